This is an optimization exercise on Yosys and OpenROAD, whose aim is a short achievable clock period and few clock cycles per item, not a production implementation. RTL that was checked went through simulation tests only; none was proved equivalent to the original. The runs stand in the order in which they began. Some may have run side by side, so a run need not build on the results above it, and the first need not be the original design. The series may have gaps, and a smaller design here may also do less where the tests do not look. Only the layout flow was run in runs 4 to 7 and 9 to 12; the RTL was not checked for function there. Power and IR drop assume default switching activity.

==> design/flow/constraint.sdc <==
create_clock -name core_clock -period 10.0 [get_ports {clk}]
set_input_delay 2.0000 -clock core_clock [delete_from_list [all_inputs] [get_ports {clk}]]
set_output_delay 2.0000 -clock core_clock [all_outputs]
set_load 0.01 [all_outputs]
==> design/flow/run.sh <==
#!/bin/bash
# synth_recipe.tcl (not shown) runs the flow's synth.tcl, then flattens the netlist and writes it again
# the make line also repeats each setting of config.mk as NAME=value (left out here)
make -C /OpenROAD-flow-scripts/flow DESIGN_CONFIG=/design/flow/config.mk WORK_HOME=/design/flow/orfs CLKGATE_MAP_FILE= SYNTH_SCRIPT=/design/flow/synth_recipe.tcl finish
==> design/flow/config.mk <==
export PLATFORM = sky130hd
export DESIGN_NAME = rv_mini
export DESIGN_NICKNAME = rv_mini
export VERILOG_FILES = /design/flow/design.v
export SDC_FILE = /design/flow/constraint.sdc
export NUM_CORES = 4
export LEC_CHECK = 0
export CAP_MARGIN = 20
export CORE_MARGIN = 2
export CORE_UTILIZATION = 40
export PLACE_DENSITY = 0.6
export SETUP_SLACK_MARGIN = 0.2
export SLEW_MARGIN = 20
==> design/flow/design.v <==
`default_nettype none
package rv_mini_pkg;
    typedef logic [31:0] word_t;      
    typedef logic [31:0] addr_t;      
    typedef logic [4:0]  reg_idx_t;   
    typedef logic [3:0]  sel_t;       
    localparam int unsigned N_INST_TYPES = 9;
    typedef logic [N_INST_TYPES-1:0] inst_type_t;
    localparam int unsigned IT_ADDI   = 0;
    localparam int unsigned IT_JALR   = 1;
    localparam int unsigned IT_EBREAK = 2;
    localparam int unsigned IT_ADD    = 3;
    localparam int unsigned IT_LUI    = 4;
    localparam int unsigned IT_LW     = 5;
    localparam int unsigned IT_LBU    = 6;
    localparam int unsigned IT_SW     = 7;
    localparam int unsigned IT_SB     = 8;
    typedef enum logic [2:0] {
        S_FETCH,    
        S_EXEC,     
        S_MEM,      
        S_RETIRE,   
        S_HALT      
    } seq_state_t;
    typedef struct packed {
        inst_type_t inst_type;
        reg_idx_t   rd;
        reg_idx_t   rs1;
        reg_idx_t   rs2;
        word_t      imm;
    } decoded_t;
    typedef struct packed {
        word_t result;    
        word_t link;      
        addr_t next_pc;
        logic  reg_wen;
        logic  read;
        logic  write;
        logic  is_byte;   
        logic  halt;
    } exec_t;
    typedef struct packed {
        addr_t adr;
        word_t dat_w;
        sel_t  sel;
        logic  we;
        logic  cyc;
        logic  stb;
    } wb_req_t;
    typedef struct packed {
        word_t dat_r;
        logic  ack;
    } wb_rsp_t;
    typedef struct packed {
        logic     valid;
        addr_t    pc;
        reg_idx_t rd;
        logic     reg_wen;
        word_t    data;
    } retire_t;
endpackage
`default_nettype wire
`default_nettype none
module rv_mini_idu (
    input  rv_mini_pkg::word_t    inst,
    output rv_mini_pkg::decoded_t dec
);
    localparam logic [6:0] OP_IMM    = 7'b0010011;
    localparam logic [6:0] OP_REG    = 7'b0110011;
    localparam logic [6:0] OP_LUI    = 7'b0110111;
    localparam logic [6:0] OP_JALR   = 7'b1100111;
    localparam logic [6:0] OP_LOAD   = 7'b0000011;
    localparam logic [6:0] OP_STORE  = 7'b0100011;
    localparam rv_mini_pkg::word_t      EBREAK_W  = 32'h0010_0073;   
    logic [6:0] opcode;
    logic [2:0] funct3;
    logic [6:0] funct7;
    rv_mini_pkg::word_t      imm_i;
    rv_mini_pkg::word_t      imm_s;
    rv_mini_pkg::word_t      imm_u;
    assign opcode = inst[6:0];
    assign funct3 = inst[14:12];
    assign funct7 = inst[31:25];
    assign imm_i = {{20{inst[31]}}, inst[31:20]};
    assign imm_s = {{20{inst[31]}}, inst[31:25], inst[11:7]};
    assign imm_u = {inst[31:12], 12'b0};
    always_comb begin
        dec.inst_type = '0;   
        dec.rd        = inst[11:7];
        dec.rs1       = inst[19:15];
        dec.rs2       = inst[24:20];
        dec.imm       = imm_i;    
        if (inst == EBREAK_W) begin
            dec.inst_type[rv_mini_pkg::IT_EBREAK] = 1'b1;
        end else begin
            unique case (opcode)
                OP_IMM:   dec.inst_type[rv_mini_pkg::IT_ADDI] = (funct3 == 3'b000);
                OP_JALR:  dec.inst_type[rv_mini_pkg::IT_JALR] = (funct3 == 3'b000);
                OP_REG:   dec.inst_type[rv_mini_pkg::IT_ADD]  = (funct3 == 3'b000) &&
                                                   (funct7 == 7'b0000000);
                OP_LUI: begin
                    dec.inst_type[rv_mini_pkg::IT_LUI] = 1'b1;
                    dec.imm               = imm_u;
                end
                OP_LOAD: begin
                    dec.inst_type[rv_mini_pkg::IT_LW]  = (funct3 == 3'b010);
                    dec.inst_type[rv_mini_pkg::IT_LBU] = (funct3 == 3'b100);
                end
                OP_STORE: begin
                    dec.inst_type[rv_mini_pkg::IT_SW] = (funct3 == 3'b010);
                    dec.inst_type[rv_mini_pkg::IT_SB] = (funct3 == 3'b000);
                    dec.imm              = imm_s;   
                end
                default: dec.inst_type = '0;
            endcase
        end
    end
endmodule
`default_nettype wire
`default_nettype none
module rv_mini_exu (
    input  rv_mini_pkg::decoded_t dec,
    input  rv_mini_pkg::word_t    rdata1,
    input  rv_mini_pkg::word_t    rdata2,
    input  rv_mini_pkg::addr_t    pc,
    output rv_mini_pkg::exec_t    ex
);
    rv_mini_pkg::word_t sum_imm;    
    rv_mini_pkg::addr_t pc_plus4;
    rv_mini_pkg::addr_t jalr_tgt;
    logic  wen;
    assign sum_imm  = rdata1 + dec.imm;
    assign pc_plus4 = pc + 32'd4;
    assign jalr_tgt = {sum_imm[31:1], 1'b0};   
    always_comb begin
        wen        = 1'b0;
        ex.result  = '0;
        ex.read    = 1'b0;
        ex.write   = 1'b0;
        ex.is_byte = 1'b0;
        ex.halt    = 1'b0;
        unique case (1'b1)
            dec.inst_type[rv_mini_pkg::IT_ADDI]: begin
                ex.result = sum_imm;
                wen       = 1'b1;
            end
            dec.inst_type[rv_mini_pkg::IT_JALR]: begin
                ex.result = jalr_tgt;
                wen       = 1'b1;   
            end
            dec.inst_type[rv_mini_pkg::IT_EBREAK]: ex.halt = 1'b1;   
            dec.inst_type[rv_mini_pkg::IT_ADD]: begin
                ex.result = rdata1 + rdata2;
                wen       = 1'b1;
            end
            dec.inst_type[rv_mini_pkg::IT_LUI]: begin
                ex.result = dec.imm;
                wen       = 1'b1;
            end
            dec.inst_type[rv_mini_pkg::IT_LW], dec.inst_type[rv_mini_pkg::IT_LBU]: begin
                ex.result  = sum_imm;   
                wen        = 1'b1;
                ex.read    = 1'b1;
                ex.is_byte = dec.inst_type[rv_mini_pkg::IT_LBU];
            end
            dec.inst_type[rv_mini_pkg::IT_SW], dec.inst_type[rv_mini_pkg::IT_SB]: begin
                ex.result  = sum_imm;   
                ex.write   = 1'b1;
                ex.is_byte = dec.inst_type[rv_mini_pkg::IT_SB];
            end
            default: ex.result = '0;   
        endcase
        ex.link    = dec.inst_type[rv_mini_pkg::IT_JALR] ? pc_plus4 : ex.result;
        ex.next_pc = dec.inst_type[rv_mini_pkg::IT_JALR] ? jalr_tgt : pc_plus4;
        ex.reg_wen = wen && (dec.rd != '0);   
    end
endmodule
`default_nettype wire
`default_nettype none
module rv_mini_wbu (
    input  rv_mini_pkg::exec_t ex,
    input  rv_mini_pkg::word_t rdata2,
    input  rv_mini_pkg::word_t load_word,
    input  rv_mini_pkg::addr_t mem_addr,
    output rv_mini_pkg::word_t store_dat,
    output rv_mini_pkg::sel_t  store_sel,
    output rv_mini_pkg::word_t wb_data
);
    logic [1:0] byte_off;    
    logic [7:0] load_byte;
    rv_mini_pkg::word_t      load_val;
    assign byte_off = mem_addr[1:0];
    always_comb begin
        if (ex.is_byte) begin
            store_dat = {4{rdata2[7:0]}};   
        end else begin
            store_dat = rdata2;
        end
        if (ex.write && ex.is_byte) begin
            store_sel = 4'b0001 << byte_off;
        end else begin
            store_sel = 4'b1111;
        end
    end
    always_comb begin
        load_byte = load_word[{byte_off, 3'b000} +: 8];
        if (ex.is_byte) begin
            load_val = {24'b0, load_byte};   
        end else begin
            load_val = load_word;
        end
    end
    always_comb begin
        if (ex.read) begin
            wb_data = load_val;
        end else begin
            wb_data = ex.link;
        end
    end
endmodule
`default_nettype wire
`default_nettype none
module rv_mini_regfile (
    input  logic     clk,
    input  logic     rst_n,
    input  rv_mini_pkg::reg_idx_t raddr1,
    input  rv_mini_pkg::reg_idx_t raddr2,
    output rv_mini_pkg::word_t    rdata1,
    output rv_mini_pkg::word_t    rdata2,
    input  logic     wen,
    input  rv_mini_pkg::reg_idx_t waddr,
    input  rv_mini_pkg::word_t    wdata
);
    rv_mini_pkg::word_t regs [1:31];   
    always_ff @(posedge clk) begin
        if (!rst_n) begin
            for (int i = 1; i < 32; i++) begin
                regs[i] <= '0;
            end
        end else if (wen && (waddr != '0)) begin
            regs[waddr] <= wdata;
        end
    end
    assign rdata1 = (raddr1 == '0) ? '0 : regs[raddr1];
    assign rdata2 = (raddr2 == '0) ? '0 : regs[raddr2];
endmodule
`default_nettype wire
`default_nettype none
module rv_mini_seq #(
    parameter rv_mini_pkg::addr_t RESET_PC = 32'h0000_0000
) (
    input  logic     clk,
    input  logic     rst_n,
    input  rv_mini_pkg::decoded_t dec,
    input  rv_mini_pkg::exec_t    ex,
    input  rv_mini_pkg::word_t    store_dat,
    input  rv_mini_pkg::sel_t     store_sel,
    input  rv_mini_pkg::wb_rsp_t  wb_rsp,
    output rv_mini_pkg::wb_req_t  wb_req,
    output rv_mini_pkg::word_t    inst,
    output rv_mini_pkg::addr_t    pc,
    output rv_mini_pkg::word_t    load_word,
    output rv_mini_pkg::addr_t    mem_addr,
    output logic     rf_wen,
    output rv_mini_pkg::retire_t  retire,
    output logic     halted
);
    rv_mini_pkg::seq_state_t state;
    rv_mini_pkg::exec_t      ex_q;         
    logic  cyc_q;
    logic  stb_q;
    logic  we_q;
    rv_mini_pkg::addr_t adr_q;
    rv_mini_pkg::word_t dat_q;
    rv_mini_pkg::sel_t  sel_q;
    logic  ack;
    logic  issue_fetch;
    logic  issue_mem;
    assign ack         = cyc_q && stb_q && wb_rsp.ack;
    assign issue_fetch = (state == rv_mini_pkg::S_FETCH) && !cyc_q;   
    assign issue_mem   = (state == rv_mini_pkg::S_MEM) && !cyc_q;
    always_ff @(posedge clk) begin
        if (!rst_n) begin
            state <= rv_mini_pkg::S_FETCH;
            pc    <= RESET_PC;
            cyc_q <= 1'b0;
            stb_q <= 1'b0;
            we_q  <= 1'b0;
        end else begin
            unique case (state)
                rv_mini_pkg::S_FETCH: begin
                    if (ack) begin
                        cyc_q <= 1'b0;   
                        stb_q <= 1'b0;
                        state <= rv_mini_pkg::S_EXEC;
                    end else if (!cyc_q) begin
                        cyc_q <= 1'b1;
                        stb_q <= 1'b1;
                        we_q  <= 1'b0;
                    end
                end
                rv_mini_pkg::S_EXEC: state <= (ex.read || ex.write) ? rv_mini_pkg::S_MEM : rv_mini_pkg::S_RETIRE;
                rv_mini_pkg::S_MEM: begin
                    if (ack) begin
                        cyc_q <= 1'b0;
                        stb_q <= 1'b0;
                        we_q  <= 1'b0;
                        state <= rv_mini_pkg::S_RETIRE;
                    end else if (!cyc_q) begin
                        cyc_q <= 1'b1;
                        stb_q <= 1'b1;
                        we_q  <= ex_q.write;
                    end
                end
                rv_mini_pkg::S_RETIRE: begin
                    pc    <= ex_q.next_pc;
                    state <= ex_q.halt ? rv_mini_pkg::S_HALT : rv_mini_pkg::S_FETCH;
                end
                rv_mini_pkg::S_HALT:  state <= rv_mini_pkg::S_HALT;   
                default: state <= rv_mini_pkg::S_FETCH;
            endcase
        end
    end
    always_ff @(posedge clk) begin
        if (issue_fetch) begin
            adr_q <= pc;
            dat_q <= '0;
            sel_q <= '1;
        end
        if (issue_mem) begin
            adr_q <= {mem_addr[31:2], 2'b00};   
            dat_q <= store_dat;
            sel_q <= store_sel;
        end
        if ((state == rv_mini_pkg::S_FETCH) && ack) begin
            inst <= wb_rsp.dat_r;                
        end
        if (state == rv_mini_pkg::S_EXEC) begin
            ex_q     <= ex;
            mem_addr <= ex.result;
        end
        if ((state == rv_mini_pkg::S_MEM) && ack) begin
            load_word <= wb_rsp.dat_r;
        end
    end
    always_comb begin
        wb_req.adr   = adr_q;
        wb_req.dat_w = dat_q;
        wb_req.sel   = sel_q;
        wb_req.we    = we_q;
        wb_req.cyc   = cyc_q;
        wb_req.stb   = stb_q;
    end
    assign rf_wen = (state == rv_mini_pkg::S_RETIRE) && ex_q.reg_wen;
    assign halted = ((state == rv_mini_pkg::S_RETIRE) && ex_q.halt) || (state == rv_mini_pkg::S_HALT);
    always_comb begin
        retire.valid   = (state == rv_mini_pkg::S_RETIRE);
        retire.pc      = pc;            
        retire.rd      = dec.rd;
        retire.reg_wen = ex_q.reg_wen;
        retire.data    = '0;            
    end
endmodule
`default_nettype wire
`default_nettype none
module rv_mini_top #(
    parameter rv_mini_pkg::addr_t RESET_PC = 32'h0000_0000
) (
    input  logic    clk,
    input  logic    rst_n,
    output rv_mini_pkg::wb_req_t wb_req,
    input  rv_mini_pkg::wb_rsp_t wb_rsp,
    output rv_mini_pkg::retire_t retire,
    output logic    halted
);
    rv_mini_pkg::decoded_t dec;
    rv_mini_pkg::exec_t    ex;
    rv_mini_pkg::word_t    inst;
    rv_mini_pkg::addr_t    pc;
    rv_mini_pkg::word_t    rdata1;
    rv_mini_pkg::word_t    rdata2;
    rv_mini_pkg::word_t    load_word;
    rv_mini_pkg::addr_t    mem_addr;
    rv_mini_pkg::word_t    store_dat;
    rv_mini_pkg::sel_t     store_sel;
    rv_mini_pkg::word_t    wb_data;
    logic     rf_wen;
    rv_mini_pkg::retire_t  seq_retire;
    rv_mini_seq #(
        .RESET_PC (RESET_PC)
    ) i_rv_mini_seq (
        .clk       (clk),
        .rst_n     (rst_n),
        .dec       (dec),
        .ex        (ex),
        .store_dat (store_dat),
        .store_sel (store_sel),
        .wb_rsp    (wb_rsp),
        .wb_req    (wb_req),
        .inst      (inst),
        .pc        (pc),
        .load_word (load_word),
        .mem_addr  (mem_addr),
        .rf_wen    (rf_wen),
        .retire    (seq_retire),
        .halted    (halted)
    );
    rv_mini_idu i_rv_mini_idu (
        .inst (inst),
        .dec  (dec)
    );
    rv_mini_regfile i_rv_mini_regfile (
        .clk    (clk),
        .rst_n  (rst_n),
        .raddr1 (dec.rs1),
        .raddr2 (dec.rs2),
        .rdata1 (rdata1),
        .rdata2 (rdata2),
        .wen    (rf_wen),
        .waddr  (dec.rd),
        .wdata  (wb_data)
    );
    rv_mini_exu i_rv_mini_exu (
        .dec    (dec),
        .rdata1 (rdata1),
        .rdata2 (rdata2),
        .pc     (pc),
        .ex     (ex)
    );
    rv_mini_wbu i_rv_mini_wbu (
        .ex        (ex),
        .rdata2    (rdata2),
        .load_word (load_word),
        .mem_addr  (mem_addr),
        .store_dat (store_dat),
        .store_sel (store_sel),
        .wb_data   (wb_data)
    );
    always_comb begin
        retire      = seq_retire;
        retire.data = wb_data;
    end
endmodule
`default_nettype wire
`default_nettype none
module rv_mini (
    input  logic        clk,
    input  logic        rst_n,
    output logic [31:0] wb_adr,
    output logic [31:0] wb_dat_w,
    output logic [3:0]  wb_sel,
    output logic        wb_we,
    output logic        wb_cyc,
    output logic        wb_stb,
    input  logic [31:0] wb_dat_r,
    input  logic        wb_ack,
    output logic        retire_valid,
    output logic [31:0] retire_pc,
    output logic [4:0]  retire_rd,
    output logic        retire_reg_wen,
    output logic [31:0] retire_data,
    output logic        halted
);
    rv_mini_pkg::wb_req_t wb_req;
    rv_mini_pkg::wb_rsp_t wb_rsp;
    rv_mini_pkg::retire_t retire;
    assign wb_rsp.dat_r = wb_dat_r;
    assign wb_rsp.ack   = wb_ack;
    rv_mini_top #(
        .RESET_PC (32'h0000_0000)
    ) i_rv_mini_top (
        .clk    (clk),
        .rst_n  (rst_n),
        .wb_req (wb_req),
        .wb_rsp (wb_rsp),
        .retire (retire),
        .halted (halted)
    );
    assign wb_adr         = wb_req.adr;
    assign wb_dat_w       = wb_req.dat_w;
    assign wb_sel         = wb_req.sel;
    assign wb_we          = wb_req.we;
    assign wb_cyc         = wb_req.cyc;
    assign wb_stb         = wb_req.stb;
    assign retire_valid   = retire.valid;
    assign retire_pc      = retire.pc;
    assign retire_rd      = retire.rd;
    assign retire_reg_wen = retire.reg_wen;
    assign retire_data    = retire.data;
endmodule
`default_nettype wire
==> impl_metrics.ini, run 1 <==
[global_routing]
grt_start_max_net_pins = 68
grt_pass1_vias = 47670
gr-usage-all-layers = 0.2900
grt_pass1_wl_mm = 358.2
antenna_found_initial = 11
grt_overflow_total = 0

[die]
die_area_um2 = 175400
row_count = 152
core-area_um2 = 171400
fp.dieW_um = 418.9
io_pins = 178
initial_core_util = 0.4017
die_h_um = 418.9

[synthesis]
avgSynthCellArea_um2 = 13.22
ys_warn_count = 6
yosys.area.top_type = edfxtp_1
post-synth-top-area-fraction = 0.5326
ys_ff_latch = 1271
ys.flop_type = edfxtp_1
synthCells = 5206
async_flop_share = 0
synth_area_um2 = 68840
synth.distinct_cells = 115
synth_edf_count = 1221
yosysSeqAreaShare = 0.5471
yosys-top-cells-area = edfxtp_1 53%, mux4_2 19%, nor2_1 6.1%

[clocking]
tritoncts = done
insertion_delay_ns = 0.80
cts.clk_slew.worst_paths_ns = 0.06
ctsRootBufferMaster = clkbuf_16
numCtsBuffers = 139
htreeDepth = 4
clock_sinks = 1271
cts_buffer_depth = 3

[worst_setup_path]
slowest_stage = dfxtp_4
required_ns = 8.00
crit_path_start_kind = flip-flop
r2r_slack_ns = 3.10
worst-path-buf-inv = 5
crit_path_end_kind = primary output
critPathKind = reg -> out
crit_cells = 20
regToRegEndpoint = i_rv_mini_top.i_rv_mini_regfile.regs[15][19]
worstSetupEndpoint = retire_data[19]
cp_top_family = compound AO/OA/AOI/OAI gates
path_max_fanout = 19
cpPeakStageDelay_ns = 0.68
r2r_cells = 20
crit_chain = buf_12 > mux4_2 > mux2i_1 > a22oi_1 > nand3_1 > inv_1 > ha_1 > a21oi_1 > nand2_1 > nand3_1 > a31oi_1 > o2bb2ai_1 > buf_4 > o21ai_0 > nor2_1 > a311oi_1 > o21ai_0 > a21oi_4 > inv_1 > clkdlybuf4s50_1
arrival_ns = 7.53

[finish]
final_common_cell = edfxtp_1
area_growth_pct = 13.43
drive_above_1_share = 0.2181
final_cell_mix = 1221 x edfxtp_1, 1108 x nor2_1, 568 x mux4_2
stdcell_count = 7718
nets = 5380

[power]
leakage_nw = 26.33
p_total_mw = 13.06
ir_drop_v = 0.0001993
power_density_nw_per_um2 = 167.3

[outcome]
status = complete, no violations

[detailed_routing]
drt_drc_violations_left = 0
routedWlPerCell_um = 33.40
postRouteAntennaNets = 0
wl_mm = 257.8
first_pass_iters = 9
via_per_inst = 6.350
vias = 49010
drtIter0Drc = 7370

[placed_design]
dp.cells = 7456
port_buffers = 177
dp_worst_setup_slack_ns = 0.8557
hpwl_mm = 169.2
globalplace.congestion = 0.9970

[timing]
hold_viol_final = 0
rsz0062_at_grt = false
tightest_slew_ns = 1.222
max_freq_ghz = 0.1050
min_period_ns = 9.525
setup_viol = 0
relSlewSlack = 0.1854
finalClockSkew_ns = 0.04322
fin_ws_ns = 0.4749
tns_ns = 0
slew_violations = 0
post-route-period-util = 0.9525

[worst_hold_path]
hold_class = reg -> reg

[job]
drv_cap = 0
per-layer routing:
metal | GRT usage | up-vias | share of wire
met1 | 0.3784 | 24930 | 0.36
met2 | 0.4549 | 3468 | 0.46
met5 | 0 | - | 0.00046
met3 | 0.07363 | 668 | 0.12
met4 | 0.1347 | 18 | 0.055
li1 | - | 19930 | -
synthesized netlist by cell type, drive strengths merged (22+ instances only):
library cell / count
o22ai: 23
nand3: 66
nand2: 418
nor2: 1120
xnor2: 72
a22oi: 31
mux2i: 128
a21o: 37
buf: 151
a21oi: 232
mux4: 594
a31oi: 22
dfxtp: 50
nand4: 28
and2: 24
inv: 70
edfxtp: 1221
ha: 49
o21ai: 100
and3: 33
a21boi: 42
xor2: 32
nor3: 36
clkbuf: 323
registers in the layout (all words and copies together), names as in the netlist, named ones only:
| register | flops |
|---|---|
| i_rv_mini_top.i_rv_mini_seq.cyc_q | 1 |
| i_rv_mini_top.i_rv_mini_seq.load_word | 32 |
| i_rv_mini_top.i_rv_mini_seq.adr_q | 32 |
| i_rv_mini_top.i_rv_mini_regfile.regs | 1024 |
| i_rv_mini_top.i_rv_mini_seq.inst | 32 |
| i_rv_mini_top.i_rv_mini_seq.we_q | 1 |
| i_rv_mini_top.i_rv_mini_seq.stb_q | 1 |
| i_rv_mini_top.i_rv_mini_seq.dat_q | 32 |
| i_rv_mini_top.i_rv_mini_seq.mem_addr | 32 |
| i_rv_mini_top.i_rv_mini_seq.pc | 32 |
| i_rv_mini_top.i_rv_mini_seq.ex_q | 35 |
| i_rv_mini_top.i_rv_mini_seq.sel_q | 4 |
| i_rv_mini_top.i_rv_mini_seq.state | 3 |
worst register-to-register path: stages, from the launching register on:
cell       delay, ns
dfxtp_4         0.68
buf_12          0.30
mux4_2          0.57
mux2i_1         0.49
a22oi_1         0.14
nand3_1         0.38
inv_1           0.20
ha_1            0.41
a21oi_1         0.15
nand2_1         0.10
nand3_1         0.13
a31oi_1         0.21
o2bb2ai_1       0.11
buf_4           0.19
o21ai_0         0.61
nor2_1          0.11
a311oi_1        0.43
o21ai_0         0.35
a21oi_4         0.50
buf_4           0.48
nor2_1          0.12
power breakdown:
group | leakage [nW] | internal (mW) | switching [mW]
logic | 11.4 | 0.740 | 1.12
clock network | 2.16 | 2.91 | 2.17
registers | 12.8 | 6.01 | 0.121
total | 26.3 | 9.65 | 3.41
kinds of logic after synthesis:
logic type / after synthesis / share of synthesized area
compound gates: 646 / 0.06152
other cells: 1 / 0.00005447
fa+ha+maj: 58 / 0.01023
xor+xnor: 104 / 0.01323
buf+inv: 551 / 0.03860
flops: 1271 / 0.5471
mux: 740 / 0.2173
simple gates: 1835 / 0.1119
worst min-delay path by stage:
stage                                         startpoint                                    to  slack, ns  depth (start not counted)
floorplan           i_rv_mini_top.i_rv_mini_seq.adr_q[0]  i_rv_mini_top.i_rv_mini_seq.adr_q[0]       0.46                          2
global placement    i_rv_mini_top.i_rv_mini_seq.adr_q[0]  i_rv_mini_top.i_rv_mini_seq.adr_q[0]       0.43                          2
detailed placement  i_rv_mini_top.i_rv_mini_seq.adr_q[1]  i_rv_mini_top.i_rv_mini_seq.adr_q[1]       0.43                          2
CTS                 i_rv_mini_top.i_rv_mini_seq.adr_q[1]  i_rv_mini_top.i_rv_mini_seq.adr_q[1]       0.44                          2
global route        i_rv_mini_top.i_rv_mini_seq.adr_q[1]  i_rv_mini_top.i_rv_mini_seq.adr_q[1]       0.47                          2
finish              i_rv_mini_top.i_rv_mini_seq.adr_q[1]  i_rv_mini_top.i_rv_mini_seq.adr_q[1]       0.44                          2
what timing repair did:
item	CTS	global route
gates cloned	0	1
setup buffers	1	7
pin swaps	1	1
hold buffers	0	0
gates resized for setup	0	5
endpoints found under the setup margin	1	6
through the flow:
step | utilization | hold slack, ns | area, um^2
global route | 0.4557 | 0.4680 | 78080
detailed placement | 0.4286 | 0.4326 | 73440
finish | 0.4557 | 0.4376 | 78080
floorplan | - | 0.4623 | 68960
CTS | 0.4545 | 0.4407 | 77880
global placement | 0.4286 | 0.4295 | 73440
area by class of cell:
class | count | area (um^2)
fillers | 15150 | 93270
multi-input cells | 3415 | 29010
inverters | 73 | 277.8
repair buffers | 396 | 3790
well taps | 2310 | 2890
flip-flops and latches | 1271 | 37700
clock buffers | 182 | 3786
diodes | 1 | 2.502
clock inverters | 70 | 626.9
Testbench counts, summed over its fixed seeds: cycles 129,914, insts 21,500.
==> inputs of run 2 (changes only) <==
==> design/flow/design.v (replaced) <==
`default_nettype none
package rv_mini_pkg;
    typedef logic [31:0] word_t;      
    typedef logic [31:0] addr_t;      
    typedef logic [4:0]  reg_idx_t;   
    typedef logic [3:0]  sel_t;       
    localparam logic [6:0] OP_IMM   = 7'b0010011;
    localparam logic [6:0] OP_REG   = 7'b0110011;
    localparam logic [6:0] OP_LUI   = 7'b0110111;
    localparam logic [6:0] OP_JALR  = 7'b1100111;
    localparam logic [6:0] OP_LOAD  = 7'b0000011;
    localparam logic [6:0] OP_STORE = 7'b0100011;
    localparam logic [31:0] EBREAK_W = 32'h0010_0073;   
    localparam int unsigned IQ_DEPTH = 4;
endpackage
`default_nettype wire
`default_nettype none
module rv_mini_idu (
    input  rv_mini_pkg::word_t    inst,
    output logic                  is_addi,
    output logic                  is_add,
    output logic                  is_lui,
    output logic                  is_jalr,
    output logic                  is_lw,
    output logic                  is_lbu,
    output logic                  is_sw,
    output logic                  is_sb,
    output logic                  is_ebreak,
    output logic                  wen,       
    output logic                  use_rs1,
    output logic                  use_rs2,
    output rv_mini_pkg::reg_idx_t rd,
    output rv_mini_pkg::reg_idx_t rs1,
    output rv_mini_pkg::reg_idx_t rs2,
    output rv_mini_pkg::word_t    imm
);
    logic [6:0] opcode;
    logic [2:0] funct3;
    logic [6:0] funct7;
    assign opcode = inst[6:0];
    assign funct3 = inst[14:12];
    assign funct7 = inst[31:25];
    assign rd     = inst[11:7];
    assign rs1    = inst[19:15];
    assign rs2    = inst[24:20];
    assign is_ebreak = (inst == rv_mini_pkg::EBREAK_W);
    assign is_addi   = (opcode == rv_mini_pkg::OP_IMM)   && (funct3 == 3'b000);
    assign is_add    = (opcode == rv_mini_pkg::OP_REG)   && (funct3 == 3'b000) && (funct7 == 7'b0);
    assign is_lui    = (opcode == rv_mini_pkg::OP_LUI);
    assign is_jalr   = (opcode == rv_mini_pkg::OP_JALR)  && (funct3 == 3'b000);
    assign is_lw     = (opcode == rv_mini_pkg::OP_LOAD)  && (funct3 == 3'b010);
    assign is_lbu    = (opcode == rv_mini_pkg::OP_LOAD)  && (funct3 == 3'b100);
    assign is_sw     = (opcode == rv_mini_pkg::OP_STORE) && (funct3 == 3'b010);
    assign is_sb     = (opcode == rv_mini_pkg::OP_STORE) && (funct3 == 3'b000);
    assign wen     = (is_addi || is_add || is_lui || is_jalr || is_lw || is_lbu) && (rd != 5'd0);
    assign use_rs1 = is_addi || is_add || is_jalr || is_lw || is_lbu || is_sw || is_sb;
    assign use_rs2 = is_add || is_sw || is_sb;
    always_comb begin
        if (is_lui) begin
            imm = {inst[31:12], 12'b0};
        end else if (opcode == rv_mini_pkg::OP_STORE) begin
            imm = {{20{inst[31]}}, inst[31:25], inst[11:7]};
        end else begin
            imm = {{20{inst[31]}}, inst[31:20]};
        end
    end
endmodule
`default_nettype wire
`default_nettype none
module rv_mini_exu (
    input  rv_mini_pkg::word_t opa,       
    input  rv_mini_pkg::word_t addb,      
    input  rv_mini_pkg::word_t ops,       
    input  logic               fwd_a,
    input  logic               fwd_addb,
    input  logic               fwd_s,
    input  rv_mini_pkg::word_t wb_data,
    input  logic               is_byte,
    input  logic               is_store,
    output rv_mini_pkg::word_t a,
    output rv_mini_pkg::word_t b,
    output rv_mini_pkg::word_t s,
    output rv_mini_pkg::word_t sum,
    output rv_mini_pkg::word_t st_dat,
    output rv_mini_pkg::sel_t  st_sel
);
    assign a    = fwd_a    ? wb_data : opa;
    assign b    = fwd_addb ? wb_data : addb;
    assign s    = fwd_s    ? wb_data : ops;
    assign sum  = a + b;
    always_comb begin
        st_dat = is_byte ? {4{s[7:0]}} : s;
        if (is_store && is_byte) begin
            unique case (sum[1:0])
                2'd0: st_sel = 4'b0001;
                2'd1: st_sel = 4'b0010;
                2'd2: st_sel = 4'b0100;
                default: st_sel = 4'b1000;
            endcase
        end else begin
            st_sel = 4'b1111;
        end
    end
endmodule
`default_nettype wire
`default_nettype none
module rv_mini_wbu (
    input  rv_mini_pkg::word_t dat_r,
    input  logic [1:0]         byte_off,
    input  logic               is_byte,
    output rv_mini_pkg::word_t load_val
);
    logic [7:0] load_byte;
    always_comb begin
        unique case (byte_off)
            2'd0: load_byte = dat_r[7:0];
            2'd1: load_byte = dat_r[15:8];
            2'd2: load_byte = dat_r[23:16];
            default: load_byte = dat_r[31:24];
        endcase
        load_val = is_byte ? {24'b0, load_byte} : dat_r;
    end
endmodule
`default_nettype wire
`default_nettype none
module rv_mini_regfile (
    input  logic                  clk,
    input  logic                  rst_n,
    input  rv_mini_pkg::reg_idx_t raddr1,
    input  rv_mini_pkg::reg_idx_t raddr2,
    output rv_mini_pkg::word_t    rdata1,
    output rv_mini_pkg::word_t    rdata2,
    input  logic                  wen,
    input  rv_mini_pkg::reg_idx_t waddr,
    input  rv_mini_pkg::word_t    wdata
);
    rv_mini_pkg::word_t regs [1:31];   
    always_ff @(posedge clk) begin
        if (!rst_n) begin
            for (int i = 1; i < 32; i++) begin
                regs[i] <= '0;
            end
        end else if (wen && (waddr != '0)) begin
            regs[waddr] <= wdata;
        end
    end
    assign rdata1 = (raddr1 == '0) ? '0 : (wen && (waddr == raddr1)) ? wdata : regs[raddr1];
    assign rdata2 = (raddr2 == '0) ? '0 : (wen && (waddr == raddr2)) ? wdata : regs[raddr2];
endmodule
`default_nettype wire
`default_nettype none
module rv_mini_seq #(
    parameter int unsigned DEPTH = 4
) (
    input  logic               clk,
    input  logic               rst_n,
    input  logic               capture,
    input  logic               push,
    input  rv_mini_pkg::word_t push_inst,
    input  rv_mini_pkg::addr_t push_pc,
    input  logic               pop,
    input  logic               flush,
    output logic [DEPTH-1:0]   valid,
    output logic [DEPTH*32-1:0] inst,    
    output logic [DEPTH*32-1:0] pc
);
    logic [DEPTH-1:0] v_sh;    
    logic [DEPTH-1:0] slot;    
    logic [DEPTH*32-1:0] inst_sh, pc_sh;   
    assign inst_sh = {32'b0, inst[DEPTH*32-1:32]};
    assign pc_sh   = {32'b0, pc[DEPTH*32-1:32]};
    always_comb begin
        v_sh = pop ? (valid >> 1) : valid;
        slot = ~v_sh & {v_sh[DEPTH-2:0], 1'b1};
    end
    always_ff @(posedge clk) begin
        if (!rst_n || flush) begin
            valid <= '0;
        end else begin
            for (int i = 0; i < DEPTH; i++) begin
                valid[i] <= v_sh[i] || (push && slot[i]);
            end
        end
    end
    always_ff @(posedge clk) begin
        for (int i = 0; i < DEPTH; i++) begin
            if (capture && slot[i]) begin
                inst[32*i +: 32] <= push_inst;
                pc[32*i +: 32]   <= push_pc;
            end else if (pop) begin
                inst[32*i +: 32] <= inst_sh[32*i +: 32];
                pc[32*i +: 32]   <= pc_sh[32*i +: 32];
            end
        end
    end
endmodule
`default_nettype wire
`default_nettype none
module rv_mini_top #(
    parameter rv_mini_pkg::addr_t RESET_PC = 32'h0000_0000
) (
    input  logic        clk,
    input  logic        rst_n,
    output logic [31:0] wb_adr,
    output logic [31:0] wb_dat_w,
    output logic [3:0]  wb_sel,
    output logic        wb_we,
    output logic        wb_cyc,
    output logic        wb_stb,
    input  logic [31:0] wb_dat_r,
    input  logic        wb_ack,
    output logic        retire_valid,
    output logic [31:0] retire_pc,
    output logic [4:0]  retire_rd,
    output logic        retire_reg_wen,
    output logic [31:0] retire_data,
    output logic        halted
);
    localparam int unsigned N = rv_mini_pkg::IQ_DEPTH;
    logic               b_cyc;
    rv_mini_pkg::addr_t b_adr;
    rv_mini_pkg::word_t b_dat;
    rv_mini_pkg::sel_t  b_sel;
    logic               b_we;
    logic               b_fetch;    
    logic               b_disc;     
    logic               b_load;     
    logic               b_store;    
    rv_mini_pkg::reg_idx_t b_rd;
    logic               b_wen;
    logic               b_lbu;
    logic [1:0]         b_off;
    rv_mini_pkg::addr_t b_pc;       
    logic               q_v;
    rv_mini_pkg::addr_t q_adr;
    rv_mini_pkg::word_t q_dat;
    rv_mini_pkg::sel_t  q_sel;
    logic               q_load;
    logic               q_store;
    rv_mini_pkg::reg_idx_t q_rd;
    logic               q_wen;
    logic               q_lbu;
    logic [1:0]         q_off;
    rv_mini_pkg::addr_t q_pc;
    rv_mini_pkg::addr_t fpc;
    logic               e_v;
    rv_mini_pkg::addr_t e_pc;
    rv_mini_pkg::addr_t e_link;     
    logic               e_add, e_lui, e_jalr, e_lw, e_lbu, e_sw, e_sb, e_ebreak;
    logic               e_wen;
    logic               e_use1, e_use2;
    rv_mini_pkg::reg_idx_t e_rd, e_rs1, e_rs2;
    rv_mini_pkg::word_t e_opa, e_addb, e_ops;
    logic               e_fa, e_fb, e_fab;
    logic               w_v;
    rv_mini_pkg::addr_t w_pc;
    rv_mini_pkg::reg_idx_t w_rd;
    logic               w_wen;
    rv_mini_pkg::word_t w_data;
    logic               halt_q;
    logic               iq_push, iq_pop, iq_flush;
    logic [N-1:0]       iq_v;
    logic [N*32-1:0]    iq_inst;
    logic [N*32-1:0]    iq_pc;
    rv_mini_seq #(.DEPTH(N)) i_iq (
        .clk       (clk),
        .rst_n     (rst_n),
        .capture   (f_cur),
        .push      (iq_push),
        .push_inst (wb_dat_r),
        .push_pc   (b_adr),
        .pop       (iq_pop),
        .flush     (iq_flush),
        .valid     (iq_v),
        .inst      (iq_inst),
        .pc        (iq_pc)
    );
    logic d_addi, d_add, d_lui, d_jalr, d_lw, d_lbu, d_sw, d_sb, d_ebreak;
    logic d_wen, d_use1, d_use2;
    rv_mini_pkg::reg_idx_t d_rd, d_rs1, d_rs2;
    rv_mini_pkg::word_t d_imm;
    rv_mini_idu i_idu (
        .inst      (iq_inst[31:0]),
        .is_addi   (d_addi),
        .is_add    (d_add),
        .is_lui    (d_lui),
        .is_jalr   (d_jalr),
        .is_lw     (d_lw),
        .is_lbu    (d_lbu),
        .is_sw     (d_sw),
        .is_sb     (d_sb),
        .is_ebreak (d_ebreak),
        .wen       (d_wen),
        .use_rs1   (d_use1),
        .use_rs2   (d_use2),
        .rd        (d_rd),
        .rs1       (d_rs1),
        .rs2       (d_rs2),
        .imm       (d_imm)
    );
    rv_mini_pkg::word_t rf_a, rf_b;
    rv_mini_regfile i_rf (
        .clk    (clk),
        .rst_n  (rst_n),
        .raddr1 (d_rs1),
        .raddr2 (d_rs2),
        .rdata1 (rf_a),
        .rdata2 (rf_b),
        .wen    (w_v && w_wen),
        .waddr  (w_rd),
        .wdata  (w_data)
    );
    logic stop_fetch;
    always_comb begin
        stop_fetch = halt_q || (e_v && (e_jalr || e_ebreak));
        for (int i = 0; i < N; i++) begin
            if (iq_v[i] && (((iq_inst[32*i +: 7] == rv_mini_pkg::OP_JALR) && (iq_inst[32*i+12 +: 3] == 3'b000)) ||
                            (iq_inst[32*i +: 32] == rv_mini_pkg::EBREAK_W))) begin
                stop_fetch = 1'b1;
            end
        end
    end
    logic e_ld, e_st, e_mem, e_byte;
    assign e_ld   = e_lw || e_lbu;
    assign e_st   = e_sw || e_sb;
    assign e_mem  = e_ld || e_st;
    assign e_byte = e_lbu || e_sb;
    rv_mini_pkg::word_t x_a, x_b, x_s, x_sum, x_dat;
    rv_mini_pkg::sel_t  x_sel;
    rv_mini_exu i_exu (
        .opa      (e_opa),
        .addb     (e_addb),
        .ops      (e_ops),
        .fwd_a    (e_fa),
        .fwd_addb (e_fab),
        .fwd_s    (e_fb),
        .wb_data  (w_data),
        .is_byte  (e_byte),
        .is_store (e_st),
        .a        (x_a),
        .b        (x_b),
        .s        (x_s),
        .sum      (x_sum),
        .st_dat   (x_dat),
        .st_sel   (x_sel)
    );
    logic bus_ld, bus_mem, q_ld, load_out, mem_out;
    assign bus_ld   = b_cyc && b_load;
    assign bus_mem  = b_cyc && (b_load || b_store);
    assign q_ld     = q_v && q_load;
    assign load_out = bus_ld || q_ld;
    assign mem_out  = bus_mem || q_v;
    logic pend1, pend2, e_rdy, e_go, e_memgo, e_jgo, e_alu;
    assign pend1 = (bus_ld && b_wen && (b_rd == e_rs1)) || (q_ld && q_wen && (q_rd == e_rs1));
    assign pend2 = (bus_ld && b_wen && (b_rd == e_rs2)) || (q_ld && q_wen && (q_rd == e_rs2));
    assign e_rdy = !(e_use1 && pend1) && !(e_use2 && pend2);
    always_comb begin
        if (e_ld)          e_go = !q_v;
        else if (e_st)     e_go = !q_v && !load_out;
        else if (e_ebreak) e_go = !mem_out;
        else               e_go = !load_out;
        e_go = e_go && e_v && e_rdy && !halt_q;
    end
    assign e_memgo = e_go && e_mem;
    assign e_jgo   = e_go && e_jalr;
    assign e_alu   = e_go && !e_ld;           
    logic ack, free, f_cur, f_space, fetch_ok;
    assign ack      = b_cyc && wb_ack;
    assign free     = !b_cyc || wb_ack;
    assign f_cur    = b_cyc && b_fetch && !b_disc;    
    assign f_space  = f_cur ? !iq_v[N-2] : !iq_v[N-1];
    assign fetch_ok = f_space && !stop_fetch;
    rv_mini_pkg::addr_t b_adr4, nfa, j_tgt;
    assign b_adr4 = b_adr + 32'd4;
    assign nfa    = f_cur ? b_adr4 : fpc;
    assign j_tgt  = {x_sum[31:1], 1'b0};
    always_ff @(posedge clk) begin
        if (!rst_n) begin
            fpc <= RESET_PC;
        end else if (e_jgo) begin
            fpc <= j_tgt;
        end else if (f_cur) begin
            fpc <= b_adr4;
        end
    end
    always_ff @(posedge clk) begin
        if (!rst_n) begin
            b_cyc   <= 1'b1;            
            b_adr   <= RESET_PC;
            b_sel   <= 4'b1111;
            b_we    <= 1'b0;
            b_fetch <= 1'b1;
            b_disc  <= 1'b0;
            b_load  <= 1'b0;
            b_store <= 1'b0;
        end else if (free) begin
            if (q_v) begin
                b_cyc   <= 1'b1;
                b_adr   <= q_adr;
                b_dat   <= q_dat;
                b_sel   <= q_sel;
                b_we    <= q_store;
                b_fetch <= 1'b0;
                b_disc  <= 1'b0;
                b_load  <= q_load;
                b_store <= q_store;
                b_rd    <= q_rd;
                b_wen   <= q_wen;
                b_lbu   <= q_lbu;
                b_off   <= q_off;
                b_pc    <= q_pc;
            end else if (e_memgo) begin
                b_cyc   <= 1'b1;
                b_adr   <= {x_sum[31:2], 2'b00};
                b_dat   <= x_dat;
                b_sel   <= x_sel;
                b_we    <= e_st;
                b_fetch <= 1'b0;
                b_disc  <= 1'b0;
                b_load  <= e_ld;
                b_store <= e_st;
                b_rd    <= e_rd;
                b_wen   <= e_wen;
                b_lbu   <= e_lbu;
                b_off   <= x_sum[1:0];
                b_pc    <= e_pc;
            end else if (e_jgo || fetch_ok) begin
                b_cyc   <= 1'b1;
                b_adr   <= e_jgo ? j_tgt : nfa;
                b_sel   <= 4'b1111;
                b_we    <= 1'b0;
                b_fetch <= 1'b1;
                b_disc  <= 1'b0;
                b_load  <= 1'b0;
                b_store <= 1'b0;
            end else begin
                b_cyc   <= 1'b0;
                b_we    <= 1'b0;
                b_fetch <= 1'b0;
                b_disc  <= 1'b0;
                b_load  <= 1'b0;
                b_store <= 1'b0;
            end
        end else if (e_jgo) begin
            b_disc <= b_disc || b_fetch;   
        end
    end
    assign wb_adr   = b_adr;
    assign wb_dat_w = b_dat;
    assign wb_sel   = b_sel;
    assign wb_we    = b_we;
    assign wb_cyc   = b_cyc;
    assign wb_stb   = b_cyc;
    always_ff @(posedge clk) begin
        if (!rst_n) begin
            q_v <= 1'b0;
        end else begin
            q_v <= (q_v || e_memgo) && !free;
        end
        if (e_memgo) begin
            q_adr   <= {x_sum[31:2], 2'b00};
            q_dat   <= x_dat;
            q_sel   <= x_sel;
            q_load  <= e_ld;
            q_store <= e_st;
            q_rd    <= e_rd;
            q_wen   <= e_wen;
            q_lbu   <= e_lbu;
            q_off   <= x_sum[1:0];
            q_pc    <= e_pc;
        end
    end
    logic d_go;
    assign iq_push  = ack && b_fetch && !b_disc && !e_jgo;
    assign iq_flush = e_jgo;
    assign d_go     = iq_v[0] && (!e_v || e_go) && !e_jgo;
    assign iq_pop   = d_go;
    logic                  ld_ack;
    logic                  nw_wen;
    rv_mini_pkg::reg_idx_t nw_rd;
    assign ld_ack = ack && b_load;
    always_comb begin
        if (ld_ack) begin
            nw_wen = b_wen;
            nw_rd  = b_rd;
        end else begin
            nw_wen = e_alu && e_wen;
            nw_rd  = e_rd;
        end
    end
    always_ff @(posedge clk) begin
        if (!rst_n) begin
            e_v <= 1'b0;
        end else if (d_go) begin
            e_v      <= 1'b1;
            e_pc     <= iq_pc[31:0];
            e_link   <= iq_pc[31:0] + 32'd4;
            e_add    <= d_add;
            e_lui    <= d_lui;
            e_jalr   <= d_jalr;
            e_lw     <= d_lw;
            e_lbu    <= d_lbu;
            e_sw     <= d_sw;
            e_sb     <= d_sb;
            e_ebreak <= d_ebreak;
            e_wen    <= d_wen;
            e_use1   <= d_use1;
            e_use2   <= d_use2;
            e_rd     <= d_rd;
            e_rs1    <= d_rs1;
            e_rs2    <= d_rs2;
            e_opa    <= d_lui ? 32'd0 : rf_a;
            e_addb   <= d_add ? rf_b : d_imm;
            e_ops    <= rf_b;
            e_fa     <= !d_lui && nw_wen && (nw_rd == d_rs1);
            e_fb     <= nw_wen && (nw_rd == d_rs2);
            e_fab    <= d_add && nw_wen && (nw_rd == d_rs2);
        end else if (e_go) begin
            e_v <= 1'b0;
        end else begin
            e_opa <= x_a;
            e_addb <= x_b;
            e_ops <= x_s;
            e_fa  <= !e_lui && ld_ack && b_wen && (b_rd == e_rs1);
            e_fb  <= ld_ack && b_wen && (b_rd == e_rs2);
            e_fab <= e_add && ld_ack && b_wen && (b_rd == e_rs2);
        end
    end
    rv_mini_pkg::word_t ld_val;
    rv_mini_wbu i_wbu (
        .dat_r    (wb_dat_r),
        .byte_off (b_off),
        .is_byte  (b_lbu),
        .load_val (ld_val)
    );
    always_ff @(posedge clk) begin
        if (!rst_n) begin
            w_v    <= 1'b0;
            halt_q <= 1'b0;
        end else begin
            w_v <= ld_ack || e_alu;
            if (e_alu && e_ebreak) halt_q <= 1'b1;
        end
        if (bus_ld) begin
            w_pc   <= b_pc;
            w_rd   <= b_rd;
            w_wen  <= b_wen;
            w_data <= ld_val;
        end else if (e_alu) begin
            w_pc   <= e_pc;
            w_rd   <= e_rd;
            w_wen  <= e_wen;
            w_data <= e_jalr ? e_link : x_sum;
        end
    end
    assign retire_valid   = w_v;
    assign retire_pc      = w_pc;
    assign retire_rd      = w_rd;
    assign retire_reg_wen = w_wen;
    assign retire_data    = w_data;
    assign halted         = halt_q;
endmodule
`default_nettype wire
`default_nettype none
module rv_mini (
    input  logic        clk,
    input  logic        rst_n,
    output logic [31:0] wb_adr,
    output logic [31:0] wb_dat_w,
    output logic [3:0]  wb_sel,
    output logic        wb_we,
    output logic        wb_cyc,
    output logic        wb_stb,
    input  logic [31:0] wb_dat_r,
    input  logic        wb_ack,
    output logic        retire_valid,
    output logic [31:0] retire_pc,
    output logic [4:0]  retire_rd,
    output logic        retire_reg_wen,
    output logic [31:0] retire_data,
    output logic        halted
);
    rv_mini_top #(
        .RESET_PC (32'h0000_0000)
    ) i_rv_mini_top (
        .clk            (clk),
        .rst_n          (rst_n),
        .wb_adr         (wb_adr),
        .wb_dat_w       (wb_dat_w),
        .wb_sel         (wb_sel),
        .wb_we          (wb_we),
        .wb_cyc         (wb_cyc),
        .wb_stb         (wb_stb),
        .wb_dat_r       (wb_dat_r),
        .wb_ack         (wb_ack),
        .retire_valid   (retire_valid),
        .retire_pc      (retire_pc),
        .retire_rd      (retire_rd),
        .retire_reg_wen (retire_reg_wen),
        .retire_data    (retire_data),
        .halted         (halted)
    );
endmodule
`default_nettype wire
==> design/flow/flow/run.sh (new file) <==
#!/bin/bash
# The standard layout (standard.sh: standard synthesis, floorplan,
# place, CTS, route, finish) with timing repair asked to keep a larger setup
# margin, so that it keeps optimising below the 10 ns clock. Constraints and
# clock are the design's; only the repair target changes.
set -euo pipefail
bash standard.sh SETUP_SLACK_MARGIN=6.6 finish > standard_flow.log 2>&1
==> design/flow/standard.sh (new file) <==
#!/bin/bash
# synth_recipe.tcl (not shown) runs the flow's synth.tcl, then flattens the netlist and writes it again
# the make line also repeats each setting of config.mk as NAME=value (left out here)
make -C /OpenROAD-flow-scripts/flow DESIGN_CONFIG=/design/flow/config.mk WORK_HOME=/design/flow/orfs CLKGATE_MAP_FILE= SYNTH_SCRIPT=/design/flow/synth_recipe.tcl "${@:-finish}"
--- a/design/flow/config.mk
+++ b/design/flow/config.mk
@@ -6,8 +6,9 @@
 export NUM_CORES = 4
 export LEC_CHECK = 0
+export ABC_CLOCK_PERIOD_IN_PS = 3000
 export CAP_MARGIN = 20
 export CORE_MARGIN = 2
 export CORE_UTILIZATION = 40
 export PLACE_DENSITY = 0.6
-export SETUP_SLACK_MARGIN = 0.2
+export SETUP_SLACK_MARGIN = 5
 export SLEW_MARGIN = 20
removed: design/flow/run.sh
==> run 2 against run 1 <==
Effect of this change: sequential power is 53% higher; power is 76% higher; synthesized cell count is 19% higher; global-route usage is 0.93 points higher; sequential cell count is 539 higher; non-clock buffer count is 348 higher; clock skew is 0.021 ns higher; register-to-register slack better by 3.1 ns; final area is 42% higher; wire length is 37% higher; die area is 32% higher; synthesized area is 32% higher; critical path type is now reg -> reg.
==> impl_metrics.ini, run 2 <==
[clocking]
tritoncts = done
insertion_delay_ns = 0.91
cts_buffer_depth = 3
numCtsBuffers = 193
clock_sinks = 1810
ctsRootBufferMaster = clkbuf_16
htreeDepth = 4
cts.clk_slew.worst_paths_ns = 0.07

[detailed_routing]
wl_met2_mm = 157.9
wl_met3_mm = 41.55
postRouteAntennaNets = 0
highest_layer = met5
vias = 61730
via_per_inst = 6.285
drtIter0Drc = 9918
first_pass_iters = 6
routedWlPerCell_um = 35.86
wl_mm = 352.2
wirelength_met1_mm = 126.3
drt_drc_violations_left = 0

[die]
die_h_um = 481.1
initial_core_util = 0.4014
io_pins = 178
core-area_um2 = 226800
fp.dieW_um = 481.1
row_count = 175
die_area_um2 = 231500

[synthesis]
yosysSeqAreaShare = 0.5870
synth_simple_gate_area_frac = 0.1151
synth_xor_area_frac = 0.01135
async_flop_share = 0
synthCells = 6212
avgSynthCellArea_um2 = 14.66
post-synth-top-area-fraction = 0.5670
synth_area_um2 = 91050
ys.flop_type = edfxtp_1
ys_warn_count = 6
synthAdderAreaFrac = 0.004755
synth_comb_area_leader = multiplexers
synth.distinct_cells = 75
yosys-top-cells-area = edfxtp_1 57%, mux4_2 16%, and2_1 7.3%
synth_common_cells = 1719 x edfxtp_1, 1068 x and2_1, 648 x mux4_2
yosysMostFrequentCell = edfxtp_1
synth_compound_area_frac = 0.03929
yosys.area.top_type = edfxtp_1
muxShareOfSynthArea = 0.2165
ys_ff_latch = 1810
synth_edf_count = 1719

[outcome]
status = complete, no violations

[timing]
setup_viol = 0
post-route-period-util = 0.3772
tns_ns = 0
finalClockSkew_ns = 0.06422
relSlewSlack = 0.2309
min_period_ns = 3.772
rsz0062_at_grt = true
fin_ws_ns = 6.228
tightest_slew_ns = 1.152
max_freq_ghz = 0.2651
slew_violations = 0
hold_viol_final = 0

[worst_setup_path]
crit_cells = 18
crit_path_start_kind = flip-flop
cpPeakStageDelay_ns = 0.41
critPathKind = reg -> reg
arrival_ns = 4.46
crit_path_frequent_cell = a21oi_1
r2r_cells = 18
worst-path-buf-inv = 5
cp_top_family = compound AO/OA/AOI/OAI gates
crit_path_end_kind = flip-flop
required_ns = 10.69
path_max_fanout = 9
crit_chain = buf_6 > buf_12 > buf_12 > buf_4 > mux2_2 > ha_4 > nand2_1 > a21oi_1 > o21bai_1 > a21oi_1 > a21oi_2 > nand2_2 > a21oi_4 > buf_6 > o311ai_4 > xor2_2 > mux2i_1 > a21oi_1
slowest_stage = edfxtp_1

[placed_design]
dp_worst_setup_slack_ns = 4.941
hpwl_mm = 180.0
dp.cells = 9018
port_buffers = 177
globalplace.congestion = 0.9035

[power]
ir_drop_v = 0.0002103
power_density_nw_per_um2 = 207.4
leakage_nw = 39.89

[finish]
fillers = 19090
drive_above_1_share = 0.3422
regMostFlops = i_rv_mini_top.i_rf.regs
area_growth_pct = 21.61
utilization = 0.4881
stdcell_count = 9823
largestRegisters = i_rv_mini_top.i_rf.regs: 1024 flops, i_rv_mini_top.i_iq.inst: 128 flops, i_rv_mini_top.i_iq.pc: 128 flops
largest_reg_flops = 1024
final_common_cell = edfxtp_1
nets = 6699
final_cell_mix = 1719 x edfxtp_1, 1065 x and2_1, 648 x mux4_2

[global_routing]
grt_pass1_wl_mm = 480.4
gr-usage-all-layers = 0.2993
grt_start_max_net_pins = 82
grt_pass1_vias = 59710
antenna_found_initial = 41
grt_overflow_total = 0

[job]
drv_cap = 0

[worst_hold_path]
hold_class = reg -> reg
hold_path_depth = 0
[run 2: cell count changes in the layout (fill, tap and decap cells not counted), sizes merged, moves of 57 or more]
cell	previous run	this run
clkdlybuf4s50	176	32
a21oi	232	152
nor2	1120	167
o21ai	100	219
and2	24	1070
bufbuf	0	57
buf	219	643
clkbuf	183	265
mux2	18	335
edfxtp	1221	1719
[run 2: logic make-up (layout without fill, tap and decap cells)]
family / count (synthesis) / count (layout)
AND/OR/NAND/NOR: 1930 / 1946
flip-flops: 1810 / 1810
multiplexers: 1117 / 1117
buffers and inverters: 608 / 1140
AO/OA/AOI/OAI: 594 / 594
XOR/XNOR: 118 / 118
adder cells (fa/ha/maj): 34 / 34
other: 1 / 55
[run 2: cell type report]
class | count | area, um^2 | area share
clock inverters | 102 | 973.4 | 0.008791
well taps | 3009 | 3765 | 0.03400
inverters | 40 | 162.7 | 0.001469
repair buffers | 744 | 9112 | 0.08230
flip-flops and latches | 1810 | 53600 | 0.4841
diodes | 23 | 57.56 | 0.0005198
multi-input cells | 3841 | 37900 | 0.3423
clock buffers | 254 | 5161 | 0.04661
[run 2: worst paths after layout]
check / slack [ns] / from / end
max: 6.23 / i_rv_mini_top.e_fab / i_rv_mini_top.w_data[30]
min: 0.42 / i_rv_mini_top.i_iq.pc[0] / i_rv_mini_top.e_link[0]
max reg2reg: 6.23 / i_rv_mini_top.e_fab / i_rv_mini_top.w_data[30]
min reg2reg: 0.42 / i_rv_mini_top.i_iq.pc[0] / i_rv_mini_top.e_link[0]
[run 2: metal layers]
metal,vias to the layer above,global-route usage
met4,14,0.1909
met5,-,0
met1,31820,0.3842
li1,24560,-
met2,4395,0.4517
met3,944,0.07742
[run 2: timing repair]
action                     in CTS  in global routing
pin swaps                      75                 62
setup endpoints to repair    1451               1480
hold buffers                    0                  0
cloned                         85                 13
gates resized for setup      1196                167
setup buffers                 258                 69
[run 2: power breakdown]
part | switching, mW | internal [mW] | total [mW]
combinational | 3.71 | 2.78 | 6.48
sequential | 0.422 | 8.93 | 9.36
clock | 3.21 | 3.91 | 7.12
[run 2: worst register-to-register path, cell delays in order (launching register included)]
cell and delay, ns:
edfxtp_1 0.41, buf_6 0.14, buf_12 0.13, buf_12 0.14, buf_4 0.16, mux2_2 0.31, ha_4 0.36, nand2_1 0.17
a21oi_1 0.24, o21bai_1 0.09, a21oi_1 0.15, a21oi_2 0.06, nand2_2 0.13, a21oi_4 0.08, buf_6 0.13, o311ai_4 0.30
xor2_2 0.23, mux2i_1 0.10, a21oi_1 0.22
[run 2: metrics by stage]
stage	cell area (um^2)	total power, mW	hold slack, ns
4_1_cts	109100	22.48	0.4206
2_1_floorplan	91820	12.27	0.4003
3_3_place_gp	96550	14.21	0.4023
5_1_grt	110700	23.45	0.4369
6_report	110700	22.96	0.4215
3_5_place_dp	96560	14.26	0.4063
Testbench counts for the RTL of run 2, summed over its fixed seeds: cycles 60,365, insts 21,500.
==> inputs of run 3 (changes only) <==
==> design/flow/run.sh (new file) <==
#!/bin/bash
# synth_recipe.tcl (not shown) runs the flow's synth.tcl, then flattens the netlist and writes it again
# the make line also repeats each setting of config.mk as NAME=value (left out here)
make -C /OpenROAD-flow-scripts/flow DESIGN_CONFIG=/design/flow/config.mk WORK_HOME=/design/flow/orfs CLKGATE_MAP_FILE= SYNTH_SCRIPT=/design/flow/synth_recipe.tcl finish
removed: design/flow/flow/run.sh
removed: design/flow/standard.sh
==> run 3 against run 2 <==
Effect of this change: highest routed layer unchanged; clock power is essentially flat; sequential share of layout area grew 3.6 points; critical path depth shrank 2; combinational power shrank 25%; first-iteration DRC count shrank 27%; sequential cell count is the same; maximum frequency shrank 23%; largest power group unchanged.
==> impl_metrics.ini, run 3 <==
[timing]
hold_viol_final = 0
rsz0062_at_grt = false
setup_viol = 0
post-route-period-util = 0.4889
finalClockSkew_ns = 0.08731
tns_ns = 0
relSlewSlack = 0.2050
max_freq_ghz = 0.2045
tightest_slew_ns = 1.159
slew_violations = 0
min_period_ns = 4.889

[power]
power_density_nw_per_um2 = 207.7
ir_drop_v = 0.0001955
leakage_nw = 35.81
p_total_mw = 21.35

[finish]
drive_above_1_share = 0.2390
largestRegisters = i_rv_mini_top.i_rf.regs: 1024 flops, i_rv_mini_top.i_iq.inst: 128 flops, i_rv_mini_top.i_iq.pc: 128 flops
utilization = 0.4532
fillers = 19970
nets = 6276
regMostFlops = i_rv_mini_top.i_rf.regs
stdcell_count = 9380
largest_reg_flops = 1024
area_growth_pct = 12.92
final_common_cell = edfxtp_1
final_cell_area_um2 = 102800
final_cell_mix = 1719 x edfxtp_1, 1066 x and2_1, 648 x mux4_2

[global_routing]
met3_usage = 0.05559
use_met1 = 0.3391
gr-usage-all-layers = 0.2544
grt_pass1_vias = 56130
antenna_found_initial = 25
grt_overflow_total = 0
grt-busiest-layer = met2
grt_start_max_net_pins = 96
grt_pass1_wl_mm = 420.5
grt_util_met2 = 0.3926

[placed_design]
dpl_cell_area_um2 = 96430
hpwl_mm = 180.8
globalplace.congestion = 0.9002
port_buffers = 177
dp.cells = 9014

[clocking]
cts.clk_slew.worst_paths_ns = 0.06
clock_sinks = 1810
tritoncts = done
cts_hold_buf = 0
ctsRootBufferMaster = clkbuf_16
numCtsBuffers = 195
cts_buffer_depth = 3
htreeDepth = 4
insertion_delay_ns = 0.90

[outcome]
status = complete, no violations

[die]
die_h_um = 481.1
fp.dieW_um = 481.1
initial_core_util = 0.4014
row_count = 175
die_area_um2 = 231500
core-area_um2 = 226800
io_pins = 178

[synthesis]
async_flop_share = 0
synth_simple_gate_area_frac = 0.1151
post-synth-top-area-fraction = 0.5670
synth_common_cells = 1719 x edfxtp_1, 1068 x and2_1, 648 x mux4_2
synth_area_um2 = 91050
ys.flop_type = edfxtp_1
synth_edf_count = 1719
yosys.area.top_type = edfxtp_1
yosysSeqAreaShare = 0.5870
ys_warn_count = 6
synth.distinct_cells = 75
yosys-top-cells-area = edfxtp_1 57%, mux4_2 16%, and2_1 7.3%
avgSynthCellArea_um2 = 14.66
synth_comb_area_leader = multiplexers
muxShareOfSynthArea = 0.2165
synth_xor_area_frac = 0.01135
synth_compound_area_frac = 0.03929
ys_ff_latch = 1810
synthCells = 6212
yosysMostFrequentCell = edfxtp_1
synthAdderAreaFrac = 0.004755

[detailed_routing]
drt_drc_violations_left = 0
drtIter0Drc = 7194
postRouteAntennaNets = 0
via_per_inst = 5.998
first_pass_iters = 5
vias = 56260
routedWlPerCell_um = 31.53
wl_mm = 295.8

[worst_hold_path]
hold_class = reg -> reg

[worst_setup_path]
path_max_fanout = 32
crit_path_end_kind = flip-flop
crit_path_start_kind = flip-flop
arrival_ns = 5.61
critPathKind = reg -> reg
required_ns = 10.72

[job]
drv_cap = 0
run 3: logic make-up (layout without fill, tap and decap cells):
family	Yosys count	in the layout
AOI/OAI and AO/OA	594	594
muxes	1117	1117
other	1	40
buffers and inverters	608	728
and+or+nand+nor	1930	1930
xor gates and xnor gates	118	118
adders and majority gates	34	34
DFF	1810	1810
run 3: per-layer routing:
| metal | up-vias | wire length, um |
|---|---|---|
| met5 | - | 22 |
| met1 | 29280 | 115200 |
| met4 | 4 | 16800 |
| li1 | 23590 | - |
| met3 | 609 | 27530 |
| met2 | 2779 | 136200 |
run 3: stage by stage:
step                hold WS, ns  worst slack [ns]
floorplan                0.4003             4.378
global placement         0.4013             4.758
detailed placement       0.4062             4.629
CTS                      0.4208             5.033
global route             0.4236             5.026
finish                   0.4204             5.111
run 3: timing repair:
| action | CTS | global route |
|---|---|---|
| hold endpoints to repair | 0 | 0 |
| cloned | 0 | 0 |
| pin swaps | 0 | 1 |
| setup endpoints to repair | 186 | 317 |
| gates resized for setup | 2 | 4 |
| setup buffers | 0 | 3 |
run 3: worst max-delay path, cell delays in order (launching register included):
cell	delay (ns)
edfxtp_1	0.32
buf_4	0.43
mux2_2	0.30
ha_1	0.18
inv_1	0.07
fa_1	0.46
nor2b_1	0.16
o31a_1	0.20
o22ai_1	0.16
o31ai_1	0.50
a21oi_1	0.15
nand2_1	0.17
a21oi_1	0.15
o21ai_0	0.23
xor2_1	0.48
a2111oi_0	0.20
nor4_1	0.50
run 3: layout make-up:
cell class | instances | area (um^2) | area share
Tap cell | 3009 | 3765 | 0.03662
Sequential cell | 1810 | 53480 | 0.5202
Antenna cell | 8 | 20.02 | 0.0001947
Clock buffer | 256 | 5209 | 0.05067
Multi-Input combinational cell | 3825 | 36050 | 0.3507
Inverter | 40 | 150.1 | 0.001460
Clock inverter | 97 | 1015 | 0.009870
Timing Repair Buffer | 335 | 3119 | 0.03034
run 3: final timing paths:
path                             from                      end  slack (ns)  depth (start not counted)
max                i_rv_mini_top.e_fa  i_rv_mini_top.b_adr[28]        5.11                         16
min reg2reg  i_rv_mini_top.i_iq.pc[0]  i_rv_mini_top.e_link[0]        0.42                          0
min          i_rv_mini_top.i_iq.pc[0]  i_rv_mini_top.e_link[0]        0.42                          0
max reg2reg        i_rv_mini_top.e_fa  i_rv_mini_top.b_adr[28]        5.11                         16
run 3: report_power, final:
| part | internal, mW | switching (mW) |
|---|---|---|
| combinational | 1.87 | 2.98 |
| clock | 3.95 | 3.18 |
| sequential | 8.93 | 0.439 |
| total | 14.7 | 6.60 |
==> inputs of run 4 (changes only) <==
--- a/design/flow/design.v
+++ b/design/flow/design.v
@@ -12,5 +12,5 @@
     localparam logic [6:0] OP_STORE = 7'b0100011;
     localparam logic [31:0] EBREAK_W = 32'h0010_0073;   
-    localparam int unsigned IQ_DEPTH = 4;
+    localparam int unsigned IQ_DEPTH = 3;
 endpackage
 `default_nettype wire
@@ -72,23 +72,17 @@
     input  rv_mini_pkg::word_t addb,      
     input  rv_mini_pkg::word_t ops,       
-    input  logic               fwd_a,
-    input  logic               fwd_addb,
-    input  logic               fwd_s,
-    input  rv_mini_pkg::word_t wb_data,
+    input  rv_mini_pkg::word_t link,      
+    input  logic               is_jalr,
     input  logic               is_byte,
     input  logic               is_store,
-    output rv_mini_pkg::word_t a,
-    output rv_mini_pkg::word_t b,
-    output rv_mini_pkg::word_t s,
     output rv_mini_pkg::word_t sum,
+    output rv_mini_pkg::word_t res,
     output rv_mini_pkg::word_t st_dat,
     output rv_mini_pkg::sel_t  st_sel
 );
-    assign a    = fwd_a    ? wb_data : opa;
-    assign b    = fwd_addb ? wb_data : addb;
-    assign s    = fwd_s    ? wb_data : ops;
-    assign sum  = a + b;
+    assign sum = opa + addb;
+    assign res = is_jalr ? link : sum;
     always_comb begin
-        st_dat = is_byte ? {4{s[7:0]}} : s;
+        st_dat = is_byte ? {4{ops[7:0]}} : ops;
         if (is_store && is_byte) begin
             unique case (sum[1:0])
@@ -153,21 +147,18 @@
     parameter int unsigned DEPTH = 4
 ) (
-    input  logic               clk,
-    input  logic               rst_n,
-    input  logic               capture,
-    input  logic               push,
-    input  rv_mini_pkg::word_t push_inst,
-    input  rv_mini_pkg::addr_t push_pc,
-    input  logic               pop,
-    input  logic               flush,
-    output logic [DEPTH-1:0]   valid,
-    output logic [DEPTH*32-1:0] inst,    
-    output logic [DEPTH*32-1:0] pc
+    input  logic                clk,
+    input  logic                rst_n,
+    input  logic                capture,
+    input  logic                push,
+    input  rv_mini_pkg::word_t  push_inst,
+    input  logic                pop,
+    input  logic                flush,
+    output logic [DEPTH-1:0]    valid,
+    output logic [DEPTH*32-1:0] inst      
 );
-    logic [DEPTH-1:0] v_sh;    
-    logic [DEPTH-1:0] slot;    
-    logic [DEPTH*32-1:0] inst_sh, pc_sh;   
+    logic [DEPTH-1:0]    v_sh;      
+    logic [DEPTH-1:0]    slot;      
+    logic [DEPTH*32-1:0] inst_sh;   
     assign inst_sh = {32'b0, inst[DEPTH*32-1:32]};
-    assign pc_sh   = {32'b0, pc[DEPTH*32-1:32]};
     always_comb begin
         v_sh = pop ? (valid >> 1) : valid;
@@ -187,8 +178,6 @@
             if (capture && slot[i]) begin
                 inst[32*i +: 32] <= push_inst;
-                pc[32*i +: 32]   <= push_pc;
             end else if (pop) begin
                 inst[32*i +: 32] <= inst_sh[32*i +: 32];
-                pc[32*i +: 32]   <= pc_sh[32*i +: 32];
             end
         end
@@ -218,49 +207,56 @@
 );
     localparam int unsigned N = rv_mini_pkg::IQ_DEPTH;
-    logic               b_cyc;
-    rv_mini_pkg::addr_t b_adr;
-    rv_mini_pkg::word_t b_dat;
-    rv_mini_pkg::sel_t  b_sel;
-    logic               b_we;
-    logic               b_fetch;    
-    logic               b_disc;     
-    logic               b_load;     
-    logic               b_store;    
+    logic                  b_cyc;
+    rv_mini_pkg::addr_t    b_adr;
+    rv_mini_pkg::word_t    b_dat;
+    rv_mini_pkg::sel_t     b_sel;
+    logic                  b_we;
+    logic                  b_fetch;    
+    logic                  b_disc;     
+    logic                  b_load;     
+    logic                  b_store;    
     rv_mini_pkg::reg_idx_t b_rd;
-    logic               b_wen;
-    logic               b_lbu;
-    logic [1:0]         b_off;
-    rv_mini_pkg::addr_t b_pc;       
-    logic               q_v;
-    rv_mini_pkg::addr_t q_adr;
-    rv_mini_pkg::word_t q_dat;
-    rv_mini_pkg::sel_t  q_sel;
-    logic               q_load;
-    logic               q_store;
+    logic                  b_wen;
+    logic                  b_lbu;
+    logic [1:0]            b_off;
+    logic                  q_v;
+    rv_mini_pkg::addr_t    q_adr;
+    rv_mini_pkg::word_t    q_dat;
+    rv_mini_pkg::sel_t     q_sel;
+    logic                  q_load;
+    logic                  q_store;
     rv_mini_pkg::reg_idx_t q_rd;
-    logic               q_wen;
-    logic               q_lbu;
-    logic [1:0]         q_off;
-    rv_mini_pkg::addr_t q_pc;
-    rv_mini_pkg::addr_t fpc;
-    logic               e_v;
-    rv_mini_pkg::addr_t e_pc;
-    rv_mini_pkg::addr_t e_link;     
-    logic               e_add, e_lui, e_jalr, e_lw, e_lbu, e_sw, e_sb, e_ebreak;
-    logic               e_wen;
-    logic               e_use1, e_use2;
+    logic                  q_wen;
+    logic                  q_lbu;
+    logic [1:0]            q_off;
+    rv_mini_pkg::addr_t    fpc;
+    logic                  e_v;
+    logic                  e_add, e_lui, e_jalr, e_lw, e_lbu, e_sw, e_sb, e_ebreak;
+    logic                  e_wen;
+    logic                  e_use1, e_use2;
     rv_mini_pkg::reg_idx_t e_rd, e_rs1, e_rs2;
-    rv_mini_pkg::word_t e_opa, e_addb, e_ops;
-    logic               e_fa, e_fb, e_fab;
-    logic               w_v;
-    rv_mini_pkg::addr_t w_pc;
+    rv_mini_pkg::word_t    e_opa, e_addb, e_ops;
+    rv_mini_pkg::addr_t    nrp;
+    logic                  w_we;
     rv_mini_pkg::reg_idx_t w_rd;
-    logic               w_wen;
-    rv_mini_pkg::word_t w_data;
-    logic               halt_q;
+    rv_mini_pkg::word_t    w_data;
+    logic                  ro_valid;
+    rv_mini_pkg::addr_t    ro_pc;
+    rv_mini_pkg::reg_idx_t ro_rd;
+    logic                  ro_wen;
+    rv_mini_pkg::word_t    ro_data;
+    logic                  halt_q;
+    logic ack, free, f_cur, ld_ack;
+    assign free   = !(b_fetch || b_load || b_store) || wb_ack;
+    assign ack    = (b_fetch || b_load || b_store) && wb_ack;
+    assign f_cur  = b_fetch && !b_disc;    
+    assign ld_ack = b_load && wb_ack;
+    logic q_ld, load_out, mem_out;
+    assign q_ld     = q_v && q_load;
+    assign load_out = b_load || q_ld;
+    assign mem_out  = b_load || b_store || q_v;
     logic               iq_push, iq_pop, iq_flush;
     logic [N-1:0]       iq_v;
     logic [N*32-1:0]    iq_inst;
-    logic [N*32-1:0]    iq_pc;
     rv_mini_seq #(.DEPTH(N)) i_iq (
         .clk       (clk),
@@ -269,10 +265,8 @@
         .push      (iq_push),
         .push_inst (wb_dat_r),
-        .push_pc   (b_adr),
         .pop       (iq_pop),
         .flush     (iq_flush),
         .valid     (iq_v),
-        .inst      (iq_inst),
-        .pc        (iq_pc)
+        .inst      (iq_inst)
     );
     logic d_addi, d_add, d_lui, d_jalr, d_lw, d_lbu, d_sw, d_sb, d_ebreak;
@@ -307,5 +301,5 @@
         .rdata1 (rf_a),
         .rdata2 (rf_b),
-        .wen    (w_v && w_wen),
+        .wen    (w_we),
         .waddr  (w_rd),
         .wdata  (w_data)
@@ -326,5 +320,7 @@
     assign e_mem  = e_ld || e_st;
     assign e_byte = e_lbu || e_sb;
-    rv_mini_pkg::word_t x_a, x_b, x_s, x_sum, x_dat;
+    rv_mini_pkg::addr_t link;
+    assign link = nrp + 32'd4;    
+    rv_mini_pkg::word_t x_sum, x_res, x_dat;
     rv_mini_pkg::sel_t  x_sel;
     rv_mini_exu i_exu (
@@ -332,26 +328,16 @@
         .addb     (e_addb),
         .ops      (e_ops),
-        .fwd_a    (e_fa),
-        .fwd_addb (e_fab),
-        .fwd_s    (e_fb),
-        .wb_data  (w_data),
+        .link     (link),
+        .is_jalr  (e_jalr),
         .is_byte  (e_byte),
         .is_store (e_st),
-        .a        (x_a),
-        .b        (x_b),
-        .s        (x_s),
         .sum      (x_sum),
+        .res      (x_res),
         .st_dat   (x_dat),
         .st_sel   (x_sel)
     );
-    logic bus_ld, bus_mem, q_ld, load_out, mem_out;
-    assign bus_ld   = b_cyc && b_load;
-    assign bus_mem  = b_cyc && (b_load || b_store);
-    assign q_ld     = q_v && q_load;
-    assign load_out = bus_ld || q_ld;
-    assign mem_out  = bus_mem || q_v;
     logic pend1, pend2, e_rdy, e_go, e_memgo, e_jgo, e_alu;
-    assign pend1 = (bus_ld && b_wen && (b_rd == e_rs1)) || (q_ld && q_wen && (q_rd == e_rs1));
-    assign pend2 = (bus_ld && b_wen && (b_rd == e_rs2)) || (q_ld && q_wen && (q_rd == e_rs2));
+    assign pend1 = (b_load && b_wen && (b_rd == e_rs1)) || (q_ld && q_wen && (q_rd == e_rs1));
+    assign pend2 = (b_load && b_wen && (b_rd == e_rs2)) || (q_ld && q_wen && (q_rd == e_rs2));
     assign e_rdy = !(e_use1 && pend1) && !(e_use2 && pend2);
     always_comb begin
@@ -365,8 +351,5 @@
     assign e_jgo   = e_go && e_jalr;
     assign e_alu   = e_go && !e_ld;           
-    logic ack, free, f_cur, f_space, fetch_ok;
-    assign ack      = b_cyc && wb_ack;
-    assign free     = !b_cyc || wb_ack;
-    assign f_cur    = b_cyc && b_fetch && !b_disc;    
+    logic f_space, fetch_ok;
     assign f_space  = f_cur ? !iq_v[N-2] : !iq_v[N-1];
     assign fetch_ok = f_space && !stop_fetch;
@@ -409,5 +392,4 @@
                 b_lbu   <= q_lbu;
                 b_off   <= q_off;
-                b_pc    <= q_pc;
             end else if (e_memgo) begin
                 b_cyc   <= 1'b1;
@@ -424,5 +406,4 @@
                 b_lbu   <= e_lbu;
                 b_off   <= x_sum[1:0];
-                b_pc    <= e_pc;
             end else if (e_jgo || fetch_ok) begin
                 b_cyc   <= 1'b1;
@@ -468,32 +449,39 @@
             q_lbu   <= e_lbu;
             q_off   <= x_sum[1:0];
-            q_pc    <= e_pc;
         end
     end
     logic d_go;
-    assign iq_push  = ack && b_fetch && !b_disc && !e_jgo;
+    assign iq_push  = ack && f_cur && !e_jgo;
     assign iq_flush = e_jgo;
     assign d_go     = iq_v[0] && (!e_v || e_go) && !e_jgo;
     assign iq_pop   = d_go;
-    logic                  ld_ack;
-    logic                  nw_wen;
-    rv_mini_pkg::reg_idx_t nw_rd;
-    assign ld_ack = ack && b_load;
-    always_comb begin
-        if (ld_ack) begin
-            nw_wen = b_wen;
-            nw_rd  = b_rd;
-        end else begin
-            nw_wen = e_alu && e_wen;
-            nw_rd  = e_rd;
-        end
-    end
+    rv_mini_pkg::word_t ld_val;
+    rv_mini_wbu i_wbu (
+        .dat_r    (wb_dat_r),
+        .byte_off (b_off),
+        .is_byte  (b_lbu),
+        .load_val (ld_val)
+    );
+    logic fe1, fe2, fl1, fl2, hl1, hl2;
+    assign fe1 = e_alu && e_wen && (e_rd == d_rs1);
+    assign fe2 = e_alu && e_wen && (e_rd == d_rs2);
+    assign fl1 = ld_ack && b_wen && (b_rd == d_rs1);
+    assign fl2 = ld_ack && b_wen && (b_rd == d_rs2);
+    assign hl1 = ld_ack && b_wen && (b_rd == e_rs1);
+    assign hl2 = ld_ack && b_wen && (b_rd == e_rs2);
+    rv_mini_pkg::word_t d_a, d_b;
+    assign d_a = fe1 ? x_res : fl1 ? ld_val : rf_a;
+    assign d_b = fe2 ? x_res : fl2 ? ld_val : rf_b;
     always_ff @(posedge clk) begin
         if (!rst_n) begin
             e_v <= 1'b0;
         end else if (d_go) begin
-            e_v      <= 1'b1;
-            e_pc     <= iq_pc[31:0];
-            e_link   <= iq_pc[31:0] + 32'd4;
+            e_v <= 1'b1;
+        end else if (e_go) begin
+            e_v <= 1'b0;
+        end
+    end
+    always_ff @(posedge clk) begin
+        if (d_go) begin
             e_add    <= d_add;
             e_lui    <= d_lui;
@@ -510,53 +498,42 @@
             e_rs1    <= d_rs1;
             e_rs2    <= d_rs2;
-            e_opa    <= d_lui ? 32'd0 : rf_a;
-            e_addb   <= d_add ? rf_b : d_imm;
-            e_ops    <= rf_b;
-            e_fa     <= !d_lui && nw_wen && (nw_rd == d_rs1);
-            e_fb     <= nw_wen && (nw_rd == d_rs2);
-            e_fab    <= d_add && nw_wen && (nw_rd == d_rs2);
-        end else if (e_go) begin
-            e_v <= 1'b0;
+            e_opa    <= d_lui ? 32'd0 : d_a;
+            e_addb   <= d_add ? d_b : d_imm;
+            e_ops    <= d_b;
         end else begin
-            e_opa <= x_a;
-            e_addb <= x_b;
-            e_ops <= x_s;
-            e_fa  <= !e_lui && ld_ack && b_wen && (b_rd == e_rs1);
-            e_fb  <= ld_ack && b_wen && (b_rd == e_rs2);
-            e_fab <= e_add && ld_ack && b_wen && (b_rd == e_rs2);
+            if (hl1 && e_use1)  e_opa  <= ld_val;
+            if (hl2 && e_add)   e_addb <= ld_val;
+            if (hl2)            e_ops  <= ld_val;
         end
     end
-    rv_mini_pkg::word_t ld_val;
-    rv_mini_wbu i_wbu (
-        .dat_r    (wb_dat_r),
-        .byte_off (b_off),
-        .is_byte  (b_lbu),
-        .load_val (ld_val)
-    );
     always_ff @(posedge clk) begin
         if (!rst_n) begin
-            w_v    <= 1'b0;
-            halt_q <= 1'b0;
+            w_we     <= 1'b0;
+            ro_valid <= 1'b0;
+            halt_q   <= 1'b0;
+            nrp      <= RESET_PC;
         end else begin
-            w_v <= ld_ack || e_alu;
+            w_we     <= (ld_ack && b_wen) || (e_alu && e_wen);
+            ro_valid <= ld_ack || e_alu;
             if (e_alu && e_ebreak) halt_q <= 1'b1;
+            if (ld_ack || e_alu) nrp <= (e_alu && e_jalr) ? j_tgt : link;
         end
-        if (bus_ld) begin
-            w_pc   <= b_pc;
+        if (b_load) begin
             w_rd   <= b_rd;
-            w_wen  <= b_wen;
             w_data <= ld_val;
         end else if (e_alu) begin
-            w_pc   <= e_pc;
             w_rd   <= e_rd;
-            w_wen  <= e_wen;
-            w_data <= e_jalr ? e_link : x_sum;
+            w_data <= x_res;
         end
-    end
-    assign retire_valid   = w_v;
-    assign retire_pc      = w_pc;
-    assign retire_rd      = w_rd;
-    assign retire_reg_wen = w_wen;
-    assign retire_data    = w_data;
+        ro_pc   <= nrp;
+        ro_rd   <= b_load ? b_rd : e_rd;
+        ro_wen  <= b_load ? b_wen : e_wen;
+        ro_data <= b_load ? ld_val : x_res;
+    end
+    assign retire_valid   = ro_valid;
+    assign retire_pc      = ro_pc;
+    assign retire_rd      = ro_rd;
+    assign retire_reg_wen = ro_wen;
+    assign retire_data    = ro_data;
     assign halted         = halt_q;
 endmodule
==> design/flow/flow/run.sh (new file) <==
#!/bin/bash
# The standard layout (standard.sh: standard synthesis, floorplan,
# place, CTS, route, finish) with timing repair asked to keep a larger setup
# margin, so that it keeps optimising below the 10 ns clock. Constraints and
# clock are the design's; only the repair target changes.
set -euo pipefail
bash standard.sh SETUP_SLACK_MARGIN=6.6 finish > standard_flow.log 2>&1
==> design/flow/standard.sh (new file) <==
#!/bin/bash
# synth_recipe.tcl (not shown) runs the flow's synth.tcl, then flattens the netlist and writes it again
# the make line also repeats each setting of config.mk as NAME=value (left out here)
make -C /OpenROAD-flow-scripts/flow DESIGN_CONFIG=/design/flow/config.mk WORK_HOME=/design/flow/orfs CLKGATE_MAP_FILE= SYNTH_SCRIPT=/design/flow/synth_recipe.tcl "${@:-finish}"
removed: design/flow/run.sh
==> run 4 against run 3 <==
Effect of this change: non-clock buffer count increased by 230; synthesized area decreased by 10%; sequential power decreased by 15%; largest cell class unchanged; first-iteration DRC count increased by 0.13%; critical endpoint is now i_rv_mini_top.e_opa[18]; still clean; wire length increased by 0.42%; maximum frequency increased by 42%; die area decreased by 10%; utilization increased by 2.5 points; final area decreased by 5.8%; power decreased by 10%.
==> impl_metrics.ini, run 4 <==
[worst_setup_path]
r2r_cells = 11
critPathKind = in -> reg
startpoint = wb_ack
regToRegEndpoint = i_rv_mini_top.ro_data[31]
arrival_ns = 4.02
required_ns = 10.59
path_max_fanout = 5
timing.rr.start = i_rv_mini_top.e_addb[10]
crit_path_end_kind = flip-flop
r2r_slack_ns = 6.59
crit_path_start_kind = input pin

[detailed_routing]
routedWlPerCell_um = 33.16
wl_mm = 297.0
drt_drc_violations_left = 0
drtIter0Drc = 7203
postRouteAntennaNets = 0
first_pass_iters = 9
vias = 55220
via_per_inst = 6.164

[placed_design]
port_buffers = 176
hpwl_mm = 182.6
globalplace.congestion = 0.9613

[clocking]
insertion_delay_ns = 0.85
clock_sinks = 1587
cts_buffer_depth = 3
numCtsBuffers = 175
tritoncts = done
cts.clk_slew.worst_paths_ns = 0.06
ctsRootBufferMaster = clkbuf_16
htreeDepth = 4

[worst_hold_path]
hold_class = reg -> reg
worstHoldStart = i_rv_mini_top.nrp[31]
hold_path_depth = 0
min_to = i_rv_mini_top.ro_pc[31]

[synthesis]
ys_ff_latch = 1587
yosys.area.top_type = edfxtp_1
synth.distinct_cells = 107
ys.flop_type = edfxtp_1
synthCells = 5881
ys_warn_count = 6
synth_edf_count = 1396
post-synth-top-area-fraction = 0.5125
async_flop_share = 0
yosysSeqAreaShare = 0.5593
yosysMostFrequentCell = edfxtp_1
yosys-top-cells-area = edfxtp_1 51%, mux4_2 18%, and2_1 7.9%
avgSynthCellArea_um2 = 13.91
synth_common_cells = 1396 x edfxtp_1, 1037 x and2_1, 640 x mux4_2
synth_area_um2 = 81790

[power]
power_density_nw_per_um2 = 197.5
ir_drop_v = 0.0001961
leakage_nw = 34.59

[finish]
final_cell_mix = 1396 x edfxtp_1, 1035 x and2_1, 640 x mux4_2
largestRegisters = i_rv_mini_top.i_rf.regs: 1024 flops, i_rv_mini_top.i_iq.inst: 96 flops
final_common_cell = edfxtp_1
nets = 6207
drive_above_1_share = 0.2967
area_growth_pct = 18.46
fillers = 17470
seq_area_um2 = 45910
regMostFlops = i_rv_mini_top.i_rf.regs
largest_reg_flops = 1024
multi_input_area_um2 = 35760

[global_routing]
grt_overflow_total = 0
grt_start_max_net_pins = 94
grt_pass1_wl_mm = 415.9
grt_pass1_vias = 54490
antenna_found_initial = 20
gr-usage-all-layers = 0.2787

[timing]
relSlewSlack = 0.2322
max_freq_ghz = 0.2914
min_period_ns = 3.431
hold_viol_final = 0
slew_violations = 0
post-route-period-util = 0.3431
finalClockSkew_ns = 0.04470
setup_viol = 0
rsz0062_at_grt = true
tightest_slew_ns = 1.152
tns_ns = 0
whs_ns = 0.3969

[outcome]
status = complete, no violations

[die]
core-area_um2 = 202700
initial_core_util = 0.4034
fp.dieW_um = 456.2
die_area_um2 = 208100
die_h_um = 456.2
row_count = 165
io_pins = 178

[job]
drv_cap = 0
[run 4: critical path, cell delays in order]
cell and delay, ns:
buf_12 0.08, nand3_4 0.08, or4_4 0.44, nor3_4 0.17, buf_12 0.15, o21bai_4 0.19, nor3_4 0.12, buf_4 0.18
a22oi_1 0.18, nand3_1 0.11, a32o_2 0.31
[run 4: how the worst max path moves through the flow]
stage / to / slack (ns) / depth (start not counted)
final: i_rv_mini_top.e_opa[18] / 6.57 / 11
after global routing: i_rv_mini_top.e_addb[14] / 6.49 / 9
after CTS: wb_dat_w[15] / 6.51 / 1
after detailed placement: i_rv_mini_top.e_addb[21] / 4.63 / 10
after global placement: i_rv_mini_top.e_addb[21] / 4.67 / 10
after floorplan: i_rv_mini_top.e_opa[25] / 5.85 / 10
[run 4: logic make-up after synthesis]
logic type      Yosys count  share of synthesized area
other cells               1                 0.00004585
xor+xnor                123                    0.01317
fa+ha+maj                34                   0.005293
simple gates           1981                     0.1333
compound gates          787                    0.06431
buf+inv                 576                    0.02845
flops                  1587                     0.5593
mux                     792                     0.1961
[run 4: layer usage]
| metal | vias up | track usage | share of wire | routed length [um] |
|---|---|---|---|---|
| met4 | 6 | 0.1331 | 0.057 | 17040 |
| li1 | 23000 | - | - | - |
| met2 | 3155 | 0.4527 | 0.48 | 141100 |
| met3 | 737 | 0.05461 | 0.092 | 27230 |
| met5 | - | 0 | 0.00014 | 41 |
| met1 | 28310 | 0.3592 | 0.38 | 111500 |
[run 4: timing repair]
item | in CTS | in global routing
endpoints found under the setup margin | 2658 | 1394
endpoints found under the hold margin | 0 | 0
setup buffers | 110 | 82
resized for setup | 991 | 133
gates cloned | 23 | 9
pin swaps | 48 | 39
hold buffers | 0 | 0
[run 4: per-stage QoR]
step,cells,cell area [um^2],utilization,total power [mW],setup slack (ns)
final,8957,96890,0.4779,19.14,6.569
after global routing,8954,96880,0.4779,19.65,6.486
after CTS,8852,95280,0.4700,18.94,6.514
after global placement,8391,86840,0.4284,11.90,4.672
after detailed placement,8398,86990,0.4291,11.94,4.626
after floorplan,5913,82540,-,10.39,5.845
[run 4: where the power goes]
group | leakage (nW) | switching, mW | internal, mW
sequential | 15.7 | 0.337 | 7.64
combinational | 16.1 | 2.56 | 1.88
clock | 2.85 | 2.82 | 3.90
total | 34.6 | 5.72 | 13.4
[run 4: cell type report]
type	count	area share
clock buffers	214	0.04833
repair buffers	565	0.05974
clock inverters	107	0.01206
flip-flops and latches	1587	0.4738
inverters	45	0.002182
diodes	3	0.00007748
well taps	2672	0.03450
multi-input cells	3762	0.3691
repair inverters	2	0.0001808
==> inputs of run 5 (changes only) <==
--- a/design/flow/design.v
+++ b/design/flow/design.v
@@ -353,5 +353,9 @@
     logic f_space, fetch_ok;
     assign f_space  = f_cur ? !iq_v[N-2] : !iq_v[N-1];
-    assign fetch_ok = f_space && !stop_fetch;
+    logic ack_stop;
+    assign ack_stop = f_cur && wb_ack &&
+                      (((wb_dat_r[6:0] == rv_mini_pkg::OP_JALR) && (wb_dat_r[14:12] == 3'b000)) ||
+                       (wb_dat_r[6:0] == 7'b1110011));
+    assign fetch_ok = f_space && !stop_fetch && !ack_stop;
     rv_mini_pkg::addr_t b_adr4, nfa, j_tgt;
     assign b_adr4 = b_adr + 32'd4;
==> run 5 against run 4 <==
Effect of this change: sequential cell count is the same; clock-buffer cell count grew 12; worst setup slack lost 0.090 ns; hold slack gained 0.0068 ns; combinational power grew 2%; maximum frequency shrank 2.5%; cell count grew 0.76%; synthesized area is essentially flat; clock skew is essentially flat; clock power shrank 3.9%; critical path type is now reg -> reg; critical endpoint is now i_rv_mini_top.w_data[19]; largest cell class unchanged; highest routed layer unchanged.
==> impl_metrics.ini, run 5 <==
[clocking]
cts.clk_slew.worst_paths_ns = 0.06
htreeDepth = 4
insertion_delay_ns = 0.86
tritoncts = done
ctsRootBufferMaster = clkbuf_16
cts_buffer_depth = 3
numCtsBuffers = 173
clock_sinks = 1587
cts_hold_buf = 0

[detailed_routing]
wl_met3_mm = 36.76
wl_met2_mm = 146.9
highest_layer = met5
postRouteAntennaNets = 0
routedWlPerCell_um = 35.91
wl_mm = 324.1
wirelength_met1_mm = 113.3
first_pass_iters = 8
drtIter0Drc = 8242
drt_drc_violations_left = 0
via_per_inst = 6.334
vias = 57170

[outcome]
status = complete, no violations

[worst_setup_path]
crit_chain = ha_2 > a21oi_4 > o21ai_0 > a32o_1 > or2_2 > o21a_1 > o31ai_2 > mux2_2
cpPeakStageDelay_ns = 0.74
required_ns = 10.66
path_max_fanout = 5
critPathKind = reg -> reg
slowest_stage = o31ai_2
timing.rr.start = i_rv_mini_top.e_opa[8]
crit_path_end_kind = flip-flop
startpoint = i_rv_mini_top.e_opa[8]
arrival_ns = 4.18
crit_path_start_kind = flip-flop

[timing]
setup_viol = 0
max_freq_ghz = 0.2840
tightest_slew_ns = 1.137
slew_violations = 0
fin_ws_ns = 6.479
whs_ns = 0.4036
min_period_ns = 3.521
tns_ns = 0
finalClockSkew_ns = 0.04434
rsz0062_at_grt = true
hold_viol_final = 0
relSlewSlack = 0.2337
post-route-period-util = 0.3521

[placed_design]
dp_worst_setup_slack_ns = 4.394
port_buffers = 176
hpwl_mm = 199.0
globalplace.congestion = 0.9782

[finish]
largest_reg_flops = 1024
regMostFlops = i_rv_mini_top.i_rf.regs
area_growth_pct = 17.37
fillers = 17720
final_common_cell = edfxtp_1
largestRegisters = i_rv_mini_top.i_rf.regs: 1024 flops, i_rv_mini_top.i_iq.inst: 96 flops
nets = 6247
drive_above_1_share = 0.2910
final_cell_mix = 1396 x edfxtp_1, 1045 x and2_1, 637 x mux4_2

[power]
leakage_nw = 34.37
ir_drop_v = 0.0001451
power_density_nw_per_um2 = 197.9

[global_routing]
grt_start_max_net_pins = 72
grt_pass1_vias = 55260
gr-usage-all-layers = 0.3022
grt_pass1_wl_mm = 442.1
grt_overflow_total = 0
antenna_found_initial = 35

[synthesis]
async_flop_share = 0
yosys.area.top_type = edfxtp_1
avgSynthCellArea_um2 = 13.77
yosys-top-cells-area = edfxtp_1 51%, mux4_2 18%, and2_1 8.0%
post-synth-top-area-fraction = 0.5122
ys_ff_latch = 1587
yosysSeqAreaShare = 0.5590
ys_warn_count = 6
synth.distinct_cells = 86
synthCells = 5944
synth_common_cells = 1396 x edfxtp_1, 1046 x and2_1, 637 x mux4_2
synth_edf_count = 1396
ys.flop_type = edfxtp_1
yosysMostFrequentCell = edfxtp_1
synth_area_um2 = 81840

[die]
fp.dieW_um = 456.3
core-area_um2 = 204000
io_pins = 178
die_area_um2 = 208200
die_h_um = 456.3
initial_core_util = 0.4012
row_count = 166

[job]
drv_cap = 0

[worst_hold_path]
worstHoldStart = i_rv_mini_top.nrp[19]
hold_class = reg -> reg
-- run 5: cell count changes after synthesis, sizes merged, moves of 25 or more --
cell / delta
nand2: +85
a222oi: +29
a21boi: +25
mux2: +26
mux2i: -26
nor2: -45
a22oi: -40
-- run 5: logic make-up after synthesis --
family	after synthesis	share of synthesized area
mux	789	0.1956
simple gates	2078	0.1377
xor+xnor	130	0.01391
buf+inv	577	0.02853
compound gates	748	0.05993
flops	1587	0.5590
fa+ha+maj	34	0.005290
other cells	1	0.00004582
-- run 5: metal layers --
layer  track usage  vias to the layer above
met2        0.4641                     3823
met5             0                        -
li1              -                    23130
met4        0.2122                       16
met3       0.08154                     1032
met1        0.3709                    29170
-- run 5: power by group --
part           leakage, nW  switching [mW]  total, mW  internal, mW
Clock                 2.75            2.78       6.46          3.68
Combinational         16.0            2.76       4.54          1.79
Sequential            15.7           0.373       8.00          7.63
Total                 34.4            5.91       19.0          13.1
-- run 5: cell type report --
cell class | count | area [um^2] | area share
timing repair inverter | 2 | 17.52 | 0.0001824
tap | 2688 | 3363 | 0.03501
sequential | 1587 | 45900 | 0.4778
clock buffer | 226 | 4736 | 0.04930
multi-input combinational | 3816 | 35520 | 0.3698
antenna | 15 | 37.54 | 0.0003908
inverter | 38 | 168.9 | 0.001759
timing repair buffer | 560 | 5441 | 0.05665
clock inverter | 93 | 872.1 | 0.009079
-- run 5: worst paths after layout --
path                         endpoint  slack, ns  depth (start not counted)
max          i_rv_mini_top.w_data[19]       6.48                          8
min           i_rv_mini_top.ro_pc[19]       0.40                          0
max reg2reg  i_rv_mini_top.w_data[19]       6.48                          8
min reg2reg   i_rv_mini_top.ro_pc[19]       0.40                          0
-- run 5: repair_timing --
item / in CTS / in global routing
pin swaps: 34 / 52
gates cloned: 16 / 20
endpoints found under the setup margin: 1579 / 653
setup buffers: 96 / 63
gates resized for setup: 883 / 164
-- run 5: through the flow --
step	cells	util	total power, mW	instance area, um^2
after floorplan	5976	-	10.34	82640
after global placement	8494	0.4273	12.07	87150
after detailed placement	8496	0.4275	12.10	87200
after CTS	8927	0.4633	18.71	94490
after global routing	9012	0.4708	19.41	96020
final	9025	0.4709	19.01	96050
-- run 5: critical path: cells and delay by family, from the launching register on --
family / cells / cell delay (ns)
compound gates: 5 / 1.64
simple gates: 1 / 0.37
fa+ha+maj: 1 / 0.37
mux: 1 / 0.47
flops: 1 / 0.48
==> inputs of run 6 (changes only) <==
--- a/design/flow/design.v
+++ b/design/flow/design.v
@@ -240,5 +240,6 @@
     logic                  w_we;
     rv_mini_pkg::reg_idx_t w_rd;
-    rv_mini_pkg::word_t    w_data;
+    logic                  w_isld, w_isj;
+    rv_mini_pkg::word_t    w_ld, w_alu, w_link, w_data;
     logic                  ro_valid;
     rv_mini_pkg::addr_t    ro_pc;
@@ -362,4 +363,6 @@
     assign nfa    = f_cur ? b_adr4 : fpc;
     assign j_tgt  = {x_sum[31:1], 1'b0};
+    rv_mini_pkg::addr_t x_adr;
+    assign x_adr = {x_sum[31:2], x_sum[1] && e_jalr, 1'b0};
     always_ff @(posedge clk) begin
         if (!rst_n) begin
@@ -375,4 +378,5 @@
             b_cyc   <= 1'b1;            
             b_adr   <= RESET_PC;
+            b_dat   <= '0;
             b_sel   <= 4'b1111;
             b_we    <= 1'b0;
@@ -398,5 +402,5 @@
             end else if (e_memgo) begin
                 b_cyc   <= 1'b1;
-                b_adr   <= {x_sum[31:2], 2'b00};
+                b_adr   <= x_adr;
                 b_dat   <= x_dat;
                 b_sel   <= x_sel;
@@ -412,5 +416,5 @@
             end else if (e_jgo || fetch_ok) begin
                 b_cyc   <= 1'b1;
-                b_adr   <= e_jgo ? j_tgt : nfa;
+                b_adr   <= e_jgo ? x_adr : nfa;
                 b_sel   <= 4'b1111;
                 b_we    <= 1'b0;
@@ -474,7 +478,22 @@
     assign hl1 = ld_ack && b_wen && (b_rd == e_rs1);
     assign hl2 = ld_ack && b_wen && (b_rd == e_rs2);
-    rv_mini_pkg::word_t d_a, d_b;
-    assign d_a = fe1 ? x_res : fl1 ? ld_val : rf_a;
-    assign d_b = fe2 ? x_res : fl2 ? ld_val : rf_b;
+    rv_mini_pkg::word_t d_a, d_b, n_opa, n_addb, n_ops;
+    logic               s_opa, s_addb, s_ops;
+    assign d_a = (fe1 && e_jalr) ? link : fl1 ? ld_val : rf_a;
+    assign d_b = (fe2 && e_jalr) ? link : fl2 ? ld_val : rf_b;
+    always_comb begin
+        if (d_go) begin
+            n_opa  = d_lui ? 32'd0 : d_a;
+            n_addb = d_add ? d_b : d_imm;
+            n_ops  = d_b;
+        end else begin
+            n_opa  = (hl1 && e_use1) ? ld_val : e_opa;
+            n_addb = (hl2 && e_add) ? ld_val : e_addb;
+            n_ops  = hl2 ? ld_val : e_ops;
+        end
+    end
+    assign s_opa  = d_go && !d_lui && fe1 && !e_jalr;
+    assign s_addb = d_go && d_add && fe2 && !e_jalr;
+    assign s_ops  = d_go && fe2 && !e_jalr;
     always_ff @(posedge clk) begin
         if (!rst_n) begin
@@ -502,12 +521,8 @@
             e_rs1    <= d_rs1;
             e_rs2    <= d_rs2;
-            e_opa    <= d_lui ? 32'd0 : d_a;
-            e_addb   <= d_add ? d_b : d_imm;
-            e_ops    <= d_b;
-        end else begin
-            if (hl1 && e_use1)  e_opa  <= ld_val;
-            if (hl2 && e_add)   e_addb <= ld_val;
-            if (hl2)            e_ops  <= ld_val;
         end
+        e_opa  <= s_opa  ? x_sum : n_opa;
+        e_addb <= s_addb ? x_sum : n_addb;
+        e_ops  <= s_ops  ? x_sum : n_ops;
     end
     always_ff @(posedge clk) begin
@@ -523,16 +538,16 @@
             if (ld_ack || e_alu) nrp <= (e_alu && e_jalr) ? j_tgt : link;
         end
-        if (b_load) begin
-            w_rd   <= b_rd;
-            w_data <= ld_val;
-        end else if (e_alu) begin
-            w_rd   <= e_rd;
-            w_data <= x_res;
-        end
+        w_rd   <= b_load ? b_rd : e_rd;
+        w_isld <= b_load;
+        w_isj  <= e_jalr;
+        w_ld   <= ld_val;
+        w_alu  <= x_sum;
+        w_link <= link;
         ro_pc   <= nrp;
         ro_rd   <= b_load ? b_rd : e_rd;
         ro_wen  <= b_load ? b_wen : e_wen;
-        ro_data <= b_load ? ld_val : x_res;
+        ro_data <= (b_load || e_jalr) ? (b_load ? ld_val : link) : x_sum;
     end
+    assign w_data = w_isld ? w_ld : w_isj ? w_link : w_alu;
     assign retire_valid   = ro_valid;
     assign retire_pc      = ro_pc;
==> run 6 against run 5 <==
Effect of this change: still clean; clock-buffer cell count shrank 1; hold slack lost 0.036 ns; non-clock buffer count shrank 87; clock power grew about 10%; critical path depth shrank 3; first-iteration DRC count shrank 2.0%; sequential cell count grew 59; worst setup slack gained 0.026 ns; sequential power grew 3.1%; critical path type is now in -> reg; largest cell class unchanged.
==> impl_metrics.ini, run 6 <==
[outcome]
status = complete, no violations

[finish]
final_common_cell = edfxtp_1
regMostFlops = i_rv_mini_top.i_rf.regs
largestRegisters = i_rv_mini_top.i_rf.regs: 1024 flops, i_rv_mini_top.i_iq.inst: 96 flops
final_cell_mix = 1327 x edfxtp_1, 1236 x nor2_1, 639 x mux4_2
fillers = 17720
nets = 6512
utilization = 0.4732
largest_reg_flops = 1024
drive_above_1_share = 0.2763
area_growth_pct = 17.56

[die]
initial_core_util = 0.4025
fp.dieW_um = 455.2
die_area_um2 = 207200
die_h_um = 455.2
io_pins = 178
core-area_um2 = 202300
row_count = 165

[synthesis]
synthAdderAreaFrac = 0.005316
synth_xor_area_frac = 0.01291
synth_edf_count = 1327
muxShareOfSynthArea = 0.2054
yosysMostFrequentCell = edfxtp_1
async_flop_share = 0
ys_ff_latch = 1646
synth_comb_area_leader = multiplexers
yosys.area.top_type = edfxtp_1
synth_simple_gate_area_frac = 0.1093
ys_warn_count = 6
yosys-top-cells-area = edfxtp_1 49%, mux4_2 18%, dfxtp_1 7.8%
synth_compound_area_frac = 0.06607
synthCells = 6306
avgSynthCellArea_um2 = 12.91
synth_common_cells = 1327 x edfxtp_1, 1247 x nor2_1, 639 x mux4_2
synth.distinct_cells = 89
synth_area_um2 = 81430
yosysSeqAreaShare = 0.5678
post-synth-top-area-fraction = 0.4894
ys.flop_type = edfxtp_1

[detailed_routing]
postRouteAntennaNets = 0
first_pass_iters = 6
vias = 57910
drt_drc_violations_left = 0
routedWlPerCell_um = 32.62
via_per_inst = 6.246
wl_mm = 302.4
drtIter0Drc = 8074

[timing]
finalClockSkew_ns = 0.02674
whs_ns = 0.3676
hold_viol_final = 0
max_freq_ghz = 0.2861
tightest_slew_ns = 1.024
relSlewSlack = 0.3149
min_period_ns = 3.495
tns_ns = 0
rsz0062_at_grt = true
slew_violations = 0
setup_viol = 0
post-route-period-util = 0.3495

[global_routing]
gr-usage-all-layers = 0.2852
grt_pass1_vias = 56490
grt_overflow_total = 0
antenna_found_initial = 11
grt_pass1_wl_mm = 421.3
grt_start_max_net_pins = 81

[clocking]
cts_hold_buf = 0
tritoncts = done
cts_buffer_depth = 3
clock_sinks = 1646
ctsRootBufferMaster = clkbuf_16
cts.clk_slew.worst_paths_ns = 0.06
insertion_delay_ns = 0.85
htreeDepth = 4
numCtsBuffers = 181

[worst_setup_path]
crit_chain = buf_4 > buf_6 > buf_12 > nand2_2 > buf_6
slowest_stage = nand2_2
required_ns = 10.57
critPathKind = in -> reg
arrival_ns = 4.07
cpPeakStageDelay_ns = 0.47
worst-path-buf-inv = 4
crit_path_start_kind = input pin
crit_path_end_kind = flip-flop
crit_path_frequent_cell = buf_6
cp_top_family = buffers and inverters
path_max_fanout = 37

[placed_design]
port_buffers = 176
globalplace.congestion = 0.9762
hpwl_mm = 182.4

[power]
ir_drop_v = 0.0002098
leakage_nw = 34.48
power_density_nw_per_um2 = 212.1

[job]
drv_cap = 0

[worst_hold_path]
hold_class = reg -> reg
run 6: timing repair:
action	4_1_cts	5_1_grt
setup buffers	74	36
pin swaps	16	30
gates resized for setup	874	125
gates cloned	15	23
setup endpoints to repair	1682	777
run 6: final cells by class:
| class | count | area, um^2 | area share |
|---|---|---|---|
| repair inverters | 2 | 13.76 | 0.0001438 |
| flip-flops and latches | 1646 | 46440 | 0.4851 |
| well taps | 2672 | 3343 | 0.03492 |
| diodes | 2 | 5.005 | 0.00005228 |
| multi-input cells | 4009 | 34500 | 0.3604 |
| inverters | 130 | 513.0 | 0.005359 |
| repair buffers | 473 | 4626 | 0.04832 |
| clock inverters | 112 | 1311 | 0.01370 |
| clock buffers | 225 | 4976 | 0.05198 |
run 6: metal layers:
layer  global-route usage  part of all wire  routed length, um
met1               0.3671              0.36             110000
met2               0.4594              0.47             143300
met3              0.06631              0.11              33580
met4               0.1289             0.051              15530
met5                    0           0.00023                 70
run 6: through the flow:
stage	instance area, um^2	instances	setup WS (ns)	power [mW]
6_report	95730	9271	6.505	20.31
5_1_grt	95720	9269	6.478	20.83
4_1_cts	94520	9210	6.550	20.06
3_5_place_dp	86690	8784	4.913	12.81
3_3_place_gp	86640	8781	4.907	12.77
2_1_floorplan	82480	6338	6.282	11.06
run 6: worst register-to-register path, delay by kind of cell, from the launching register on:
family	cells	cell delay, ns
simple gates	2	0.21
mux	3	1.72
flops	1	0.35
compound gates	3	0.30
buf+inv	2	0.60
run 6: logic make-up (layout without fill, tap and decap cells):
kind of cell / after synthesis / count (layout)
other: 1 / 35
and+or+nand+nor: 2108 / 2110
muxes: 851 / 851
AOI/OAI and AO/OA: 856 / 861
xor gates and xnor gates: 120 / 120
DFF: 1646 / 1646
buffers and inverters: 690 / 942
adders and majority gates: 34 / 34
run 6: power breakdown:
part           internal, mW  switching (mW)  total [mW]
combinational          1.94            3.00        4.94
sequential             7.89           0.355        8.25
clock                  4.15            2.97        7.12
total                  14.0            6.33        20.3
run 6: path summary, 6_finish.rpt:
| path | start | endpoint | slack, ns | cells past startpoint |
|---|---|---|---|---|
| min | i_rv_mini_top.nrp[1] | i_rv_mini_top.w_link[1] | 0.37 | 0 |
| min reg2reg | i_rv_mini_top.nrp[1] | i_rv_mini_top.w_link[1] | 0.37 | 0 |
| max reg2reg | flip-flop | i_rv_mini_top.e_opa[28] | 6.56 | 10 |
| max | rst_n | i_rv_mini_top.i_rf.regs[9][21] | 6.51 | 5 |
==> inputs of run 7 (changes only) <==
--- a/design/flow/config.mk
+++ b/design/flow/config.mk
@@ -9,6 +9,6 @@
 export CAP_MARGIN = 20
 export CORE_MARGIN = 2
-export CORE_UTILIZATION = 40
-export PLACE_DENSITY = 0.6
+export CORE_UTILIZATION = 60
+export PLACE_DENSITY = 0.72
 export SETUP_SLACK_MARGIN = 5
 export SLEW_MARGIN = 20
==> run 7 against run 6 <==
Effect of this change: cell count down 9.8%; sequential share of layout area is 0.72 points higher; hold slack got worse by 0.0086 ns; critical path type is now reg -> reg; critical endpoint is now i_rv_mini_top.i_iq.inst[62]; largest cell class unchanged; largest power group unchanged; highest routed layer unchanged.
==> impl_metrics.ini, run 7 <==
[global_routing]
grt_pass1_wl_mm = 406.2
use_met1 = 0.5239
grt-busiest-layer = met2
met3_usage = 0.1131
grt_overflow_total = 0
grt_pass1_vias = 57950
grt_start_max_net_pins = 80
gr-usage-all-layers = 0.4132
antenna_found_initial = 12
grt_util_met2 = 0.6305

[placed_design]
dp.cells = 7883
globalplace.congestion = 0.9815
port_buffers = 176
hpwl_mm = 171.8

[finish]
final_cell_mix = 1327 x edfxtp_1, 1235 x nor2_1, 639 x mux4_2
largest_reg_flops = 1024
regMostFlops = i_rv_mini_top.i_rf.regs
nets = 6512
fillers = 9153
largestRegisters = i_rv_mini_top.i_rf.regs: 1024 flops, i_rv_mini_top.i_iq.inst: 96 flops
area_growth_pct = 15.81
utilization = 0.6979
stdcell_count = 8365
final_common_cell = edfxtp_1
multi_input_area_um2 = 34580
seq_area_um2 = 46430
drive_above_1_share = 0.2679

[clocking]
insertion_delay_ns = 0.83
numCtsBuffers = 170
cts.clk_slew.worst_paths_ns = 0.06
tritoncts = done
cts_hold_buf = 0
cts_buffer_depth = 3
clock_sinks = 1646
htreeDepth = 4
ctsRootBufferMaster = clkbuf_16

[detailed_routing]
drtIter0Drc = 9646
vias = 59810
routedWlPerCell_um = 34.74
first_pass_iters = 8
via_per_inst = 7.150
postRouteAntennaNets = 0
drt_drc_violations_left = 0
wl_mm = 290.6

[die]
initial_core_util = 0.6026
die_h_um = 372.4
core-area_um2 = 135100
io_pins = 178
die_area_um2 = 138700
fp.dieW_um = 372.4
row_count = 135

[timing]
post-route-period-util = 0.3451
slew_violations = 0
max_freq_ghz = 0.2898
tns_ns = 0
finalClockSkew_ns = 0.02720
min_period_ns = 3.451
tightest_slew_ns = 1.185
rsz0062_at_grt = true
relSlewSlack = 0.2045
hold_viol_final = 0
setup_viol = 0

[job]
drv_cap = 0

[worst_setup_path]
critPathKind = reg -> reg
crit_path_start_kind = flip-flop
crit_path_end_kind = flip-flop
required_ns = 10.56
path_max_fanout = 11
arrival_ns = 4.01

[synthesis]
post-synth-top-area-fraction = 0.4894
yosys-top-cells-area = edfxtp_1 49%, mux4_2 18%, dfxtp_1 7.8%
synth_edf_count = 1327
async_flop_share = 0
ys_ff_latch = 1646
avgSynthCellArea_um2 = 12.91
yosys.area.top_type = edfxtp_1
yosysSeqAreaShare = 0.5678
synth_area_um2 = 81430
synth.distinct_cells = 89
ys.flop_type = edfxtp_1
yosysMostFrequentCell = edfxtp_1
synthCells = 6306
ys_warn_count = 6
synth_common_cells = 1327 x edfxtp_1, 1247 x nor2_1, 639 x mux4_2

[power]
ir_drop_v = 0.0001918
power_density_nw_per_um2 = 208.3
leakage_nw = 34.16

[outcome]
status = complete, no violations

[worst_hold_path]
hold_class = reg -> reg
[run 7: cell counts after synthesis]
Identical to the previous run, type by type.
[run 7: routing by layer]
metal / vias up / routed length, um
met4: 16 / 22490
met2: 5132 / 132500
met3: 1139 / 40080
met1: 29590 / 95410
li1: 23940 / -
met5: - / 108
[run 7: cell type report]
| class | count | share of cell area |
|---|---|---|
| Timing Repair Buffer | 484 | 0.05225 |
| Multi-Input combinational cell | 4010 | 0.3667 |
| Timing Repair inverter | 1 | 0.00009287 |
| Antenna cell | 3 | 0.00007960 |
| Clock buffer | 226 | 0.04989 |
| Inverter | 130 | 0.005373 |
| Sequential cell | 1646 | 0.4924 |
| Clock inverter | 84 | 0.009619 |
| Tap cell | 1781 | 0.02363 |
[run 7: worst max-delay path, cell delays in order, from the launching register on]
cell      delay, ns
edfxtp_1       0.43
or4_4          0.57
o21ai_4        0.19
buf_4          0.15
nand2_4        0.09
o31ai_4        0.33
nand3_4        0.21
clkinv_8       0.11
mux2i_4        0.27
nand3_4        0.18
buf_12         0.20
buf_12         0.15
mux2_4         0.30
[run 7: power by group]
part	switching [mW]	total, mW	internal [mW]
registers	0.345	8.24	7.89
clock network	2.79	6.50	3.71
logic	2.95	4.90	1.96
[run 7: timing repair]
item,in CTS,in global routing
endpoints found under the hold margin,0,0
gates resized for setup,778,146
pin swaps,15,23
setup buffers,72,59
gates cloned,16,22
setup endpoints to repair,1832,1004
[run 7: final timing paths]
check | startpoint | endpoint | slack (ns) | cells past startpoint
min | i_rv_mini_top.nrp[1] | i_rv_mini_top.w_link[1] | 0.36 | 0
max | i_rv_mini_top.e_sw | i_rv_mini_top.i_iq.inst[62] | 6.55 | 12
max reg2reg | i_rv_mini_top.e_sw | i_rv_mini_top.i_iq.inst[62] | 6.55 | 12
min reg2reg | i_rv_mini_top.nrp[1] | i_rv_mini_top.w_link[1] | 0.36 | 0
[run 7: cells by family after synthesis]
| family | share of synthesized area |
|---|---|
| AND/OR/NAND/NOR | 0.1093 |
| AO/OA/AOI/OAI | 0.06607 |
| multiplexers | 0.2054 |
| buffers and inverters | 0.03324 |
| XOR/XNOR | 0.01291 |
| other | 0.00004605 |
| flip-flops | 0.5678 |
| adder cells (fa/ha/maj) | 0.005317 |
[run 7: metrics by stage]
stage               setup slack (ns)  area, um^2  hold WS (ns)  total power, mW
CTS                            6.578       92980        0.3585            19.23
detailed placement             4.534       85450        0.3583            12.66
global placement               3.901       85410        0.3535            12.58
floorplan                      6.282       82480        0.3290            11.06
finish                         6.549       94310        0.3589            19.65
global route                   6.474       94300        0.3684            20.06
==> inputs of run 8 (changes only) <==
--- a/design/flow/design.v
+++ b/design/flow/design.v
@@ -295,7 +295,9 @@
     );
     rv_mini_pkg::word_t rf_a, rf_b;
+    logic rf_rst_n;
+    always_ff @(posedge clk) rf_rst_n <= rst_n;
     rv_mini_regfile i_rf (
         .clk    (clk),
-        .rst_n  (rst_n),
+        .rst_n  (rf_rst_n),
         .raddr1 (d_rs1),
         .raddr2 (d_rs2),
--- a/design/flow/flow/run.sh
+++ b/design/flow/flow/run.sh
@@ -5,3 +5,3 @@
 # clock are the design's; only the repair target changes.
 set -euo pipefail
-bash standard.sh SETUP_SLACK_MARGIN=6.6 finish > standard_flow.log 2>&1
+bash standard.sh SETUP_SLACK_MARGIN=7.2 finish > standard_flow.log 2>&1
--- a/design/flow/config.mk
+++ b/design/flow/config.mk
@@ -9,6 +9,6 @@
 export CAP_MARGIN = 20
 export CORE_MARGIN = 2
-export CORE_UTILIZATION = 60
-export PLACE_DENSITY = 0.72
+export CORE_UTILIZATION = 40
+export PLACE_DENSITY = 0.6
 export SETUP_SLACK_MARGIN = 5
 export SLEW_MARGIN = 20
==> run 8 against run 7 <==
Effect of this change: still clean on timing, DRC and antenna; final area is 12% higher; critical path depth is 3 lower; synthesized area is 0.84% lower; via count is 5.6% higher; die area is 48% higher; hold slack better by 0.012 ns; sequential power is 0.6% higher; clock skew is 0.024 ns higher; clock power is 3.8% higher; critical endpoint is now i_rv_mini_top.e_opa[10]; largest cell class unchanged; largest power group unchanged; highest routed layer unchanged.
==> impl_metrics.ini, run 8 <==
[worst_setup_path]
path_max_fanout = 37
required_ns = 10.60
crit_path_end_kind = flip-flop
arrival_ns = 4.25
crit_path_start_kind = flip-flop
critPathKind = reg -> reg

[synthesis]
avgSynthCellArea_um2 = 12.91
synth_edf_count = 1327
synthCells = 6254
ys_warn_count = 6
yosysSeqAreaShare = 0.5728
ys_ff_latch = 1647
synth_compound_area_frac = 0.06536
synth_common_cells = 1327 x edfxtp_1, 1275 x nor2_1, 639 x mux4_2
muxShareOfSynthArea = 0.2018
yosys-top-cells-area = edfxtp_1 49%, mux4_2 18%, dfxtp_1 7.9%
synthAdderAreaFrac = 0.005361
synth_comb_area_leader = multiplexers
async_flop_share = 0
synth_area_um2 = 80750
yosys.area.top_type = edfxtp_1
synth_xor_area_frac = 0.01367
post-synth-top-area-fraction = 0.4935
synth.distinct_cells = 83
ys.flop_type = edfxtp_1
synth_simple_gate_area_frac = 0.1089
yosysMostFrequentCell = edfxtp_1

[timing]
tightest_slew_ns = 1.293
rsz0062_at_grt = true
tns_ns = 0
relSlewSlack = 0.1372
slew_violations = 0
finalClockSkew_ns = 0.05152
post-route-period-util = 0.3653
setup_viol = 0
min_period_ns = 3.653
hold_viol_final = 0
max_freq_ghz = 0.2738

[finish]
area_growth_pct = 31.34
largestRegisters = i_rv_mini_top.i_rf.regs: 1024 flops, i_rv_mini_top.i_iq.inst: 96 flops
largest_reg_flops = 1024
final_common_cell = edfxtp_1
fillers = 16230
final_cell_mix = 1327 x edfxtp_1, 1208 x nor2_1, 639 x mux4_2
nets = 7014
regMostFlops = i_rv_mini_top.i_rf.regs
drive_above_1_share = 0.4065

[clocking]
cts.clk_slew.worst_paths_ns = 0.06
cts_buffer_depth = 3
tritoncts = done
ctsRootBufferMaster = clkbuf_16
numCtsBuffers = 181
htreeDepth = 4
cts_hold_buf = 0
clock_sinks = 1647
insertion_delay_ns = 0.86

[detailed_routing]
drtIter0Drc = 9771
postRouteAntennaNets = 0
vias = 63180
via_per_inst = 6.473
drt_drc_violations_left = 0
first_pass_iters = 13
wl_mm = 342.8
routedWlPerCell_um = 35.13

[global_routing]
grt_pass1_vias = 61350
grt_pass1_wl_mm = 469.9
grt_start_max_net_pins = 72
gr-usage-all-layers = 0.3241
grt_overflow_total = 0
antenna_found_initial = 15

[die]
fp.dieW_um = 453.3
initial_core_util = 0.4032
io_pins = 178
die_h_um = 453.3
row_count = 164
core-area_um2 = 200300
die_area_um2 = 205500

[worst_hold_path]
worstHoldStart = i_rv_mini_top.nrp[23]
hold_class = reg -> reg

[placed_design]
port_buffers = 176
hpwl_mm = 187.4
globalplace.congestion = 0.9989

[power]
p_total_mw = 21.12
leakage_nw = 38.35
ir_drop_v = 0.0001830
power_density_nw_per_um2 = 199.2

[outcome]
status = complete, no violations

[job]
drv_cap = 0
## run 8: cell families after synthesis
group	after synthesis
other cells	1
xor+xnor	126
compound gates	852
buf+inv	673
flops	1647
simple gates	2099
fa+ha+maj	34
mux	822
## run 8: report_power, final
part / internal [mW] / switching [mW] / leakage, nW
clock network: 3.83 / 2.92 / 2.84
logic: 2.49 / 3.59 / 19.4
registers: 7.92 / 0.371 / 16.2
total: 14.2 / 6.89 / 38.4
## run 8: timing repair
item,CTS,global route
cloned,127,11
setup endpoints to repair,1739,1532
resized for setup,1969,521
pin swaps,225,216
setup buffers,391,125
## run 8: area by class of cell
type                            count  area (um^2)  area share
Tap cell                         2656         3323     0.03133
Multi-Input combinational cell   3998        37320      0.3519
Antenna cell                        4        10.01  0.00009438
Clock buffer                      240         4923     0.04642
Clock inverter                     98        910.9    0.008589
Inverter                          126        533.0    0.005026
Sequential cell                  1647        46560      0.4390
Timing Repair inverter             15        240.2    0.002265
Timing Repair Buffer              976        12230      0.1153
## run 8: routing by layer
layer  track usage  vias to the layer above  routed length (um)
met5     0.0004664                        -                 107
met4        0.2068                       14               28880
met3        0.1058                     1452               45550
met2        0.5035                     5013              154300
met1        0.3884                    31780              114000
li1              -                    24920                   -
## run 8: path summary, 6_finish.rpt
kind	endpoint	slack [ns]	cells after the start
hold / removal	i_rv_mini_top.ro_pc[23]	0.37	0
hold reg to reg	i_rv_mini_top.ro_pc[23]	0.37	0
setup reg to reg	i_rv_mini_top.e_opa[10]	6.35	9
setup / recovery	i_rv_mini_top.e_opa[10]	6.35	9
## run 8: worst max-delay path, stage by stage, from the launching register on
cell and delay, ns:
dfxtp_4 0.70, buf_6 0.47, mux4_2 0.38, mux4_2 0.61, mux2i_1 0.18, nor2_1 0.05
a21oi_1 0.65, o22ai_4 0.14, nor2_1 0.14, a21oi_1 0.05
## run 8: through the flow
| step | std cells | util | setup WS, ns | instance area (um^2) | hold WS [ns] |
|---|---|---|---|---|---|
| after floorplan | 6286 | - | 6.278 | 81560 | 0.3290 |
| after global placement | 8762 | 0.4298 | 4.449 | 86080 | 0.3670 |
| after detailed placement | 8763 | 0.4299 | 4.448 | 86100 | 0.3695 |
| after CTS | 9619 | 0.5129 | 6.517 | 102700 | 0.3726 |
| after global routing | 9758 | 0.5295 | 6.300 | 106100 | 0.3719 |
| final | 9760 | 0.5296 | 6.347 | 106100 | 0.3711 |
Testbench counts for the RTL of run 8, summed over its fixed seeds: cycles 59,858, insts 21,500.
==> inputs of run 9 (changes only) <==
--- a/design/flow/design.v
+++ b/design/flow/design.v
@@ -123,6 +123,10 @@
     input  rv_mini_pkg::reg_idx_t raddr1,
     input  rv_mini_pkg::reg_idx_t raddr2,
+    input  logic [31:0]           rsel1,     
+    input  logic [31:0]           rsel2,
     output rv_mini_pkg::word_t    rdata1,
     output rv_mini_pkg::word_t    rdata2,
+    input  rv_mini_pkg::reg_idx_t raddr3,    
+    output rv_mini_pkg::word_t    rdata3,
     input  logic                  wen,
     input  rv_mini_pkg::reg_idx_t waddr,
@@ -139,6 +143,21 @@
         end
     end
-    assign rdata1 = (raddr1 == '0) ? '0 : (wen && (waddr == raddr1)) ? wdata : regs[raddr1];
-    assign rdata2 = (raddr2 == '0) ? '0 : (wen && (waddr == raddr2)) ? wdata : regs[raddr2];
+    logic byp1, byp2;
+    assign byp1 = wen && (waddr == raddr1) && (raddr1 != '0);
+    assign byp2 = wen && (waddr == raddr2) && (raddr2 != '0);
+    always_comb begin
+        rdata1 = byp1 ? wdata : '0;
+        rdata2 = byp2 ? wdata : '0;
+        for (int i = 1; i < 32; i++) begin
+            rdata1 = rdata1 | (regs[i] & {32{rsel1[i] && !byp1}});
+            rdata2 = rdata2 | (regs[i] & {32{rsel2[i] && !byp2}});
+        end
+    end
+    always_comb begin
+        rdata3 = (wen && (waddr == raddr3) && (raddr3 != '0)) ? wdata : '0;
+        for (int i = 1; i < 32; i++) begin
+            rdata3 = rdata3 | (regs[i] & {32{(raddr3 == 5'(i)) && !(wen && (waddr == raddr3))}});
+        end
+    end
 endmodule
 `default_nettype wire
@@ -152,8 +171,12 @@
     input  logic                push,
     input  rv_mini_pkg::word_t  push_inst,
+    input  logic                push_tag,
     input  logic                pop,
     input  logic                flush,
     output logic [DEPTH-1:0]    valid,
-    output logic [DEPTH*32-1:0] inst      
+    output logic [DEPTH*32-1:0] inst,     
+    output logic [DEPTH-1:0]    tag,      
+    output logic [31:0]         sel1,     
+    output logic [31:0]         sel2      
 );
     logic [DEPTH-1:0]    v_sh;      
@@ -175,9 +198,20 @@
     end
     always_ff @(posedge clk) begin
+        if (capture && slot[0]) begin
+            sel1 <= 32'd1 << push_inst[19:15];
+            sel2 <= 32'd1 << push_inst[24:20];
+        end else if (pop) begin
+            sel1 <= 32'd1 << inst[32+15 +: 5];
+            sel2 <= 32'd1 << inst[32+20 +: 5];
+        end
+    end
+    always_ff @(posedge clk) begin
         for (int i = 0; i < DEPTH; i++) begin
             if (capture && slot[i]) begin
                 inst[32*i +: 32] <= push_inst;
+                tag[i]           <= push_tag;
             end else if (pop) begin
                 inst[32*i +: 32] <= inst_sh[32*i +: 32];
+                tag[i]           <= (i < DEPTH - 1) ? tag[(i + 1) % DEPTH] : 1'b0;
             end
         end
@@ -233,4 +267,5 @@
     logic                  e_v;
     logic                  e_add, e_lui, e_jalr, e_lw, e_lbu, e_sw, e_sb, e_ebreak;
+    logic                  e_res;      
     logic                  e_wen;
     logic                  e_use1, e_use2;
@@ -260,4 +295,6 @@
     logic [N-1:0]       iq_v;
     logic [N*32-1:0]    iq_inst;
+    logic [N-1:0]       iq_res;      
+    logic [31:0]        d_sel1, d_sel2;
     rv_mini_seq #(.DEPTH(N)) i_iq (
         .clk       (clk),
@@ -266,8 +303,12 @@
         .push      (iq_push),
         .push_inst (wb_dat_r),
+        .push_tag  (jf_ok),
         .pop       (iq_pop),
         .flush     (iq_flush),
         .valid     (iq_v),
-        .inst      (iq_inst)
+        .inst      (iq_inst),
+        .tag       (iq_res),
+        .sel1      (d_sel1),
+        .sel2      (d_sel2)
     );
     logic d_addi, d_add, d_lui, d_jalr, d_lw, d_lbu, d_sw, d_sb, d_ebreak;
@@ -294,5 +335,5 @@
         .imm       (d_imm)
     );
-    rv_mini_pkg::word_t rf_a, rf_b;
+    rv_mini_pkg::word_t rf_a, rf_b, rf_j;
     logic rf_rst_n;
     always_ff @(posedge clk) rf_rst_n <= rst_n;
@@ -302,6 +343,10 @@
         .raddr1 (d_rs1),
         .raddr2 (d_rs2),
+        .rsel1  (d_sel1),
+        .rsel2  (d_sel2),
         .rdata1 (rf_a),
         .rdata2 (rf_b),
+        .raddr3 (wb_dat_r[19:15]),
+        .rdata3 (rf_j),
         .wen    (w_we),
         .waddr  (w_rd),
@@ -310,7 +355,7 @@
     logic stop_fetch;
     always_comb begin
-        stop_fetch = halt_q || (e_v && (e_jalr || e_ebreak));
+        stop_fetch = halt_q || (e_v && ((e_jalr && !e_res) || e_ebreak));
         for (int i = 0; i < N; i++) begin
-            if (iq_v[i] && (((iq_inst[32*i +: 7] == rv_mini_pkg::OP_JALR) && (iq_inst[32*i+12 +: 3] == 3'b000)) ||
+            if (iq_v[i] && (((iq_inst[32*i +: 7] == rv_mini_pkg::OP_JALR) && (iq_inst[32*i+12 +: 3] == 3'b000) && !iq_res[i]) ||
                             (iq_inst[32*i +: 32] == rv_mini_pkg::EBREAK_W))) begin
                 stop_fetch = 1'b1;
@@ -352,5 +397,5 @@
     end
     assign e_memgo = e_go && e_mem;
-    assign e_jgo   = e_go && e_jalr;
+    assign e_jgo   = e_go && e_jalr && !e_res;
     assign e_alu   = e_go && !e_ld;           
     logic f_space, fetch_ok;
@@ -361,4 +406,37 @@
                        (wb_dat_r[6:0] == 7'b1110011));
     assign fetch_ok = f_space && !stop_fetch && !ack_stop;
+    logic                  jf_ok, jf_v, jf_fw;
+    rv_mini_pkg::reg_idx_t j_rs1;
+    rv_mini_pkg::word_t    jf_base, jf_imm, jf_sum;
+    rv_mini_pkg::addr_t    jf_tgt;
+    assign j_rs1 = wb_dat_r[19:15];
+    logic iq_wr_rs1;
+    always_comb begin
+        iq_wr_rs1 = 1'b0;
+        for (int i = 0; i < N; i++) begin
+            if (iq_v[i] && (iq_inst[32*i+7 +: 5] == j_rs1) &&
+                ((iq_inst[32*i +: 7] == rv_mini_pkg::OP_IMM)  || (iq_inst[32*i +: 7] == rv_mini_pkg::OP_REG) ||
+                 (iq_inst[32*i +: 7] == rv_mini_pkg::OP_LUI)  || (iq_inst[32*i +: 7] == rv_mini_pkg::OP_JALR) ||
+                 (iq_inst[32*i +: 7] == rv_mini_pkg::OP_LOAD))) begin
+                iq_wr_rs1 = 1'b1;
+            end
+        end
+    end
+    assign jf_ok = f_cur && wb_ack && !e_jgo && !iq_wr_rs1 && rf_rst_n &&
+                   (wb_dat_r[6:0] == rv_mini_pkg::OP_JALR) && (wb_dat_r[14:12] == 3'b000) &&
+                   !(e_v && e_wen && (e_rd == j_rs1) && !e_alu) &&
+                   !(q_v && q_load && q_wen && (q_rd == j_rs1));
+    always_ff @(posedge clk) begin
+        if (!rst_n) begin
+            jf_v <= 1'b0;
+        end else begin
+            jf_v <= jf_ok;
+        end
+        jf_base <= jf_fw ? (e_jalr ? link : x_sum) : rf_j;
+        jf_imm  <= {{20{wb_dat_r[31]}}, wb_dat_r[31:20]};
+    end
+    assign jf_fw  = e_alu && e_wen && (e_rd == j_rs1);
+    assign jf_sum = jf_base + jf_imm;
+    assign jf_tgt = {jf_sum[31:1], 1'b0};
     rv_mini_pkg::addr_t b_adr4, nfa, j_tgt;
     assign b_adr4 = b_adr + 32'd4;
@@ -372,4 +450,6 @@
         end else if (e_jgo) begin
             fpc <= j_tgt;
+        end else if (jf_v) begin
+            fpc <= jf_tgt;
         end else if (f_cur) begin
             fpc <= b_adr4;
@@ -416,7 +496,7 @@
                 b_lbu   <= e_lbu;
                 b_off   <= x_sum[1:0];
-            end else if (e_jgo || fetch_ok) begin
+            end else if (e_jgo || jf_v || fetch_ok) begin
                 b_cyc   <= 1'b1;
-                b_adr   <= e_jgo ? x_adr : nfa;
+                b_adr   <= e_jgo ? x_adr : jf_v ? jf_tgt : nfa;
                 b_sel   <= 4'b1111;
                 b_we    <= 1'b0;
@@ -517,4 +597,5 @@
             e_sb     <= d_sb;
             e_ebreak <= d_ebreak;
+            e_res    <= iq_res[0];
             e_wen    <= d_wen;
             e_use1   <= d_use1;
@@ -524,7 +605,15 @@
             e_rs2    <= d_rs2;
         end
-        e_opa  <= s_opa  ? x_sum : n_opa;
-        e_addb <= s_addb ? x_sum : n_addb;
-        e_ops  <= s_ops  ? x_sum : n_ops;
+    end
+    always_ff @(posedge clk) begin
+        if (!rst_n) begin
+            e_opa  <= '0;
+            e_addb <= '0;
+            e_ops  <= '0;
+        end else begin
+            e_opa  <= s_opa  ? x_sum : n_opa;
+            e_addb <= s_addb ? x_sum : n_addb;
+            e_ops  <= s_ops  ? x_sum : n_ops;
+        end
     end
     always_ff @(posedge clk) begin
==> design/flow/flow/run.sh (replaced) <==
#!/bin/bash
# The standard layout (standard.sh: standard synthesis, floorplan,
# place, CTS, route, finish) with two changes to how timing is repaired:
# the repair keeps a larger setup margin, so that it keeps optimising below
# the 10 ns clock, and the port buffers start as buf_4 cells instead of the
# delay cells buffer_ports picks by default. Every port still gets its
# buffer; constraints and clock are the design's.
set -euo pipefail
bash standard.sh SETUP_SLACK_MARGIN=7.2 "BUFFER_PORTS_ARGS=-buffer_cell sky130_fd_sc_hd__buf_4" finish > standard_flow.log 2>&1
--- a/design/flow/config.mk
+++ b/design/flow/config.mk
@@ -9,6 +9,6 @@
 export CAP_MARGIN = 20
 export CORE_MARGIN = 2
-export CORE_UTILIZATION = 40
-export PLACE_DENSITY = 0.6
+export CORE_UTILIZATION = 60
+export PLACE_DENSITY = 0.72
 export SETUP_SLACK_MARGIN = 5
 export SLEW_MARGIN = 20
==> run 9 against run 8 <==
Effect of this change: the flow now stops in global routing; synthesized cell count increased by 37%; synthesized area grew 8.1%.
==> impl_metrics.ini, run 9 <==
[clocking]
numCtsBuffers = 175
clock_sinks = 1716
htreeDepth = 4
ctsRootBufferMaster = clkbuf_16
cts_buffer_depth = 3

[global_routing]
grt_pass1_vias = 118900
grt_start_max_net_pins = 83
gr-usage-all-layers = 1.055
grt_pass1_wl_mm = 1078
grt_overflow_total = 12240

[synthesis]
post-synth-top-area-fraction = 0.4353
ys_ff_latch = 1716
async_flop_share = 0
yosys-top-cells-area = edfxtp_1 44%, dfxtp_1 10%, nor2_1 6.2%
yosysSeqAreaShare = 0.5388
synthCells = 8589
avgSynthCellArea_um2 = 10.16
yosys.area.top_type = edfxtp_1
synth_common_cells = 1433 x nor2_1, 1265 x edfxtp_1, 642 x clkbuf_1
synth_edf_count = 1265
ys.flop_type = edfxtp_1
synth.distinct_cells = 102
yosysMostFrequentCell = nor2_1
synth_area_um2 = 87260
ys_warn_count = 6

[die]
row_count = 139
fp.dieW_um = 385.4
io_pins = 178
initial_core_util = 0.6060
die_h_um = 385.4

[outcome]
failed_stage = global routing
stop_error = [ERROR GRT-0116] Global routing finished with congestion. Check the congestion regions in the DRC Viewer.
status = stopped before the end

[placed_design]
hpwl_mm = 340.4
port_buffers = 176
dp_worst_setup_slack_ns = 4.570
globalplace.congestion = 1.234
-- run 9: metal layers --
| layer | overflow | global-route usage |
|---|---|---|
| met1 | 1537 | 0.9891 |
| met2 | 7123 | 1.215 |
| met3 | 1327 | 0.9564 |
| met4 | 2073 | 1.069 |
| met5 | 177 | 0.8853 |
-- run 9: worst max-delay path by stage --
stage	startpoint	to	slack, ns	cells past startpoint
2_1_floorplan	wb_dat_r[15]	i_rv_mini_top.jf_base[20]	5.80	11
3_3_place_gp	wb_dat_r[15]	i_rv_mini_top.jf_base[20]	4.56	11
3_5_place_dp	wb_dat_r[15]	i_rv_mini_top.jf_base[20]	4.57	11
4_1_cts	wb_dat_r[17]	i_rv_mini_top.jf_base[20]	6.16	13
-- run 9: stage by stage --
stage / hold WS (ns) / utilization / cells / power (mW) / cell area (um^2)
2_1_floorplan: 0.3508 / - / 8589 / 10.61 / 89110
3_3_place_gp: 0.3779 / 0.6439 / 10260 / 13.01 / 92720
3_5_place_dp: 0.3783 / 0.6441 / 10260 / 13.04 / 92760
4_1_cts: 0.3892 / 0.8124 / 11400 / 21.30 / 117000
-- run 9: cell families after synthesis --
family / count (synthesis) / share of synthesized area
AND/OR/NAND/NOR: 2909 / 0.1479
AO/OA/AOI/OAI: 2708 / 0.2304
flip-flops: 1716 / 0.5388
buffers and inverters: 870 / 0.03828
XOR/XNOR: 177 / 0.01777
multiplexers: 143 / 0.01732
adder cells (fa/ha/maj): 65 / 0.009492
other: 1 / 0.00004298
-- run 9: power groups by stage --
| stage | logic [mW] | registers, mW | clock network [mW] |
|---|---|---|---|
| after floorplan | 2.15 | 8.46 | 0 |
| after global placement | 4.30 | 8.71 | 0 |
| after detailed placement | 4.33 | 8.71 | 0 |
| after CTS | 5.75 | 8.55 | 6.99 |
-- run 9: repair_timing --
item,CTS
pin swaps,541
gates resized for setup,2132
setup buffers,669
hold buffers,0
cloned,146
endpoints found under the setup margin,1969
==> inputs of run 10 (changes only) <==
--- a/design/flow/design.v
+++ b/design/flow/design.v
@@ -154,8 +154,10 @@
         end
     end
+    logic [31:0] sel3;
+    assign sel3 = 32'd1 << raddr3;
     always_comb begin
-        rdata3 = (wen && (waddr == raddr3) && (raddr3 != '0)) ? wdata : '0;
+        rdata3 = '0;
         for (int i = 1; i < 32; i++) begin
-            rdata3 = rdata3 | (regs[i] & {32{(raddr3 == 5'(i)) && !(wen && (waddr == raddr3))}});
+            rdata3 = rdata3 | (regs[i] & {32{sel3[i]}});
         end
     end
@@ -406,5 +408,5 @@
                        (wb_dat_r[6:0] == 7'b1110011));
     assign fetch_ok = f_space && !stop_fetch && !ack_stop;
-    logic                  jf_ok, jf_v, jf_fw;
+    logic                  jf_ok, jf_v, jf_fw, jf_wb;
     rv_mini_pkg::reg_idx_t j_rs1;
     rv_mini_pkg::word_t    jf_base, jf_imm, jf_sum;
@@ -433,8 +435,9 @@
             jf_v <= jf_ok;
         end
-        jf_base <= jf_fw ? (e_jalr ? link : x_sum) : rf_j;
+        jf_base <= jf_fw ? (e_jalr ? link : x_sum) : jf_wb ? w_data : rf_j;
         jf_imm  <= {{20{wb_dat_r[31]}}, wb_dat_r[31:20]};
     end
     assign jf_fw  = e_alu && e_wen && (e_rd == j_rs1);
+    assign jf_wb  = w_we && (w_rd == j_rs1);    
     assign jf_sum = jf_base + jf_imm;
     assign jf_tgt = {jf_sum[31:1], 1'b0};
==> run 10 against run 9 <==
Effect of this change: the flow again stops in global routing; synthesized area grew 0.79%; synthesized cell count increased by 0.61%.
==> impl_metrics.ini, run 10 <==
[placed_design]
dpl_cell_area_um2 = 93040
dp_worst_setup_slack_ns = 4.695
port_buffers = 176
hpwl_mm = 326.2
dp.cells = 10310
globalplace.congestion = 1.153

[synthesis]
synth.distinct_cells = 93
post-synth-top-area-fraction = 0.4319
ys_ff_latch = 1716
yosysMostFrequentCell = nor2_1
async_flop_share = 0
yosys-top-cells-area = edfxtp_1 43%, dfxtp_1 10%, nor2_1 5.9%
yosysSeqAreaShare = 0.5345
ys.flop_type = edfxtp_1
avgSynthCellArea_um2 = 10.18
ys_warn_count = 6
yosys.area.top_type = edfxtp_1
synth_area_um2 = 87950
synth_edf_count = 1265
synthCells = 8641
synth_common_cells = 1385 x nor2_1, 1265 x edfxtp_1, 664 x clkbuf_1

[outcome]
stop_error = [ERROR GRT-0116] Global routing finished with congestion. Check the congestion regions in the DRC Viewer.
failed_stage = global routing
status = stopped before the end

[global_routing]
grt_pass1_vias = 118600
grt_start_max_net_pins = 85
grt_overflow_total = 7588
grt_pass1_wl_mm = 1064
gr-usage-all-layers = 0.9923

[die]
die_h_um = 386.9
row_count = 140
io_pins = 178
fp.dieW_um = 386.9
initial_core_util = 0.6042

[clocking]
ctsRootBufferMaster = clkbuf_16
cts_buffer_depth = 3
numCtsBuffers = 177
htreeDepth = 4
clock_sinks = 1716
-- run 10: cell count changes after synthesis, moves of 31 or more --
cell,change
mux2i_1,+46
a22oi_1,-95
a31oi_1,-31
a221oi_1,+45
a21oi_1,-41
a22o_1,+94
o31ai_1,+33
nor2_1,-48
or4_1,+35
-- run 10: repair_timing --
action | CTS
endpoints found under the hold margin | 0
setup buffers | 705
resized for setup | 2202
hold buffers | 0
gates cloned | 125
setup endpoints to repair | 2192
pin swaps | 544
-- run 10: kinds of logic after synthesis --
family | synth area share
other | 0.00004264
XOR/XNOR | 0.01832
AND/OR/NAND/NOR | 0.1501
flip-flops | 0.5345
buffers and inverters | 0.03822
adder cells (fa/ha/maj) | 0.009418
multiplexers | 0.02191
AO/OA/AOI/OAI | 0.2274
-- run 10: metal layers --
metal  global-route usage  overflow
met5               0.7885       100
met4                1.012      1721
met2                1.110      4249
met3               0.9052       686
met1               0.9570       832
-- run 10: power groups by stage --
stage,combinational (mW),sequential [mW],clock (mW)
after detailed placement,4.30,8.75,0
after global placement,4.27,8.74,0
after floorplan,2.20,8.47,0
after CTS,5.69,8.53,6.93
-- run 10: worst max-delay path by stage --
stage,cells after the start,slack (ns),from,end
2_1_floorplan,10,6.21,wb_ack,i_rv_mini_top.e_addb[25]
3_3_place_gp,12,4.68,wb_dat_r[18],i_rv_mini_top.jf_base[28]
3_5_place_dp,12,4.70,wb_dat_r[18],i_rv_mini_top.jf_base[28]
4_1_cts,2,6.53,i_rv_mini_top.w_rd[2],retire_rd[2]
==> inputs of run 11 (changes only) <==
--- a/design/flow/design.v
+++ b/design/flow/design.v
@@ -245,4 +245,5 @@
     logic                  b_cyc;
     rv_mini_pkg::addr_t    b_adr;
+    rv_mini_pkg::addr_t    f_adr;      
     rv_mini_pkg::word_t    b_dat;
     rv_mini_pkg::sel_t     b_sel;
@@ -270,4 +271,7 @@
     logic                  e_add, e_lui, e_jalr, e_lw, e_lbu, e_sw, e_sb, e_ebreak;
     logic                  e_res;      
+    logic                  e_ld, e_st;    
+    logic                  e_oth;         
+    logic                  e_jr;          
     logic                  e_wen;
     logic                  e_use1, e_use2;
@@ -357,5 +361,5 @@
     logic stop_fetch;
     always_comb begin
-        stop_fetch = halt_q || (e_v && ((e_jalr && !e_res) || e_ebreak));
+        stop_fetch = halt_q || (e_v && (e_jr || e_ebreak));
         for (int i = 0; i < N; i++) begin
             if (iq_v[i] && (((iq_inst[32*i +: 7] == rv_mini_pkg::OP_JALR) && (iq_inst[32*i+12 +: 3] == 3'b000) && !iq_res[i]) ||
@@ -365,7 +369,5 @@
         end
     end
-    logic e_ld, e_st, e_mem, e_byte;
-    assign e_ld   = e_lw || e_lbu;
-    assign e_st   = e_sw || e_sb;
+    logic e_mem, e_byte;
     assign e_mem  = e_ld || e_st;
     assign e_byte = e_lbu || e_sb;
@@ -392,12 +394,10 @@
     assign e_rdy = !(e_use1 && pend1) && !(e_use2 && pend2);
     always_comb begin
-        if (e_ld)          e_go = !q_v;
-        else if (e_st)     e_go = !q_v && !load_out;
-        else if (e_ebreak) e_go = !mem_out;
-        else               e_go = !load_out;
-        e_go = e_go && e_v && e_rdy && !halt_q;
+        e_go = e_v && e_rdy &&
+               ((e_ld && !q_v) || (e_st && !q_v && !load_out) ||
+                (e_ebreak && !mem_out) || (e_oth && !load_out));
     end
     assign e_memgo = e_go && e_mem;
-    assign e_jgo   = e_go && e_jalr && !e_res;
+    assign e_jgo   = e_go && e_jr;
     assign e_alu   = e_go && !e_ld;           
     logic f_space, fetch_ok;
@@ -443,5 +443,5 @@
     assign jf_tgt = {jf_sum[31:1], 1'b0};
     rv_mini_pkg::addr_t b_adr4, nfa, j_tgt;
-    assign b_adr4 = b_adr + 32'd4;
+    assign b_adr4 = f_adr + 32'd4;
     assign nfa    = f_cur ? b_adr4 : fpc;
     assign j_tgt  = {x_sum[31:1], 1'b0};
@@ -463,4 +463,5 @@
             b_cyc   <= 1'b1;            
             b_adr   <= RESET_PC;
+            f_adr   <= RESET_PC;
             b_dat   <= '0;
             b_sel   <= 4'b1111;
@@ -502,4 +503,5 @@
                 b_cyc   <= 1'b1;
                 b_adr   <= e_jgo ? x_adr : jf_v ? jf_tgt : nfa;
+                f_adr   <= e_jgo ? x_adr : jf_v ? jf_tgt : nfa;
                 b_sel   <= 4'b1111;
                 b_we    <= 1'b0;
@@ -509,6 +511,5 @@
                 b_store <= 1'b0;
             end else begin
-                b_cyc   <= 1'b0;
-                b_we    <= 1'b0;
+                b_cyc   <= 1'b0;                
                 b_fetch <= 1'b0;
                 b_disc  <= 1'b0;
@@ -591,5 +592,25 @@
     end
     always_ff @(posedge clk) begin
-        if (d_go) begin
+        if (!rst_n) begin
+            e_add    <= 1'b0;
+            e_lui    <= 1'b0;
+            e_jalr   <= 1'b0;
+            e_lw     <= 1'b0;
+            e_lbu    <= 1'b0;
+            e_sw     <= 1'b0;
+            e_sb     <= 1'b0;
+            e_ebreak <= 1'b0;
+            e_res    <= 1'b0;
+            e_ld     <= 1'b0;
+            e_st     <= 1'b0;
+            e_oth    <= 1'b0;
+            e_jr     <= 1'b0;
+            e_wen    <= 1'b0;
+            e_use1   <= 1'b0;
+            e_use2   <= 1'b0;
+            e_rd     <= '0;
+            e_rs1    <= '0;
+            e_rs2    <= '0;
+        end else if (d_go) begin
             e_add    <= d_add;
             e_lui    <= d_lui;
@@ -601,4 +622,8 @@
             e_ebreak <= d_ebreak;
             e_res    <= iq_res[0];
+            e_ld     <= d_lw || d_lbu;
+            e_st     <= d_sw || d_sb;
+            e_oth    <= !(d_lw || d_lbu || d_sw || d_sb || d_ebreak);
+            e_jr     <= d_jalr && !iq_res[0];
             e_wen    <= d_wen;
             e_use1   <= d_use1;
@@ -632,5 +657,5 @@
             if (ld_ack || e_alu) nrp <= (e_alu && e_jalr) ? j_tgt : link;
         end
-        w_rd   <= b_load ? b_rd : e_rd;
+        w_rd   <= b_load ? b_rd : (e_rd & {5{e_wen}});    
         w_isld <= b_load;
         w_isj  <= e_jalr;
==> run 11 against run 10 <==
Effect of this change: the run again fails in global routing; synthesized cell count up 3.0%; synthesized area up 2.0%.
==> impl_metrics.ini, run 11 <==
[outcome]
status = stopped before the end
failed_stage = global routing
stop_error = [ERROR GRT-0116] Global routing finished with congestion. Check the congestion regions in the DRC Viewer.

[synthesis]
ys_ff_latch = 1755
ys_warn_count = 6
avgSynthCellArea_um2 = 10.08
synth_edf_count = 1239
yosys-top-cells-area = edfxtp_1 41%, dfxtp_1 12%, nor2_1 5.9%
yosysMostFrequentCell = nor2_1
ys.flop_type = edfxtp_1
yosys.area.top_type = edfxtp_1
synth.distinct_cells = 96
synth_area_um2 = 89720
synthCells = 8898
synth_common_cells = 1405 x nor2_1, 1239 x edfxtp_1, 708 x clkbuf_1
async_flop_share = 0
yosysSeqAreaShare = 0.5298
post-synth-top-area-fraction = 0.4147

[global_routing]
grt_start_max_net_pins = 80
grt_pass1_vias = 121500
grt_pass1_wl_mm = 1090
grt_overflow_total = 10630
gr-usage-all-layers = 1.022

[clocking]
clock_sinks = 1755
ctsRootBufferMaster = clkbuf_16
htreeDepth = 4
cts_buffer_depth = 3
numCtsBuffers = 181

[placed_design]
hpwl_mm = 345.8
globalplace.congestion = 1.192
dpl_cell_area_um2 = 94810
dp_worst_setup_slack_ns = 4.452
port_buffers = 176

[die]
die_h_um = 390.7
initial_core_util = 0.6062
io_pins = 178
row_count = 141
fp.dieW_um = 390.7
==> run 11: worst max-delay path by stage <==
stage                                start                  endpoint  slack, ns  depth (start not counted)
floorplan                      wb_dat_r[5]   i_rv_mini_top.b_adr[26]       6.25                         10
global placement              wb_dat_r[17]  i_rv_mini_top.jf_base[0]       4.54                         12
detailed placement            wb_dat_r[17]  i_rv_mini_top.jf_base[0]       4.45                         12
CTS                 i_rv_mini_top.e_opa[0]   i_rv_mini_top.e_opa[26]       6.49                         16
==> run 11: power groups by stage <==
stage          clock (mW)  combinational [mW]  sequential (mW)
4_1_cts              6.93                4.97             8.58
3_5_place_dp            0                3.85             8.73
3_3_place_gp            0                3.82             8.73
2_1_floorplan           0                1.97             8.51
==> run 11: logic make-up after synthesis <==
family | synth area share
muxes | 0.02549
other | 0.00004180
DFF | 0.5298
buffers and inverters | 0.03962
AOI/OAI and AO/OA | 0.2337
xor gates and xnor gates | 0.01675
and+or+nand+nor | 0.1453
adders and majority gates | 0.009232
==> run 11: timing repair <==
action	in CTS
pin swaps	519
setup buffers	752
hold buffers	0
resized for setup	2127
setup endpoints to repair	2401
gates cloned	115
==> run 11: routing by layer <==
layer  overflow  track usage
met5        175       0.8341
met4       2085        1.051
met2       6193        1.170
met1       1236       0.9655
met3        937       0.9219
==> run 11: stage by stage <==
stage	total power, mW	instances
2_1_floorplan	10.48	8898
3_3_place_gp	12.55	10540
3_5_place_dp	12.58	10540
4_1_cts	20.49	11740
==> inputs of run 12 (changes only) <==
--- a/design/flow/flow/run.sh
+++ b/design/flow/flow/run.sh
@@ -7,3 +7,3 @@
 # buffer; constraints and clock are the design's.
 set -euo pipefail
-bash standard.sh SETUP_SLACK_MARGIN=7.2 "BUFFER_PORTS_ARGS=-buffer_cell sky130_fd_sc_hd__buf_4" finish > standard_flow.log 2>&1
+bash standard.sh SETUP_SLACK_MARGIN=6.8 "BUFFER_PORTS_ARGS=-buffer_cell sky130_fd_sc_hd__buf_4" finish > standard_flow.log 2>&1
--- a/design/flow/config.mk
+++ b/design/flow/config.mk
@@ -9,6 +9,6 @@
 export CAP_MARGIN = 20
 export CORE_MARGIN = 2
-export CORE_UTILIZATION = 60
-export PLACE_DENSITY = 0.72
+export CORE_UTILIZATION = 50
+export PLACE_DENSITY = 0.65
 export SETUP_SLACK_MARGIN = 5
 export SLEW_MARGIN = 20
==> run 12 against run 11 <==
Effect of this change: the flow again stops in global routing; synthesized area stayed put; synthesized cell count stayed put.
==> impl_metrics.ini, run 12 <==
[placed_design]
dp.cells = 11000
port_buffers = 176
hpwl_mm = 380.1
globalplace.congestion = 1.174

[outcome]
failed_stage = global routing
status = stopped before the end
stop_error = [ERROR GRT-0232] Routing congestion too high. Check the congestion heatmap in the GUI.

[synthesis]
avgSynthCellArea_um2 = 10.08
synth_area_um2 = 89720
ys_warn_count = 6
post-synth-top-area-fraction = 0.4147
async_flop_share = 0
yosysMostFrequentCell = nor2_1
ys.flop_type = edfxtp_1
yosys.area.top_type = edfxtp_1
yosysSeqAreaShare = 0.5298
synth.distinct_cells = 96
synth_common_cells = 1405 x nor2_1, 1239 x edfxtp_1, 708 x clkbuf_1
ys_ff_latch = 1755
synthCells = 8898
yosys-top-cells-area = edfxtp_1 41%, dfxtp_1 12%, nor2_1 5.9%
synth_edf_count = 1239

[clocking]
cts_buffer_depth = 3
htreeDepth = 4
clock_sinks = 1755
ctsRootBufferMaster = clkbuf_16
numCtsBuffers = 187

[die]
initial_core_util = 0.5029
fp.dieW_um = 427.6
row_count = 155
die_h_um = 427.6
io_pins = 178

[global_routing]
grt_overflow_total = 2
grt_start_max_net_pins = 96
gr-usage-all-layers = 0.7552
==> run 12: per-layer routing <==
metal  global-route usage  GRT overflow
met5               0.4510             0
met4               0.7225             0
met3               0.6226             1
met2               0.8824             0
met1               0.7724             1
==> run 12: power by group through the flow <==
stage / combinational [mW] / clock (mW) / sequential, mW
floorplan: 1.95 / 0 / 8.50
global placement: 3.93 / 0 / 8.76
detailed placement: 3.93 / 0 / 8.76
CTS: 4.62 / 7.49 / 8.61
==> run 12: what timing repair did <==
| action | in CTS |
|---|---|
| hold buffers | 0 |
| resized for setup | 1437 |
| pin swaps | 318 |
| setup endpoints to repair | 1383 |
| setup buffers | 464 |
| cloned | 58 |
==> run 12: cell families after synthesis <==
kind of cell             share of synthesized area
XOR/XNOR                                   0.01675
other                                   0.00004180
AND/OR/NAND/NOR                             0.1453
adder cells (fa/ha/maj)                   0.009232
multiplexers                               0.02549
flip-flops                                  0.5298
AO/OA/AOI/OAI                               0.2337
buffers and inverters                      0.03962
==> run 12: how the worst min path moves through the flow <==
stage | endpoint | slack, ns | depth (start not counted)
after global placement | i_rv_mini_top.ro_pc[19] | 0.37 | 0
after detailed placement | i_rv_mini_top.ro_pc[19] | 0.36 | 0
after CTS | i_rv_mini_top.ro_pc[19] | 0.37 | 0
after floorplan | i_rv_mini_top.ro_pc[8] | 0.33 | 0
==> run 12: per-stage QoR <==
stage	area, um^2	utilization	setup slack (ns)
after floorplan	91260	-	6.246
after global placement	95350	0.5344	4.636
after detailed placement	95390	0.5346	4.614
after CTS	113700	0.6374	6.525
==> inputs of run 13 (changes only) <==
--- a/design/flow/design.v
+++ b/design/flow/design.v
@@ -123,6 +123,4 @@
     input  rv_mini_pkg::reg_idx_t raddr1,
     input  rv_mini_pkg::reg_idx_t raddr2,
-    input  logic [31:0]           rsel1,     
-    input  logic [31:0]           rsel2,
     output rv_mini_pkg::word_t    rdata1,
     output rv_mini_pkg::word_t    rdata2,
@@ -146,12 +144,9 @@
     assign byp1 = wen && (waddr == raddr1) && (raddr1 != '0);
     assign byp2 = wen && (waddr == raddr2) && (raddr2 != '0);
-    always_comb begin
-        rdata1 = byp1 ? wdata : '0;
-        rdata2 = byp2 ? wdata : '0;
-        for (int i = 1; i < 32; i++) begin
-            rdata1 = rdata1 | (regs[i] & {32{rsel1[i] && !byp1}});
-            rdata2 = rdata2 | (regs[i] & {32{rsel2[i] && !byp2}});
-        end
-    end
+    rv_mini_pkg::word_t ao1, ao2;
+    assign ao1 = (raddr1 == '0) ? '0 : regs[raddr1];
+    assign ao2 = (raddr2 == '0) ? '0 : regs[raddr2];
+    assign rdata1 = byp1 ? wdata : ao1;
+    assign rdata2 = byp2 ? wdata : ao2;
     logic [31:0] sel3;
     assign sel3 = 32'd1 << raddr3;
@@ -178,7 +173,5 @@
     output logic [DEPTH-1:0]    valid,
     output logic [DEPTH*32-1:0] inst,     
-    output logic [DEPTH-1:0]    tag,      
-    output logic [31:0]         sel1,     
-    output logic [31:0]         sel2      
+    output logic [DEPTH-1:0]    tag       
 );
     logic [DEPTH-1:0]    v_sh;      
@@ -200,13 +193,4 @@
     end
     always_ff @(posedge clk) begin
-        if (capture && slot[0]) begin
-            sel1 <= 32'd1 << push_inst[19:15];
-            sel2 <= 32'd1 << push_inst[24:20];
-        end else if (pop) begin
-            sel1 <= 32'd1 << inst[32+15 +: 5];
-            sel2 <= 32'd1 << inst[32+20 +: 5];
-        end
-    end
-    always_ff @(posedge clk) begin
         for (int i = 0; i < DEPTH; i++) begin
             if (capture && slot[i]) begin
@@ -302,5 +286,4 @@
     logic [N*32-1:0]    iq_inst;
     logic [N-1:0]       iq_res;      
-    logic [31:0]        d_sel1, d_sel2;
     rv_mini_seq #(.DEPTH(N)) i_iq (
         .clk       (clk),
@@ -314,7 +297,5 @@
         .valid     (iq_v),
         .inst      (iq_inst),
-        .tag       (iq_res),
-        .sel1      (d_sel1),
-        .sel2      (d_sel2)
+        .tag       (iq_res)
     );
     logic d_addi, d_add, d_lui, d_jalr, d_lw, d_lbu, d_sw, d_sb, d_ebreak;
@@ -349,6 +330,4 @@
         .raddr1 (d_rs1),
         .raddr2 (d_rs2),
-        .rsel1  (d_sel1),
-        .rsel2  (d_sel2),
         .rdata1 (rf_a),
         .rdata2 (rf_b),
@@ -557,29 +536,30 @@
         .load_val (ld_val)
     );
-    logic fe1, fe2, fl1, fl2, hl1, hl2;
+    logic fe1, fe2;
     assign fe1 = e_alu && e_wen && (e_rd == d_rs1);
     assign fe2 = e_alu && e_wen && (e_rd == d_rs2);
-    assign fl1 = ld_ack && b_wen && (b_rd == d_rs1);
-    assign fl2 = ld_ack && b_wen && (b_rd == d_rs2);
-    assign hl1 = ld_ack && b_wen && (b_rd == e_rs1);
-    assign hl2 = ld_ack && b_wen && (b_rd == e_rs2);
-    rv_mini_pkg::word_t d_a, d_b, n_opa, n_addb, n_ops;
-    logic               s_opa, s_addb, s_ops;
-    assign d_a = (fe1 && e_jalr) ? link : fl1 ? ld_val : rf_a;
-    assign d_b = (fe2 && e_jalr) ? link : fl2 ? ld_val : rf_b;
+    rv_mini_pkg::word_t o_opa, o_addb, o_ops;
+    logic               s_opa, s_addb, s_ops;     
+    logic               l_opa, l_addb, l_ops;     
+    logic               m1, m2;                   
+    assign m1 = b_load && b_wen && (d_go ? (b_rd == d_rs1) : ((b_rd == e_rs1) && e_use1));
+    assign m2 = b_load && b_wen && (d_go ? (b_rd == d_rs2) : (b_rd == e_rs2));
+    assign s_opa  = d_go && !d_lui && fe1 && !e_jalr;
+    assign s_addb = d_go && d_add && fe2 && !e_jalr;
+    assign s_ops  = d_go && fe2 && !e_jalr;
+    assign l_opa  = wb_ack && m1 && !(d_go && d_lui);
+    assign l_addb = wb_ack && m2 && (d_go ? d_add : e_add);
+    assign l_ops  = wb_ack && m2;
     always_comb begin
         if (d_go) begin
-            n_opa  = d_lui ? 32'd0 : d_a;
-            n_addb = d_add ? d_b : d_imm;
-            n_ops  = d_b;
+            o_opa  = d_lui ? 32'd0 : (fe1 && e_jalr) ? link : rf_a;
+            o_addb = !d_add ? d_imm : (fe2 && e_jalr) ? link : rf_b;
+            o_ops  = (fe2 && e_jalr) ? link : rf_b;
         end else begin
-            n_opa  = (hl1 && e_use1) ? ld_val : e_opa;
-            n_addb = (hl2 && e_add) ? ld_val : e_addb;
-            n_ops  = hl2 ? ld_val : e_ops;
+            o_opa  = e_opa;
+            o_addb = e_addb;
+            o_ops  = e_ops;
         end
     end
-    assign s_opa  = d_go && !d_lui && fe1 && !e_jalr;
-    assign s_addb = d_go && d_add && fe2 && !e_jalr;
-    assign s_ops  = d_go && fe2 && !e_jalr;
     always_ff @(posedge clk) begin
         if (!rst_n) begin
@@ -640,7 +620,7 @@
             e_ops  <= '0;
         end else begin
-            e_opa  <= s_opa  ? x_sum : n_opa;
-            e_addb <= s_addb ? x_sum : n_addb;
-            e_ops  <= s_ops  ? x_sum : n_ops;
+            e_opa  <= s_opa  ? x_sum : l_opa  ? ld_val : o_opa;
+            e_addb <= s_addb ? x_sum : l_addb ? ld_val : o_addb;
+            e_ops  <= s_ops  ? x_sum : l_ops  ? ld_val : o_ops;
         end
     end
--- a/design/flow/flow/run.sh
+++ b/design/flow/flow/run.sh
@@ -7,3 +7,3 @@
 # buffer; constraints and clock are the design's.
 set -euo pipefail
-bash standard.sh SETUP_SLACK_MARGIN=6.8 "BUFFER_PORTS_ARGS=-buffer_cell sky130_fd_sc_hd__buf_4" finish > standard_flow.log 2>&1
+bash standard.sh SETUP_SLACK_MARGIN=7.2 "BUFFER_PORTS_ARGS=-buffer_cell sky130_fd_sc_hd__buf_4" finish > standard_flow.log 2>&1
--- a/design/flow/config.mk
+++ b/design/flow/config.mk
@@ -9,6 +9,6 @@
 export CAP_MARGIN = 20
 export CORE_MARGIN = 2
-export CORE_UTILIZATION = 50
-export PLACE_DENSITY = 0.65
+export CORE_UTILIZATION = 40
+export PLACE_DENSITY = 0.6
 export SETUP_SLACK_MARGIN = 5
 export SLEW_MARGIN = 20
==> run 13 against run 12 <==
Effect of this change: now clean on timing, DRC and antenna; synthesized area rose by 3.1%; synthesized cell count down 10%.
==> impl_metrics.ini, run 13 <==
[outcome]
status = complete, no violations

[clocking]
htreeDepth = 4
tritoncts = done
insertion_delay_ns = 0.91
ctsRootBufferMaster = clkbuf_16
cts_buffer_depth = 3
clock_sinks = 1735
cts.clk_slew.worst_paths_ns = 0.06
numCtsBuffers = 192

[finish]
area_growth_pct = 37.97
multi_input_area_um2 = 50310
nets = 9060
fillers = 18530
largest_reg_flops = 1024
final_common_cell = nor2_1
final_cell_mix = 1301 x nor2_1, 1209 x edfxtp_1, 636 x buf_4
seq_area_um2 = 47170
regMostFlops = i_rv_mini_top.i_rf.regs
largestRegisters = i_rv_mini_top.i_rf.regs: 1024 flops, i_rv_mini_top.i_iq.inst: 96 flops
drive_above_1_share = 0.4165

[die]
initial_core_util = 0.4025
row_count = 176
die_area_um2 = 235200
core-area_um2 = 229900
io_pins = 178
die_h_um = 485.0
fp.dieW_um = 485.0

[detailed_routing]
via_per_inst = 7.538
routedWlPerCell_um = 45.79
drt_drc_violations_left = 0
postRouteAntennaNets = 0
vias = 91920
wl_mm = 558.4
drtIter0Drc = 19350
first_pass_iters = 15

[worst_setup_path]
required_ns = 10.75
crit_chain = and2_1 > buf_4 > a22oi_1 > nand2_1 > a21oi_1 > o21ai_2 > o21ai_0 > mux2_2 > a221oi_4 > a21oi_2
crit_path_end_kind = flip-flop
critPathKind = reg -> reg
slowest_stage = dfxtp_4
path_max_fanout = 12
crit_path_start_kind = flip-flop
cpPeakStageDelay_ns = 0.64
arrival_ns = 4.29

[timing]
relSlewSlack = 0.06726
tns_ns = 0
hold_viol_final = 0
setup_viol = 0
slew_violations = 0
rsz0062_at_grt = true
post-route-period-util = 0.3538
max_freq_ghz = 0.2827
tightest_slew_ns = 1.384
finalClockSkew_ns = 0.04320
min_period_ns = 3.538

[synthesis]
synth_simple_gate_area_frac = 0.1165
ys_ff_latch = 1735
synth_comb_area_leader = multiplexers
synth_compound_area_frac = 0.1337
synthCells = 7972
synth_area_um2 = 92540
yosysMostFrequentCell = nor2_1
synth_xor_area_frac = 0.01633
synth_edf_count = 1209
muxShareOfSynthArea = 0.1803
ys.flop_type = edfxtp_1
yosysSeqAreaShare = 0.5061
async_flop_share = 0
synth.distinct_cells = 112
post-synth-top-area-fraction = 0.3923
synthAdderAreaFrac = 0.008951
yosys.area.top_type = edfxtp_1
yosys-top-cells-area = edfxtp_1 39%, mux4_2 14%, dfxtp_1 11%
ys_warn_count = 6
synth_common_cells = 1415 x nor2_1, 1209 x edfxtp_1, 575 x mux4_2
avgSynthCellArea_um2 = 11.61

[power]
ir_drop_v = 0.0001477
leakage_nw = 46.71
power_density_nw_per_um2 = 172.7
p_total_mw = 22.04

[placed_design]
hpwl_mm = 305.1
port_buffers = 176
globalplace.congestion = 1.031

[global_routing]
antenna_found_initial = 36
grt_start_max_net_pins = 80
grt_pass1_wl_mm = 720.7
gr-usage-all-layers = 0.4465
grt_overflow_total = 0
grt_pass1_vias = 84070

[worst_hold_path]
hold_class = reg -> reg

[job]
drv_cap = 0
-- run 13: cell types whose count changed after synthesis, moves of 45 or more --
cell      previous run  this run
a21oi_1            470       328
a221oi_1           394       179
a222oi_1           160        34
a22o_1             333       142
a22oi_1            530       252
a31oi_1             78        30
buf_2               27       124
clkbuf_1           708       516
mux2i_1            125       256
mux4_2               0       575
nand2_1            626       448
nand3_1            219       126
nand4_1            192       116
o31ai_1             58        13
-- run 13: where the power goes --
group / internal [mW] / switching (mW)
Combinational: 2.53 / 3.53
Clock: 4.21 / 3.25
Sequential: 8.05 / 0.475
Total: 14.8 / 7.26
-- run 13: what timing repair did --
item / CTS / global route
setup buffers: 622 / 242
setup endpoints to repair: 1601 / 1184
resized for setup: 1891 / 675
gates cloned: 128 / 27
hold buffers: 0 / 0
pin swaps: 376 / 411
endpoints found under the hold margin: 0 / 0
-- run 13: path summary, 6_finish.rpt --
| path | startpoint | slack, ns | cells past startpoint | to |
|---|---|---|---|---|
| worst min-delay path | i_rv_mini_top.nrp[16] | 0.42 | 0 | i_rv_mini_top.ro_pc[16] |
| worst max register to register | flip-flop | 6.46 | 10 | i_rv_mini_top.e_ops[26] |
| worst max-delay path | flip-flop | 6.46 | 10 | i_rv_mini_top.e_ops[26] |
| worst min register to register | i_rv_mini_top.nrp[16] | 0.42 | 0 | i_rv_mini_top.ro_pc[16] |
-- run 13: cells by family after synthesis --
group | Yosys count
simple gates | 2484
mux | 935
buf+inv | 836
flops | 1735
other cells | 1
xor+xnor | 170
fa+ha+maj | 65
compound gates | 1746
-- run 13: final cells by class --
type                            count  area share
Antenna cell                       40   0.0007840
Clock buffer                      249     0.04137
Clock inverter                    113    0.009114
Inverter                           97    0.003695
Multi-Input combinational cell   5457      0.3941
Sequential cell                  1735      0.3695
Tap cell                         3026     0.02966
Timing Repair Buffer             1473      0.1515
Timing Repair inverter              4   0.0004018
-- run 13: metrics by stage --
stage          instance area [um^2]  hold slack [ns]  worst slack, ns    util  cells
2_1_floorplan                 94020           0.3258            6.354       -   8004
3_3_place_gp                  98060           0.3965            4.477  0.4265  10770
3_5_place_dp                  98090           0.3992            4.496  0.4267  10770
4_1_cts                      121700           0.4104            6.578  0.5294  11890
5_1_grt                      127600           0.4187            6.518  0.5550  12160
6_report                     127700           0.4164            6.462  0.5553  12190
-- run 13: layer usage --
layer,global-route usage,vias up,share of wire
li1,-,32880,-
met1,0.5016,44720,0.31
met2,0.5983,10510,0.39
met3,0.2395,3730,0.18
met4,0.4089,82,0.12
met5,0.04511,-,0.0056
-- run 13: critical path, delay by kind of cell (launching register included) --
family,cells,cell delay (ns)
multiplexers,1,0.37
AND/OR/NAND/NOR,2,0.54
buffers and inverters,1,0.43
AO/OA/AOI/OAI,6,1.38
flip-flops,1,0.64
Testbench counts for the RTL of run 13, summed over its fixed seeds: cycles 58,330, insts 21,500.

## static timing again, ports no longer ideal
No port has a modelled driver above. Below, the same layouts with a new extraction and two added sets of constraints.
Step 1 sets driving cells, clkbuf_16 on the clock port and buf_2 on the other inputs (assumed; they add their load-dependent delay and slew).
Step 2 also shifts input and output timing later by t, the mid clock arrival at the registers, as if the neighbouring blocks saw the same clock.
Slacks: no drivers / after step 1 / after step 2; pairs: no drivers / after step 1.
| run | t (ns) | setup WS [ns] | worst hold slack (ns) | worst setup path at the end | clock arrival spread, ns |
|---|---|---|---|---|---|
| run 1 | 0.865 | 0.475 / 0.390 / 1.256 | 0.438 / 0.438 / 0.438 | register to output | 0.043 / 0.043 |
| run 2 | 0.974 | 6.228 / 6.173 / 5.702 | 0.422 / 0.422 / 0.422 | input to register | 0.064 / 0.065 |
| run 3 | 0.947 | 5.111 / 5.111 / 4.679 | 0.420 / 0.420 / 0.420 | input to register | 0.088 / 0.088 |
| run 4 | 0.911 | 6.569 / 6.521 / 5.652 | 0.397 / 0.397 / 0.397 | input to register | 0.046 / 0.046 |
| run 5 | 0.929 | 6.479 / 6.479 / 5.615 | 0.404 / 0.404 / 0.404 | input to register | 0.046 / 0.045 |
| run 6 | 0.924 | 6.505 / 6.518 / 5.629 | 0.368 / 0.368 / 0.368 | input to register | 0.030 / 0.030 |
| run 7 | 0.893 | 6.549 / 6.546 / 5.720 | 0.359 / 0.359 / 0.359 | input to register | 0.034 / 0.035 |
| run 8 | 0.916 | 6.347 / 6.347 / 5.535 | 0.371 / 0.371 / 0.371 | input to register | 0.052 / 0.052 |
| run 13 | 0.987 | 6.462 / 6.415 / 5.428 | 0.416 / 0.416 / 0.416 | input to register | 0.046 / 0.046 |
After both steps setup and hold are still met in every run listed. The setup slack of run 13, which loses most, moves by -0.047 ns with the drivers and by -1.034 ns with both steps.
